Background: an optimization exercise with open tools, aiming at small area. Do not read the settings as production practice. Where RTL was checked, it was by simulation tests only, not by an equivalence proof against the original. Order is by start time. A run may have started before the one above it ended, and the first run may already hold edits. The series may have gaps, and a smaller design here may also do less where the tests do not look. For run 5, only the layout was checked, not whether the RTL still works. Power is estimated from default activity; no workload was simulated.

### design.v
`default_nettype none
package csrPkg;
    typedef logic [15:0] sirAddr_t;
    typedef logic [31:0] sirData_t;
    typedef logic [7:0]  wavePos_t;
    typedef logic [15:0] field16_t;
    typedef logic [7:0]  field8_t;
    typedef struct packed {
        logic     sel;
        logic     read;
        sirAddr_t addr;
        sirData_t wdat;
    } sirReq_t;
    typedef struct packed {
        logic     dack;
        sirData_t rdat;
    } sirRsp_t;
    typedef struct packed {
        field16_t horizontalPitch;
        field16_t clutCpi;
        field16_t clutTasCpi;
        field16_t clutTasInr;
        field16_t adcTruncation;
        field8_t  clutMode;
        field8_t  clutSchSw;
        field8_t  clutTasAry;
        field8_t  rfftTruncation;
        logic     firEnable;
        logic     configTrigger;
        sirData_t calibrationIqA;
        sirData_t calibrationIqB;
    } ctrlFields_t;
    localparam sirAddr_t ADDR_PITCH      = 16'h2000;
    localparam sirAddr_t ADDR_CLUT_CPI   = 16'h2004;
    localparam sirAddr_t ADDR_CLUT_MODE  = 16'h2008;
    localparam sirAddr_t ADDR_CLUT_SCH   = 16'h200C;
    localparam sirAddr_t ADDR_TAS_CPI    = 16'h2010;
    localparam sirAddr_t ADDR_TAS_ARY    = 16'h2014;
    localparam sirAddr_t ADDR_TAS_INR    = 16'h2018;
    localparam sirAddr_t ADDR_FIR_EN     = 16'h2048;
    localparam sirAddr_t ADDR_CFG_TRIG   = 16'h204C;
    localparam sirAddr_t ADDR_CAL_A      = 16'h2050;
    localparam sirAddr_t ADDR_CAL_B      = 16'h2054;
    localparam sirAddr_t ADDR_WAVE_POS   = 16'h2058;
    localparam sirAddr_t ADDR_ADC_TRUNC  = 16'h2F00;
    localparam sirAddr_t ADDR_RFFT_TRUNC = 16'h2F04;
    localparam int NUM_CTRL_REGS = 13;
    typedef logic [$clog2(NUM_CTRL_REGS)-1:0] ctrlIdx_t;
    localparam int IDX_PITCH      = 0;
    localparam int IDX_CLUT_CPI   = 1;
    localparam int IDX_CLUT_MODE  = 2;
    localparam int IDX_CLUT_SCH   = 3;
    localparam int IDX_TAS_CPI    = 4;
    localparam int IDX_TAS_ARY    = 5;
    localparam int IDX_TAS_INR    = 6;
    localparam int IDX_FIR_EN     = 7;
    localparam int IDX_CFG_TRIG   = 8;
    localparam int IDX_CAL_A      = 9;
    localparam int IDX_CAL_B      = 10;
    localparam int IDX_ADC_TRUNC  = 11;
    localparam int IDX_RFFT_TRUNC = 12;
    localparam logic [NUM_CTRL_REGS*16-1:0] CTRL_ADDRS = {
        ADDR_RFFT_TRUNC, ADDR_ADC_TRUNC,
        ADDR_CAL_B, ADDR_CAL_A, ADDR_CFG_TRIG, ADDR_FIR_EN,
        ADDR_TAS_INR, ADDR_TAS_ARY, ADDR_TAS_CPI,
        ADDR_CLUT_SCH, ADDR_CLUT_MODE, ADDR_CLUT_CPI, ADDR_PITCH
    };
    localparam logic [NUM_CTRL_REGS*32-1:0] CTRL_RESETS = {
        32'd8, 32'd11,
        32'hFD78_0C32, 32'h0000_1000, 32'd0, 32'd0,
        32'd1000, 32'd0, 32'd1,
        32'd0, 32'd0, 32'd1, 32'd1000
    };
endpackage
`default_nettype wire
`timescale 1ns/1ps
`default_nettype none
module ctrlRegBank
(
    input  wire                   clk,
    input  wire                   rst,
    input  wire csrPkg::sirReq_t  sirReq,
    output csrPkg::sirRsp_t       partRsp,
    output csrPkg::ctrlFields_t   ctrlFields
);
    csrPkg::sirData_t regs [csrPkg::NUM_CTRL_REGS];
    logic             hit;
    csrPkg::ctrlIdx_t hitIdx;
    logic             wrEn;
    logic             rdEn;
    always_comb
    begin
        hit    = 1'b0;
        hitIdx = '0;
        for (int i = 0; i < csrPkg::NUM_CTRL_REGS; i++)
        begin
            if (sirReq.addr == csrPkg::CTRL_ADDRS[i*16 +: 16])
            begin
                hit    = 1'b1;
                hitIdx = csrPkg::ctrlIdx_t'(i);
            end
        end
    end
    assign wrEn = sirReq.sel && !sirReq.read && hit;
    assign rdEn = sirReq.sel && sirReq.read && hit;
    always_ff @(posedge clk)
    begin
        if (rst)
        begin
            for (int i = 0; i < csrPkg::NUM_CTRL_REGS; i++)
            begin
                regs[i] <= csrPkg::CTRL_RESETS[i*32 +: 32];
            end
        end
        else if (wrEn)
        begin
            regs[hitIdx] <= sirReq.wdat;
        end
    end
    always_ff @(posedge clk)
    begin
        partRsp.rdat <= rdEn ? regs[hitIdx] : '0;
        if (rst)
        begin
            partRsp.dack <= 1'b0;
        end
        else
        begin
            partRsp.dack <= sirReq.sel && hit;
        end
    end
    always_comb
    begin
        ctrlFields.horizontalPitch = csrPkg::field16_t'(regs[csrPkg::IDX_PITCH]);
        ctrlFields.clutCpi         = csrPkg::field16_t'(regs[csrPkg::IDX_CLUT_CPI]);
        ctrlFields.clutTasCpi      = csrPkg::field16_t'(regs[csrPkg::IDX_TAS_CPI]);
        ctrlFields.clutTasInr      = csrPkg::field16_t'(regs[csrPkg::IDX_TAS_INR]);
        ctrlFields.adcTruncation   = csrPkg::field16_t'(regs[csrPkg::IDX_ADC_TRUNC]);
        ctrlFields.clutMode        = csrPkg::field8_t'(regs[csrPkg::IDX_CLUT_MODE]);
        ctrlFields.clutSchSw       = csrPkg::field8_t'(regs[csrPkg::IDX_CLUT_SCH]);
        ctrlFields.clutTasAry      = csrPkg::field8_t'(regs[csrPkg::IDX_TAS_ARY]);
        ctrlFields.rfftTruncation  = csrPkg::field8_t'(regs[csrPkg::IDX_RFFT_TRUNC]);
        ctrlFields.firEnable       = regs[csrPkg::IDX_FIR_EN][0];
        ctrlFields.configTrigger   = regs[csrPkg::IDX_CFG_TRIG][0];
        ctrlFields.calibrationIqA  = regs[csrPkg::IDX_CAL_A];
        ctrlFields.calibrationIqB  = regs[csrPkg::IDX_CAL_B];
    end
endmodule
`default_nettype wire
`timescale 1ns/1ps
`default_nettype none
module statusRegs
(
    input  wire                   clk,
    input  wire                   rst,
    input  wire csrPkg::sirReq_t  sirReq,
    output csrPkg::sirRsp_t       partRsp,
    input  wire csrPkg::wavePos_t curWavePosition
);
    csrPkg::wavePos_t holdPos;
    logic             hit;
    assign hit = sirReq.sel && (sirReq.addr == csrPkg::ADDR_WAVE_POS);
    always_ff @(posedge clk)
    begin
        if (rst)
        begin
            holdPos <= '0;
        end
        else
        begin
            holdPos <= curWavePosition;
        end
    end
    always_ff @(posedge clk)
    begin
        partRsp.rdat <= (hit && sirReq.read) ? csrPkg::sirData_t'(holdPos) : '0;
        if (rst)
        begin
            partRsp.dack <= 1'b0;
        end
        else
        begin
            partRsp.dack <= hit;
        end
    end
endmodule
`default_nettype wire
`timescale 1ns/1ps
`default_nettype none
module busResponder
(
    input  wire                  clk,
    input  wire                  rst,
    input  wire csrPkg::sirRsp_t ctrlRsp,
    input  wire csrPkg::sirRsp_t statusRsp,
    output csrPkg::sirRsp_t      sirRsp
);
    always_ff @(posedge clk)
    begin
        if (rst)
        begin
            sirRsp.dack <= 1'b0;
            sirRsp.rdat <= '0;
        end
        else
        begin
            sirRsp.dack <= ctrlRsp.dack | statusRsp.dack;
            sirRsp.rdat <= ctrlRsp.rdat | statusRsp.rdat;
        end
    end
endmodule
`default_nettype wire
`timescale 1ns/1ps
`default_nettype none
module csrTop
(
    input  wire                   clk,
    input  wire                   rst,
    input  wire csrPkg::sirReq_t  sirReq,
    output csrPkg::sirRsp_t       sirRsp,
    output csrPkg::ctrlFields_t   ctrlFields,
    input  wire csrPkg::wavePos_t curWavePosition
);
    csrPkg::sirRsp_t ctrlRsp;
    csrPkg::sirRsp_t statusRsp;
    ctrlRegBank ctrlRegBank_i
    (
        .clk        (clk),
        .rst        (rst),
        .sirReq     (sirReq),
        .partRsp    (ctrlRsp),
        .ctrlFields (ctrlFields)
    );
    statusRegs statusRegs_i
    (
        .clk             (clk),
        .rst             (rst),
        .sirReq          (sirReq),
        .partRsp         (statusRsp),
        .curWavePosition (curWavePosition)
    );
    busResponder busResponder_i
    (
        .clk       (clk),
        .rst       (rst),
        .ctrlRsp   (ctrlRsp),
        .statusRsp (statusRsp),
        .sirRsp    (sirRsp)
    );
endmodule
`default_nettype wire
`timescale 1ns/1ps
`default_nettype none
module csr_top
(
    input  wire         clk,
    input  wire         rst,
    input  wire         req_sel,
    input  wire         req_read,
    input  wire [15:0]  req_addr,
    input  wire [31:0]  req_wdat,
    output wire         rsp_dack,
    output wire [31:0]  rsp_rdat,
    output wire [177:0] ctrlFields,
    input  wire [7:0]   curWavePosition
);
    csrPkg::sirReq_t     sirReq;
    csrPkg::sirRsp_t     sirRsp;
    csrPkg::ctrlFields_t fields;
    assign sirReq.sel  = req_sel;
    assign sirReq.read = req_read;
    assign sirReq.addr = req_addr;
    assign sirReq.wdat = req_wdat;
    csrTop csrTop_i
    (
        .clk             (clk),
        .rst             (rst),
        .sirReq          (sirReq),
        .sirRsp          (sirRsp),
        .ctrlFields      (fields),
        .curWavePosition (curWavePosition)
    );
    assign rsp_dack   = sirRsp.dack;
    assign rsp_rdat   = sirRsp.rdat;
    assign ctrlFields = fields;
endmodule
`default_nettype wire
### run.sh
#!/bin/bash
# synth_recipe.tcl (not shown) runs the flow's synth.tcl, then flattens the netlist and writes it again
# the make line also repeats each setting of config.mk as NAME=value (left out here)
make -C /OpenROAD-flow-scripts/flow DESIGN_CONFIG=/design/flow/config.mk WORK_HOME=/design/flow/orfs CLKGATE_MAP_FILE= SYNTH_SCRIPT=/design/flow/synth_recipe.tcl finish
### config.mk
export PLATFORM = sky130hd
export DESIGN_NAME = csr_top
export DESIGN_NICKNAME = csr_top
export VERILOG_FILES = /design/flow/design.v
export SDC_FILE = /design/flow/constraint.sdc
export NUM_CORES = 4
export LEC_CHECK = 0
export CAP_MARGIN = 20
export CORE_MARGIN = 2
export CORE_UTILIZATION = 40
export SLEW_MARGIN = 20
### constraint.sdc
create_clock -name core_clock -period 8.0 [get_ports {clk}]
set_input_delay 1.6000 -clock core_clock [delete_from_list [all_inputs] [get_ports {clk}]]
set_output_delay 1.6000 -clock core_clock [all_outputs]
set_load 0.01 [all_outputs]
==> results of run 1 <==
==> layer usage <==
metal,track usage [%],up-vias
met2,37.00,717
li1,-,7444
met3,4.665,83
met1,32.57,8574
met4,4.480,2
met5,0,-
==> critical path, cell delays in order <==
cell and delay [ns]:
clkdlybuf4s50_1 0.54, nor4_2 0.44, nor4b_2 0.50, o21a_2 0.22, buf_4 0.49, nor2_4 0.07
buf_4 0.37, buf_12 0.37, a221oi_1 0.43, nor3_1 0.18, or4b_1 0.60
==> area by class of cell <==
type	instances	area, sq um	area share [%]
Tap cell	855	1070	3.477
Multi-Input combinational cell	1195	7785	25.31
Clock buffer	92	1772	5.759
Inverter	1	3.754	0.01220
Timing Repair Buffer	298	2953	9.599
Antenna cell	2	5.005	0.01627
Clock inverter	21	138.9	0.4515
Sequential cell	595	17040	55.38
==> layout by cell type (no fill, tap or decap), types with 32 or more instances in the layout <==
cell             netlist  final
a221oi_1             107    107
dfxtp_1               83     83
nand3_1               67     66
and2_1               390    390
or4b_1                34     34
nor2b_1               33     33
o22ai_1               32     32
clkdlybuf4s50_1        0    269
o21ai_0               97     97
mux2i_1               64     64
a21oi_1               64     64
conb_1                 1     96
clkbuf_16              0     60
nor3_1                68     64
edfxtp_1             512    512
==> power by group <==
group          total [mW]  switching [mW]  internal (mW)
clock                2.74            1.19           1.55
sequential           3.60          0.0787           3.52
combinational       0.319           0.186          0.133
==> per-stage QoR <==
stage	cells	area (sq um)	hold WS, ns	power [mW]	util (%)
finish	3059	30760	0.4248	6.653	47.81
global route	3057	30760	0.4396	6.833	47.80
CTS	3057	30760	0.4250	6.682	47.80
detailed placement	2944	28850	0.4122	3.981	44.83
global placement	2943	28820	0.4106	3.974	44.78
floorplan	2091	26340	0.4057	3.785	-
==> logic make-up after synthesis <==
family | Yosys count | share of synthesized area, %
flops | 595 | 65.57
xor+xnor | 2 | 0.06743
buf+inv | 301 | 6.270
mux | 65 | 2.509
simple gates | 703 | 16.65
compound gates | 329 | 8.923
other cells | 1 | 0.01443
==> sequential cells by signal, indices dropped and copies added, names as in the netlist <==
signal,count
csrTop_i.ctrlRegBank_i.regs,512
csrTop_i.busResponder_i.sirRsp,33
csrTop_i.statusRegs_i.holdPos,8
csrTop_i.ctrlRegBank_i.partRsp,33
csrTop_i.statusRegs_i.partRsp,9
==> final timing paths <==
| path | endpoint | slack [ns] | depth (start not counted) |
|---|---|---|---|
| min reg2reg | csrTop_i.statusRegs_i.partRsp[7]$_SDFF_PN0_ | 0.42 | 1 |
| max | csrTop_i.ctrlRegBank_i.partRsp[14]$_SDFF_PN0_ | 2.46 | 11 |
| max reg2reg | csrTop_i.ctrlRegBank_i.partRsp[5]$_SDFF_PN0_ | 6.01 | 4 |
| min | csrTop_i.statusRegs_i.partRsp[7]$_SDFF_PN0_ | 0.42 | 1 |
==> summary.txt, run 1 <==
Status
  • Run status: finished clean

Worst setup path
  • CP arrival: 6.03 ns
  • CP Max Fanout: 140
  • Endpoint required time on the critical path: 8.49 ns
  • Crit. End Element: flip-flop
  • Start of the worst register-to-register path: csrTop_i.ctrlRegBank_i.regs[6][5]$_SDFFCE_PN1P_
  • Crit Path Category: input port to flip-flop
  • CP startpoint kind: input port
  • Crit path launch: req_addr[4]

Route
  • Final ANT Viol Nets: 0
  • Via count: 16,820
  • Wire length on met3: 6829 microns
  • Residual DRC: 0
  • Vias per cell: 5.499
  • Uppermost layer routed: met5
  • DR pass1 iterations: 5
  • Routed wl met2: 37,190 microns
  • Met1 WL: 33,640 microns
  • Final Routed Wirelength: 78,820 microns
  • WL/cell: 25.77 microns
  • Initial DRC count: 1,797

Synth
  • Sequential-to-total area share from yosys stat: 65.57%
  • Ys flop type: edfxtp_1
  • Post-synth ARST share: 0%
  • Synthesized area: 0.02598 sq mm
  • Netlist cell types: 45
  • Synth Instances: 1,996
  • Seq cells post-synth: 595
  • Most common cell in the netlist: edfxtp_1
  • Post-synth top area cell: edfxtp_1
  • Commonest cells post-synth: edfxtp_1 (512), and2_1 (390), clkbuf_1 (165)
  • Synth Warn #: 3
  • EDFF count, synth: 512
  • Area share of the leading cell type in the synthesized netlist: 59.17%
  • Synth top area cells: edfxtp_1 (59%), and2_1 (9.4%), dfxtp_1 (6.4%), a221oi_1 (3.6%), buf_4 (3.3%)
  • Mean Syn Cell Area: 13.02 sq um

Clock tree
  • Reg clk slew, reported paths: 0.06 ns
  • Cts repair resizes: 0
  • Htree depth: 2
  • Buffer levels on the longest clock path: 3
  • Post-CTS Hold Buffers: 0
  • Clock Latency Late Sink: 0.63 ns
  • CTS buffer count: 60
  • TritonCTS clock tree: built
  • Setup Buffers After CTS: 0
  • Sink Count: 595
  • Root buf cell: clkbuf_16

Placement
  • Gp weighted congestion: 0.8159
  • HPWL after DPL: 50,040 microns
  • Buffers on Ports: 270
  • Pre-CTS setup slack: 1.815 ns

Die
  • # IOs: 271
  • Starting Density: 40.38%
  • Die area: 0.06701 sq mm
  • Die X: 258.9 microns
  • FP Rows: 93
  • Die H: 258.9 microns
  • Core area: 0.06435 sq mm

Global routing
  • Pin count of the biggest net entering global routing: 141
  • Aggregate global-route resource usage: 23.05%
  • Vias in the first global route: 16,527
  • Initial antenna violation count: 8
  • Grt ovf: 0
  • First-pass GRT wire length: 113,700 microns

STA
  • Max-slew headroom: 26.24%
  • Setup Viol. Count Final: 0
  • Setup TNS: 0 ns
  • Worst-Margin Slew: 1.106 ns
  • Tcrit/Tclk final: 69.21%
  • RSZ-0062 raised after global routing: no
  • Setup ws final: 2.463 ns
  • Max Slew Vio Count: 0
  • Max Clock Freq: 0.1806 GHz
  • Final hold vios: 0
  • Clock Skews: 0.01835 ns
  • Min Clock Period, post-route: 5.537 ns

Finish
  • Share of cells above drive strength 1: 8.265%
  • Post-layout nets: 2,211
  • Area Overhead vs Synth: 18.40%
  • Filler instances: 5,588

Power
  • PD cells: 216.3 mW/mm^2
  • LEAKAGE: 11.27 nW
  • Maximum vdd drop: 0.1515 mV

Min path
  • Hold path start: csrTop_i.statusRegs_i.holdPos[7]$_SDFF_PP0_
  • Hold WC Path Type: flip-flop to flip-flop

Flow run
  • Total of max-cap violations: 0
==> run 2: changes to the inputs <==
==> design.v (replaced) <==
`timescale 1ns/1ps
`default_nettype none
module csr_top
(
    input  wire         clk,
    input  wire         rst,
    input  wire         req_sel,
    input  wire         req_read,
    input  wire [15:0]  req_addr,
    input  wire [31:0]  req_wdat,
    output reg          rsp_dack,
    output reg  [31:0]  rsp_rdat,
    output wire [177:0] ctrlFields,
    input  wire [7:0]   curWavePosition
);
    localparam int N = 13;
    localparam logic [N*16-1:0] ADDRS = {
        16'h2F04, 16'h2F00, 16'h2054, 16'h2050, 16'h204C, 16'h2048,
        16'h2018, 16'h2014, 16'h2010, 16'h200C, 16'h2008, 16'h2004, 16'h2000
    };
    localparam logic [N*32-1:0] RESETS = {
        32'd8, 32'd11, 32'hFD78_0C32, 32'h0000_1000, 32'd0, 32'd0,
        32'd1000, 32'd0, 32'd1, 32'd0, 32'd0, 32'd1, 32'd1000
    };
    localparam logic [15:0] ADDR_WAVE = 16'h2058;
    logic [N-1:0] hit;
    logic         hitWave;
    logic         hitAny;
    always_comb
    begin
        for (int i = 0; i < N; i++)
            hit[i] = (req_addr == ADDRS[i*16 +: 16]);
    end
    assign hitWave = (req_addr == ADDR_WAVE);
    assign hitAny  = (|hit) | hitWave;
    logic [31:0] dZero;
    logic [31:0] dOne;
    assign dZero = req_wdat & ~{32{rst}};
    assign dOne  = req_wdat | {32{rst}};
    logic [31:0] regs [N];
    for (genvar k = 0; k < N; k++)
    begin : g_word
        logic        load;
        logic [31:0] dIn;
        assign load = rst | (req_sel & ~req_read & hit[k]);
        for (genvar b = 0; b < 32; b++)
        begin : g_bit
            assign dIn[b] = RESETS[k*32 + b] ? dOne[b] : dZero[b];
        end
        always_ff @(posedge clk)
        begin
            if (load)
                regs[k] <= dIn;
        end
    end
    assign ctrlFields[177:162] = regs[0][15:0];
    assign ctrlFields[161:146] = regs[1][15:0];
    assign ctrlFields[145:130] = regs[4][15:0];
    assign ctrlFields[129:114] = regs[6][15:0];
    assign ctrlFields[113:98]  = regs[11][15:0];
    assign ctrlFields[97:90]   = regs[2][7:0];
    assign ctrlFields[89:82]   = regs[3][7:0];
    assign ctrlFields[81:74]   = regs[5][7:0];
    assign ctrlFields[73:66]   = regs[12][7:0];
    assign ctrlFields[65]      = regs[7][0];
    assign ctrlFields[64]      = regs[8][0];
    assign ctrlFields[63:32]   = regs[9];
    assign ctrlFields[31:0]    = regs[10];
    logic [7:0] posNow;
    logic [7:0] posOld;
    logic       rstPrev;
    always_ff @(posedge clk)
    begin
        posNow  <= curWavePosition;
        posOld  <= posNow;
        rstPrev <= rst;
    end
    logic          ackPend;
    logic [N:0]    selHot;
    always_ff @(posedge clk)
    begin
        ackPend <= req_sel & hitAny;
        selHot  <= {hitWave & ~rstPrev, hit};
    end
    logic [31:0] term [N+1];
    logic [31:0] grp [5];
    logic [31:0] rdMux;
    always_comb
    begin
        for (int i = 0; i < N; i++)
            term[i] = regs[i] & {32{selHot[i]}};
        term[N] = {24'b0, posOld & {8{selHot[N]}}};
        grp[0] = term[0] | term[1] | term[2];
        grp[1] = term[3] | term[4] | term[5];
        grp[2] = term[6] | term[7] | term[8];
        grp[3] = term[9] | term[10] | term[11];
        grp[4] = term[12] | term[13];
        rdMux = ~(~grp[0] & ~grp[1] & ~grp[2] & ~grp[3] & ~grp[4]);
    end
    always_ff @(posedge clk)
    begin
        rsp_dack <= ackPend & ~rst;
        rsp_rdat <= rdMux;
    end
endmodule
`default_nettype wire
==> flow/run.sh (new file) <==
#!/bin/bash
# Standard layout, with the smallest buffer on every input and output port.
set -euo pipefail
export BUFFER_PORTS_ARGS="-buffer_cell sky130_fd_sc_hd__buf_1"
bash standard.sh > standard_flow.log 2>&1
==> standard.sh (new file) <==
#!/bin/bash
# synth_recipe.tcl (not shown) runs the flow's synth.tcl, then flattens the netlist and writes it again
# the make line also repeats each setting of config.mk as NAME=value (left out here)
make -C /OpenROAD-flow-scripts/flow DESIGN_CONFIG=/design/flow/config.mk WORK_HOME=/design/flow/orfs CLKGATE_MAP_FILE= SYNTH_SCRIPT=/design/flow/synth_recipe.tcl "${@:-finish}"
--- a/config.mk
+++ b/config.mk
@@ -7,5 +7,7 @@
 export LEC_CHECK = 0
+export ABC_AREA = 1
 export CAP_MARGIN = 20
 export CORE_MARGIN = 2
-export CORE_UTILIZATION = 40
+export CORE_UTILIZATION = 70
+export CTS_BUF_LIST = sky130_fd_sc_hd__clkbuf_8
 export SLEW_MARGIN = 20
removed: run.sh
==> run 2 against run 1 <==
Cell area decreased by 35%. Count of clock-buffer cells in the layout shrank 12. Final cell count shrank 39%. Synthesized cell count fell by 37%. Clock skew increased by 0.016 ns. Via count fell by 33%. Utilization rose by 31 points. Setup slack better by 2.1 ns. Routed wire length fell by 43%. Total power down 23%. Combinational power down about 30%.
==> summary.txt, run 2 <==
Route
  • WL/cell: 24.19 microns (-6.1%)
  • Vias per cell: 6.092 (+11%)
  • Final ANT Viol Nets: 0 (unchanged)
  • DR pass1 iterations: 5 (unchanged)
  • Residual DRC: 0 (unchanged)
  • Initial DRC count: 1,487 (-17%)
  • Via count: 11,294 (-33%)
  • Final Routed Wirelength: 44,850 microns (-43%)

Clock tree
  • Buffer levels on the longest clock path: 3 (unchanged)
  • Cts repair resizes: 0 (unchanged)
  • CTS buffer count: 73 (+22%)
  • Sink Count: 481 (-19%)
  • Htree depth: 3 (+1)
  • Clock Latency Late Sink: 0.59 ns (-0.04 ns)
  • Post-CTS Hold Buffers: 0 (unchanged)
  • Setup Buffers After CTS: 0 (unchanged)
  • Root buf cell: clkbuf_8
  • TritonCTS clock tree: built
  • Reg clk slew, reported paths: 0.06 ns (about the same)

Synth
  • Area share of the leading cell type in the synthesized netlist: 69.73% (+11 points)
  • Post-synth top area cell: edfxtp_1
  • Ys flop type: edfxtp_1
  • Netlist cell types: 24 (-47%)
  • Commonest cells post-synth: edfxtp_1 (416), nand2_1 (272), buf_4 (114)
  • Synth top area cells: edfxtp_1 (70%), dfxtp_1 (7.3%), nand2_1 (5.7%), buf_4 (4.8%), a22o_1 (2.5%)
  • Most common cell in the netlist: edfxtp_1
  • Synth Instances: 1,266 (-37%)
  • Synth Warn #: 4 (+1)
  • EDFF count, synth: 416 (-19%)
  • Synthesized area: 0.01792 sq mm (-31%)
  • Post-synth ARST share: 0% (unchanged)
  • Seq cells post-synth: 481 (-19%)
  • Sequential-to-total area share from yosys stat: 76.99% (+11 points)
  • Mean Syn Cell Area: 14.15 sq um (+8.7%)

Power
  • Maximum vdd drop: 0.2175 mV (+44%)
  • PD cells: 255.4 mW/mm^2 (+18%)
  • LEAKAGE: 7.407 nW (-34%)

Die
  • Die H: 164.0 microns (-37%)
  • Starting Density: 71.15% (+31 points)
  • # IOs: 271 (unchanged)
  • Die area: 0.02689 sq mm (-60%)
  • Die X: 164.0 microns (-37%)
  • Core area: 0.02518 sq mm (-61%)
  • FP Rows: 58 (-38%)

Min path
  • Hold WC Path Type: flip-flop to flip-flop

Global routing
  • Aggregate global-route resource usage: 33.64% (+11 points)
  • M1 GR Usage: 47.75% (+15 points)
  • Initial antenna violation count: 0 (-8)
  • GRT busiest layer: met2
  • GRT met3 Usage: 6.616% (+2.0 points)
  • Vias in the first global route: 10,953 (-34%)
  • Grt ovf: 0 (unchanged)
  • Pin count of the biggest net entering global routing: 36 (-74%)
  • Met2 Use GR: 52.75% (+16 points)
  • First-pass GRT wire length: 65,020 microns (-43%)

Worst setup path
  • CP startpoint kind: input port
  • Endpoint required time on the critical path: 8.21 ns (-0.28 ns)
  • Crit Path Category: input port to flip-flop
  • Crit. End Element: flip-flop
  • Reg2Reg Setup Slack: 6.14 ns (+0.13 ns)
  • CP arrival: 3.67 ns (-2.36 ns)
  • CP Max Fanout: 35 (-75%)

STA
  • Setup TNS: 0 ns (unchanged)
  • Max Slew Vio Count: 0 (unchanged)
  • RSZ-0062 raised after global routing: no
  • Final hold vios: 0 (unchanged)
  • Max-slew headroom: 27.36% (+1.1 points)
  • Clock Skews: 0.03408 ns (+0.01573 ns)
  • Worst-Margin Slew: 1.090 ns (-0.01684 ns)
  • Setup Viol. Count Final: 0 (unchanged)
  • Min Clock Period, post-route: 3.463 ns (-2.074 ns)
  • Max Clock Freq: 0.2888 GHz (+60%)
  • Setup ws final: 4.537 ns (+2.074 ns)
  • Tcrit/Tclk final: 43.28% (-26 points)

Finish
  • Max reg flops: 416 (-19%)
  • Most frequent cells in the layout: edfxtp_1 (416), nand2_1 (272), buf_1 (269), inv_1 (90), clkbuf_8 (80)
  • Area Overhead vs Synth: 11.30%
  • Post-Layout Cell Count: 1,854 (-39%)
  • Most flops, register: regs
  • Filler instances: 1,441 (-74%)
  • Regs by FF count: regs: 416 flops, rsp_rdat: 32 flops, selHot: 14 flops
  • Share of cells above drive strength 1: 9.186% (+0.92 points)
  • Post-layout nets: 1,524 (-31%)
  • Ant diodes: 0 (-2)
  • Most common cell after layout, fill and taps aside: edfxtp_1

Placement
  • HPWL after DPL: 25,470 microns (-49%)
  • Gp weighted congestion: 0.8589 (+5.3%)
  • Pre-CTS setup slack: 4.034 ns (+2.219 ns)
  • Placed Cells: 1,719 (-42%)
  • Buffers on Ports: 270 (unchanged)

Status
  • Run status: finished clean

Flow run
  • Total of max-cap violations: 0 (unchanged)
==> run 2: final timing paths <==
check                    start                    end  cells past startpoint
max                        rst  regs[4][17]$_DFFE_PP_                      6
min          posNow[7]$_DFF_P_      posOld[7]$_DFF_P_                      0
max reg2reg  selHot[9]$_DFF_P_   rsp_rdat[20]$_DFF_P_                      3
min reg2reg  posNow[7]$_DFF_P_      posOld[7]$_DFF_P_                      0
==> run 2: where the power goes <==
group	leakage (nW)	switching [mW]	total, mW	internal, mW
Clock	0.817	0.908	1.87	0.958
Combinational	2.03	0.174	0.222	0.0472
Sequential	4.56	0.0804	3.01	2.93
==> run 2: cell families after synthesis <==
| family | count (synthesis) | share of synthesized area (%) |
|---|---|---|
| compound gates | 156 | 6.683 |
| buf+inv | 219 | 7.047 |
| flops | 481 | 76.99 |
| simple gates | 410 | 9.281 |
==> run 2: critical path: stages <==
cell,delay (ns)
clkbuf_2,0.08
buf_4,0.46
inv_2,0.28
buf_4,0.37
o21ai_4,0.30
buf_4,0.49
==> run 2: cell type report <==
cell class	instances	area, sq um	area share [%]
Inverter	56	210.2	1.054
Tap cell	330	412.9	2.071
Multi-Input combinational cell	566	3007	15.08
Sequential cell	481	13810	69.25
Clock inverter	55	265.3	1.330
Clock buffer	80	1101	5.522
Timing Repair Buffer	286	1135	5.691
==> run 2: stage by stage <==
step	power [mW]	util (%)	hold WS, ns	area [sq um]
3_5_place_dp	3.276	73.76	0.3150	18570
6_report	5.092	79.19	0.3242	19940
5_1_grt	5.242	79.19	0.3221	19940
4_1_cts	5.105	79.19	0.3203	19940
2_1_floorplan	3.191	-	0.3096	17920
3_3_place_gp	3.266	73.76	0.3117	18570
==> run 2: layer usage <==
metal | wire [microns] | vias to the layer above
met5 | 0 | -
met4 | 1275 | 0
met3 | 5380 | 112
met2 | 21410 | 854
met1 | 16780 | 5453
li1 | - | 4875
==> run 3: changes to the inputs <==
--- a/config.mk
+++ b/config.mk
@@ -7,3 +7,2 @@
 export LEC_CHECK = 0
-export ABC_AREA = 1
 export CAP_MARGIN = 20
@@ -11,3 +10,5 @@
 export CORE_UTILIZATION = 70
-export CTS_BUF_LIST = sky130_fd_sc_hd__clkbuf_8
+export CTS_BUF_LIST = sky130_fd_sc_hd__clkbuf_16
+export CTS_CLUSTER_DIAMETER = 80
+export CTS_CLUSTER_SIZE = 32
 export SLEW_MARGIN = 20
==> run 3 against run 2 <==
Still clean on timing, DRC and antenna. Combinational power hardly changed. Setup slack better by 0.13 ns. Count of clock-buffer cells in the layout is 61 lower. Total power down 13%. Final cell count is 19% lower. Non-clock buffer count decreased by 6. Largest power group unchanged.
==> summary.txt, run 3 <==
Placement
  • Gp weighted congestion: 0.7922 (-7.8%)
  • HPWL after DPL: 22,950 microns (-9.9%)
  • Buffers on Ports: 270 (unchanged)

STA
  • Setup TNS: 0 ns (unchanged)
  • Max Clock Freq: 0.3005 GHz (+4.0%)
  • Hold_ws: 0.3366 ns (+0.01240 ns)
  • Worst-Margin Slew: 1.160 ns (+0.07007 ns)
  • Max Slew Vio Count: 0 (unchanged)
  • Max-slew headroom: 22.69% (-4.7 points)
  • Tcrit/Tclk final: 41.60% (-1.7 points)
  • Clock Skews: 0.03980 ns (+0.005714 ns)
  • Final hold vios: 0 (unchanged)
  • RSZ-0062 raised after global routing: no
  • Setup Viol. Count Final: 0 (unchanged)
  • Min Clock Period, post-route: 3.328 ns (-0.1348 ns)

Flow run
  • Total of max-cap violations: 0 (unchanged)

Synth
  • Commonest cells post-synth: edfxtp_1 (416), buf_4 (114), a22oi_1 (80)
  • Mean Syn Cell Area: 17.22 sq um (+22%)
  • Post-synth top area cell: edfxtp_1
  • Mux cell area share after synthesis: 0% (unchanged)
  • Largest family of logic cells by synthesized area: compound AO/OA/AOI/OAI gates
  • Synthesized area: 0.01760 sq mm (-1.8%)
  • Simple-Gate Fraction of Synth Area: 5.466% (-3.8 points)
  • Netlist cell types: 36 (+50%)
  • Most common cell in the netlist: edfxtp_1
  • Synth top area cells: edfxtp_1 (71%), dfxtp_1 (7.4%), buf_4 (4.9%), a22oi_1 (3.4%), a221oi_1 (3.2%)
  • Compound-cell area share of the yosys netlist: 10.27% (+3.6 points)
  • Ys flop type: edfxtp_1
  • EDFF count, synth: 416 (unchanged)
  • Post-synth ARST share: 0% (unchanged)
  • Synth Warn #: 4 (unchanged)
  • Synth Instances: 1,022 (-19%)
  • Post-synthesis adder-cell area fraction: 0% (unchanged)
  • Area share of the leading cell type in the synthesized netlist: 70.97% (+1.2 points)
  • XOR/XNOR share of the synthesized area: 0% (unchanged)
  • Seq cells post-synth: 481 (unchanged)
  • Sequential-to-total area share from yosys stat: 78.36% (+1.4 points)

Power
  • Clock Power Share: 27.1% (-9.5 points)
  • Psw: 0.9665 mW (-17%)
  • Comb pwr share: 5.0% (+0.6 points)
  • Maximum vdd drop: 0.1930 mV (-11%)
  • Pint: 3.455 mW (-12%)
  • LEAKAGE: 6.199 nW (-16%)
  • PD cells: 235.5 mW/mm^2 (-7.8%)
  • Sequential share of power: 67.9% (+8.9 points)
  • Sw frac: 21.86% (-0.97 points)

Route
  • Final ANT Viol Nets: 0 (unchanged)
  • Final Routed Wirelength: 43,780 microns (-2.4%)
  • Residual DRC: 0 (unchanged)
  • DR pass1 iterations: 6 (+1)
  • WL/cell: 29.15 microns (+20%)
  • Initial DRC count: 1,320 (-11%)
  • Via count: 10,099 (-11%)
  • Vias per cell: 6.724 (+10%)

Worst setup path
  • Crit. End Element: flip-flop
  • Crit-path cells: buf_1 > nor2b_1 > nor2b_1 > a41o_2
  • Crit Path Category: input port to flip-flop
  • Endpoint required time on the critical path: 8.15 ns (-0.06 ns)
  • Most frequent CP cell: nor2b_1
  • CP arrival: 3.48 ns (-0.19 ns)
  • CP max stage delay: 1.01 ns (+0.52 ns)
  • CP max-delay cell: a41o_2
  • CP startpoint kind: input port
  • CP Max Fanout: 32 (-8.6%)

Finish
  • Ant diodes: 0 (unchanged)
  • Most flops, register: regs
  • Share of cells above drive strength 1: 8.276% (-0.91 points)
  • Most frequent cells in the layout: edfxtp_1 (416), buf_1 (269), a22oi_1 (80), a221oi_1 (64), dfxtp_1 (52)
  • Most common cell after layout, fill and taps aside: edfxtp_1
  • Post-layout nets: 1,221 (-20%)
  • Max reg flops: 416 (unchanged)
  • Layout Utilization: 75.20% (-4.0 points)
  • Regs by FF count: regs: 416 flops, rsp_rdat: 32 flops, selHot: 14 flops
  • Area Overhead vs Synth: 6.653%
  • Filler instances: 1,484 (+3.0%)

Clock tree
  • Cts repair resizes: 0 (unchanged)
  • TritonCTS clock tree: built
  • Reg clk slew, reported paths: 0.11 ns (+0.05 ns)
  • Root buf cell: clkbuf_16
  • Htree depth: 1 (-2)
  • Setup Buffers After CTS: 0 (unchanged)
  • CTS buffer count: 19 (-74%)
  • Sink Count: 481 (unchanged)
  • Clock Latency Late Sink: 0.55 ns (-0.04 ns)
  • Buffer levels on the longest clock path: 3 (unchanged)
  • Post-CTS Hold Buffers: 0 (unchanged)

Die
  • Die X: 162.6 microns (-0.86%)
  • Starting Density: 70.51% (-0.64 points)
  • Die H: 162.6 microns (-0.86%)
  • Die area: 0.02643 sq mm (-1.7%)
  • # IOs: 271 (unchanged)
  • Core area: 0.02496 sq mm (-0.86%)
  • FP Rows: 58 (unchanged)

Global routing
  • Vias in the first global route: 9,671 (-12%)
  • Pin count of the biggest net entering global routing: 48 (+33%)
  • First-pass GRT wire length: 61,220 microns (-5.8%)
  • Aggregate global-route resource usage: 32.49% (-1.1 points)
  • Initial antenna violation count: 0 (unchanged)
  • Grt ovf: 0 (unchanged)

Status
  • Run status: finished clean

Min path
  • Hold WC Path Type: flip-flop to flip-flop
## run 3: changes by cell type after synthesis, moves of 24 or more
cell / before / now
a21oi_1: 25 / 1
nand2_1: 272 / 39
nor2_1: 64 / 10
nor2b_1: 0 / 36
inv_1: 55 / 0
a222oi_1: 0 / 24
a22oi_1: 0 / 80
## run 3: worst paths after layout
check / end / startpoint / slack, ns / depth (start not counted)
hold / removal: posOld[6]$_DFF_P_ / posNow[6]$_DFF_P_ / 0.34 / 0
hold reg to reg: posOld[6]$_DFF_P_ / posNow[6]$_DFF_P_ / 0.34 / 0
setup reg to reg: rsp_rdat[25]$_DFF_P_ / selHot[2]$_DFF_P_ / 6.18 / 4
setup / recovery: regs[6][9]$_DFFE_PP_ / req_sel / 4.67 / 4
## run 3: final cells by class
type / count / area (sq um) / share of cell area (%)
clock inverter: 13 / 102.6 / 0.5465
sequential: 481 / 13810 / 73.56
tap: 330 / 412.9 / 2.199
clock buffer: 19 / 475.5 / 2.533
multi-input combinational: 379 / 2870 / 15.29
timing repair buffer: 280 / 1102 / 5.872
## run 3: per-layer routing
| layer | GRT usage [%] | vias up | share of wire (%) |
|---|---|---|---|
| li1 | - | 4227 | - |
| met1 | 46.88 | 5053 | 38 |
| met2 | 53.11 | 749 | 49 |
| met3 | 5.373 | 70 | 11 |
| met4 | 8.206 | 0 | 1.9 |
| met5 | 0 | - | 0 |
## run 3: worst max-delay path, delay by kind of cell
kind	cells	cell delay, ns
AOI/OAI and AO/OA	1	1.01
buffers and inverters	1	0.12
and+or+nand+nor	2	0.74
## run 3: logic make-up (layout without fill, tap and decap cells)
| logic type | after synthesis | in the layout |
|---|---|---|
| flops | 481 | 481 |
| compound gates | 216 | 216 |
| simple gates | 163 | 163 |
| buf+inv | 162 | 312 |
## run 3: power by group through the flow
stage                     Sequential (mW)  Combinational, mW  Clock, mW
after detailed placement             3.06              0.223          0
final                                3.00              0.223       1.20
after CTS                            3.00              0.223       1.20
after global routing                 3.01              0.237       1.29
after floorplan                      3.04              0.152          0
after global placement               3.05              0.217          0
## run 3: stage by stage
step           worst slack [ns]  std cells  total power, mW  area, sq um
6_report                  4.672       1502            4.422        18770
5_1_grt                   4.611       1502            4.537        18770
4_1_cts                   4.727       1502            4.422        18770
3_5_place_dp              4.182       1470            3.279        18200
3_3_place_gp              3.977       1469            3.266        18170
2_1_floorplan             3.784       1022            3.190        17600
==> run 4: changes to the inputs <==
--- a/config.mk
+++ b/config.mk
@@ -10,5 +10,5 @@
 export CORE_UTILIZATION = 70
-export CTS_BUF_LIST = sky130_fd_sc_hd__clkbuf_16
-export CTS_CLUSTER_DIAMETER = 80
-export CTS_CLUSTER_SIZE = 32
+export CTS_BUF_LIST = sky130_fd_sc_hd__clkbuf_8
+export CTS_CLUSTER_DIAMETER = 60
+export CTS_CLUSTER_SIZE = 18
 export SLEW_MARGIN = 20
==> run 4 against run 3 <==
Combinational power hardly changed. Flip-flop and latch count did not move. Worst hold slack better by 0.00085 ns. Clock power decreased by 6%. Critical endpoint is now regs[6][11]$_DFFE_PP_. Critical path type unchanged. Highest routed layer unchanged. Critical path depth is the same.
==> summary.txt, run 4 <==
Synth
  • Post-synthesis adder-cell area fraction: 0% (unchanged)
  • Netlist cell types: 36 (unchanged)
  • Post-synth ARST share: 0% (unchanged)
  • Synth Warn #: 4 (unchanged)
  • Synth top area cells: edfxtp_1 (71%), dfxtp_1 (7.4%), buf_4 (4.9%), a22oi_1 (3.4%), a221oi_1 (3.2%)
  • Mux cell area share after synthesis: 0% (unchanged)
  • EDFF count, synth: 416 (unchanged)
  • Area share of the leading cell type in the synthesized netlist: 70.97% (unchanged)
  • Synthesized area: 0.01760 sq mm (unchanged)
  • Commonest cells post-synth: edfxtp_1 (416), buf_4 (114), a22oi_1 (80)
  • Post-synth top area cell: edfxtp_1
  • Ys flop type: edfxtp_1
  • Synth Instances: 1,022 (unchanged)
  • Sequential-to-total area share from yosys stat: 78.36% (unchanged)
  • Simple-Gate Fraction of Synth Area: 5.466% (unchanged)
  • Largest family of logic cells by synthesized area: compound AO/OA/AOI/OAI gates
  • XOR/XNOR share of the synthesized area: 0% (unchanged)
  • Most common cell in the netlist: edfxtp_1
  • Mean Syn Cell Area: 17.22 sq um (unchanged)
  • Compound-cell area share of the yosys netlist: 10.27% (unchanged)
  • Seq cells post-synth: 481 (unchanged)

Global routing
  • Aggregate global-route resource usage: 32.47% (about the same)
  • First-pass GRT wire length: 61,280 microns (+0.10%)
  • Vias in the first global route: 9,712 (+0.42%)
  • Pin count of the biggest net entering global routing: 48 (unchanged)
  • Grt ovf: 0 (unchanged)
  • Initial antenna violation count: 0 (unchanged)

Route
  • Vias per cell: 6.658 (-0.97%)
  • Initial DRC count: 1,286 (-2.6%)
  • DR pass1 iterations: 8 (+2)
  • Residual DRC: 0 (unchanged)
  • Via count: 10,167 (+0.67%)
  • WL/cell: 28.59 microns (-1.9%)
  • Final ANT Viol Nets: 0 (unchanged)
  • Final Routed Wirelength: 43,660 microns (-0.27%)

Finish
  • Max reg flops: 416 (unchanged)
  • Most frequent cells in the layout: edfxtp_1 (416), buf_1 (269), a22oi_1 (80), a221oi_1 (64), dfxtp_1 (52)
  • Post-layout nets: 1,233 (+0.98%)
  • Most common cell after layout, fill and taps aside: edfxtp_1
  • Filler instances: 1,479 (-0.34%)
  • Regs by FF count: regs: 416 flops, rsp_rdat: 32 flops, selHot: 14 flops
  • Share of cells above drive strength 1: 9.357% (+1.1 points)
  • Multi-input logic area: 0.002870 sq mm (unchanged)
  • Most flops, register: regs
  • Ant diodes: 0 (unchanged)
  • Register area: 0.01381 sq mm (unchanged)
  • Area Overhead vs Synth: 6.603% (about the same)

Clock tree
  • Htree depth: 1 (unchanged)
  • Sink Count: 481 (unchanged)
  • Post-CTS Hold Buffers: 0 (unchanged)
  • TritonCTS clock tree: built
  • Reg clk slew, reported paths: 0.11 ns (about the same)
  • CTS buffer count: 31 (+12)
  • Root buf cell: clkbuf_8
  • Cts repair resizes: 0 (unchanged)
  • Buffer levels on the longest clock path: 3 (unchanged)
  • Clock Latency Late Sink: 0.62 ns (+0.07 ns)
  • Setup Buffers After CTS: 0 (unchanged)

Placement
  • Pre-CTS setup slack: 4.182 ns (unchanged)
  • Buffers on Ports: 270 (unchanged)
  • Gp weighted congestion: 0.7922 (unchanged)
  • HPWL after DPL: 22,950 microns (unchanged)

Status
  • Run status: finished clean

STA
  • RSZ-0062 raised after global routing: no
  • Clock Skews: 0.01398 ns (-0.02582 ns)
  • Max-slew headroom: 24.46% (+1.8 points)
  • Final hold vios: 0 (unchanged)
  • Max Clock Freq: 0.3052 GHz (+1.6%)
  • Worst-Margin Slew: 1.133 ns (-0.02663 ns)
  • Setup ws final: 4.724 ns (+0.05157 ns)
  • Tcrit/Tclk final: 40.95% (-0.64 points)
  • Setup Viol. Count Final: 0 (unchanged)
  • Max Slew Vio Count: 0 (unchanged)
  • Min Clock Period, post-route: 3.276 ns (-0.05157 ns)
  • Setup TNS: 0 ns (unchanged)

Power
  • Maximum vdd drop: 0.1926 mV (-0.22%)
  • LEAKAGE: 6.253 nW (+0.87%)
  • PD cells: 232.1 mW/mm^2 (-1.4%)

Die
  • FP Rows: 58 (unchanged)
  • Die X: 162.6 microns (unchanged)
  • Starting Density: 70.51% (unchanged)
  • Die area: 0.02643 sq mm (unchanged)
  • Core area: 0.02496 sq mm (unchanged)
  • Die H: 162.6 microns (unchanged)
  • # IOs: 271 (unchanged)

Worst setup path
  • Endpoint required time on the critical path: 8.23 ns (+0.08 ns)
  • CP arrival: 3.51 ns (+0.03 ns)
  • CP Max Fanout: 32 (unchanged)
  • Crit. End Element: flip-flop
  • Reg-to-Reg End: rsp_rdat[25]$_DFF_P_
  • Crit Path Category: input port to flip-flop
  • CP startpoint kind: input port
  • Reg2Reg Setup Slack: 6.16 ns (-0.02 ns)
  • R2r worst-path depth: 4 (unchanged)
  • Start of the worst register-to-register path: selHot[1]$_DFF_P_

Min path
  • WHS Endpoint: posOld[1]$_DFF_P_
  • Hold WC Path Type: flip-flop to flip-flop
  • Hold Path Depth: 0 (unchanged)
  • Hold path start: posNow[1]$_DFF_P_

Flow run
  • Total of max-cap violations: 0 (unchanged)
run 4: area by class of cell:
class                      count  area share [%]
timing repair buffer         280           5.875
multi-input combinational    379           15.30
clock inverter                25          0.6868
tap                          330           2.200
clock buffer                  32           2.347
sequential                   481           73.59
run 4: per-layer routing:
layer,vias up,track usage [%],wire length [microns]
met1,5087,47.13,16410
met5,-,0,0
met2,749,52.63,21150
met3,66,5.831,5220
li1,4265,-,-
met4,0,7.763,876
run 4: kinds of logic after synthesis:
| family | Yosys count |
|---|---|
| buffers and inverters | 162 |
| flip-flops | 481 |
| AO/OA/AOI/OAI | 216 |
| AND/OR/NAND/NOR | 163 |
run 4: per-stage QoR:
stage	total power, mW	instance area (sq um)	std cells	utilization [%]	hold slack [ns]
floorplan	3.190	17600	1022	-	0.3096
global placement	3.266	18170	1469	72.77	0.3109
detailed placement	3.279	18200	1470	72.88	0.3154
CTS	4.365	18760	1527	75.17	0.3390
global route	4.483	18760	1527	75.17	0.3438
finish	4.356	18760	1527	75.17	0.3374
run 4: worst max-delay path by stage:
stage	endpoint	slack, ns	from	cells after the start
2_1_floorplan	regs[0][0]$_DFFE_PP_	3.78	req_addr[1]	4
3_3_place_gp	regs[12][15]$_DFFE_PP_	3.98	req_addr[3]	4
3_5_place_dp	regs[2][15]$_DFFE_PP_	4.18	req_addr[12]	5
4_1_cts	regs[6][13]$_DFFE_PP_	4.78	req_sel	4
5_1_grt	regs[6][9]$_DFFE_PP_	4.67	req_sel	4
6_report	regs[6][11]$_DFFE_PP_	4.72	req_sel	4
run 4: worst max-delay path, stage by stage:
cell and delay (ns):
buf_1 0.11, nor2b_1 0.47, nor2b_1 0.30, a41o_2 0.99
run 4: where the power goes:
group | internal (mW) | switching [mW] | total [mW]
clock | 0.409 | 0.723 | 1.13
sequential | 2.92 | 0.0807 | 3.00
combinational | 0.0542 | 0.168 | 0.223
total | 3.38 | 0.972 | 4.36
==> run 5: changes to the inputs <==
--- a/design.v
+++ b/design.v
@@ -78,2 +78,3 @@
     logic          ackPend;
+    logic [3:0]    selCode;
     logic [N:0]    selHot;
@@ -82,4 +83,8 @@
         ackPend <= req_sel & hitAny;
-        selHot  <= {hitWave & ~rstPrev, hit};
+        selCode <= 4'd15;
+        for (int i = 0; i < N; i++)
+            if (hit[i]) selCode <= 4'(i);
+        if (hitWave && !rstPrev) selCode <= 4'd13;
     end
+    selDecode selDecode_i (.code(selCode), .hot(selHot));
     logic [31:0] term [N+1];
@@ -106 +111,14 @@
 `default_nettype wire
+`default_nettype none
+module selDecode
+(
+    input  wire [3:0]  code,
+    output logic [13:0] hot
+);
+    always_comb
+    begin
+        for (int i = 0; i < 14; i++)
+            hot[i] = (code == 4'(i));
+    end
+endmodule
+`default_nettype wire
--- a/config.mk
+++ b/config.mk
@@ -14 +14,3 @@
 export SLEW_MARGIN = 20
+export SYNTH_HIERARCHICAL = 1
+export SYNTH_MINIMUM_KEEP_SIZE = 0
==> run 5 against run 4 <==
Synthesized cell count is 1.5% higher. Register-to-register slack worse by 0.76 ns. Non-clock buffer count is 12 higher. Count of clock-buffer cells in the layout unchanged. Setup slack lost 0.28 ns. Combinational power hardly changed. Cell area grew 0.68%. Clock skew rose by 0.0067 ns. Critical endpoint is now regs[4][26]$_DFFE_PP_. Worst hold slack worse by 0.0019 ns. Largest cell class unchanged. First-iteration DRC count grew 10%.
==> summary.txt, run 5 <==
Synth
  • Netlist cell types: 40 (+11%)
  • Most common cell in the netlist: edfxtp_1
  • Synth Instances: 1,037 (+1.5%)
  • Mean Syn Cell Area: 17.05 sq um (-1.0%)
  • Synthesized area: 0.01768 sq mm (+0.44%)
  • Post-synth ARST share: 0% (unchanged)
  • Sequential-to-total area share from yosys stat: 76.89% (-1.5 points)
  • Commonest cells post-synth: edfxtp_1 (416), buf_4 (114), a22oi_1 (80)
  • Synth top area cells: edfxtp_1 (71%), dfxtp_1 (6.2%), buf_4 (4.8%), a22oi_1 (3.4%), a221oi_1 (3.2%)
  • Post-synth top area cell: edfxtp_1
  • Ys flop type: edfxtp_1
  • Seq cells post-synth: 471 (-2.1%)
  • Synth Warn #: 11 (+7)
  • EDFF count, synth: 416 (unchanged)
  • Area share of the leading cell type in the synthesized netlist: 70.66% (-0.31 points)

Worst setup path
  • CP max stage delay: 0.59 ns (-0.40 ns)
  • Crit-path cells: buf_1 > nor4_2 > and3_1 > nand3b_1 > o21bai_4 > buf_4
  • Crit path capture: regs[4][26]$_DFFE_PP_
  • Crit path depth: 6 (+2)
  • Crit path launch: req_addr[9]
  • R2r worst-path depth: 5 (+1)
  • Start of the worst register-to-register path: selCode[1]$_SDFF_PP0_
  • CP max-delay cell: o21bai_4
  • Reg2Reg Setup Slack: 5.40 ns (-0.76 ns)
  • Crit. End Element: flip-flop
  • Buf/Inv on CP: 2 (+1)
  • Crit Path Category: input port to flip-flop
  • CP arrival: 3.84 ns (+0.33 ns)
  • Endpoint required time on the critical path: 8.29 ns (+0.06 ns)
  • CP startpoint kind: input port
  • Reg-to-Reg End: rsp_rdat[31]$_DFF_P_
  • Top delay family on crit path: simple AND/OR/NAND/NOR gates
  • CP Max Fanout: 20 (-38%)

Route
  • WL/cell: 28.12 microns (-1.7%)
  • Final Routed Wirelength: 43,500 microns (-0.37%)
  • Residual DRC: 0 (unchanged)
  • Final ANT Viol Nets: 0 (unchanged)
  • Vias per cell: 6.697 (+0.59%)
  • Initial DRC count: 1,418 (+10%)
  • Via count: 10,361 (+1.9%)
  • DR pass1 iterations: 5 (-3)

STA
  • Max Slew Vio Count: 0 (unchanged)
  • Setup Viol. Count Final: 0 (unchanged)
  • Tcrit/Tclk final: 44.42% (+3.5 points)
  • Setup TNS: 0 ns (unchanged)
  • Setup ws final: 4.447 ns (-0.2772 ns)
  • Max Clock Freq: 0.2814 GHz (-7.8%)
  • RSZ-0062 raised after global routing: no
  • Min Clock Period, post-route: 3.553 ns (+0.2772 ns)
  • Clock Skews: 0.02063 ns (+0.006652 ns)
  • Worst-Margin Slew: 1.192 ns (+0.05894 ns)
  • Final hold vios: 0 (unchanged)
  • Max-slew headroom: 20.54% (-3.9 points)

Flow run
  • Total of max-cap violations: 0 (unchanged)

Global routing
  • M1 GR Usage: 47.04% (-0.092 points)
  • GRT busiest layer: met2
  • Aggregate global-route resource usage: 32.59% (+0.12 points)
  • Grt ovf: 0 (unchanged)
  • GRT met3 Usage: 4.686% (-1.1 points)
  • Vias in the first global route: 9,917 (+2.1%)
  • First-pass GRT wire length: 62,200 microns (+1.5%)
  • Initial antenna violation count: 0 (unchanged)
  • Pin count of the biggest net entering global routing: 71 (+48%)
  • Met2 Use GR: 53.43% (+0.80 points)

Clock tree
  • Post-CTS Hold Buffers: 0 (unchanged)
  • CTS buffer count: 31 (unchanged)
  • Setup Buffers After CTS: 0 (unchanged)
  • Cts repair resizes: 0 (unchanged)
  • Sink Count: 471 (-2.1%)
  • Reg clk slew, reported paths: 0.10 ns (about the same)
  • Buffer levels on the longest clock path: 3 (unchanged)
  • Htree depth: 1 (unchanged)
  • TritonCTS clock tree: built
  • Root buf cell: clkbuf_8
  • Clock Latency Late Sink: 0.62 ns (about the same)

Finish
  • Share of cells above drive strength 1: 9.367% (+0.011 points)
  • Filler instances: 1,500 (+1.4%)
  • Max reg flops: 416 (unchanged)
  • Area Overhead vs Synth: 6.858%
  • Post-layout nets: 1,253 (+1.6%)
  • Most frequent cells in the layout: edfxtp_1 (416), buf_1 (269), a22oi_1 (80), a221oi_1 (64), dfxtp_1 (55)
  • Most common cell after layout, fill and taps aside: edfxtp_1
  • Post-Layout Cell Count: 1,547 (+1.3%)
  • Register area: 0.01359 sq mm (-1.6%)
  • Regs by FF count: regs: 416 flops, rsp_rdat: 32 flops
  • Ant diodes: 0 (unchanged)
  • Multi-input logic area: 0.003129 sq mm (+9.0%)
  • Most flops, register: regs

Min path
  • Hold WC Path Type: flip-flop to flip-flop

Power
  • LEAKAGE: 6.317 nW (+1.0%)
  • Clock Power Share: 25.6% (-0.4 points)
  • Sequential share of power: 69.1% (+0.2 points)
  • PD cells: 226.0 mW/mm^2 (-2.6%)
  • Maximum vdd drop: 0.2244 mV (+16%)
  • Psw: 0.9620 mW (-1.1%)
  • Comb pwr share: 5.3% (+0.2 points)
  • Sw frac: 22.53% (+0.20 points)
  • Pint: 3.308 mW (-2.2%)

Die
  • Core area: 0.02496 sq mm (unchanged)
  • Die X: 162.9 microns (+0.21%)
  • Starting Density: 70.82% (+0.31 points)
  • Die area: 0.02654 sq mm (+0.42%)
  • FP Rows: 58 (unchanged)
  • Die H: 162.9 microns (+0.21%)
  • # IOs: 271 (unchanged)

Placement
  • Pre-CTS setup slack: 3.832 ns (-0.3506 ns)
  • Buffers on Ports: 270 (unchanged)
  • Placed Cells: 1,490 (+1.4%)
  • Gp weighted congestion: 0.8007 (+1.1%)
  • HPWL after DPL: 24,230 microns (+5.6%)

Status
  • Run status: finished clean
==> run 5: cell types whose count changed in the layout (fill, tap and decap cells not counted), sizes merged, moves of 4 or more <==
cell | previous run | this run
a21oi | 1 | 5
and4bb | 0 | 6
buf | 280 | 291
dfxtp | 65 | 55
nor2 | 10 | 4
nor3b | 4 | 0
nor4b | 2 | 6
o21bai | 8 | 13
==> run 5: layout make-up <==
class | instances | area share, %
Clock buffer | 32 | 2.331
Clock inverter | 25 | 0.6159
Multi-Input combinational cell | 397 | 16.56
Sequential cell | 471 | 71.95
Tap cell | 330 | 2.186
Timing Repair Buffer | 292 | 6.351
==> run 5: stage by stage <==
step / area (sq um) / hold WS, ns / util, % / total power [mW]
after detailed placement: 18330 / 0.3147 / 73.43 / 3.232
after floorplan: 17680 / 0.3096 / - / 3.143
after global routing: 18890 / 0.3369 / 75.68 / 4.397
final: 18890 / 0.3355 / 75.68 / 4.270
after global placement: 18300 / 0.3108 / 73.32 / 3.221
after CTS: 18890 / 0.3359 / 75.66 / 4.281
==> run 5: cell families (layout without fill, tap and decap cells) <==
group / Yosys count / after routing / synth area share [%]
and+or+nand+nor: 169 / 169 / 6.200
buffers and inverters: 169 / 349 / 6.277
AOI/OAI and AO/OA: 228 / 228 / 10.64
DFF: 471 / 471 / 76.89
==> run 5: worst register-to-register path, stage by stage, from the launching register on <==
cell and delay (ns):
dfxtp_1 0.73, and4bb_2 1.11, a22oi_1 0.32, nand2_1 0.14, a221oi_1 0.07, nand3_1 0.17
==> run 5: per-module statistics from Yosys, one instance, submodules excluded <==
module / flops+latches / copies in the design / area, sq um
selDecode: 0 / 1 / 266.5
csr_top: 471 / 1 / 17410
==> run 5: power by group through the flow <==
stage	clock network, mW	registers [mW]	logic, mW
4_1_cts	1.11	2.95	0.226
5_1_grt	1.19	2.97	0.242
3_5_place_dp	0	3.01	0.226
2_1_floorplan	0	2.99	0.155
3_3_place_gp	0	3.00	0.221
6_report	1.09	2.95	0.225
==> run 5: worst min path at each step <==
| stage | slack (ns) | endpoint | depth (start not counted) | start |
|---|---|---|---|---|
| 3_5_place_dp | 0.31 | posOld[0]$_DFF_P_ | 0 | posNow[0]$_DFF_P_ |
| 5_1_grt | 0.34 | posOld[2]$_DFF_P_ | 0 | posNow[2]$_DFF_P_ |
| 2_1_floorplan | 0.31 | posOld[0]$_DFF_P_ | 0 | posNow[0]$_DFF_P_ |
| 4_1_cts | 0.34 | posOld[2]$_DFF_P_ | 0 | posNow[2]$_DFF_P_ |
| 6_report | 0.34 | posOld[2]$_DFF_P_ | 0 | posNow[2]$_DFF_P_ |
| 3_3_place_gp | 0.31 | posOld[2]$_DFF_P_ | 0 | posNow[2]$_DFF_P_ |
==> run 5: metal layers <==
metal / up-vias / routed length [microns]
met5: - / 0
met4: 0 / 1002
met3: 85 / 4642
met2: 748 / 21200
met1: 5180 / 16650
li1: 4348 / -
==> run 6: changes to the inputs <==
--- a/design.v
+++ b/design.v
@@ -78,3 +78,2 @@
     logic          ackPend;
-    logic [3:0]    selCode;
     logic [N:0]    selHot;
@@ -83,8 +82,4 @@
         ackPend <= req_sel & hitAny;
-        selCode <= 4'd15;
-        for (int i = 0; i < N; i++)
-            if (hit[i]) selCode <= 4'(i);
-        if (hitWave && !rstPrev) selCode <= 4'd13;
+        selHot  <= {hitWave & ~rstPrev, hit};
     end
-    selDecode selDecode_i (.code(selCode), .hot(selHot));
     logic [31:0] term [N+1];
@@ -111,14 +106 @@
 `default_nettype wire
-`default_nettype none
-module selDecode
-(
-    input  wire [3:0]  code,
-    output logic [13:0] hot
-);
-    always_comb
-    begin
-        for (int i = 0; i < 14; i++)
-            hot[i] = (code == 4'(i));
-    end
-endmodule
-`default_nettype wire
==> config.mk (replaced) <==
export PLATFORM = sky130hd
export DESIGN_NAME = csr_top
export DESIGN_NICKNAME = csr_top
export VERILOG_FILES = /design/flow/design.v
export SDC_FILE = /design/flow/constraint.sdc
export NUM_CORES = 4
export LEC_CHECK = 0
export CAP_MARGIN = 5
export CORE_MARGIN = 2
export CORE_UTILIZATION = 70
export CTS_BUF_LIST = sky130_fd_sc_hd__clkbuf_16
export CTS_CLUSTER_DIAMETER = 50
export CTS_CLUSTER_SIZE = 36
export SLEW_MARGIN = 5
==> run 6 against run 5 <==
Still clean. Combinational power shrank 2%. Die area shrank 0.42%. Sequential power grew 2%. Clock power grew 75%. Cell area grew 2.9%. Synthesized cell count shrank 1.4%. Critical endpoint is now regs[12][11]$_DFFE_PP_. Highest routed layer unchanged.
==> summary.txt, run 6 <==
Status
  • Run status: finished clean

Synth
  • Post-synth ARST share: 0% (unchanged)
  • Sequential-to-total area share from yosys stat: 78.36% (+1.5 points)
  • Commonest cells post-synth: edfxtp_1 (416), buf_4 (114), a22oi_1 (80)
  • Post-synth top area cell: edfxtp_1
  • Synth top area cells: edfxtp_1 (71%), dfxtp_1 (7.4%), buf_4 (4.9%), a22oi_1 (3.4%), a221oi_1 (3.2%)
  • Most common cell in the netlist: edfxtp_1
  • Netlist cell types: 36 (-10%)
  • Synth Warn #: 4 (-7)
  • Synth Instances: 1,022 (-1.4%)
  • EDFF count, synth: 416 (unchanged)
  • Ys flop type: edfxtp_1
  • Seq cells post-synth: 481 (+2.1%)
  • Area share of the leading cell type in the synthesized netlist: 70.97% (+0.31 points)
  • Synthesized area: 0.01760 sq mm (-0.44%)
  • Mean Syn Cell Area: 17.22 sq um (+1.0%)

Clock tree
  • Sink Count: 481 (+2.1%)
  • Root buf cell: clkbuf_16
  • Cts repair resizes: 0 (unchanged)
  • CTS buffer count: 37 (+19%)
  • Setup Buffers After CTS: 0 (unchanged)
  • TritonCTS clock tree: built
  • Post-CTS Hold Buffers: 0 (unchanged)
  • Buffer levels on the longest clock path: 3 (unchanged)
  • Htree depth: 2 (+1)
  • Clock Latency Late Sink: 0.54 ns (-0.08 ns)
  • Reg clk slew, reported paths: 0.08 ns (-0.02 ns)

Finish
  • Most flops, register: regs
  • Max reg flops: 416 (unchanged)
  • Area Overhead vs Synth: 10.46%
  • Most frequent cells in the layout: edfxtp_1 (416), buf_1 (269), a22oi_1 (80), a221oi_1 (64), dfxtp_1 (52)
  • Filler instances: 1,426 (-4.9%)
  • Post-Layout Cell Count: 1,537 (-0.65%)
  • Share of cells above drive strength 1: 11.10% (+1.7 points)
  • Regs by FF count: regs: 416 flops, rsp_rdat: 32 flops, selHot: 14 flops
  • Post-layout nets: 1,238 (-1.2%)
  • Ant diodes: 0 (unchanged)
  • Most common cell after layout, fill and taps aside: edfxtp_1
  • Register area: 0.01381 sq mm (+1.6%)
  • Multi-input logic area: 0.002861 sq mm (-8.6%)

Global routing
  • Initial antenna violation count: 0 (unchanged)
  • Pin count of the biggest net entering global routing: 48 (-32%)
  • Grt ovf: 0 (unchanged)
  • Vias in the first global route: 9,815 (-1.0%)
  • Aggregate global-route resource usage: 33.23% (+0.64 points)
  • First-pass GRT wire length: 62,690 microns (+0.79%)

Route
  • Vias per cell: 6.725 (+0.41%)
  • Residual DRC: 0 (unchanged)
  • Initial DRC count: 1,240 (-13%)
  • WL/cell: 28.61 microns (+1.8%)
  • Final ANT Viol Nets: 0 (unchanged)
  • DR pass1 iterations: 8 (+3)
  • Final Routed Wirelength: 43,980 microns (+1.1%)
  • Via count: 10,336 (-0.24%)

Power
  • LEAKAGE: 6.506 nW (+3.0%)
  • Clock Power Share: 37.2% (+12 points)
  • Psw: 1.140 mW (+19%)
  • Pint: 3.996 mW (+21%)
  • Sequential share of power: 58.5% (-11 points)
  • Post-layout power: 5.136 mW (+20%)
  • PD cells: 264.2 mW/mm^2 (+17%)
  • Maximum vdd drop: 0.1961 mV (-13%)
  • Sw frac: 22.20% (-0.33 points)
  • Comb pwr share: 4.3% (-1.0 points)

STA
  • RSZ-0062 raised after global routing: no
  • Worst-Margin Slew: 1.286 ns (+0.09372 ns)
  • Min Clock Period, post-route: 3.602 ns (+0.04873 ns)
  • Tcrit/Tclk final: 45.03% (+0.61 points)
  • Max-slew headroom: 14.06% (-6.5 points)
  • Hold_ws: 0.3286 ns (-0.006963 ns)
  • Clock Skews: 0.01742 ns (-0.003209 ns)
  • Setup TNS: 0 ns (unchanged)
  • Setup ws final: 4.398 ns (-0.04873 ns)
  • Setup Viol. Count Final: 0 (unchanged)
  • Final hold vios: 0 (unchanged)
  • Max Slew Vio Count: 0 (unchanged)
  • Max Clock Freq: 0.2776 GHz (-1.4%)

Die
  • Die H: 162.6 microns (-0.21%)
  • Die X: 162.6 microns (-0.21%)
  • Die area: 0.02643 sq mm (-0.42%)
  • FP Rows: 58 (unchanged)
  • # IOs: 271 (unchanged)
  • Core area: 0.02496 sq mm (unchanged)
  • Starting Density: 70.51% (-0.31 points)

Placement
  • Gp weighted congestion: 0.7922 (-1.1%)
  • Placed Cells: 1,469 (-1.4%)
  • HPWL after DPL: 22,650 microns (-6.5%)
  • Pre-CTS setup slack: 3.929 ns (+0.09759 ns)
  • Buffers on Ports: 270 (unchanged)

Flow run
  • Total of max-cap violations: 0 (unchanged)

Worst setup path
  • CP startpoint kind: input port
  • Endpoint required time on the critical path: 8.14 ns (-0.15 ns)
  • CP Max Fanout: 32 (+60%)
  • Crit. End Element: flip-flop
  • CP arrival: 3.74 ns (-0.10 ns)
  • Crit Path Category: input port to flip-flop

Min path
  • Hold WC Path Type: flip-flop to flip-flop
-- run 6: cell count changes after synthesis, sizes merged, moves of 5 or more --
cell and change:
and4bb -6, o21bai -5, dfxtp +10, nor2 +6, buf -5
-- run 6: cell families after synthesis --
logic type / share of synthesized area, %
simple gates: 5.466
compound gates: 10.27
flops: 78.36
buf+inv: 5.900
-- run 6: stage by stage --
step	area, sq um	util, %
floorplan	17600	-
global placement	18170	72.77
detailed placement	18170	72.77
CTS	19440	77.88
global route	19440	77.88
finish	19440	77.88
-- run 6: per-layer routing --
layer | track usage [%] | vias to the layer above | share of wire (%) | routed length, microns
met5 | 0 | - | 0 | 0
met4 | 8.246 | 0 | 2.3 | 993
met3 | 6.290 | 81 | 12 | 5349
met2 | 52.82 | 790 | 48 | 21100
met1 | 48.87 | 5173 | 38 | 16540
li1 | - | 4292 | - | -
-- run 6: power by group through the flow --
stage	logic (mW)	clock network, mW	registers [mW]
5_1_grt	0.236	2.03	3.02
4_1_cts	0.221	1.93	3.00
6_report	0.221	1.91	3.00
3_5_place_dp	0.221	0	3.06
2_1_floorplan	0.152	0	3.04
3_3_place_gp	0.217	0	3.05
-- run 6: area by class of cell --
| cell class | count | area share (%) |
|---|---|---|
| Sequential cell | 481 | 71.03 |
| Tap cell | 330 | 2.124 |
| Timing Repair Buffer | 279 | 5.567 |
| Multi-Input combinational cell | 379 | 14.72 |
| Clock inverter | 29 | 1.545 |
| Clock buffer | 39 | 5.020 |
-- run 6: final timing paths --
check / startpoint / slack (ns) / to / depth (start not counted)
setup reg to reg: selHot[2]$_DFF_P_ / 6.17 / rsp_rdat[25]$_DFF_P_ / 4
setup / recovery: req_addr[3] / 4.40 / regs[12][11]$_DFFE_PP_ / 4
hold reg to reg: posNow[1]$_DFF_P_ / 0.33 / posOld[1]$_DFF_P_ / 0
hold / removal: posNow[1]$_DFF_P_ / 0.33 / posOld[1]$_DFF_P_ / 0
-- run 6: critical path, stage by stage --
cell and delay (ns):
buf_1 0.17, nor3_1 0.39, nand3_1 0.43, o21bai_4 1.12
==> run 7: changes to the inputs <==
--- a/config.mk
+++ b/config.mk
@@ -9,6 +9,6 @@
 export CORE_MARGIN = 2
-export CORE_UTILIZATION = 70
-export CTS_BUF_LIST = sky130_fd_sc_hd__clkbuf_16
-export CTS_CLUSTER_DIAMETER = 50
-export CTS_CLUSTER_SIZE = 36
+export CORE_UTILIZATION = 80
+export CTS_BUF_LIST = sky130_fd_sc_hd__clkbuf_8
+export CTS_CLUSTER_DIAMETER = 60
+export CTS_CLUSTER_SIZE = 18
 export SLEW_MARGIN = 5
==> run 7 against run 6 <==
Critical path depth did not move. Sequential share of layout area grew 3.2 points. Final cell count down 4.3%. Clock skew increased by 0.0064 ns. Largest power group unchanged.
==> summary.txt, run 7 <==
Synth
  • Synth top area cells: edfxtp_1 (71%), dfxtp_1 (7.4%), buf_4 (4.9%), a22oi_1 (3.4%), a221oi_1 (3.2%)
  • EDFF count, synth: 416 (unchanged)
  • Mean Syn Cell Area: 17.22 sq um (unchanged)
  • Synth Instances: 1,022 (unchanged)
  • Netlist cell types: 36 (unchanged)
  • Seq cells post-synth: 481 (unchanged)
  • Area share of the leading cell type in the synthesized netlist: 70.97% (unchanged)
  • Synth Warn #: 4 (unchanged)
  • Sequential-to-total area share from yosys stat: 78.36% (unchanged)
  • Post-synth top area cell: edfxtp_1
  • Most common cell in the netlist: edfxtp_1
  • Ys flop type: edfxtp_1
  • Synthesized area: 0.01760 sq mm (unchanged)
  • Post-synth ARST share: 0% (unchanged)
  • Commonest cells post-synth: edfxtp_1 (416), buf_4 (114), a22oi_1 (80)

Clock tree
  • TritonCTS clock tree: built
  • Htree depth: 1 (-1)
  • Buffer levels on the longest clock path: 3 (unchanged)
  • CTS buffer count: 30 (-19%)
  • Sink Count: 481 (unchanged)
  • Root buf cell: clkbuf_8
  • Clock Latency Late Sink: 0.61 ns (+0.07 ns)
  • Cts repair resizes: 0 (unchanged)
  • Reg clk slew, reported paths: 0.11 ns (+0.03 ns)
  • Post-CTS Hold Buffers: 0 (unchanged)
  • Setup Buffers After CTS: 0 (unchanged)

Die
  • FP Rows: 54 (-6.9%)
  • Die X: 152.3 microns (-6.3%)
  • Die H: 152.3 microns (-6.3%)
  • # IOs: 271 (unchanged)
  • Starting Density: 81.16% (+11 points)
  • Core area: 0.02169 sq mm (-13%)
  • Die area: 0.02320 sq mm (-12%)

Worst setup path
  • Reg-to-Reg End: rsp_rdat[24]$_DFF_P_
  • CP Max Fanout: 32 (unchanged)
  • Crit path capture: regs[5][10]$_DFFE_PP_
  • Crit. End Element: flip-flop
  • Reg2Reg Setup Slack: 6.17 ns (about the same)
  • CP startpoint kind: input port
  • Crit path launch: req_addr[3]
  • R2r worst-path depth: 4 (unchanged)
  • CP arrival: 3.79 ns (+0.05 ns)
  • Crit Path Category: input port to flip-flop
  • Start of the worst register-to-register path: selHot[1]$_DFF_P_
  • Endpoint required time on the critical path: 8.21 ns (+0.07 ns)

Route
  • Vias per cell: 7.097 (+5.5%)
  • WL/cell: 28.66 microns (+0.18%)
  • Final Routed Wirelength: 42,170 microns (-4.1%)
  • Via count: 10,439 (+1.0%)
  • DR pass1 iterations: 8 (unchanged)
  • Initial DRC count: 1,254 (+1.1%)
  • Final ANT Viol Nets: 0 (unchanged)
  • Residual DRC: 0 (unchanged)

Global routing
  • Grt ovf: 0 (unchanged)
  • GRT met3 Usage: 6.883% (+0.59 points)
  • Vias in the first global route: 10,392 (+5.9%)
  • M1 GR Usage: 49.99% (+1.1 points)
  • GRT busiest layer: met2
  • Aggregate global-route resource usage: 36.07% (+2.8 points)
  • Initial antenna violation count: 0 (unchanged)
  • Met2 Use GR: 58.49% (+5.7 points)
  • First-pass GRT wire length: 61,780 microns (-1.4%)
  • Pin count of the biggest net entering global routing: 48 (unchanged)

STA
  • Final hold vios: 0 (unchanged)
  • Max Clock Freq: 0.2793 GHz (+0.60%)
  • Setup Viol. Count Final: 0 (unchanged)
  • Worst-Margin Slew: 1.377 ns (+0.09115 ns)
  • RSZ-0062 raised after global routing: no
  • Setup ws final: 4.419 ns (+0.02152 ns)
  • Min Clock Period, post-route: 3.581 ns (-0.02152 ns)
  • Max Slew Vio Count: 0 (unchanged)
  • Tcrit/Tclk final: 44.76% (-0.27 points)
  • Max-slew headroom: 7.966% (-6.1 points)
  • Setup TNS: 0 ns (unchanged)
  • Clock Skews: 0.02383 ns (+0.006408 ns)

Status
  • Run status: finished clean

Finish
  • Share of cells above drive strength 1: 8.648% (-2.5 points)
  • Regs by FF count: regs: 416 flops, rsp_rdat: 32 flops, selHot: 14 flops
  • Area Overhead vs Synth: 5.751%
  • Max reg flops: 416 (unchanged)
  • Most flops, register: regs
  • Most frequent cells in the layout: edfxtp_1 (416), buf_1 (269), a22oi_1 (80), a221oi_1 (64), dfxtp_1 (52)
  • Filler instances: 962 (-33%)
  • Final design instance area without fill: 0.01861 sq mm (-4.3%)
  • Layout Utilization: 85.83% (+7.9 points)
  • Ant diodes: 0 (unchanged)
  • Most common cell after layout, fill and taps aside: edfxtp_1
  • Post-layout nets: 1,227 (-0.89%)

Power
  • Sw frac: 22.02% (-0.18 points)
  • PD cells: 231.1 mW/mm^2 (-13%)
  • Comb pwr share: 5.1% (+0.8 points)
  • Maximum vdd drop: 0.1795 mV (-8.5%)
  • Post-layout power: 4.302 mW (-16%)
  • Pint: 3.354 mW (-16%)
  • Psw: 0.9472 mW (-17%)
  • Sequential share of power: 69.8% (+11 points)
  • LEAKAGE: 6.215 nW (-4.5%)
  • Clock Power Share: 25.1% (-12 points)

Placement
  • HPWL after DPL: 22,810 microns (+0.68%)
  • Buffers on Ports: 270 (unchanged)
  • Pre-CTS setup slack: 3.850 ns (-0.07895 ns)
  • Dpl cell area: 0.01807 sq mm (-0.51%)
  • Gp weighted congestion: 0.8165 (+3.1%)

Min path
  • Hold WC Path Type: flip-flop to flip-flop

Flow run
  • Total of max-cap violations: 0 (unchanged)
-- run 7: cell types whose count changed in the layout (fill, tap and decap cells not counted), moves of 2 or more --
cell,previous run,this run
inv_6,4,0
clkinv_1,4,0
bufinv_16,3,0
inv_8,6,0
clkinvlp_4,3,0
clkinv_4,2,0
buf_4,9,5
inv_1,4,23
clkbuf_16,39,0
clkbuf_8,0,33
-- run 7: power by group through the flow --
stage,Combinational (mW),Clock [mW],Sequential (mW)
6_report,0.218,1.08,3.00
5_1_grt,0.232,1.16,3.02
4_1_cts,0.217,1.08,3.00
3_5_place_dp,0.217,0,3.06
3_3_place_gp,0.211,0,3.05
2_1_floorplan,0.152,0,3.04
-- run 7: cell families after synthesis --
group	Yosys count	share of synthesized area, %
and+or+nand+nor	163	5.466
AOI/OAI and AO/OA	216	10.27
DFF	481	78.36
buffers and inverters	162	5.900
-- run 7: stage by stage --
| stage | hold slack (ns) | std cells |
|---|---|---|
| finish | 0.3355 | 1471 |
| global placement | 0.3099 | 1415 |
| global route | 0.3448 | 1471 |
| floorplan | 0.3096 | 1022 |
| CTS | 0.3381 | 1471 |
| detailed placement | 0.3138 | 1415 |
-- run 7: critical path: stages --
cell	delay, ns
buf_1	0.16
nor3_1	0.41
nand3_1	0.43
o21bai_4	1.16
-- run 7: worst min path at each step --
stage	from	to	slack (ns)	depth (start not counted)
final	posNow[1]$_DFF_P_	posOld[1]$_DFF_P_	0.34	0
after global routing	posNow[4]$_DFF_P_	posOld[4]$_DFF_P_	0.34	0
after CTS	posNow[4]$_DFF_P_	posOld[4]$_DFF_P_	0.34	0
after detailed placement	posNow[6]$_DFF_P_	posOld[6]$_DFF_P_	0.31	0
after global placement	posNow[6]$_DFF_P_	posOld[6]$_DFF_P_	0.31	0
after floorplan	posNow[0]$_DFF_P_	posOld[0]$_DFF_P_	0.31	0
-- run 7: area by class of cell --
cell class                      count  area (sq um)  area share (%)
Clock buffer                       33         454.2           2.440
Multi-Input combinational cell    379          2861           15.37
Tap cell                          280         350.3           1.882
Timing Repair Buffer              275          1052           5.653
Sequential cell                   481         13810           74.19
Clock inverter                     23         86.33          0.4638
-- run 7: routing by layer --
layer	routed length, microns	up-vias
li1	-	4258
met1	14210	5069
met2	20530	967
met3	5801	145
met4	1626	0
met5	0	-
==> run 8: changes to the inputs <==
--- a/config.mk
+++ b/config.mk
@@ -7,5 +7,5 @@
 export LEC_CHECK = 0
-export CAP_MARGIN = 5
+export CAP_MARGIN = 0
 export CORE_MARGIN = 2
-export CORE_UTILIZATION = 80
+export CORE_UTILIZATION = 85
 export CTS_BUF_LIST = sky130_fd_sc_hd__clkbuf_8
@@ -13,2 +13,2 @@
 export CTS_CLUSTER_SIZE = 18
-export SLEW_MARGIN = 5
+export SLEW_MARGIN = 0
==> run 8 against run 7 <==
Clock skew about the same. Sequential share of layout area up 0.12 points. Critical path depth up 1. Still clean on timing, DRC and antenna. Largest power group unchanged. Setup slack worse by 0.013 ns.
==> summary.txt, run 8 <==
Synth
  • Post-synth top area cell: edfxtp_1
  • Synth Instances: 1,022 (unchanged)
  • Synthesized area: 0.01760 sq mm (unchanged)
  • Post-synth ARST share: 0% (unchanged)
  • Area share of the leading cell type in the synthesized netlist: 70.97% (unchanged)
  • Synth top area cells: edfxtp_1 (71%), dfxtp_1 (7.4%), buf_4 (4.9%), a22oi_1 (3.4%), a221oi_1 (3.2%)
  • Seq cells post-synth: 481 (unchanged)
  • Ys flop type: edfxtp_1
  • Netlist cell types: 36 (unchanged)
  • Most common cell in the netlist: edfxtp_1
  • Commonest cells post-synth: edfxtp_1 (416), buf_4 (114), a22oi_1 (80)
  • Sequential-to-total area share from yosys stat: 78.36% (unchanged)
  • Synth Warn #: 4 (unchanged)
  • EDFF count, synth: 416 (unchanged)
  • Mean Syn Cell Area: 17.22 sq um (unchanged)

STA
  • Worst-Margin Slew: 1.325 ns (-0.05169 ns)
  • Final hold vios: 0 (unchanged)
  • Clock Skews: 0.02398 ns (+0.0001483 ns)
  • Max Slew Vio Count: 0 (unchanged)
  • RSZ-0062 raised after global routing: no
  • Max Clock Freq: 0.2783 GHz (-0.35%)
  • Max-slew headroom: 11.42% (+3.5 points)
  • Setup TNS: 0 ns (unchanged)
  • Setup Viol. Count Final: 0 (unchanged)
  • Tcrit/Tclk final: 44.92% (+0.16 points)
  • Min Clock Period, post-route: 3.593 ns (+0.01265 ns)

Die
  • Core area: 0.02030 sq mm (-6.4%)
  • # IOs: 271 (unchanged)
  • Starting Density: 86.71% (+5.6 points)
  • Die X: 147.9 microns (-2.9%)
  • Die H: 147.9 microns (-2.9%)
  • Die area: 0.02188 sq mm (-5.7%)
  • FP Rows: 52 (-3.7%)

Worst setup path
  • CP Max Fanout: 32 (unchanged)
  • Crit-path cells: buf_1 > nor3_1 > nand2b_1 > nand2b_4 > o21bai_4
  • CP startpoint kind: input port
  • R2r worst-path depth: 4 (unchanged)
  • Endpoint required time on the critical path: 8.21 ns (about the same)
  • Start of the worst register-to-register path: selHot[0]$_DFF_P_
  • Buf/Inv on CP: 1 (unchanged)
  • Reg2Reg Setup Slack: 6.12 ns (-0.05 ns)
  • Crit Path Category: input port to flip-flop
  • Reg-to-Reg End: rsp_rdat[29]$_DFF_P_
  • Crit. End Element: flip-flop
  • CP arrival: 3.81 ns (+0.02 ns)
  • CP max stage delay: 1.04 ns (-0.12 ns)
  • Top delay family on crit path: compound AO/OA/AOI/OAI gates
  • CP max-delay cell: o21bai_4

Finish
  • Most frequent cells in the layout: edfxtp_1 (416), buf_1 (269), a22oi_1 (80), a221oi_1 (64), dfxtp_1 (52)
  • Register area: 0.01381 sq mm (unchanged)
  • Share of cells above drive strength 1: 8.655% (about the same)
  • Most flops, register: regs
  • Final design instance area without fill: 0.01858 sq mm (-0.16%)
  • Most common cell after layout, fill and taps aside: edfxtp_1
  • Filler instances: 652 (-32%)
  • Regs by FF count: regs: 416 flops, rsp_rdat: 32 flops, selHot: 14 flops
  • Max reg flops: 416 (unchanged)
  • Ant diodes: 0 (unchanged)
  • Area Overhead vs Synth: 5.580%
  • Multi-input logic area: 0.002861 sq mm (unchanged)
  • Post-layout nets: 1,228 (+0.081%)

Global routing
  • Initial antenna violation count: 0 (unchanged)
  • Grt ovf: 0 (unchanged)
  • Vias in the first global route: 10,966 (+5.5%)
  • Aggregate global-route resource usage: 42.20% (+6.1 points)
  • First-pass GRT wire length: 66,690 microns (+7.9%)
  • Pin count of the biggest net entering global routing: 71 (+48%)

Clock tree
  • Setup Buffers After CTS: 0 (unchanged)
  • Cts repair resizes: 0 (unchanged)
  • Root buf cell: clkbuf_8
  • Reg clk slew, reported paths: 0.10 ns (about the same)
  • Buffer levels on the longest clock path: 3 (unchanged)
  • TritonCTS clock tree: built
  • Sink Count: 481 (unchanged)
  • Htree depth: 1 (unchanged)
  • Clock Latency Late Sink: 0.61 ns (about the same)
  • Post-CTS Hold Buffers: 0 (unchanged)
  • CTS buffer count: 30 (unchanged)

Route
  • WL/cell: 31.29 microns (+9.1%)
  • Final Routed Wirelength: 45,680 microns (+8.3%)
  • Final ANT Viol Nets: 0 (unchanged)
  • DR pass1 iterations: 8 (unchanged)
  • Residual DRC: 0 (unchanged)
  • Vias per cell: 7.449 (+5.0%)
  • Via count: 10,876 (+4.2%)
  • Initial DRC count: 1,807 (+44%)

Placement
  • HPWL after DPL: 24,460 microns (+7.3%)
  • Gp weighted congestion: 0.8331 (+2.0%)
  • Buffers on Ports: 270 (unchanged)
  • Dpl cell area: 0.01807 sq mm (about the same)

Status
  • Run status: finished clean

Power
  • LEAKAGE: 6.204 nW (-0.17%)
  • Maximum vdd drop: 0.2056 mV (+15%)
  • PD cells: 231.9 mW/mm^2 (+0.37%)

Min path
  • Hold WC Path Type: flip-flop to flip-flop
  • Hold path start: posNow[4]$_DFF_P_
  • Hold Path Depth: 0 (unchanged)
  • WHS Endpoint: posOld[4]$_DFF_P_

Flow run
  • Total of max-cap violations: 0 (unchanged)
[run 8: cell counts after synthesis]
No cell type changed its count.
[run 8: through the flow]
stage | worst slack [ns] | power [mW] | std cells | hold WS, ns | util [%]
2_1_floorplan | 3.784 | 3.190 | 1022 | 0.3096 | -
5_1_grt | 4.305 | 4.413 | 1460 | 0.3416 | 91.55
4_1_cts | 4.466 | 4.293 | 1460 | 0.3386 | 91.55
6_report | 4.407 | 4.311 | 1460 | 0.3408 | 91.55
3_3_place_gp | 3.946 | 3.256 | 1406 | 0.3095 | 89.01
3_5_place_dp | 3.924 | 3.278 | 1406 | 0.3190 | 89.01
[run 8: routing by layer]
layer / routed length, microns / global-route usage (%) / vias to the layer above
met5: 0 / 0 / -
met4: 2433 / 20.29 / 0
met3: 7511 / 9.846 / 236
met2: 22260 / 68.47 / 1247
met1: 13470 / 55.56 / 5142
li1: - / - / 4251
[run 8: worst max path at each step]
stage | cells past startpoint | end | slack [ns] | from
CTS | 5 | regs[10][23]$_DFFE_PP_ | 4.47 | req_addr[3]
finish | 5 | regs[9][12]$_DFFE_PP_ | 4.41 | req_addr[3]
floorplan | 4 | regs[0][0]$_DFFE_PP_ | 3.78 | req_addr[1]
global placement | 4 | regs[5][15]$_DFFE_PP_ | 3.95 | req_addr[4]
global route | 5 | regs[9][12]$_DFFE_PP_ | 4.30 | req_addr[3]
detailed placement | 5 | regs[10][22]$_DFFE_PP_ | 3.92 | req_addr[3]
[run 8: layout make-up]
type | instances | area share, %
Clock buffer | 31 | 2.296
Clock inverter | 23 | 0.4780
Multi-Input combinational cell | 379 | 15.40
Sequential cell | 481 | 74.31
Tap cell | 270 | 1.818
Timing Repair Buffer | 276 | 5.703
[run 8: logic make-up (layout without fill, tap and decap cells)]
kind of cell           after synthesis  count (layout)  share of synthesized area (%)
flip-flops                         481             481                          78.36
AO/OA/AOI/OAI                      216             216                          10.27
AND/OR/NAND/NOR                    163             163                          5.466
buffers and inverters              162             330                          5.900
[run 8: power by group]
part / switching, mW / internal [mW]
registers: 0.0908 / 2.92
logic: 0.173 / 0.0521
clock network: 0.710 / 0.362
==> run 9: changes to the inputs <==
--- a/design.v
+++ b/design.v
@@ -84,17 +84,15 @@
     end
-    logic [31:0] term [N+1];
-    logic [31:0] grp [5];
-    logic [31:0] rdMux;
-    always_comb
-    begin
-        for (int i = 0; i < N; i++)
-            term[i] = regs[i] & {32{selHot[i]}};
-        term[N] = {24'b0, posOld & {8{selHot[N]}}};
-        grp[0] = term[0] | term[1] | term[2];
-        grp[1] = term[3] | term[4] | term[5];
-        grp[2] = term[6] | term[7] | term[8];
-        grp[3] = term[9] | term[10] | term[11];
-        grp[4] = term[12] | term[13];
-        rdMux = ~(~grp[0] & ~grp[1] & ~grp[2] & ~grp[3] & ~grp[4]);
+    logic [N*32-1:0] words;
+    logic [31:0]     rdMux;
+    for (genvar k = 0; k < N; k++)
+    begin : g_words
+        assign words[k*32 +: 32] = regs[k];
     end
+    rdSelect rdSelect_i
+    (
+        .words (words),
+        .pos   (posOld),
+        .sel   (selHot),
+        .q     (rdMux)
+    );
     always_ff @(posedge clk)
@@ -106 +104,17 @@
 `default_nettype wire
+`default_nettype none
+module rdSelect
+(
+    input  wire [13*32-1:0] words,
+    input  wire [7:0]       pos,
+    input  wire [13:0]      sel,
+    output logic [31:0]     q
+);
+    always_comb
+    begin
+        q = {24'b0, pos & {8{sel[13]}}};
+        for (int i = 0; i < 13; i++)
+            q = q | (words[i*32 +: 32] & {32{sel[i]}});
+    end
+endmodule
+`default_nettype wire
==> flow/run.sh (replaced) <==
#!/bin/bash
# Standard layout, with two changes:
#  - synthesis maps the read-data select (module rdSelect) by hand, from
#    rdSelect_gates.v (see synth_own.tcl); everything else is the standard
#    synthesis, so the registers are the same;
#  - the smallest buffer on every input and output port.
set -euo pipefail
W="$PWD"
export BUFFER_PORTS_ARGS="-buffer_cell sky130_fd_sc_hd__buf_1"
export OWN_FLOW_DIR="$W/flow"
sed -e "s|SYNTH_SCRIPT=[^ ]*|SYNTH_SCRIPT=$W/flow/synth_own.tcl SYNTH_KEEP_MODULES=rdSelect|" standard.sh > own_synth.sh
bash own_synth.sh synth > synth_own.log 2>&1
bash standard.sh > standard_flow.log 2>&1
==> flow/rdSelect_gates.v (new file) <==
module rdSelect(words, pos, sel, q);
  input [415:0] words;
  input [7:0] pos;
  input [13:0] sel;
  output [31:0] q;
  wire [3:0] g0;
  wire n0;
  wire [3:0] g1;
  wire n1;
  wire [3:0] g2;
  wire n2;
  wire [3:0] g3;
  wire n3;
  wire [3:0] g4;
  wire n4;
  wire [3:0] g5;
  wire n5;
  wire [3:0] g6;
  wire n6;
  wire [3:0] g7;
  wire n7;
  wire [3:0] g8;
  wire n8;
  wire [3:0] g9;
  wire n9;
  wire [3:0] g10;
  wire n10;
  wire [3:0] g11;
  wire n11;
  wire [3:0] g12;
  wire n12;
  wire [3:0] g13;
  wire n13;
  wire [3:0] g14;
  wire n14;
  wire [3:0] g15;
  wire n15;
  wire [3:0] g16;
  wire n16;
  wire [3:0] g17;
  wire n17;
  wire [3:0] g18;
  wire n18;
  wire [3:0] g19;
  wire n19;
  wire [3:0] g20;
  wire n20;
  wire [3:0] g21;
  wire n21;
  wire [3:0] g22;
  wire n22;
  wire [3:0] g23;
  wire n23;
  wire [3:0] g24;
  wire n24;
  wire [3:0] g25;
  wire n25;
  wire [3:0] g26;
  wire n26;
  wire [3:0] g27;
  wire n27;
  wire [3:0] g28;
  wire n28;
  wire [3:0] g29;
  wire n29;
  wire [3:0] g30;
  wire n30;
  wire [3:0] g31;
  wire n31;
  sky130_fd_sc_hd__a222oi_1 m0_0 (.A1(words[0]), .A2(sel[0]), .B1(words[32]), .B2(sel[1]), .C1(words[64]), .C2(sel[2]), .Y(g0[0]));
  sky130_fd_sc_hd__a222oi_1 m0_1 (.A1(words[96]), .A2(sel[3]), .B1(words[128]), .B2(sel[4]), .C1(words[160]), .C2(sel[5]), .Y(g0[1]));
  sky130_fd_sc_hd__a222oi_1 m0_2 (.A1(words[192]), .A2(sel[6]), .B1(words[224]), .B2(sel[7]), .C1(words[256]), .C2(sel[8]), .Y(g0[2]));
  sky130_fd_sc_hd__a222oi_1 m0_3 (.A1(words[288]), .A2(sel[9]), .B1(words[320]), .B2(sel[10]), .C1(words[352]), .C2(sel[11]), .Y(g0[3]));
  sky130_fd_sc_hd__nand4_1 n0_c (.A(g0[0]), .B(g0[1]), .C(g0[2]), .D(g0[3]), .Y(n0));
  sky130_fd_sc_hd__a221o_1 o0 (.A1(words[384]), .A2(sel[12]), .B1(pos[0]), .B2(sel[13]), .C1(n0), .X(q[0]));
  sky130_fd_sc_hd__a222oi_1 m1_0 (.A1(words[1]), .A2(sel[0]), .B1(words[33]), .B2(sel[1]), .C1(words[65]), .C2(sel[2]), .Y(g1[0]));
  sky130_fd_sc_hd__a222oi_1 m1_1 (.A1(words[97]), .A2(sel[3]), .B1(words[129]), .B2(sel[4]), .C1(words[161]), .C2(sel[5]), .Y(g1[1]));
  sky130_fd_sc_hd__a222oi_1 m1_2 (.A1(words[193]), .A2(sel[6]), .B1(words[225]), .B2(sel[7]), .C1(words[257]), .C2(sel[8]), .Y(g1[2]));
  sky130_fd_sc_hd__a222oi_1 m1_3 (.A1(words[289]), .A2(sel[9]), .B1(words[321]), .B2(sel[10]), .C1(words[353]), .C2(sel[11]), .Y(g1[3]));
  sky130_fd_sc_hd__nand4_1 n1_c (.A(g1[0]), .B(g1[1]), .C(g1[2]), .D(g1[3]), .Y(n1));
  sky130_fd_sc_hd__a221o_1 o1 (.A1(words[385]), .A2(sel[12]), .B1(pos[1]), .B2(sel[13]), .C1(n1), .X(q[1]));
  sky130_fd_sc_hd__a222oi_1 m2_0 (.A1(words[2]), .A2(sel[0]), .B1(words[34]), .B2(sel[1]), .C1(words[66]), .C2(sel[2]), .Y(g2[0]));
  sky130_fd_sc_hd__a222oi_1 m2_1 (.A1(words[98]), .A2(sel[3]), .B1(words[130]), .B2(sel[4]), .C1(words[162]), .C2(sel[5]), .Y(g2[1]));
  sky130_fd_sc_hd__a222oi_1 m2_2 (.A1(words[194]), .A2(sel[6]), .B1(words[226]), .B2(sel[7]), .C1(words[258]), .C2(sel[8]), .Y(g2[2]));
  sky130_fd_sc_hd__a222oi_1 m2_3 (.A1(words[290]), .A2(sel[9]), .B1(words[322]), .B2(sel[10]), .C1(words[354]), .C2(sel[11]), .Y(g2[3]));
  sky130_fd_sc_hd__nand4_1 n2_c (.A(g2[0]), .B(g2[1]), .C(g2[2]), .D(g2[3]), .Y(n2));
  sky130_fd_sc_hd__a221o_1 o2 (.A1(words[386]), .A2(sel[12]), .B1(pos[2]), .B2(sel[13]), .C1(n2), .X(q[2]));
  sky130_fd_sc_hd__a222oi_1 m3_0 (.A1(words[3]), .A2(sel[0]), .B1(words[35]), .B2(sel[1]), .C1(words[67]), .C2(sel[2]), .Y(g3[0]));
  sky130_fd_sc_hd__a222oi_1 m3_1 (.A1(words[99]), .A2(sel[3]), .B1(words[131]), .B2(sel[4]), .C1(words[163]), .C2(sel[5]), .Y(g3[1]));
  sky130_fd_sc_hd__a222oi_1 m3_2 (.A1(words[195]), .A2(sel[6]), .B1(words[227]), .B2(sel[7]), .C1(words[259]), .C2(sel[8]), .Y(g3[2]));
  sky130_fd_sc_hd__a222oi_1 m3_3 (.A1(words[291]), .A2(sel[9]), .B1(words[323]), .B2(sel[10]), .C1(words[355]), .C2(sel[11]), .Y(g3[3]));
  sky130_fd_sc_hd__nand4_1 n3_c (.A(g3[0]), .B(g3[1]), .C(g3[2]), .D(g3[3]), .Y(n3));
  sky130_fd_sc_hd__a221o_1 o3 (.A1(words[387]), .A2(sel[12]), .B1(pos[3]), .B2(sel[13]), .C1(n3), .X(q[3]));
  sky130_fd_sc_hd__a222oi_1 m4_0 (.A1(words[4]), .A2(sel[0]), .B1(words[36]), .B2(sel[1]), .C1(words[68]), .C2(sel[2]), .Y(g4[0]));
  sky130_fd_sc_hd__a222oi_1 m4_1 (.A1(words[100]), .A2(sel[3]), .B1(words[132]), .B2(sel[4]), .C1(words[164]), .C2(sel[5]), .Y(g4[1]));
  sky130_fd_sc_hd__a222oi_1 m4_2 (.A1(words[196]), .A2(sel[6]), .B1(words[228]), .B2(sel[7]), .C1(words[260]), .C2(sel[8]), .Y(g4[2]));
  sky130_fd_sc_hd__a222oi_1 m4_3 (.A1(words[292]), .A2(sel[9]), .B1(words[324]), .B2(sel[10]), .C1(words[356]), .C2(sel[11]), .Y(g4[3]));
  sky130_fd_sc_hd__nand4_1 n4_c (.A(g4[0]), .B(g4[1]), .C(g4[2]), .D(g4[3]), .Y(n4));
  sky130_fd_sc_hd__a221o_1 o4 (.A1(words[388]), .A2(sel[12]), .B1(pos[4]), .B2(sel[13]), .C1(n4), .X(q[4]));
  sky130_fd_sc_hd__a222oi_1 m5_0 (.A1(words[5]), .A2(sel[0]), .B1(words[37]), .B2(sel[1]), .C1(words[69]), .C2(sel[2]), .Y(g5[0]));
  sky130_fd_sc_hd__a222oi_1 m5_1 (.A1(words[101]), .A2(sel[3]), .B1(words[133]), .B2(sel[4]), .C1(words[165]), .C2(sel[5]), .Y(g5[1]));
  sky130_fd_sc_hd__a222oi_1 m5_2 (.A1(words[197]), .A2(sel[6]), .B1(words[229]), .B2(sel[7]), .C1(words[261]), .C2(sel[8]), .Y(g5[2]));
  sky130_fd_sc_hd__a222oi_1 m5_3 (.A1(words[293]), .A2(sel[9]), .B1(words[325]), .B2(sel[10]), .C1(words[357]), .C2(sel[11]), .Y(g5[3]));
  sky130_fd_sc_hd__nand4_1 n5_c (.A(g5[0]), .B(g5[1]), .C(g5[2]), .D(g5[3]), .Y(n5));
  sky130_fd_sc_hd__a221o_1 o5 (.A1(words[389]), .A2(sel[12]), .B1(pos[5]), .B2(sel[13]), .C1(n5), .X(q[5]));
  sky130_fd_sc_hd__a222oi_1 m6_0 (.A1(words[6]), .A2(sel[0]), .B1(words[38]), .B2(sel[1]), .C1(words[70]), .C2(sel[2]), .Y(g6[0]));
  sky130_fd_sc_hd__a222oi_1 m6_1 (.A1(words[102]), .A2(sel[3]), .B1(words[134]), .B2(sel[4]), .C1(words[166]), .C2(sel[5]), .Y(g6[1]));
  sky130_fd_sc_hd__a222oi_1 m6_2 (.A1(words[198]), .A2(sel[6]), .B1(words[230]), .B2(sel[7]), .C1(words[262]), .C2(sel[8]), .Y(g6[2]));
  sky130_fd_sc_hd__a222oi_1 m6_3 (.A1(words[294]), .A2(sel[9]), .B1(words[326]), .B2(sel[10]), .C1(words[358]), .C2(sel[11]), .Y(g6[3]));
  sky130_fd_sc_hd__nand4_1 n6_c (.A(g6[0]), .B(g6[1]), .C(g6[2]), .D(g6[3]), .Y(n6));
  sky130_fd_sc_hd__a221o_1 o6 (.A1(words[390]), .A2(sel[12]), .B1(pos[6]), .B2(sel[13]), .C1(n6), .X(q[6]));
  sky130_fd_sc_hd__a222oi_1 m7_0 (.A1(words[7]), .A2(sel[0]), .B1(words[39]), .B2(sel[1]), .C1(words[71]), .C2(sel[2]), .Y(g7[0]));
  sky130_fd_sc_hd__a222oi_1 m7_1 (.A1(words[103]), .A2(sel[3]), .B1(words[135]), .B2(sel[4]), .C1(words[167]), .C2(sel[5]), .Y(g7[1]));
  sky130_fd_sc_hd__a222oi_1 m7_2 (.A1(words[199]), .A2(sel[6]), .B1(words[231]), .B2(sel[7]), .C1(words[263]), .C2(sel[8]), .Y(g7[2]));
  sky130_fd_sc_hd__a222oi_1 m7_3 (.A1(words[295]), .A2(sel[9]), .B1(words[327]), .B2(sel[10]), .C1(words[359]), .C2(sel[11]), .Y(g7[3]));
  sky130_fd_sc_hd__nand4_1 n7_c (.A(g7[0]), .B(g7[1]), .C(g7[2]), .D(g7[3]), .Y(n7));
  sky130_fd_sc_hd__a221o_1 o7 (.A1(words[391]), .A2(sel[12]), .B1(pos[7]), .B2(sel[13]), .C1(n7), .X(q[7]));
  sky130_fd_sc_hd__a222oi_1 m8_0 (.A1(words[8]), .A2(sel[0]), .B1(words[40]), .B2(sel[1]), .C1(words[72]), .C2(sel[2]), .Y(g8[0]));
  sky130_fd_sc_hd__a222oi_1 m8_1 (.A1(words[104]), .A2(sel[3]), .B1(words[136]), .B2(sel[4]), .C1(words[168]), .C2(sel[5]), .Y(g8[1]));
  sky130_fd_sc_hd__a222oi_1 m8_2 (.A1(words[200]), .A2(sel[6]), .B1(words[232]), .B2(sel[7]), .C1(words[264]), .C2(sel[8]), .Y(g8[2]));
  sky130_fd_sc_hd__a222oi_1 m8_3 (.A1(words[296]), .A2(sel[9]), .B1(words[328]), .B2(sel[10]), .C1(words[360]), .C2(sel[11]), .Y(g8[3]));
  sky130_fd_sc_hd__nand4_1 n8_c (.A(g8[0]), .B(g8[1]), .C(g8[2]), .D(g8[3]), .Y(n8));
  sky130_fd_sc_hd__a21o_1 o8 (.A1(words[392]), .A2(sel[12]), .B1(n8), .X(q[8]));
  sky130_fd_sc_hd__a222oi_1 m9_0 (.A1(words[9]), .A2(sel[0]), .B1(words[41]), .B2(sel[1]), .C1(words[73]), .C2(sel[2]), .Y(g9[0]));
  sky130_fd_sc_hd__a222oi_1 m9_1 (.A1(words[105]), .A2(sel[3]), .B1(words[137]), .B2(sel[4]), .C1(words[169]), .C2(sel[5]), .Y(g9[1]));
  sky130_fd_sc_hd__a222oi_1 m9_2 (.A1(words[201]), .A2(sel[6]), .B1(words[233]), .B2(sel[7]), .C1(words[265]), .C2(sel[8]), .Y(g9[2]));
  sky130_fd_sc_hd__a222oi_1 m9_3 (.A1(words[297]), .A2(sel[9]), .B1(words[329]), .B2(sel[10]), .C1(words[361]), .C2(sel[11]), .Y(g9[3]));
  sky130_fd_sc_hd__nand4_1 n9_c (.A(g9[0]), .B(g9[1]), .C(g9[2]), .D(g9[3]), .Y(n9));
  sky130_fd_sc_hd__a21o_1 o9 (.A1(words[393]), .A2(sel[12]), .B1(n9), .X(q[9]));
  sky130_fd_sc_hd__a222oi_1 m10_0 (.A1(words[10]), .A2(sel[0]), .B1(words[42]), .B2(sel[1]), .C1(words[74]), .C2(sel[2]), .Y(g10[0]));
  sky130_fd_sc_hd__a222oi_1 m10_1 (.A1(words[106]), .A2(sel[3]), .B1(words[138]), .B2(sel[4]), .C1(words[170]), .C2(sel[5]), .Y(g10[1]));
  sky130_fd_sc_hd__a222oi_1 m10_2 (.A1(words[202]), .A2(sel[6]), .B1(words[234]), .B2(sel[7]), .C1(words[266]), .C2(sel[8]), .Y(g10[2]));
  sky130_fd_sc_hd__a222oi_1 m10_3 (.A1(words[298]), .A2(sel[9]), .B1(words[330]), .B2(sel[10]), .C1(words[362]), .C2(sel[11]), .Y(g10[3]));
  sky130_fd_sc_hd__nand4_1 n10_c (.A(g10[0]), .B(g10[1]), .C(g10[2]), .D(g10[3]), .Y(n10));
  sky130_fd_sc_hd__a21o_1 o10 (.A1(words[394]), .A2(sel[12]), .B1(n10), .X(q[10]));
  sky130_fd_sc_hd__a222oi_1 m11_0 (.A1(words[11]), .A2(sel[0]), .B1(words[43]), .B2(sel[1]), .C1(words[75]), .C2(sel[2]), .Y(g11[0]));
  sky130_fd_sc_hd__a222oi_1 m11_1 (.A1(words[107]), .A2(sel[3]), .B1(words[139]), .B2(sel[4]), .C1(words[171]), .C2(sel[5]), .Y(g11[1]));
  sky130_fd_sc_hd__a222oi_1 m11_2 (.A1(words[203]), .A2(sel[6]), .B1(words[235]), .B2(sel[7]), .C1(words[267]), .C2(sel[8]), .Y(g11[2]));
  sky130_fd_sc_hd__a222oi_1 m11_3 (.A1(words[299]), .A2(sel[9]), .B1(words[331]), .B2(sel[10]), .C1(words[363]), .C2(sel[11]), .Y(g11[3]));
  sky130_fd_sc_hd__nand4_1 n11_c (.A(g11[0]), .B(g11[1]), .C(g11[2]), .D(g11[3]), .Y(n11));
  sky130_fd_sc_hd__a21o_1 o11 (.A1(words[395]), .A2(sel[12]), .B1(n11), .X(q[11]));
  sky130_fd_sc_hd__a222oi_1 m12_0 (.A1(words[12]), .A2(sel[0]), .B1(words[44]), .B2(sel[1]), .C1(words[76]), .C2(sel[2]), .Y(g12[0]));
  sky130_fd_sc_hd__a222oi_1 m12_1 (.A1(words[108]), .A2(sel[3]), .B1(words[140]), .B2(sel[4]), .C1(words[172]), .C2(sel[5]), .Y(g12[1]));
  sky130_fd_sc_hd__a222oi_1 m12_2 (.A1(words[204]), .A2(sel[6]), .B1(words[236]), .B2(sel[7]), .C1(words[268]), .C2(sel[8]), .Y(g12[2]));
  sky130_fd_sc_hd__a222oi_1 m12_3 (.A1(words[300]), .A2(sel[9]), .B1(words[332]), .B2(sel[10]), .C1(words[364]), .C2(sel[11]), .Y(g12[3]));
  sky130_fd_sc_hd__nand4_1 n12_c (.A(g12[0]), .B(g12[1]), .C(g12[2]), .D(g12[3]), .Y(n12));
  sky130_fd_sc_hd__a21o_1 o12 (.A1(words[396]), .A2(sel[12]), .B1(n12), .X(q[12]));
  sky130_fd_sc_hd__a222oi_1 m13_0 (.A1(words[13]), .A2(sel[0]), .B1(words[45]), .B2(sel[1]), .C1(words[77]), .C2(sel[2]), .Y(g13[0]));
  sky130_fd_sc_hd__a222oi_1 m13_1 (.A1(words[109]), .A2(sel[3]), .B1(words[141]), .B2(sel[4]), .C1(words[173]), .C2(sel[5]), .Y(g13[1]));
  sky130_fd_sc_hd__a222oi_1 m13_2 (.A1(words[205]), .A2(sel[6]), .B1(words[237]), .B2(sel[7]), .C1(words[269]), .C2(sel[8]), .Y(g13[2]));
  sky130_fd_sc_hd__a222oi_1 m13_3 (.A1(words[301]), .A2(sel[9]), .B1(words[333]), .B2(sel[10]), .C1(words[365]), .C2(sel[11]), .Y(g13[3]));
  sky130_fd_sc_hd__nand4_1 n13_c (.A(g13[0]), .B(g13[1]), .C(g13[2]), .D(g13[3]), .Y(n13));
  sky130_fd_sc_hd__a21o_1 o13 (.A1(words[397]), .A2(sel[12]), .B1(n13), .X(q[13]));
  sky130_fd_sc_hd__a222oi_1 m14_0 (.A1(words[14]), .A2(sel[0]), .B1(words[46]), .B2(sel[1]), .C1(words[78]), .C2(sel[2]), .Y(g14[0]));
  sky130_fd_sc_hd__a222oi_1 m14_1 (.A1(words[110]), .A2(sel[3]), .B1(words[142]), .B2(sel[4]), .C1(words[174]), .C2(sel[5]), .Y(g14[1]));
  sky130_fd_sc_hd__a222oi_1 m14_2 (.A1(words[206]), .A2(sel[6]), .B1(words[238]), .B2(sel[7]), .C1(words[270]), .C2(sel[8]), .Y(g14[2]));
  sky130_fd_sc_hd__a222oi_1 m14_3 (.A1(words[302]), .A2(sel[9]), .B1(words[334]), .B2(sel[10]), .C1(words[366]), .C2(sel[11]), .Y(g14[3]));
  sky130_fd_sc_hd__nand4_1 n14_c (.A(g14[0]), .B(g14[1]), .C(g14[2]), .D(g14[3]), .Y(n14));
  sky130_fd_sc_hd__a21o_1 o14 (.A1(words[398]), .A2(sel[12]), .B1(n14), .X(q[14]));
  sky130_fd_sc_hd__a222oi_1 m15_0 (.A1(words[15]), .A2(sel[0]), .B1(words[47]), .B2(sel[1]), .C1(words[79]), .C2(sel[2]), .Y(g15[0]));
  sky130_fd_sc_hd__a222oi_1 m15_1 (.A1(words[111]), .A2(sel[3]), .B1(words[143]), .B2(sel[4]), .C1(words[175]), .C2(sel[5]), .Y(g15[1]));
  sky130_fd_sc_hd__a222oi_1 m15_2 (.A1(words[207]), .A2(sel[6]), .B1(words[239]), .B2(sel[7]), .C1(words[271]), .C2(sel[8]), .Y(g15[2]));
  sky130_fd_sc_hd__a222oi_1 m15_3 (.A1(words[303]), .A2(sel[9]), .B1(words[335]), .B2(sel[10]), .C1(words[367]), .C2(sel[11]), .Y(g15[3]));
  sky130_fd_sc_hd__nand4_1 n15_c (.A(g15[0]), .B(g15[1]), .C(g15[2]), .D(g15[3]), .Y(n15));
  sky130_fd_sc_hd__a21o_1 o15 (.A1(words[399]), .A2(sel[12]), .B1(n15), .X(q[15]));
  sky130_fd_sc_hd__a222oi_1 m16_0 (.A1(words[16]), .A2(sel[0]), .B1(words[48]), .B2(sel[1]), .C1(words[80]), .C2(sel[2]), .Y(g16[0]));
  sky130_fd_sc_hd__a222oi_1 m16_1 (.A1(words[112]), .A2(sel[3]), .B1(words[144]), .B2(sel[4]), .C1(words[176]), .C2(sel[5]), .Y(g16[1]));
  sky130_fd_sc_hd__a222oi_1 m16_2 (.A1(words[208]), .A2(sel[6]), .B1(words[240]), .B2(sel[7]), .C1(words[272]), .C2(sel[8]), .Y(g16[2]));
  sky130_fd_sc_hd__a222oi_1 m16_3 (.A1(words[304]), .A2(sel[9]), .B1(words[336]), .B2(sel[10]), .C1(words[368]), .C2(sel[11]), .Y(g16[3]));
  sky130_fd_sc_hd__nand4_1 n16_c (.A(g16[0]), .B(g16[1]), .C(g16[2]), .D(g16[3]), .Y(n16));
  sky130_fd_sc_hd__a21o_1 o16 (.A1(words[400]), .A2(sel[12]), .B1(n16), .X(q[16]));
  sky130_fd_sc_hd__a222oi_1 m17_0 (.A1(words[17]), .A2(sel[0]), .B1(words[49]), .B2(sel[1]), .C1(words[81]), .C2(sel[2]), .Y(g17[0]));
  sky130_fd_sc_hd__a222oi_1 m17_1 (.A1(words[113]), .A2(sel[3]), .B1(words[145]), .B2(sel[4]), .C1(words[177]), .C2(sel[5]), .Y(g17[1]));
  sky130_fd_sc_hd__a222oi_1 m17_2 (.A1(words[209]), .A2(sel[6]), .B1(words[241]), .B2(sel[7]), .C1(words[273]), .C2(sel[8]), .Y(g17[2]));
  sky130_fd_sc_hd__a222oi_1 m17_3 (.A1(words[305]), .A2(sel[9]), .B1(words[337]), .B2(sel[10]), .C1(words[369]), .C2(sel[11]), .Y(g17[3]));
  sky130_fd_sc_hd__nand4_1 n17_c (.A(g17[0]), .B(g17[1]), .C(g17[2]), .D(g17[3]), .Y(n17));
  sky130_fd_sc_hd__a21o_1 o17 (.A1(words[401]), .A2(sel[12]), .B1(n17), .X(q[17]));
  sky130_fd_sc_hd__a222oi_1 m18_0 (.A1(words[18]), .A2(sel[0]), .B1(words[50]), .B2(sel[1]), .C1(words[82]), .C2(sel[2]), .Y(g18[0]));
  sky130_fd_sc_hd__a222oi_1 m18_1 (.A1(words[114]), .A2(sel[3]), .B1(words[146]), .B2(sel[4]), .C1(words[178]), .C2(sel[5]), .Y(g18[1]));
  sky130_fd_sc_hd__a222oi_1 m18_2 (.A1(words[210]), .A2(sel[6]), .B1(words[242]), .B2(sel[7]), .C1(words[274]), .C2(sel[8]), .Y(g18[2]));
  sky130_fd_sc_hd__a222oi_1 m18_3 (.A1(words[306]), .A2(sel[9]), .B1(words[338]), .B2(sel[10]), .C1(words[370]), .C2(sel[11]), .Y(g18[3]));
  sky130_fd_sc_hd__nand4_1 n18_c (.A(g18[0]), .B(g18[1]), .C(g18[2]), .D(g18[3]), .Y(n18));
  sky130_fd_sc_hd__a21o_1 o18 (.A1(words[402]), .A2(sel[12]), .B1(n18), .X(q[18]));
  sky130_fd_sc_hd__a222oi_1 m19_0 (.A1(words[19]), .A2(sel[0]), .B1(words[51]), .B2(sel[1]), .C1(words[83]), .C2(sel[2]), .Y(g19[0]));
  sky130_fd_sc_hd__a222oi_1 m19_1 (.A1(words[115]), .A2(sel[3]), .B1(words[147]), .B2(sel[4]), .C1(words[179]), .C2(sel[5]), .Y(g19[1]));
  sky130_fd_sc_hd__a222oi_1 m19_2 (.A1(words[211]), .A2(sel[6]), .B1(words[243]), .B2(sel[7]), .C1(words[275]), .C2(sel[8]), .Y(g19[2]));
  sky130_fd_sc_hd__a222oi_1 m19_3 (.A1(words[307]), .A2(sel[9]), .B1(words[339]), .B2(sel[10]), .C1(words[371]), .C2(sel[11]), .Y(g19[3]));
  sky130_fd_sc_hd__nand4_1 n19_c (.A(g19[0]), .B(g19[1]), .C(g19[2]), .D(g19[3]), .Y(n19));
  sky130_fd_sc_hd__a21o_1 o19 (.A1(words[403]), .A2(sel[12]), .B1(n19), .X(q[19]));
  sky130_fd_sc_hd__a222oi_1 m20_0 (.A1(words[20]), .A2(sel[0]), .B1(words[52]), .B2(sel[1]), .C1(words[84]), .C2(sel[2]), .Y(g20[0]));
  sky130_fd_sc_hd__a222oi_1 m20_1 (.A1(words[116]), .A2(sel[3]), .B1(words[148]), .B2(sel[4]), .C1(words[180]), .C2(sel[5]), .Y(g20[1]));
  sky130_fd_sc_hd__a222oi_1 m20_2 (.A1(words[212]), .A2(sel[6]), .B1(words[244]), .B2(sel[7]), .C1(words[276]), .C2(sel[8]), .Y(g20[2]));
  sky130_fd_sc_hd__a222oi_1 m20_3 (.A1(words[308]), .A2(sel[9]), .B1(words[340]), .B2(sel[10]), .C1(words[372]), .C2(sel[11]), .Y(g20[3]));
  sky130_fd_sc_hd__nand4_1 n20_c (.A(g20[0]), .B(g20[1]), .C(g20[2]), .D(g20[3]), .Y(n20));
  sky130_fd_sc_hd__a21o_1 o20 (.A1(words[404]), .A2(sel[12]), .B1(n20), .X(q[20]));
  sky130_fd_sc_hd__a222oi_1 m21_0 (.A1(words[21]), .A2(sel[0]), .B1(words[53]), .B2(sel[1]), .C1(words[85]), .C2(sel[2]), .Y(g21[0]));
  sky130_fd_sc_hd__a222oi_1 m21_1 (.A1(words[117]), .A2(sel[3]), .B1(words[149]), .B2(sel[4]), .C1(words[181]), .C2(sel[5]), .Y(g21[1]));
  sky130_fd_sc_hd__a222oi_1 m21_2 (.A1(words[213]), .A2(sel[6]), .B1(words[245]), .B2(sel[7]), .C1(words[277]), .C2(sel[8]), .Y(g21[2]));
  sky130_fd_sc_hd__a222oi_1 m21_3 (.A1(words[309]), .A2(sel[9]), .B1(words[341]), .B2(sel[10]), .C1(words[373]), .C2(sel[11]), .Y(g21[3]));
  sky130_fd_sc_hd__nand4_1 n21_c (.A(g21[0]), .B(g21[1]), .C(g21[2]), .D(g21[3]), .Y(n21));
  sky130_fd_sc_hd__a21o_1 o21 (.A1(words[405]), .A2(sel[12]), .B1(n21), .X(q[21]));
  sky130_fd_sc_hd__a222oi_1 m22_0 (.A1(words[22]), .A2(sel[0]), .B1(words[54]), .B2(sel[1]), .C1(words[86]), .C2(sel[2]), .Y(g22[0]));
  sky130_fd_sc_hd__a222oi_1 m22_1 (.A1(words[118]), .A2(sel[3]), .B1(words[150]), .B2(sel[4]), .C1(words[182]), .C2(sel[5]), .Y(g22[1]));
  sky130_fd_sc_hd__a222oi_1 m22_2 (.A1(words[214]), .A2(sel[6]), .B1(words[246]), .B2(sel[7]), .C1(words[278]), .C2(sel[8]), .Y(g22[2]));
  sky130_fd_sc_hd__a222oi_1 m22_3 (.A1(words[310]), .A2(sel[9]), .B1(words[342]), .B2(sel[10]), .C1(words[374]), .C2(sel[11]), .Y(g22[3]));
  sky130_fd_sc_hd__nand4_1 n22_c (.A(g22[0]), .B(g22[1]), .C(g22[2]), .D(g22[3]), .Y(n22));
  sky130_fd_sc_hd__a21o_1 o22 (.A1(words[406]), .A2(sel[12]), .B1(n22), .X(q[22]));
  sky130_fd_sc_hd__a222oi_1 m23_0 (.A1(words[23]), .A2(sel[0]), .B1(words[55]), .B2(sel[1]), .C1(words[87]), .C2(sel[2]), .Y(g23[0]));
  sky130_fd_sc_hd__a222oi_1 m23_1 (.A1(words[119]), .A2(sel[3]), .B1(words[151]), .B2(sel[4]), .C1(words[183]), .C2(sel[5]), .Y(g23[1]));
  sky130_fd_sc_hd__a222oi_1 m23_2 (.A1(words[215]), .A2(sel[6]), .B1(words[247]), .B2(sel[7]), .C1(words[279]), .C2(sel[8]), .Y(g23[2]));
  sky130_fd_sc_hd__a222oi_1 m23_3 (.A1(words[311]), .A2(sel[9]), .B1(words[343]), .B2(sel[10]), .C1(words[375]), .C2(sel[11]), .Y(g23[3]));
  sky130_fd_sc_hd__nand4_1 n23_c (.A(g23[0]), .B(g23[1]), .C(g23[2]), .D(g23[3]), .Y(n23));
  sky130_fd_sc_hd__a21o_1 o23 (.A1(words[407]), .A2(sel[12]), .B1(n23), .X(q[23]));
  sky130_fd_sc_hd__a222oi_1 m24_0 (.A1(words[24]), .A2(sel[0]), .B1(words[56]), .B2(sel[1]), .C1(words[88]), .C2(sel[2]), .Y(g24[0]));
  sky130_fd_sc_hd__a222oi_1 m24_1 (.A1(words[120]), .A2(sel[3]), .B1(words[152]), .B2(sel[4]), .C1(words[184]), .C2(sel[5]), .Y(g24[1]));
  sky130_fd_sc_hd__a222oi_1 m24_2 (.A1(words[216]), .A2(sel[6]), .B1(words[248]), .B2(sel[7]), .C1(words[280]), .C2(sel[8]), .Y(g24[2]));
  sky130_fd_sc_hd__a222oi_1 m24_3 (.A1(words[312]), .A2(sel[9]), .B1(words[344]), .B2(sel[10]), .C1(words[376]), .C2(sel[11]), .Y(g24[3]));
  sky130_fd_sc_hd__nand4_1 n24_c (.A(g24[0]), .B(g24[1]), .C(g24[2]), .D(g24[3]), .Y(n24));
  sky130_fd_sc_hd__a21o_1 o24 (.A1(words[408]), .A2(sel[12]), .B1(n24), .X(q[24]));
  sky130_fd_sc_hd__a222oi_1 m25_0 (.A1(words[25]), .A2(sel[0]), .B1(words[57]), .B2(sel[1]), .C1(words[89]), .C2(sel[2]), .Y(g25[0]));
  sky130_fd_sc_hd__a222oi_1 m25_1 (.A1(words[121]), .A2(sel[3]), .B1(words[153]), .B2(sel[4]), .C1(words[185]), .C2(sel[5]), .Y(g25[1]));
  sky130_fd_sc_hd__a222oi_1 m25_2 (.A1(words[217]), .A2(sel[6]), .B1(words[249]), .B2(sel[7]), .C1(words[281]), .C2(sel[8]), .Y(g25[2]));
  sky130_fd_sc_hd__a222oi_1 m25_3 (.A1(words[313]), .A2(sel[9]), .B1(words[345]), .B2(sel[10]), .C1(words[377]), .C2(sel[11]), .Y(g25[3]));
  sky130_fd_sc_hd__nand4_1 n25_c (.A(g25[0]), .B(g25[1]), .C(g25[2]), .D(g25[3]), .Y(n25));
  sky130_fd_sc_hd__a21o_1 o25 (.A1(words[409]), .A2(sel[12]), .B1(n25), .X(q[25]));
  sky130_fd_sc_hd__a222oi_1 m26_0 (.A1(words[26]), .A2(sel[0]), .B1(words[58]), .B2(sel[1]), .C1(words[90]), .C2(sel[2]), .Y(g26[0]));
  sky130_fd_sc_hd__a222oi_1 m26_1 (.A1(words[122]), .A2(sel[3]), .B1(words[154]), .B2(sel[4]), .C1(words[186]), .C2(sel[5]), .Y(g26[1]));
  sky130_fd_sc_hd__a222oi_1 m26_2 (.A1(words[218]), .A2(sel[6]), .B1(words[250]), .B2(sel[7]), .C1(words[282]), .C2(sel[8]), .Y(g26[2]));
  sky130_fd_sc_hd__a222oi_1 m26_3 (.A1(words[314]), .A2(sel[9]), .B1(words[346]), .B2(sel[10]), .C1(words[378]), .C2(sel[11]), .Y(g26[3]));
  sky130_fd_sc_hd__nand4_1 n26_c (.A(g26[0]), .B(g26[1]), .C(g26[2]), .D(g26[3]), .Y(n26));
  sky130_fd_sc_hd__a21o_1 o26 (.A1(words[410]), .A2(sel[12]), .B1(n26), .X(q[26]));
  sky130_fd_sc_hd__a222oi_1 m27_0 (.A1(words[27]), .A2(sel[0]), .B1(words[59]), .B2(sel[1]), .C1(words[91]), .C2(sel[2]), .Y(g27[0]));
  sky130_fd_sc_hd__a222oi_1 m27_1 (.A1(words[123]), .A2(sel[3]), .B1(words[155]), .B2(sel[4]), .C1(words[187]), .C2(sel[5]), .Y(g27[1]));
  sky130_fd_sc_hd__a222oi_1 m27_2 (.A1(words[219]), .A2(sel[6]), .B1(words[251]), .B2(sel[7]), .C1(words[283]), .C2(sel[8]), .Y(g27[2]));
  sky130_fd_sc_hd__a222oi_1 m27_3 (.A1(words[315]), .A2(sel[9]), .B1(words[347]), .B2(sel[10]), .C1(words[379]), .C2(sel[11]), .Y(g27[3]));
  sky130_fd_sc_hd__nand4_1 n27_c (.A(g27[0]), .B(g27[1]), .C(g27[2]), .D(g27[3]), .Y(n27));
  sky130_fd_sc_hd__a21o_1 o27 (.A1(words[411]), .A2(sel[12]), .B1(n27), .X(q[27]));
  sky130_fd_sc_hd__a222oi_1 m28_0 (.A1(words[28]), .A2(sel[0]), .B1(words[60]), .B2(sel[1]), .C1(words[92]), .C2(sel[2]), .Y(g28[0]));
  sky130_fd_sc_hd__a222oi_1 m28_1 (.A1(words[124]), .A2(sel[3]), .B1(words[156]), .B2(sel[4]), .C1(words[188]), .C2(sel[5]), .Y(g28[1]));
  sky130_fd_sc_hd__a222oi_1 m28_2 (.A1(words[220]), .A2(sel[6]), .B1(words[252]), .B2(sel[7]), .C1(words[284]), .C2(sel[8]), .Y(g28[2]));
  sky130_fd_sc_hd__a222oi_1 m28_3 (.A1(words[316]), .A2(sel[9]), .B1(words[348]), .B2(sel[10]), .C1(words[380]), .C2(sel[11]), .Y(g28[3]));
  sky130_fd_sc_hd__nand4_1 n28_c (.A(g28[0]), .B(g28[1]), .C(g28[2]), .D(g28[3]), .Y(n28));
  sky130_fd_sc_hd__a21o_1 o28 (.A1(words[412]), .A2(sel[12]), .B1(n28), .X(q[28]));
  sky130_fd_sc_hd__a222oi_1 m29_0 (.A1(words[29]), .A2(sel[0]), .B1(words[61]), .B2(sel[1]), .C1(words[93]), .C2(sel[2]), .Y(g29[0]));
  sky130_fd_sc_hd__a222oi_1 m29_1 (.A1(words[125]), .A2(sel[3]), .B1(words[157]), .B2(sel[4]), .C1(words[189]), .C2(sel[5]), .Y(g29[1]));
  sky130_fd_sc_hd__a222oi_1 m29_2 (.A1(words[221]), .A2(sel[6]), .B1(words[253]), .B2(sel[7]), .C1(words[285]), .C2(sel[8]), .Y(g29[2]));
  sky130_fd_sc_hd__a222oi_1 m29_3 (.A1(words[317]), .A2(sel[9]), .B1(words[349]), .B2(sel[10]), .C1(words[381]), .C2(sel[11]), .Y(g29[3]));
  sky130_fd_sc_hd__nand4_1 n29_c (.A(g29[0]), .B(g29[1]), .C(g29[2]), .D(g29[3]), .Y(n29));
  sky130_fd_sc_hd__a21o_1 o29 (.A1(words[413]), .A2(sel[12]), .B1(n29), .X(q[29]));
  sky130_fd_sc_hd__a222oi_1 m30_0 (.A1(words[30]), .A2(sel[0]), .B1(words[62]), .B2(sel[1]), .C1(words[94]), .C2(sel[2]), .Y(g30[0]));
  sky130_fd_sc_hd__a222oi_1 m30_1 (.A1(words[126]), .A2(sel[3]), .B1(words[158]), .B2(sel[4]), .C1(words[190]), .C2(sel[5]), .Y(g30[1]));
  sky130_fd_sc_hd__a222oi_1 m30_2 (.A1(words[222]), .A2(sel[6]), .B1(words[254]), .B2(sel[7]), .C1(words[286]), .C2(sel[8]), .Y(g30[2]));
  sky130_fd_sc_hd__a222oi_1 m30_3 (.A1(words[318]), .A2(sel[9]), .B1(words[350]), .B2(sel[10]), .C1(words[382]), .C2(sel[11]), .Y(g30[3]));
  sky130_fd_sc_hd__nand4_1 n30_c (.A(g30[0]), .B(g30[1]), .C(g30[2]), .D(g30[3]), .Y(n30));
  sky130_fd_sc_hd__a21o_1 o30 (.A1(words[414]), .A2(sel[12]), .B1(n30), .X(q[30]));
  sky130_fd_sc_hd__a222oi_1 m31_0 (.A1(words[31]), .A2(sel[0]), .B1(words[63]), .B2(sel[1]), .C1(words[95]), .C2(sel[2]), .Y(g31[0]));
  sky130_fd_sc_hd__a222oi_1 m31_1 (.A1(words[127]), .A2(sel[3]), .B1(words[159]), .B2(sel[4]), .C1(words[191]), .C2(sel[5]), .Y(g31[1]));
  sky130_fd_sc_hd__a222oi_1 m31_2 (.A1(words[223]), .A2(sel[6]), .B1(words[255]), .B2(sel[7]), .C1(words[287]), .C2(sel[8]), .Y(g31[2]));
  sky130_fd_sc_hd__a222oi_1 m31_3 (.A1(words[319]), .A2(sel[9]), .B1(words[351]), .B2(sel[10]), .C1(words[383]), .C2(sel[11]), .Y(g31[3]));
  sky130_fd_sc_hd__nand4_1 n31_c (.A(g31[0]), .B(g31[1]), .C(g31[2]), .D(g31[3]), .Y(n31));
  sky130_fd_sc_hd__a21o_1 o31 (.A1(words[415]), .A2(sel[12]), .B1(n31), .X(q[31]));
endmodule
==> flow/synth_own.tcl (new file) <==
# The standard synthesis (synth_recipe.tcl), with one change: the read-data
# select rdSelect is kept whole through synthesis (SYNTH_KEEP_MODULES) and then
# replaced by its hand-mapped cells from rdSelect_gates.v before flattening.
proc synth {args} { yosys synth -nofsm -noshare {*}$args }
source $::env(SCRIPTS_DIR)/synth.tcl
delete rdSelect
read_verilog $::env(OWN_FLOW_DIR)/rdSelect_gates.v
hierarchy -top $::env(DESIGN_NAME)
# left out here: clear keep_hierarchy, flatten, clean up, hide names made inside functions
tee -o $::env(REPORTS_DIR)/synth_stat_own.txt stat {*}$lib_args
# left out here: write 1_2_yosys.v
--- a/config.mk
+++ b/config.mk
@@ -7,5 +7,5 @@
 export LEC_CHECK = 0
-export CAP_MARGIN = 0
+export CAP_MARGIN = 5
 export CORE_MARGIN = 2
-export CORE_UTILIZATION = 85
+export CORE_UTILIZATION = 80
 export CTS_BUF_LIST = sky130_fd_sc_hd__clkbuf_8
@@ -13,2 +13,2 @@
 export CTS_CLUSTER_SIZE = 18
-export SLEW_MARGIN = 0
+export SLEW_MARGIN = 5
==> run 9 against run 8 <==
Still clean on timing, DRC and antenna. Via count decreased by 7.0%. Global-route usage down 5.7 points. Count of clock-buffer cells in the layout is 1 higher. Final cell count fell by 4.2%. Non-clock buffer count increased by 3. Routed wire length is 9.5% lower. Clock power is essentially flat. Synthesized cell count is 11% lower. Sequential power barely moved. Synthesized area fell by 2.2%.
==> summary.txt, run 9 <==
STA
  • Setup TNS: 0 ns (unchanged)
  • Setup Viol. Count Final: 0 (unchanged)
  • Tcrit/Tclk final: 42.46% (-2.5 points)
  • Max-slew headroom: 20.46% (+9.0 points)
  • RSZ-0062 raised after global routing: no
  • Min Clock Period, post-route: 3.397 ns (-0.1963 ns)
  • Final hold vios: 0 (unchanged)
  • Hold_ws: 0.3304 ns (-0.01035 ns)
  • Max Slew Vio Count: 0 (unchanged)
  • Worst-Margin Slew: 1.193 ns (-0.1320 ns)
  • Clock Skews: 0.02684 ns (+0.002867 ns)
  • Max Clock Freq: 0.2944 GHz (+5.8%)

Global routing
  • Grt ovf: 0 (unchanged)
  • GRT met3 Usage: 8.727% (-1.1 points)
  • Vias in the first global route: 9,821 (-10%)
  • Pin count of the biggest net entering global routing: 39 (-45%)
  • GRT busiest layer: met2
  • Met2 Use GR: 58.20% (-10 points)
  • M1 GR Usage: 50.54% (-5.0 points)
  • Initial antenna violation count: 0 (unchanged)
  • Aggregate global-route resource usage: 36.47% (-5.7 points)
  • First-pass GRT wire length: 58,940 microns (-12%)

Clock tree
  • Clock Latency Late Sink: 0.62 ns (about the same)
  • CTS buffer count: 31 (+3.3%)
  • Setup Buffers After CTS: 0 (unchanged)
  • Root buf cell: clkbuf_8
  • Sink Count: 481 (unchanged)
  • Cts repair resizes: 0 (unchanged)
  • Post-CTS Hold Buffers: 0 (unchanged)
  • Htree depth: 1 (unchanged)
  • TritonCTS clock tree: built
  • Reg clk slew, reported paths: 0.11 ns (about the same)
  • Buffer levels on the longest clock path: 3 (unchanged)

Worst setup path
  • Crit Path Category: input port to flip-flop
  • CP arrival: 3.69 ns (-0.12 ns)
  • Crit-path cells: buf_1 > nor3_1 > nand3_1 > o21bai_4 > buf_4
  • Crit. End Element: flip-flop
  • Reg-to-Reg End: rsp_rdat[8]$_DFF_P_
  • CP Max Fanout: 17 (-47%)
  • R2r worst-path depth: 3 (-1)
  • CP max stage delay: 0.72 ns (-0.32 ns)
  • Endpoint required time on the critical path: 8.29 ns (+0.08 ns)
  • Start of the worst register-to-register path: selHot[9]$_DFF_P_
  • CP startpoint kind: input port
  • Reg2Reg Setup Slack: 6.02 ns (-0.10 ns)
  • CP max-delay cell: o21bai_4

Die
  • Die X: 150.7 microns (+1.9%)
  • Core area: 0.02109 sq mm (+3.9%)
  • Die area: 0.02271 sq mm (+3.8%)
  • FP Rows: 53 (+1.9%)
  • Starting Density: 81.65% (-5.1 points)
  • # IOs: 271 (unchanged)
  • Die H: 150.7 microns (+1.9%)

Finish
  • Post-Layout Cell Count: 1,398 (-4.2%)
  • Final design instance area without fill: 0.01841 sq mm (-0.93%)
  • Filler instances: 887 (+36%)
  • Multi-input logic area: 0.002631 sq mm (-8.0%)
  • Most frequent cells in the layout: edfxtp_1 (416), buf_1 (269), a222oi_1 (128), dfxtp_1 (52), nor2b_1 (36)
  • Most common cell after layout, fill and taps aside: edfxtp_1
  • Share of cells above drive strength 1: 9.706% (+1.1 points)
  • Max reg flops: 416 (unchanged)
  • Ant diodes: 0 (unchanged)
  • Register area: 0.01381 sq mm (unchanged)
  • Regs by FF count: regs: 416 flops, rsp_rdat: 32 flops, selHot: 14 flops
  • Post-layout nets: 1,160 (-5.5%)
  • Area Overhead vs Synth: 6.925%
  • Most flops, register: regs

Route
  • Initial DRC count: 1,764 (-2.4%)
  • Vias per cell: 7.235 (-2.9%)
  • WL/cell: 29.56 microns (-5.5%)
  • DR pass1 iterations: 9 (+1)
  • Via count: 10,114 (-7.0%)
  • Final ANT Viol Nets: 0 (unchanged)
  • Final Routed Wirelength: 41,320 microns (-9.5%)
  • Residual DRC: 0 (unchanged)

Synth
  • Mean Syn Cell Area: 18.92 sq um (+9.9%)
  • Synth Instances: 910 (-11%)
  • Synthesized area: 0.01722 sq mm (-2.2%)
  • Synth Warn #: 3 (-1)

Power
  • PD cells: 233.7 mW/mm^2 (+0.77%)
  • Clock Power Share: 25.1% (+0.2 points)
  • Comb pwr share: 5.1% (about the same)
  • LEAKAGE: 6.193 nW (-0.18%)
  • Maximum vdd drop: 0.1934 mV (-5.9%)
  • Sequential share of power: 69.8% (about the same)
  • Sw frac: 22.10% (-0.50 points)
  • Pint: 3.352 mW (+0.47%)
  • Psw: 0.9510 mW (-2.4%)

Min path
  • Hold Path Depth: 0 (unchanged)
  • Hold WC Path Type: flip-flop to flip-flop
  • WHS Endpoint: posOld[0]$_DFF_P_
  • Hold path start: posNow[0]$_DFF_P_

Status
  • Run status: finished clean

Placement
  • Gp weighted congestion: 0.8219 (-1.3%)
  • Buffers on Ports: 270 (unchanged)
  • Dpl cell area: 0.01787 sq mm (-1.1%)
  • Placed Cells: 1,342 (-4.6%)
  • HPWL after DPL: 23,540 microns (-3.8%)

Flow run
  • Total of max-cap violations: 0 (unchanged)
[run 9: power by group through the flow]
stage | logic (mW) | clock network (mW) | registers (mW)
3_3_place_gp | 0.213 | 0 | 3.04
5_1_grt | 0.238 | 1.16 | 3.01
3_5_place_dp | 0.219 | 0 | 3.06
4_1_cts | 0.220 | 1.08 | 3.00
2_1_floorplan | 0.154 | 0 | 3.04
6_report | 0.220 | 1.08 | 3.00
[run 9: final cells by class]
cell class | count | share of cell area [%]
Tap cell | 275 | 1.869
Multi-Input combinational cell | 307 | 14.29
Sequential cell | 481 | 75.01
Clock buffer | 32 | 2.392
Clock inverter | 24 | 0.5641
Timing Repair Buffer | 279 | 5.878
[run 9: routing by layer]
metal | part of all wire (%) | wire length (microns) | vias to the layer above
li1 | - | - | 4113
met4 | 3.4 | 1390 | 0
met5 | 0 | 0 | -
met2 | 47 | 19580 | 1019
met1 | 33 | 13750 | 4856
met3 | 16 | 6611 | 126
[run 9: worst max-delay path by stage]
stage,from,to,depth (start not counted)
after floorplan,req_addr[1],regs[0][0]$_DFFE_PP_,4
after global placement,req_addr[3],regs[12][6]$_DFFE_PP_,5
after detailed placement,req_addr[3],regs[10][20]$_DFFE_PP_,5
after CTS,req_addr[3],regs[10][24]$_DFFE_PP_,5
after global routing,req_addr[3],regs[10][18]$_DFFE_PP_,5
final,req_addr[3],regs[12][6]$_DFFE_PP_,5
[run 9: worst max-delay path: cells and delay by family]
| family | cells | cell delay (ns) |
|---|---|---|
| compound gates | 1 | 0.72 |
| buf+inv | 2 | 0.57 |
| simple gates | 2 | 0.78 |
[run 9: metrics by stage]
step,utilization (%),power [mW],setup WS (ns)
3_5_place_dp,84.73,3.275,4.015
5_1_grt,87.31,4.415,4.390
4_1_cts,87.31,4.297,4.654
2_1_floorplan,-,3.190,3.784
6_report,87.31,4.303,4.603
3_3_place_gp,84.73,3.258,4.090
==> run 10: changes to the inputs <==
--- a/config.mk
+++ b/config.mk
@@ -10,5 +10,5 @@
 export CORE_UTILIZATION = 80
-export CTS_BUF_LIST = sky130_fd_sc_hd__clkbuf_8
-export CTS_CLUSTER_DIAMETER = 60
-export CTS_CLUSTER_SIZE = 18
+export CTS_BUF_LIST = sky130_fd_sc_hd__clkbuf_4
+export CTS_CLUSTER_DIAMETER = 40
+export CTS_CLUSTER_SIZE = 10
 export SLEW_MARGIN = 5
==> run 10 against run 9 <==
Synthesized cell count unchanged. Clock power is 26% higher. Final cell count rose by 3.6%. First-iteration DRC count increased by 2.8%. Highest routed layer unchanged. Still clean. Fmax grew 2.2%. Routed wire length is 3.6% higher. Largest power group unchanged. Critical endpoint is now regs[10][10]$_DFFE_PP_. Utilization increased by 1.3 points.
==> summary.txt, run 10 <==
STA
  • Setup TNS: 0 ns (unchanged)
  • Min Clock Period, post-route: 3.325 ns (-0.07171 ns)
  • RSZ-0062 raised after global routing: no
  • Max Clock Freq: 0.3007 GHz (+2.2%)
  • Worst-Margin Slew: 1.186 ns (-0.006816 ns)
  • Tcrit/Tclk final: 41.57% (-0.90 points)
  • Clock Skews: 0.07217 ns (+0.04532 ns)
  • Max-slew headroom: 20.91% (+0.45 points)
  • Final hold vios: 0 (unchanged)
  • Setup ws final: 4.675 ns (+0.07171 ns)
  • Max Slew Vio Count: 0 (unchanged)
  • Setup Viol. Count Final: 0 (unchanged)

Clock tree
  • Setup Buffers After CTS: 0 (unchanged)
  • CTS buffer count: 56 (+81%)
  • Cts repair resizes: 0 (unchanged)
  • TritonCTS clock tree: built
  • Htree depth: 2 (+1)
  • Reg clk slew, reported paths: 0.11 ns (about the same)
  • Buffer levels on the longest clock path: 3 (unchanged)
  • Clock Latency Late Sink: 0.75 ns (+0.13 ns)
  • Root buf cell: clkbuf_4
  • Sink Count: 481 (unchanged)
  • Post-CTS Hold Buffers: 0 (unchanged)

Worst setup path
  • CP Max Fanout: 19 (+2)
  • CP startpoint kind: input port
  • Crit. End Element: flip-flop
  • Crit Path Category: input port to flip-flop
  • Endpoint required time on the critical path: 8.38 ns (+0.09 ns)
  • CP arrival: 3.70 ns (about the same)

Synth
  • Mean Syn Cell Area: 18.92 sq um (unchanged)
  • Synth Instances: 910 (unchanged)
  • Synthesized area: 0.01722 sq mm (unchanged)
  • Synth Warn #: 3 (unchanged)

Finish
  • Multi-input logic area: 0.002631 sq mm (unchanged)
  • Most frequent cells in the layout: edfxtp_1 (416), buf_1 (269), a222oi_1 (128), clkbuf_4 (94), dfxtp_1 (52)
  • Most flops, register: regs
  • Share of cells above drive strength 1: 14.94% (+5.2 points)
  • Most common cell after layout, fill and taps aside: edfxtp_1
  • Register area: 0.01381 sq mm (unchanged)
  • Regs by FF count: regs: 416 flops, rsp_rdat: 32 flops, selHot: 14 flops
  • Area Overhead vs Synth: 8.458%
  • Post-layout nets: 1,185 (+2.2%)
  • Filler instances: 841 (-5.2%)
  • Max reg flops: 416 (unchanged)

Die
  • Die area: 0.02271 sq mm (unchanged)
  • Core area: 0.02109 sq mm (unchanged)
  • # IOs: 271 (unchanged)
  • Starting Density: 81.65% (unchanged)
  • Die H: 150.7 microns (unchanged)
  • Die X: 150.7 microns (unchanged)
  • FP Rows: 53 (unchanged)

Placement
  • Gp weighted congestion: 0.8219 (unchanged)
  • Pre-CTS setup slack: 4.015 ns (unchanged)
  • HPWL after DPL: 23,540 microns (unchanged)
  • Buffers on Ports: 270 (unchanged)

Global routing
  • First-pass GRT wire length: 60,880 microns (+3.3%)
  • Grt ovf: 0 (unchanged)
  • Initial antenna violation count: 2 (+2)
  • Pin count of the biggest net entering global routing: 39 (unchanged)
  • Aggregate global-route resource usage: 38.02% (+1.6 points)
  • Vias in the first global route: 10,073 (+2.6%)

Status
  • Run status: finished clean

Route
  • Initial DRC count: 1,813 (+2.8%)
  • Vias per cell: 7.139 (-1.3%)
  • DR pass1 iterations: 8 (-1)
  • Final Routed Wirelength: 42,800 microns (+3.6%)
  • Via count: 10,337 (+2.2%)
  • WL/cell: 29.56 microns (about the same)
  • Final ANT Viol Nets: 0 (unchanged)
  • Residual DRC: 0 (unchanged)

Min path
  • Hold WC Path Type: flip-flop to flip-flop

Power
  • PD cells: 245.6 mW/mm^2 (+5.1%)
  • Maximum vdd drop: 0.1743 mV (-9.9%)
  • LEAKAGE: 6.326 nW (+2.2%)

Flow run
  • Total of max-cap violations: 0 (unchanged)
==> run 10: per-layer routing <==
metal	global-route usage, %	share of wire (%)
met1	51.60	32
met2	60.18	48
met3	9.000	17
met4	17.34	3.8
met5	0	0
==> run 10: where the power goes <==
| group | switching, mW | internal, mW |
|---|---|---|
| clock network | 0.765 | 0.596 |
| registers | 0.0840 | 2.92 |
| logic | 0.168 | 0.0546 |
| total | 1.02 | 3.57 |
==> run 10: critical path, stage by stage <==
cell      delay (ns)
buf_1           0.47
nand3_1         0.49
o21bai_4        0.64
buf_4           0.47
==> run 10: path summary, 6_finish.rpt <==
check / from / end / slack [ns] / cells past startpoint
max: req_addr[2] / regs[10][10]$_DFFE_PP_ / 4.67 / 4
max reg2reg: selHot[9]$_DFF_P_ / rsp_rdat[8]$_DFF_P_ / 6.08 / 3
min reg2reg: posNow[0]$_DFF_P_ / posOld[0]$_DFF_P_ / 0.33 / 0
min: posNow[0]$_DFF_P_ / posOld[0]$_DFF_P_ / 0.33 / 0
==> run 10: through the flow <==
step / power, mW / std cells / utilization (%) / hold slack, ns / cell area, sq um
floorplan: 3.190 / 910 / - / 0.3096 / 17220
global route: 4.714 / 1448 / 88.56 / 0.3329 / 18680
CTS: 4.588 / 1446 / 88.54 / 0.3276 / 18670
detailed placement: 3.275 / 1342 / 84.73 / 0.3150 / 17870
global placement: 3.258 / 1342 / 84.73 / 0.3105 / 17870
finish: 4.587 / 1448 / 88.56 / 0.3275 / 18680
==> run 10: layout make-up <==
cell class / instances / area share (%)
Tap cell: 275 / 1.842
Multi-Input combinational cell: 307 / 14.09
Antenna cell: 2 / 0.02680
Clock inverter: 10 / 0.5226
Clock buffer: 94 / 3.779
Sequential cell: 481 / 73.94
Timing Repair Buffer: 279 / 5.795
==> run 11: changes to the inputs <==
--- a/design.v
+++ b/design.v
@@ -25,12 +25,17 @@
     localparam logic [15:0] ADDR_WAVE = 16'h2058;
-    logic [N-1:0] hit;
-    logic         hitWave;
-    logic         hitAny;
-    always_comb
-    begin
-        for (int i = 0; i < N; i++)
-            hit[i] = (req_addr == ADDRS[i*16 +: 16]);
-    end
-    assign hitWave = (req_addr == ADDR_WAVE);
-    assign hitAny  = (|hit) | hitWave;
+    logic [N-1:0] load;
+    logic [N:0]   slot;
+    logic         ack;
+    logic         rstPrev;
+    reqDecode reqDecode_i
+    (
+        .sel     (req_sel),
+        .read    (req_read),
+        .rst     (rst),
+        .rstPrev (rstPrev),
+        .addr    (req_addr),
+        .load    (load),
+        .slot    (slot),
+        .ack     (ack)
+    );
     logic [31:0] dZero;
@@ -42,5 +47,3 @@
     begin : g_word
-        logic        load;
         logic [31:0] dIn;
-        assign load = rst | (req_sel & ~req_read & hit[k]);
         for (genvar b = 0; b < 32; b++)
@@ -51,3 +54,3 @@
         begin
-            if (load)
+            if (load[k])
                 regs[k] <= dIn;
@@ -70,3 +73,2 @@
     logic [7:0] posOld;
-    logic       rstPrev;
     always_ff @(posedge clk)
@@ -81,4 +83,4 @@
     begin
-        ackPend <= req_sel & hitAny;
-        selHot  <= {hitWave & ~rstPrev, hit};
+        ackPend <= ack;
+        selHot  <= slot;
     end
@@ -120 +122,36 @@
 `default_nettype wire
+`default_nettype none
+module reqDecode
+(
+    input  wire         sel,
+    input  wire         read,
+    input  wire         rst,
+    input  wire         rstPrev,
+    input  wire [15:0]  addr,
+    output logic [12:0] load,
+    output logic [13:0] slot,
+    output logic        ack
+);
+    localparam logic [13*16-1:0] ADDRS = {
+        16'h2F04, 16'h2F00, 16'h2054, 16'h2050, 16'h204C, 16'h2048,
+        16'h2018, 16'h2014, 16'h2010, 16'h200C, 16'h2008, 16'h2004, 16'h2000
+    };
+    localparam logic [15:0] ADDR_WAVE = 16'h2058;
+    logic [12:0] hit;
+    logic        hitWave;
+    logic [4:0]  key;
+    assign key = {addr[8], addr[6], addr[4:2]};
+    always_comb
+    begin
+        for (int i = 0; i < 13; i++)
+        begin
+            hit[i]  = (addr == ADDRS[i*16 +: 16]);
+            load[i] = rst | (sel & ~read & hit[i]);
+            slot[i] = (key == {ADDRS[i*16 + 8], ADDRS[i*16 + 6], ADDRS[i*16 + 2 +: 3]});
+        end
+        hitWave  = (addr == ADDR_WAVE);
+        slot[13] = (key == {ADDR_WAVE[8], ADDR_WAVE[6], ADDR_WAVE[4:2]}) & ~rstPrev;
+        ack      = sel & ~rst & ((|hit) | hitWave);
+    end
+endmodule
+`default_nettype wire
==> flow/run.sh (replaced) <==
#!/bin/bash
# Standard layout, with two changes:
#  - synthesis maps the read-data select (module rdSelect) and the request
#    decode (reqDecode) by hand, from rdSelect_gates.v and reqDecode_gates.v
#    (see synth_own.tcl); everything else is the standard synthesis, so the
#    registers are the same;
#  - the smallest buffer on every input and output port.
set -euo pipefail
W="$PWD"
export BUFFER_PORTS_ARGS="-buffer_cell sky130_fd_sc_hd__buf_1"
export OWN_FLOW_DIR="$W/flow"
sed -e "s|SYNTH_SCRIPT=[^ ]*|SYNTH_SCRIPT=$W/flow/synth_own.tcl SYNTH_KEEP_MODULES=\"rdSelect reqDecode\"|" standard.sh > own_synth.sh
bash own_synth.sh synth > synth_own.log 2>&1
bash standard.sh > standard_flow.log 2>&1
==> flow/reqDecode_gates.v (new file) <==
module reqDecode(sel, read, rst, rstPrev, addr, load, slot, ack);
  input sel, read, rst, rstPrev;
  input [15:0] addr;
  output [12:0] load;
  output [13:0] slot;
  output ack;
  wire n2, n3, n4, c1, c2, h0, hf, x, wg0, wg1, wgf, n7, z43, m, t0, tf, s, g0, g1, gf;
  wire [7:0] d;
  sky130_fd_sc_hd__inv_1 i2 (.A(addr[2]), .Y(n2));
  sky130_fd_sc_hd__inv_1 i3 (.A(addr[3]), .Y(n3));
  sky130_fd_sc_hd__inv_1 i4 (.A(addr[4]), .Y(n4));
  sky130_fd_sc_hd__nor3_1 pd0 (.A(addr[2]), .B(addr[3]), .C(addr[4]), .Y(d[0]));
  sky130_fd_sc_hd__nor3_1 pd1 (.A(n2), .B(addr[3]), .C(addr[4]), .Y(d[1]));
  sky130_fd_sc_hd__nor3_1 pd2 (.A(addr[2]), .B(n3), .C(addr[4]), .Y(d[2]));
  sky130_fd_sc_hd__nor3_1 pd3 (.A(n2), .B(n3), .C(addr[4]), .Y(d[3]));
  sky130_fd_sc_hd__nor3_1 pd4 (.A(addr[2]), .B(addr[3]), .C(n4), .Y(d[4]));
  sky130_fd_sc_hd__nor3_1 pd5 (.A(n2), .B(addr[3]), .C(n4), .Y(d[5]));
  sky130_fd_sc_hd__nor3_1 pd6 (.A(addr[2]), .B(n3), .C(n4), .Y(d[6]));
  sky130_fd_sc_hd__nor3_1 pd7 (.A(n2), .B(n3), .C(n4), .Y(d[7]));
  sky130_fd_sc_hd__nor4_1 uc1 (.A(addr[15]), .B(addr[14]), .C(addr[12]), .D(addr[7]), .Y(c1));
  sky130_fd_sc_hd__nor4b_1 uc2 (.A(addr[5]), .B(addr[1]), .C(addr[0]), .D_N(addr[13]), .Y(c2));
  sky130_fd_sc_hd__nor4_1 uh0 (.A(addr[11]), .B(addr[10]), .C(addr[9]), .D(addr[8]), .Y(h0));
  sky130_fd_sc_hd__and4_1 uhf (.A(addr[11]), .B(addr[10]), .C(addr[9]), .D(addr[8]), .X(hf));
  sky130_fd_sc_hd__and4b_1 ux (.A_N(read), .B(sel), .C(c1), .D(c2), .X(x));
  sky130_fd_sc_hd__and3b_1 uwg0 (.A_N(addr[6]), .B(x), .C(h0), .X(wg0));
  sky130_fd_sc_hd__and3_1 uwg1 (.A(x), .B(h0), .C(addr[6]), .X(wg1));
  sky130_fd_sc_hd__and3b_1 uwgf (.A_N(addr[6]), .B(x), .C(hf), .X(wgf));
  sky130_fd_sc_hd__a21o_2 ul0 (.A1(wg0), .A2(d[0]), .B1(rst), .X(load[0]));
  sky130_fd_sc_hd__a21o_2 ul1 (.A1(wg0), .A2(d[1]), .B1(rst), .X(load[1]));
  sky130_fd_sc_hd__a21o_2 ul2 (.A1(wg0), .A2(d[2]), .B1(rst), .X(load[2]));
  sky130_fd_sc_hd__a21o_2 ul3 (.A1(wg0), .A2(d[3]), .B1(rst), .X(load[3]));
  sky130_fd_sc_hd__a21o_2 ul4 (.A1(wg0), .A2(d[4]), .B1(rst), .X(load[4]));
  sky130_fd_sc_hd__a21o_2 ul5 (.A1(wg0), .A2(d[5]), .B1(rst), .X(load[5]));
  sky130_fd_sc_hd__a21o_2 ul6 (.A1(wg0), .A2(d[6]), .B1(rst), .X(load[6]));
  sky130_fd_sc_hd__a21o_2 ul7 (.A1(wg1), .A2(d[2]), .B1(rst), .X(load[7]));
  sky130_fd_sc_hd__a21o_2 ul8 (.A1(wg1), .A2(d[3]), .B1(rst), .X(load[8]));
  sky130_fd_sc_hd__a21o_2 ul9 (.A1(wg1), .A2(d[4]), .B1(rst), .X(load[9]));
  sky130_fd_sc_hd__a21o_2 ul10 (.A1(wg1), .A2(d[5]), .B1(rst), .X(load[10]));
  sky130_fd_sc_hd__a21o_2 ul11 (.A1(wgf), .A2(d[0]), .B1(rst), .X(load[11]));
  sky130_fd_sc_hd__a21o_2 ul12 (.A1(wgf), .A2(d[1]), .B1(rst), .X(load[12]));
  sky130_fd_sc_hd__nand3_1 un7 (.A(addr[4]), .B(addr[3]), .C(addr[2]), .Y(n7));
  sky130_fd_sc_hd__nor2_1 uz43 (.A(addr[4]), .B(addr[3]), .Y(z43));
  sky130_fd_sc_hd__nand2_1 um (.A(addr[6]), .B(z43), .Y(m));
  sky130_fd_sc_hd__and3_1 ut0 (.A(h0), .B(n7), .C(m), .X(t0));
  sky130_fd_sc_hd__and3b_1 utf (.A_N(addr[6]), .B(hf), .C(z43), .X(tf));
  sky130_fd_sc_hd__nor2b_1 us (.A(rst), .B_N(sel), .Y(s));
  sky130_fd_sc_hd__o2111a_1 uack (.A1(t0), .A2(tf), .B1(s), .C1(c1), .D1(c2), .X(ack));
  sky130_fd_sc_hd__nor2_1 ug0 (.A(addr[8]), .B(addr[6]), .Y(g0));
  sky130_fd_sc_hd__nor2b_1 ug1 (.A(addr[8]), .B_N(addr[6]), .Y(g1));
  sky130_fd_sc_hd__nor2b_1 ugf (.A(addr[6]), .B_N(addr[8]), .Y(gf));
  sky130_fd_sc_hd__and2_1 us0 (.A(g0), .B(d[0]), .X(slot[0]));
  sky130_fd_sc_hd__and2_1 us1 (.A(g0), .B(d[1]), .X(slot[1]));
  sky130_fd_sc_hd__and2_1 us2 (.A(g0), .B(d[2]), .X(slot[2]));
  sky130_fd_sc_hd__and2_1 us3 (.A(g0), .B(d[3]), .X(slot[3]));
  sky130_fd_sc_hd__and2_1 us4 (.A(g0), .B(d[4]), .X(slot[4]));
  sky130_fd_sc_hd__and2_1 us5 (.A(g0), .B(d[5]), .X(slot[5]));
  sky130_fd_sc_hd__and2_1 us6 (.A(g0), .B(d[6]), .X(slot[6]));
  sky130_fd_sc_hd__and2_1 us7 (.A(g1), .B(d[2]), .X(slot[7]));
  sky130_fd_sc_hd__and2_1 us8 (.A(g1), .B(d[3]), .X(slot[8]));
  sky130_fd_sc_hd__and2_1 us9 (.A(g1), .B(d[4]), .X(slot[9]));
  sky130_fd_sc_hd__and2_1 us10 (.A(g1), .B(d[5]), .X(slot[10]));
  sky130_fd_sc_hd__and2_1 us11 (.A(gf), .B(d[0]), .X(slot[11]));
  sky130_fd_sc_hd__and2_1 us12 (.A(gf), .B(d[1]), .X(slot[12]));
  sky130_fd_sc_hd__and3b_1 us13 (.A_N(rstPrev), .B(g1), .C(d[6]), .X(slot[13]));
endmodule
==> flow/synth_own.tcl (replaced) <==
# The standard synthesis (synth_recipe.tcl), with one change: the read-data
# select rdSelect and the request decode reqDecode are kept whole through
# synthesis (SYNTH_KEEP_MODULES) and then replaced by their hand-mapped cells
# (rdSelect_gates.v, reqDecode_gates.v) before flattening.
proc synth {args} { yosys synth -nofsm -noshare {*}$args }
source $::env(SCRIPTS_DIR)/synth.tcl
delete rdSelect reqDecode
read_verilog $::env(OWN_FLOW_DIR)/rdSelect_gates.v
read_verilog $::env(OWN_FLOW_DIR)/reqDecode_gates.v
hierarchy -top $::env(DESIGN_NAME)
# left out here: clear keep_hierarchy, flatten, clean up, hide names made inside functions
tee -o $::env(REPORTS_DIR)/synth_stat_own.txt stat {*}$lib_args
# left out here: write 1_2_yosys.v
--- a/config.mk
+++ b/config.mk
@@ -10,5 +10,5 @@
 export CORE_UTILIZATION = 80
-export CTS_BUF_LIST = sky130_fd_sc_hd__clkbuf_4
-export CTS_CLUSTER_DIAMETER = 40
-export CTS_CLUSTER_SIZE = 10
+export CTS_BUF_LIST = sky130_fd_sc_hd__clkbuf_8
+export CTS_CLUSTER_DIAMETER = 60
+export CTS_CLUSTER_SIZE = 18
 export SLEW_MARGIN = 5
==> run 11 against run 10 <==
Sequential power up 1%. Critical endpoint is now regs[1][23]$_DFFE_PP_. Sequential share of layout area grew 1.9 points. Critical path depth decreased by 1. Worst hold slack gained 0.010 ns. Flip-flop and latch count unchanged. Clock skew down 0.051 ns. Total power down 3.9%. Still clean on timing, DRC and antenna. Largest power group unchanged. Global-route usage down 3.3 points.
==> summary.txt, run 11 <==
Finish
  • Most common cell after layout, fill and taps aside: edfxtp_1
  • Ant diodes: 0 (-2)
  • Share of cells above drive strength 1: 5.401% (-9.5 points)
  • Most flops, register: regs
  • Regs by FF count: regs: 416 flops, rsp_rdat: 32 flops, selHot: 14 flops
  • Area Overhead vs Synth: 5.937%
  • Max reg flops: 416 (unchanged)
  • Most frequent cells in the layout: edfxtp_1 (416), buf_1 (269), a222oi_1 (128), dfxtp_1 (52), nand4_1 (32)
  • Post-layout nets: 1,147 (-3.2%)
  • Final design instance area without fill: 0.01820 sq mm (-2.6%)

STA
  • Max Slew Vio Count: 0 (unchanged)
  • Setup Viol. Count Final: 0 (unchanged)
  • Clock Skews: 0.02083 ns (-0.05134 ns)
  • Max Clock Freq: 0.2914 GHz (-3.1%)
  • Tcrit/Tclk final: 42.90% (+1.3 points)
  • Worst-Margin Slew: 1.120 ns (-0.06669 ns)
  • Min Clock Period, post-route: 3.432 ns (+0.1065 ns)
  • RSZ-0062 raised after global routing: no
  • Setup TNS: 0 ns (unchanged)
  • Setup ws final: 4.568 ns (-0.1065 ns)
  • Max-slew headroom: 25.36% (+4.4 points)
  • Hold_ws: 0.3375 ns (+0.009966 ns)
  • Final hold vios: 0 (unchanged)

Global routing
  • Vias in the first global route: 9,540 (-5.3%)
  • Pin count of the biggest net entering global routing: 40 (+2.6%)
  • First-pass GRT wire length: 56,370 microns (-7.4%)
  • Grt ovf: 0 (unchanged)
  • Initial antenna violation count: 0 (-2)
  • Aggregate global-route resource usage: 34.72% (-3.3 points)

Route
  • WL/cell: 28.45 microns (-3.7%)
  • Vias per cell: 7.113 (-0.37%)
  • DR pass1 iterations: 9 (+1)
  • Final ANT Viol Nets: 0 (unchanged)
  • Residual DRC: 0 (unchanged)
  • Initial DRC count: 1,751 (-3.4%)
  • Final Routed Wirelength: 39,430 microns (-7.9%)
  • Via count: 9,858 (-4.6%)

Worst setup path
  • CP Max Fanout: 39 (+20)
  • CP max-delay cell: a21o_2
  • Endpoint required time on the critical path: 8.23 ns (-0.15 ns)
  • CP startpoint kind: input port
  • Crit Path Category: input port to flip-flop
  • Crit. End Element: flip-flop
  • CP arrival: 3.67 ns (-0.03 ns)
  • Crit-path cells: clkbuf_2 > buf_4 > a21o_2
  • Buf/Inv on CP: 2 (unchanged)
  • Top delay family on crit path: buffers and inverters
  • CP max stage delay: 0.91 ns (+0.27 ns)
  • Reg2Reg Setup Slack: 6.07 ns (about the same)

Power
  • PD cells: 242.2 mW/mm^2 (-1.4%)
  • Maximum vdd drop: 0.2074 mV (+19%)
  • Post-layout power: 4.407 mW (-3.9%)
  • LEAKAGE: 6.195 nW (-2.1%)

Placement
  • Dpl cell area: 0.01765 sq mm (-1.2%)
  • Pre-CTS setup slack: 3.970 ns (-0.04439 ns)
  • Gp weighted congestion: 0.8104 (-1.4%)
  • Buffers on Ports: 270 (unchanged)
  • HPWL after DPL: 22,050 microns (-6.3%)

Status
  • Run status: finished clean

Die
  • Core area: 0.02102 sq mm (-0.31%)
  • Die area: 0.02266 sq mm (-0.23%)
  • Die X: 150.5 microns (-0.12%)
  • # IOs: 271 (unchanged)
  • Die H: 150.5 microns (-0.12%)
  • FP Rows: 53 (unchanged)
  • Starting Density: 81.72% (about the same)

Clock tree
  • Buffer levels on the longest clock path: 3 (unchanged)
  • Root buf cell: clkbuf_8
  • Cts repair resizes: 0 (unchanged)
  • Post-CTS Hold Buffers: 0 (unchanged)
  • Sink Count: 481 (unchanged)
  • Clock Latency Late Sink: 0.62 ns (-0.13 ns)
  • CTS buffer count: 30 (-46%)
  • Htree depth: 1 (-1)
  • Reg clk slew, reported paths: 0.10 ns (about the same)
  • TritonCTS clock tree: built
  • Setup Buffers After CTS: 0 (unchanged)

Synth
  • Synth Instances: 904 (-0.66%)
  • Synthesized area: 0.01718 sq mm (-0.24%)
  • Synth Warn #: 4 (+1)
  • Mean Syn Cell Area: 19.00 sq um (+0.42%)

Min path
  • Hold WC Path Type: flip-flop to flip-flop

Flow run
  • Total of max-cap violations: 0 (unchanged)
## run 11: where the power goes
group	switching (mW)	internal, mW	total [mW]
Clock	0.689	0.394	1.08
Combinational	0.198	0.0840	0.282
Sequential	0.102	2.94	3.04
## run 11: stage by stage
| stage | cells | util, % |
|---|---|---|
| after floorplan | 904 | - |
| after global placement | 1330 | 83.97 |
| after detailed placement | 1330 | 83.97 |
| after CTS | 1386 | 86.57 |
| after global routing | 1386 | 86.57 |
| final | 1386 | 86.57 |
## run 11: final timing paths
check                                        from                    end  depth (start not counted)
worst max-delay path                          rst  regs[1][23]$_DFFE_PP_                          3
worst min-delay path            posNow[7]$_DFF_P_      posOld[7]$_DFF_P_                          0
worst max register to register  selHot[9]$_DFF_P_   rsp_rdat[26]$_DFF_P_                          3
worst min register to register  posNow[7]$_DFF_P_      posOld[7]$_DFF_P_                          0
## run 11: final cells by class
cell class	count	area [sq um]
inverter	3	11.26
tap	275	344.1
multi-input combinational	300	2464
fill	924	2824
sequential	481	13810
timing repair buffer	271	1022
clock buffer	31	426.7
clock inverter	25	120.1
## run 11: routing by layer
metal  GRT usage [%]  up-vias  share of wire (%)
li1                -     4078                  -
met1           48.76     4753                 33
met2           56.23      919                 49
met3           5.848      108                 15
met4           13.30        0                3.1
met5               0        -                  0
==> run 12: changes to the inputs <==
--- a/flow/run.sh
+++ b/flow/run.sh
@@ -6,3 +6,4 @@
 #    registers are the same;
-#  - the smallest buffer on every input and output port.
+#  - the smallest buffer on every input and output port;
+#  - clock tree synthesis without dummy loads (the same settings otherwise).
 set -euo pipefail
@@ -11,2 +12,3 @@
 export OWN_FLOW_DIR="$W/flow"
+export CTS_ARGS="-sink_clustering_enable -repair_clock_nets -sink_clustering_size 18 -sink_clustering_max_diameter 60 -buf_list sky130_fd_sc_hd__clkbuf_8 -dont_use_dummy_load"
 sed -e "s|SYNTH_SCRIPT=[^ ]*|SYNTH_SCRIPT=$W/flow/synth_own.tcl SYNTH_KEEP_MODULES=\"rdSelect reqDecode\"|" standard.sh > own_synth.sh
==> run 12 against run 11 <==
Still clean on timing, DRC and antenna. Die area did not move. Synthesized cell count did not move. Via count fell by 0.43%. Non-clock buffer count did not move. Critical path type unchanged. Largest cell class unchanged.
==> summary.txt, run 12 <==
Die
  • Starting Density: 81.72% (unchanged)
  • Die area: 0.02266 sq mm (unchanged)
  • Die X: 150.5 microns (unchanged)
  • Core area: 0.02102 sq mm (unchanged)
  • FP Rows: 53 (unchanged)
  • Die H: 150.5 microns (unchanged)
  • # IOs: 271 (unchanged)

Clock tree
  • TritonCTS clock tree: built
  • Setup Buffers After CTS: 0 (unchanged)
  • CTS buffer count: 30 (unchanged)
  • Buffer levels on the longest clock path: 3 (unchanged)
  • Post-CTS Hold Buffers: 0 (unchanged)
  • Clock Latency Late Sink: 0.62 ns (about the same)
  • Root buf cell: clkbuf_8
  • Cts repair resizes: 0 (unchanged)
  • Htree depth: 1 (unchanged)
  • Reg clk slew, reported paths: 0.10 ns (about the same)
  • Sink Count: 481 (unchanged)

Finish
  • Most flops, register: regs
  • Filler instances: 950 (+2.8%)
  • Max reg flops: 416 (unchanged)
  • Area Overhead vs Synth: 5.157%
  • Final design instance area without fill: 0.01806 sq mm (-0.74%)
  • Most common cell after layout, fill and taps aside: edfxtp_1
  • Share of cells above drive strength 1: 5.346% (-0.055 points)
  • Post-layout nets: 1,147 (unchanged)
  • Multi-input logic area: 0.002464 sq mm (unchanged)
  • Ant diodes: 0 (unchanged)
  • Register area: 0.01381 sq mm (unchanged)
  • Most frequent cells in the layout: edfxtp_1 (416), buf_1 (269), a222oi_1 (128), dfxtp_1 (52), nand4_1 (32)
  • Regs by FF count: regs: 416 flops, rsp_rdat: 32 flops, selHot: 14 flops

Route
  • Initial DRC count: 1,698 (-3.0%)
  • WL/cell: 28.99 microns (+1.9%)
  • Via count: 9,816 (-0.43%)
  • Final ANT Viol Nets: 0 (unchanged)
  • DR pass1 iterations: 9 (unchanged)
  • Residual DRC: 0 (unchanged)
  • Vias per cell: 7.218 (+1.5%)
  • Final Routed Wirelength: 39,430 microns (about the same)

STA
  • Hold_ws: 0.3368 ns (-0.0007150 ns)
  • Max-slew headroom: 25.32% (-0.039 points)
  • Tcrit/Tclk final: 43.07% (+0.18 points)
  • Setup Viol. Count Final: 0 (unchanged)
  • Setup ws final: 4.554 ns (-0.01408 ns)
  • Max Clock Freq: 0.2902 GHz (-0.41%)
  • Final hold vios: 0 (unchanged)
  • Setup TNS: 0 ns (unchanged)
  • Max Slew Vio Count: 0 (unchanged)
  • Worst-Margin Slew: 1.120 ns (+0.0005805 ns)
  • Clock Skews: 0.02299 ns (+0.002167 ns)
  • Min Clock Period, post-route: 3.446 ns (+0.01408 ns)
  • RSZ-0062 raised after global routing: no

Placement
  • Gp weighted congestion: 0.8104 (unchanged)
  • Pre-CTS setup slack: 3.970 ns (unchanged)
  • Dpl cell area: 0.01765 sq mm (unchanged)
  • Buffers on Ports: 270 (unchanged)
  • HPWL after DPL: 22,050 microns (unchanged)

Power
  • Maximum vdd drop: 0.1902 mV (-8.3%)
  • Psw: 0.9604 mW (-2.8%)
  • Post-layout power: 4.322 mW (-1.9%)
  • Comb pwr share: 6.5% (about the same)
  • Sequential share of power: 70.4% (+1.4 points)
  • Pint: 3.361 mW (-1.7%)
  • PD cells: 239.2 mW/mm^2 (-1.2%)
  • Sw frac: 22.22% (-0.19 points)
  • Clock Power Share: 23.1% (-1.5 points)
  • LEAKAGE: 6.046 nW (-2.4%)

Synth
  • Synth Warn #: 4 (unchanged)
  • Synth Instances: 904 (unchanged)
  • Mean Syn Cell Area: 19.00 sq um (unchanged)
  • Synthesized area: 0.01718 sq mm (unchanged)

Global routing
  • Pin count of the biggest net entering global routing: 40 (unchanged)
  • Grt ovf: 0 (unchanged)
  • Initial antenna violation count: 0 (unchanged)
  • Aggregate global-route resource usage: 34.80% (+0.077 points)
  • Vias in the first global route: 9,420 (-1.3%)
  • First-pass GRT wire length: 56,120 microns (-0.43%)

Worst setup path
  • Crit. End Element: flip-flop
  • Crit Path Category: input port to flip-flop
  • R2r worst-path depth: 3 (unchanged)
  • Endpoint required time on the critical path: 8.24 ns (about the same)
  • CP arrival: 3.68 ns (about the same)
  • CP startpoint kind: input port
  • CP Max Fanout: 39 (unchanged)

Min path
  • Hold WC Path Type: flip-flop to flip-flop
  • Hold Path Depth: 0 (unchanged)

Status
  • Run status: finished clean

Flow run
  • Total of max-cap violations: 0 (unchanged)
[run 12: per-layer routing]
| metal | track usage (%) | wire, microns | vias to the layer above |
|---|---|---|---|
| li1 | - | - | 4045 |
| met1 | 49.13 | 12970 | 4743 |
| met2 | 56.34 | 19330 | 927 |
| met3 | 5.970 | 5839 | 101 |
| met4 | 12.64 | 1285 | 0 |
| met5 | 0 | 0 | - |
[run 12: through the flow]
stage | util, % | instances
finish | 85.93 | 1360
global route | 85.93 | 1360
CTS | 85.93 | 1360
detailed placement | 83.97 | 1330
global placement | 83.97 | 1330
floorplan | - | 904
[run 12: area by class of cell]
cell class / count / share of cell area [%]
multi-input cells: 300 / 13.64
well taps: 275 / 1.905
clock buffers: 30 / 2.286
repair buffers: 271 / 5.659
inverters: 3 / 0.06234
flip-flops and latches: 481 / 76.45
[run 12: power by group through the flow]
stage	combinational, mW	sequential, mW	clock [mW]
final	0.282	3.04	0.997
after global routing	0.305	3.06	1.09
after CTS	0.282	3.04	1.00
after detailed placement	0.281	3.10	0
after global placement	0.272	3.08	0
after floorplan	0.191	3.07	0
[run 12: critical path, cell delays in order]
cell	delay, ns
clkbuf_2	0.60
buf_4	0.50
a21o_2	0.91
[run 12: worst paths after layout]
check | start | endpoint | slack, ns
max | rst | regs[10][23]$_DFFE_PP_ | 4.55
min | posNow[7]$_DFF_P_ | posOld[7]$_DFF_P_ | 0.34
max reg2reg | selHot[9]$_DFF_P_ | rsp_rdat[26]$_DFF_P_ | 6.09
min reg2reg | posNow[7]$_DFF_P_ | posOld[7]$_DFF_P_ | 0.34
==> run 13: changes to the inputs <==
--- a/flow/run.sh
+++ b/flow/run.sh
@@ -1,3 +1,3 @@
 #!/bin/bash
-# Standard layout, with two changes:
+# Standard layout, with three changes:
 #  - synthesis maps the read-data select (module rdSelect) and the request
==> run 13 against run 12 <==
Sequential power is essentially flat. Synthesized cell count is the same. Total power is the same. Register-to-register slack is essentially flat. Critical path type unchanged. Still clean. First-iteration DRC count is the same. Largest cell class unchanged. Clock power is essentially flat. Setup slack is the same.
==> summary.txt, run 13 <==
Synth
  • Synth Warn #: 4 (unchanged)
  • Synthesized area: 0.01718 sq mm (unchanged)
  • Mean Syn Cell Area: 19.00 sq um (unchanged)
  • Synth Instances: 904 (unchanged)

Finish
  • Post-Layout Cell Count: 1,360 (unchanged)
  • Max reg flops: 416 (unchanged)
  • Share of cells above drive strength 1: 5.346% (unchanged)
  • Multi-input logic area: 0.002464 sq mm (unchanged)
  • Most common cell after layout, fill and taps aside: edfxtp_1
  • Most frequent cells in the layout: edfxtp_1 (416), buf_1 (269), a222oi_1 (128), dfxtp_1 (52), nand4_1 (32)
  • Ant diodes: 0 (unchanged)
  • Final design instance area without fill: 0.01806 sq mm (unchanged)
  • Most flops, register: regs
  • Regs by FF count: regs: 416 flops, rsp_rdat: 32 flops, selHot: 14 flops
  • Post-layout nets: 1,147 (unchanged)
  • Area Overhead vs Synth: 5.157% (unchanged)
  • Register area: 0.01381 sq mm (unchanged)
  • Layout Utilization: 85.93% (unchanged)
  • Filler instances: 950 (unchanged)

Die
  • Starting Density: 81.72% (unchanged)
  • Die area: 0.02266 sq mm (unchanged)
  • Die X: 150.5 microns (unchanged)
  • Core area: 0.02102 sq mm (unchanged)
  • Die H: 150.5 microns (unchanged)
  • FP Rows: 53 (unchanged)
  • # IOs: 271 (unchanged)

Clock tree
  • Sink Count: 481 (unchanged)
  • Clock Latency Late Sink: 0.62 ns (about the same)
  • Root buf cell: clkbuf_8
  • TritonCTS clock tree: built
  • CTS buffer count: 30 (unchanged)
  • Buffer levels on the longest clock path: 3 (unchanged)
  • Post-CTS Hold Buffers: 0 (unchanged)
  • Htree depth: 1 (unchanged)
  • Setup Buffers After CTS: 0 (unchanged)
  • Reg clk slew, reported paths: 0.10 ns (about the same)
  • Cts repair resizes: 0 (unchanged)

Global routing
  • First-pass GRT wire length: 56,120 microns (unchanged)
  • Vias in the first global route: 9,420 (unchanged)
  • Initial antenna violation count: 0 (unchanged)
  • Pin count of the biggest net entering global routing: 40 (unchanged)
  • Aggregate global-route resource usage: 34.80% (unchanged)
  • Grt ovf: 0 (unchanged)

STA
  • Clock Skews: 0.02299 ns (unchanged)
  • Tcrit/Tclk final: 43.07% (unchanged)
  • Setup TNS: 0 ns (unchanged)
  • Max Slew Vio Count: 0 (unchanged)
  • Setup ws final: 4.554 ns (unchanged)
  • Worst-Margin Slew: 1.120 ns (unchanged)
  • Setup Viol. Count Final: 0 (unchanged)
  • Max-slew headroom: 25.32% (unchanged)
  • Min Clock Period, post-route: 3.446 ns (unchanged)
  • RSZ-0062 raised after global routing: no
  • Max Clock Freq: 0.2902 GHz (unchanged)
  • Hold_ws: 0.3368 ns (unchanged)
  • Final hold vios: 0 (unchanged)

Power
  • Sw frac: 22.22% (unchanged)
  • Maximum vdd drop: 0.1902 mV (unchanged)
  • Clock Power Share: 23.1% (about the same)
  • Sequential share of power: 70.4% (about the same)
  • Pint: 3.361 mW (unchanged)
  • LEAKAGE: 6.046 nW (unchanged)
  • PD cells: 239.2 mW/mm^2 (unchanged)
  • Psw: 0.9604 mW (unchanged)
  • Post-layout power: 4.322 mW (unchanged)
  • Comb pwr share: 6.5% (about the same)

Route
  • Final ANT Viol Nets: 0 (unchanged)
  • Final Routed Wirelength: 39,430 microns (unchanged)
  • Via count: 9,816 (unchanged)
  • Initial DRC count: 1,698 (unchanged)
  • WL/cell: 28.99 microns (unchanged)
  • Residual DRC: 0 (unchanged)
  • Vias per cell: 7.218 (unchanged)
  • DR pass1 iterations: 9 (unchanged)

Worst setup path
  • CP startpoint kind: input port
  • Start of the worst register-to-register path: selHot[9]$_DFF_P_
  • Endpoint required time on the critical path: 8.24 ns (about the same)
  • CP Max Fanout: 39 (unchanged)
  • Crit path launch: rst
  • Crit Path Category: input port to flip-flop
  • Crit. End Element: flip-flop
  • CP arrival: 3.68 ns (about the same)

Placement
  • Dpl cell area: 0.01765 sq mm (unchanged)
  • Pre-CTS setup slack: 3.970 ns (unchanged)
  • HPWL after DPL: 22,050 microns (unchanged)
  • Gp weighted congestion: 0.8104 (unchanged)
  • Buffers on Ports: 270 (unchanged)
  • Placed Cells: 1,330 (unchanged)

Min path
  • Hold WC Path Type: flip-flop to flip-flop
  • Hold path start: posNow[7]$_DFF_P_

Status
  • Run status: finished clean

Flow run
  • Total of max-cap violations: 0 (unchanged)
[run 13: final timing paths]
| kind | end | slack [ns] | depth (start not counted) |
|---|---|---|---|
| worst max-delay path | regs[10][23]$_DFFE_PP_ | 4.55 | 3 |
| worst min-delay path | posOld[7]$_DFF_P_ | 0.34 | 0 |
| worst max register to register | rsp_rdat[26]$_DFF_P_ | 6.09 | 3 |
| worst min register to register | posOld[7]$_DFF_P_ | 0.34 | 0 |
[run 13: layout make-up]
class	instances	area share, %
multi-input combinational	300	13.64
timing repair buffer	271	5.659
tap	275	1.905
clock buffer	30	2.286
inverter	3	0.06234
sequential	481	76.45
[run 13: worst max-delay path: stages]
cell,delay [ns]
clkbuf_2,0.60
buf_4,0.50
a21o_2,0.91
[run 13: power by group through the flow]
| stage | clock network [mW] | logic [mW] | registers (mW) |
|---|---|---|---|
| finish | 0.997 | 0.282 | 3.04 |
| global route | 1.09 | 0.305 | 3.06 |
| floorplan | 0 | 0.191 | 3.07 |
| global placement | 0 | 0.272 | 3.08 |
| detailed placement | 0 | 0.281 | 3.10 |
| CTS | 1.00 | 0.282 | 3.04 |
[run 13: per-layer routing]
layer / GRT usage, % / vias to the layer above / share of wire, %
li1: - / 4045 / -
met3: 5.970 / 101 / 15
met2: 56.34 / 927 / 49
met5: 0 / - / 0
met4: 12.64 / 0 / 3.3
met1: 49.13 / 4743 / 33
==> run 14: changes to the inputs <==
--- a/flow/run.sh
+++ b/flow/run.sh
@@ -12,3 +12,3 @@
 export OWN_FLOW_DIR="$W/flow"
-export CTS_ARGS="-sink_clustering_enable -repair_clock_nets -sink_clustering_size 18 -sink_clustering_max_diameter 60 -buf_list sky130_fd_sc_hd__clkbuf_8 -dont_use_dummy_load"
+export CTS_ARGS="-sink_clustering_enable -repair_clock_nets -sink_clustering_size 20 -sink_clustering_max_diameter 60 -buf_list sky130_fd_sc_hd__clkbuf_8 -dont_use_dummy_load"
 sed -e "s|SYNTH_SCRIPT=[^ ]*|SYNTH_SCRIPT=$W/flow/synth_own.tcl SYNTH_KEEP_MODULES=\"rdSelect reqDecode\"|" standard.sh > own_synth.sh
--- a/config.mk
+++ b/config.mk
@@ -12,3 +12,3 @@
 export CTS_CLUSTER_DIAMETER = 60
-export CTS_CLUSTER_SIZE = 18
+export CTS_CLUSTER_SIZE = 20
 export SLEW_MARGIN = 5
==> run 14 against run 13 <==
Utilization shrank 0.13 points. Clock skew is 0.0093 ns higher. Still clean. Synthesized area is the same. Worst hold slack lost 0.0018 ns. Largest cell class unchanged. Largest power group unchanged. Flip-flop and latch count stayed put. Setup slack lost 0.018 ns. Non-clock buffer count is the same.
==> summary.txt, run 14 <==
Status
  • Run status: finished clean

Clock tree
  • Reg clk slew, reported paths: 0.10 ns (about the same)
  • Htree depth: 1 (unchanged)
  • Cts repair resizes: 0 (unchanged)
  • Setup Buffers After CTS: 0 (unchanged)
  • Buffer levels on the longest clock path: 3 (unchanged)
  • Clock Latency Late Sink: 0.60 ns (-0.02 ns)
  • Post-CTS Hold Buffers: 0 (unchanged)
  • CTS buffer count: 28 (-6.7%)
  • Sink Count: 481 (unchanged)
  • Root buf cell: clkbuf_8
  • TritonCTS clock tree: built

Worst setup path
  • R2r worst-path depth: 3 (unchanged)
  • CP arrival: 3.66 ns (-0.02 ns)
  • CP Max Fanout: 39 (unchanged)
  • Reg2Reg Setup Slack: 6.06 ns (-0.03 ns)
  • Crit. End Element: flip-flop
  • CP startpoint kind: input port
  • Crit Path Category: input port to flip-flop
  • Crit-path cells: clkbuf_2 > buf_4 > a21o_2
  • CP max stage delay: 0.89 ns (-0.02 ns)
  • Endpoint required time on the critical path: 8.20 ns (-0.04 ns)
  • CP max-delay cell: a21o_2

Die
  • Die area: 0.02266 sq mm (unchanged)
  • Die X: 150.5 microns (unchanged)
  • # IOs: 271 (unchanged)
  • Die H: 150.5 microns (unchanged)
  • Starting Density: 81.72% (unchanged)
  • Core area: 0.02102 sq mm (unchanged)
  • FP Rows: 53 (unchanged)

STA
  • Min Clock Period, post-route: 3.463 ns (+0.01754 ns)
  • Tcrit/Tclk final: 43.29% (+0.22 points)
  • RSZ-0062 raised after global routing: no
  • Final hold vios: 0 (unchanged)
  • Max-slew headroom: 26.77% (+1.5 points)
  • Clock Skews: 0.03232 ns (+0.009322 ns)
  • Setup TNS: 0 ns (unchanged)
  • Worst-Margin Slew: 1.098 ns (-0.02175 ns)
  • Max Slew Vio Count: 0 (unchanged)
  • Hold_ws: 0.3350 ns (-0.001786 ns)
  • Setup Viol. Count Final: 0 (unchanged)
  • Setup ws final: 4.537 ns (-0.01754 ns)
  • Max Clock Freq: 0.2887 GHz (-0.51%)

Finish
  • Ant diodes: 0 (unchanged)
  • Most flops, register: regs
  • Post-Layout Cell Count: 1,358 (-0.15%)
  • Most frequent cells in the layout: edfxtp_1 (416), buf_1 (269), a222oi_1 (128), dfxtp_1 (52), nand4_1 (32)
  • Share of cells above drive strength 1: 5.171% (-0.17 points)
  • Layout Utilization: 85.80% (-0.13 points)
  • Most common cell after layout, fill and taps aside: edfxtp_1
  • Final design instance area without fill: 0.01804 sq mm (-0.15%)
  • Filler instances: 946 (-0.42%)
  • Max reg flops: 416 (unchanged)
  • Post-layout nets: 1,145 (-0.17%)
  • Regs by FF count: regs: 416 flops, rsp_rdat: 32 flops, selHot: 14 flops
  • Area Overhead vs Synth: 4.996%

Route
  • Final Routed Wirelength: 39,140 microns (-0.73%)
  • Initial DRC count: 1,708 (+0.59%)
  • WL/cell: 28.82 microns (-0.59%)
  • Residual DRC: 0 (unchanged)
  • Final ANT Viol Nets: 0 (unchanged)
  • Vias per cell: 7.208 (-0.13%)
  • Via count: 9,789 (-0.28%)
  • DR pass1 iterations: 7 (-2)

Synth
  • Synth Warn #: 4 (unchanged)
  • Mean Syn Cell Area: 19.00 sq um (unchanged)
  • Synthesized area: 0.01718 sq mm (unchanged)
  • Synth Instances: 904 (unchanged)

Flow run
  • Total of max-cap violations: 0 (unchanged)

Placement
  • HPWL after DPL: 22,050 microns (unchanged)
  • Dpl cell area: 0.01765 sq mm (unchanged)
  • Buffers on Ports: 270 (unchanged)
  • Gp weighted congestion: 0.8104 (unchanged)
  • Placed Cells: 1,330 (unchanged)
  • Pre-CTS setup slack: 3.970 ns (unchanged)

Min path
  • Hold WC Path Type: flip-flop to flip-flop
  • Hold Path Depth: 0 (unchanged)

Global routing
  • First-pass GRT wire length: 55,920 microns (-0.36%)
  • Pin count of the biggest net entering global routing: 40 (unchanged)
  • Aggregate global-route resource usage: 34.54% (-0.25 points)
  • Grt ovf: 0 (unchanged)
  • Vias in the first global route: 9,382 (-0.40%)
  • Initial antenna violation count: 0 (unchanged)

Power
  • PD cells: 237.5 mW/mm^2 (-0.74%)
  • Post-layout power: 4.283 mW (-0.89%)
  • Maximum vdd drop: 0.1729 mV (-9.1%)
  • LEAKAGE: 6.032 nW (-0.24%)
==> run 14: final cells by class <==
cell class / count / area (sq um) / share of cell area (%)
sequential: 481 / 13810 / 76.57
multi-input combinational: 300 / 2464 / 13.66
timing repair buffer: 271 / 1022 / 5.668
clock buffer: 28 / 385.4 / 2.137
tap: 275 / 344.1 / 1.908
inverter: 3 / 11.26 / 0.06244
==> run 14: metal layers <==
metal | track usage [%] | part of all wire (%)
met1 | 49.16 | 33
met2 | 54.82 | 49
met3 | 5.879 | 15
met4 | 14.15 | 3.6
met5 | 0 | 0
==> run 14: where the power goes <==
group | switching (mW) | total [mW] | leakage, nW | internal, mW
combinational | 0.197 | 0.282 | 1.27 | 0.0840
sequential | 0.101 | 3.04 | 4.56 | 2.94
clock | 0.644 | 0.959 | 0.201 | 0.315
==> run 14: worst paths after layout <==
check               startpoint                      to
max                        rst  regs[10][25]$_DFFE_PP_
min          posNow[4]$_DFF_P_       posOld[4]$_DFF_P_
max reg2reg  selHot[9]$_DFF_P_    rsp_rdat[26]$_DFF_P_
min reg2reg  posNow[4]$_DFF_P_       posOld[4]$_DFF_P_
==> run 14: critical path: cells and delay by family <==
family | cells | cell delay, ns
buffers and inverters | 2 | 1.11
AOI/OAI and AO/OA | 1 | 0.89

## re-timing with driven ports
The flow's constraints put no driver on any port. The routed layouts listed below were extracted and timed again, unchanged, in two steps. Step 1, drivers: a clkbuf_16 drives clk and a buf_2 each remaining input, both assumed. Step 2, shift: input delay + t, output delay - t, t = (earliest + latest rising clock arrival at the registers) / 2. This alone moves slack from input paths to output paths. Slacks: ideal / step 1 / step 2; pairs: ideal / step 1.
| run | shift t [ns] | slack for setup (ns) | worst setup path at the end |
|---|---|---|---|
| run 1 | 0.681 | 2.463 / 2.498 / 1.816 | input to register |
| run 2 | 0.616 | 4.537 / 4.545 / 3.929 | input to register |
| run 3 | 0.584 | 4.672 / 4.698 / 4.114 | input to register |
| run 4 | 0.657 | 4.724 / 4.744 / 4.086 | input to register |
| run 5 | 0.653 | 4.447 / 4.474 / 3.821 | input to register |
| run 6 | 0.577 | 4.398 / 4.428 / 3.851 | input to register |
| run 7 | 0.645 | 4.419 / 4.442 / 3.796 | input to register |
| run 8 | 0.638 | 4.407 / 4.425 / 3.787 | input to register |
| run 9 | 0.651 | 4.603 / 4.625 / 3.974 | input to register |
| run 10 | 0.758 | 4.675 / 4.694 / 3.936 | input to register |
| run 11 | 0.647 | 4.568 / 4.589 / 3.942 | input to register |
| run 12 | 0.651 | 4.554 / 4.580 / 3.929 | input to register |
| run 13 | 0.651 | 4.554 / 4.580 / 3.929 | input to register |
| run 14 | 0.632 | 4.537 / 4.563 / 3.931 | input to register |
After both steps setup and hold are still met in every run listed. For run 10, which loses most, drivers alone change the setup slack by +0.019 ns; drivers and shift together by -0.739 ns.
